This is an optimization exercise on Yosys and OpenROAD, whose aim is small area, not a production implementation.
Where RTL was checked, it was by simulation tests only, not by an equivalence proof against the original.
The runs stand in the order in which they began. Some may have run side by side, so a run need not build on the results above it, and the first need not be the original design.
The series may have gaps, and a smaller design here may also do less where the tests do not look.
Only the layout flow was run in run 8; the RTL was not checked for function there.
The clock port is modelled as an ideal driver; clocking choices that lean on that would not hold on a real chip.
Power and IR drop assume default switching activity.

### flow/design.v
package screen_pkg;
	typedef logic [8-1:0] coord_x_t;
	typedef logic [7-1:0] coord_y_t;
	typedef logic [3-1:0] colour_t;
	typedef struct packed {
		coord_x_t x;
		coord_y_t y;
		colour_t colour;
	} pixel_t;
endpackage
package game_pkg;
	typedef logic [$clog2(5)-1:0] lane_t;
	typedef logic [$clog2(10)-1:0] slot_index_t;
	typedef enum logic [1:0] {
		heading_down,
		heading_left,
		heading_up,
		heading_right
	} heading_t;
	typedef struct packed {
		logic occupied;
		heading_t heading;
		logic [8-1:0] x;
		logic [7-1:0] y;
	} block_t;
	typedef enum logic [2:0] {
		state_idle,  
		state_armed,  
		state_capture,
		state_load,
		state_draw,
		state_hold,
		state_erase,
		state_step
	} game_state_t;
endpackage
module game_control (
	input logic clock,
	input logic reset,
	input logic go,
	input logic paint_done,
	output logic capture,
	output logic load,
	output logic step,
	output logic paint_start,
	output logic erase
);
	game_pkg::game_state_t state;
	game_pkg::game_state_t next_state;
	logic pass_busy;  
	logic [$clog2(64)-1:0] hold_count;
	logic hold_done;
	assign hold_done = (hold_count == 64 - 1);
	always_comb
	begin
		next_state = state;
		case (state)
			game_pkg::state_idle: if (go) next_state = game_pkg::state_armed;
			game_pkg::state_armed: if (!go) next_state = game_pkg::state_capture;
			game_pkg::state_capture: next_state = game_pkg::state_load;
			game_pkg::state_load: next_state = game_pkg::state_draw;
			game_pkg::state_draw: if (paint_done) next_state = game_pkg::state_hold;
			game_pkg::state_hold: if (hold_done) next_state = game_pkg::state_erase;
			game_pkg::state_erase: if (paint_done) next_state = game_pkg::state_step;
			game_pkg::state_step: next_state = game_pkg::state_capture;
			default: next_state = game_pkg::state_idle;
		endcase
	end
	always_ff @(posedge clock)
	begin
		if (!reset)
			state <= game_pkg::state_idle;
		else
			state <= next_state;
	end
	always_ff @(posedge clock)
	begin
		if (!reset || state != game_pkg::state_hold)
			hold_count <= '0;
		else
			hold_count <= hold_count + 1'b1;
	end
	always_ff @(posedge clock)
	begin
		if (!reset)
			pass_busy <= 1'b0;
		else if (paint_done)
			pass_busy <= 1'b0;
		else if (paint_start)
			pass_busy <= 1'b1;
	end
	assign capture = (state == game_pkg::state_capture);
	assign load = (state == game_pkg::state_load);
	assign step = (state == game_pkg::state_step);
	assign erase = (state == game_pkg::state_erase);
	assign paint_start = (state == game_pkg::state_draw || state == game_pkg::state_erase) && !pass_busy;
endmodule
module lane_generator (
	input logic clock,
	input logic reset,
	input logic capture,
	input game_pkg::heading_t heading,
	output game_pkg::block_t spawn_block
);
	game_pkg::lane_t count;  
	game_pkg::lane_t current;
	game_pkg::lane_t lane;
	always_comb
	begin
		if (count == current + 1)
			lane = (count == 5 - 1) ? game_pkg::lane_t'(0) : game_pkg::lane_t'(count + 1'b1);
		else if (count == current - 1)
			lane = (count == 0) ? game_pkg::lane_t'(5 - 1) : game_pkg::lane_t'(count - 1'b1);
		else
			lane = count;
	end
	always_ff @(posedge clock)
	begin
		if (!reset)
		begin
			count <= '0;
			current <= '1;  
		end
		else
		begin
			count <= (count == 5 - 1) ? '0 : count + 1'b1;
			if (capture)
				current <= count;
		end
	end
	always_ff @(posedge clock)
	begin
		if (capture)
		begin
			spawn_block.occupied <= 1'b1;
			spawn_block.heading <= heading;
			case (heading)
				game_pkg::heading_down: spawn_block.y <= screen_pkg::coord_y_t'(7);
				game_pkg::heading_up: spawn_block.y <= screen_pkg::coord_y_t'((7 + (5 - 1) * 21));
				default: spawn_block.y <= screen_pkg::coord_y_t'(7 + lane * 21);
			endcase
			case (heading)
				game_pkg::heading_left: spawn_block.x <= screen_pkg::coord_x_t'((27 + (5 - 1) * 21));
				game_pkg::heading_right: spawn_block.x <= screen_pkg::coord_x_t'(27);
				default: spawn_block.x <= screen_pkg::coord_x_t'(27 + lane * 21);
			endcase
		end
	end
endmodule
module block_slots (
	input logic clock,
	input logic reset,
	input logic load,
	input logic step,
	input game_pkg::block_t spawn_block,
	input game_pkg::slot_index_t slot_index,
	output game_pkg::block_t slot_block
);
	logic [10-1:0][17:0] slots;  
	game_pkg::slot_index_t wr_ptr;
	function automatic game_pkg::block_t clear_block(game_pkg::block_t blk);
		game_pkg::block_t cleared;
		cleared = blk;
		cleared.occupied = 1'b0;
		clear_block = cleared;
	endfunction
	function automatic game_pkg::block_t step_block(game_pkg::block_t blk);
		game_pkg::block_t moved;
		moved = blk;
		if (blk.occupied)
		begin
			case (blk.heading)
				game_pkg::heading_down:
					if (blk.y == (7 + (5 - 1) * 21))
						moved.occupied = 1'b0;
					else
						moved.y = blk.y + screen_pkg::coord_y_t'(21);
				game_pkg::heading_left:
					if (blk.x == 27)
						moved.occupied = 1'b0;
					else
						moved.x = blk.x - screen_pkg::coord_x_t'(21);
				game_pkg::heading_up:
					if (blk.y == 7)
						moved.occupied = 1'b0;
					else
						moved.y = blk.y - screen_pkg::coord_y_t'(21);
				default:
					if (blk.x == (27 + (5 - 1) * 21))
						moved.occupied = 1'b0;
					else
						moved.x = blk.x + screen_pkg::coord_x_t'(21);
			endcase
		end
		step_block = moved;
	endfunction
	always_ff @(posedge clock)
	begin
		if (!reset)
		begin
			wr_ptr <= '0;
			for (int i = 0; i < 10; i++)
				slots[i] <= clear_block(slots[i]);
		end
		else if (load)
		begin
			slots[wr_ptr] <= spawn_block;
			wr_ptr <= (wr_ptr == 10 - 1) ? '0 : wr_ptr + 1'b1;
		end
		else if (step)
		begin
			for (int i = 0; i < 10; i++)
				slots[i] <= step_block(slots[i]);
		end
	end
	always_comb
	begin
		if (slot_index < 10)
			slot_block = slots[slot_index];
		else
			slot_block = '0;
	end
endmodule
module square_painter (
	input logic clock,
	input logic reset,
	input logic paint_start,
	input logic erase,
	input game_pkg::block_t slot_block,
	output game_pkg::slot_index_t slot_index,
	output logic plot,
	output screen_pkg::pixel_t pixel,
	output logic paint_done
);
	typedef enum logic {paint_idle, paint_busy} paint_state_t;
	paint_state_t state;
	logic [$clog2(20)-1:0] col;
	logic [$clog2(20)-1:0] row;
	logic slot_done;
	assign slot_done = !slot_block.occupied
		|| (col == 20 - 1 && row == 20 - 1);
	always_ff @(posedge clock)
	begin
		if (!reset)
		begin
			state <= paint_idle;
			slot_index <= '0;
			col <= '0;
			row <= '0;
			paint_done <= 1'b0;
		end
		else
		begin
			paint_done <= 1'b0;
			if (state == paint_idle)
			begin
				if (paint_start)
				begin
					state <= paint_busy;
					slot_index <= '0;
					col <= '0;
					row <= '0;
				end
			end
			else if (slot_done)
			begin
				col <= '0;
				row <= '0;
				if (slot_index == 10 - 1)
				begin
					state <= paint_idle;
					paint_done <= 1'b1;
				end
				else
					slot_index <= slot_index + 1'b1;
			end
			else if (col == 20 - 1)
			begin
				col <= '0;
				row <= row + 1'b1;
			end
			else
				col <= col + 1'b1;
		end
	end
	assign plot = (state == paint_busy) && slot_block.occupied;
	always_comb
	begin
		pixel.x = slot_block.x + screen_pkg::coord_x_t'(col);
		pixel.y = slot_block.y + screen_pkg::coord_y_t'(row);
		pixel.colour = erase ? 3'd0 : 3'd4;
	end
endmodule
module block_game_top (
	input logic clock,
	input logic reset,
	input logic go,
	input logic [1:0] heading,
	output logic plot,
	output logic [17:0] pixel  
);
	logic capture;
	logic load;
	logic step;
	logic paint_start;
	logic paint_done;
	logic erase;
	game_pkg::block_t spawn_block;
	screen_pkg::pixel_t pixel_word;
	game_pkg::block_t slot_block;
	game_pkg::slot_index_t slot_index;
	game_control i_game_control (
		.clock(clock),
		.reset(reset),
		.go(go),
		.paint_done(paint_done),
		.capture(capture),
		.load(load),
		.step(step),
		.paint_start(paint_start),
		.erase(erase)
	);
	lane_generator i_lane_generator (
		.clock(clock),
		.reset(reset),
		.capture(capture),
		.heading(game_pkg::heading_t'(heading)),
		.spawn_block(spawn_block)
	);
	block_slots i_block_slots (
		.clock(clock),
		.reset(reset),
		.load(load),
		.step(step),
		.spawn_block(spawn_block),
		.slot_index(slot_index),
		.slot_block(slot_block)
	);
	square_painter i_square_painter (
		.clock(clock),
		.reset(reset),
		.paint_start(paint_start),
		.erase(erase),
		.slot_block(slot_block),
		.slot_index(slot_index),
		.plot(plot),
		.pixel(pixel_word),
		.paint_done(paint_done)
	);
	assign pixel = pixel_word;
endmodule
### flow/run.sh
#!/bin/bash
# synth_recipe.tcl (not shown) runs the flow's synth.tcl, then flattens the netlist and writes it again
# the make line also repeats each setting of config.mk as NAME=value (left out here)
make -C /OpenROAD-flow-scripts/flow DESIGN_CONFIG=/design/flow/config.mk WORK_HOME=/design/flow/orfs CLKGATE_MAP_FILE= SYNTH_SCRIPT=/design/flow/synth_recipe.tcl finish
### flow/config.mk
export PLATFORM = sky130hd
export DESIGN_NAME = block_game_top
export DESIGN_NICKNAME = block_game_top
export VERILOG_FILES = /design/flow/design.v
export SDC_FILE = /design/flow/constraint.sdc
export NUM_CORES = 4
export LEC_CHECK = 0
export CAP_MARGIN = 20
export CORE_MARGIN = 2
export CORE_UTILIZATION = 40
export SLEW_MARGIN = 20
### flow/constraint.sdc
create_clock -name core_clock -period 10.0 [get_ports {clock}]
set_input_delay 2.0000 -clock core_clock [delete_from_list [all_inputs] [get_ports {clock}]]
set_output_delay 2.0000 -clock core_clock [all_outputs]
set_load 0.01 [all_outputs]
==> metrics.cfg, run 1 <==
[synth]
yosysSeqAreaShare_pct=29.3
synth_top_area_share_pct=25.2
ys_ff_latch=233
synth_ff_type=edfxtp_1
syn_area_per_cell_sq_um=8.72
syn_area_sq_um=22300
yosysTopAreaCell=edfxtp_1
async_flop_share_pct=0
synth_edf_count=187
ys_types=92
ys_top_cells_by_area=edfxtp_1 25%, ha_1 8.0%, a21oi_1 6.8%, mux4_2 4.3%, dfxtp_1 4.1%
synth_warnings=4
synthCells=2559

[critical_path]
r2r_start=i_block_slots.wr_ptr[0]$_SDFFE_PN0P_
r2r_cells=13
crit_slowest_cell=buf_4
critical_path.max_stage_delay_ns=0.60
required_ns=8.00
worstPathCellList=buf_4 > mux4_2 > a21oi_1 > o22a_1 > inv_1 > ha_1 > a21o_1 > a21oi_1 > nor2b_1 > o21ai_0 > nand2b_1 > a41oi_1 > clkdlybuf4s50_1
cp-endpoint=pixel[17]
r2r-end=i_block_slots.slots[151]$_DFFE_PP_
end_kind=primary output
path_max_fanout=33
startpoint_type=flip-flop
path_class=flip-flop to primary output
crit_start=i_square_painter.slot_index[0]$_SDFFE_PN0P_
cp.arrival_ns=4.58
r2r_slack_ns=4.51
worst_path_most_repeated_cell=a21oi_1

[clock_tree]
holdBufCountCts=0
tritoncts.num_buffers=30
htreeDepth=1
post_cts_resized=0
clock_path_buffers=3
postCtsSetupBuffers=0
cts_tree=built
ctsRootBufferMaster=clkbuf_16
clk_latency_ns=0.60
clock-sinks=233
clk_pin_slew_ns=0.06

[timing]
tightest_slew_ns=1.28
rsz0062_at_grt=false
setup_violations=0
hold_viol_final=0
skew_ns=0.0184
tns_ns=0
period_share_pct=65.8
fin_crit_ns=6.58
fmax_mhz=152
relSlewSlack_pct=14.4
drv_slew=0

[layout]
final_cell_mix=299 x a21oi_1, 204 x nand2_1, 187 x edfxtp_1
final_common_cell=a21oi_1
finalNonFillerCells=3287
num-nets-final=2682
area_growth_pct=9.64
drive_gt1_share_pct=8.68
fillers=5374

[pwr]
power.density_nw_per_um2=107
p_leak_nw=8.83
vdd_drop_max_mv=0.116

[status]
status=finished clean

[global_route]
grt_pass1_vias=20225
antenna_found_initial=5
grt_pass1_wl_um=139000
grt_max_degree=212
grt_overflow=0
grtUsageTotal_pct=32.6

[drt]
drc_errors=0
drtAntennaViolNets=0
initialDrtViolationCount=2976
vias_per_cell=6.74
wire_per_inst_um=29.2
wirelength_um=96000
dr.pass1.iters=8
vias=22164

[floorplan]
die-area_sq_um=57700
core_sq_um=55100
start_util_pct=40.5
boundaryPins=24
die_y_um=240
rows=86
die_width_um=240

[job]
maxCapViolCount=0

[worst_hold_path]
hold_path.class=flip-flop to flip-flop
worstHoldPathCells=1

[placed_design]
placed_cells=3228
numPortBuffers=21
dp_hpwl_um=70300
gp_congestion=1.03

## cell type report
type | instances | area, sq um | share of cell area (%)
Clock buffer | 39 | 888 | 3.63
Timing Repair Buffer | 75 | 621 | 2.54
Inverter | 160 | 601 | 2.45
Tap cell | 748 | 936 | 3.83
Antenna cell | 3 | 7.51 | 0.0307
Multi-Input combinational cell | 2012 | 14700 | 60.0
Clock inverter | 17 | 179 | 0.731
Sequential cell | 233 | 6540 | 26.7
## registers in the layout, summed over array words and instances (netlist names), 4 cells and up
name	cells
i_lane_generator.spawn_block	17
i_block_slots.slots	180
i_square_painter.col	5
i_square_painter.slot_index	4
i_game_control.hold_count	6
i_square_painter.row	5
i_block_slots.wr_ptr	4
## cell usage after synthesis, types with 41 or more instances
library cell,count
dfxtp_1,46
o21ai_0,123
inv_1,158
mux2i_1,42
clkbuf_1,104
xnor2_1,92
nand2_1,204
edfxtp_1,187
a211oi_1,41
a21oi_1,301
xor2_1,63
a22oi_1,45
ha_1,143
nand2b_1,43
a21o_1,50
a221oi_1,80
nor2_1,154
nand3_1,86
mux4_2,43
## logic make-up after synthesis
family | count (synthesis) | synth area share (%)
adders and majority gates | 165 | 9.99
other | 1 | 0.0168
and+or+nand+nor | 705 | 15.9
buffers and inverters | 315 | 5.52
xor gates and xnor gates | 156 | 6.19
AOI/OAI and AO/OA | 885 | 26.2
DFF | 233 | 29.3
muxes | 99 | 6.93
## per-layer routing
layer	GRT usage, %	routed length (um)	vias up
met2	47.8	40000	1378
met3	6.92	10800	299
met1	44.5	38800	10853
met5	0	13	-
li1	-	-	9632
met4	18.6	6350	2
## where the power goes
group / leakage, nW / switching (W) / total [W] / internal [W]
clock network: 0.531 / 0.000480 / 0.00119 / 0.000705
registers: 2.07 / 0.0000233 / 0.00108 / 0.00106
logic: 6.23 / 0.000225 / 0.000344 / 0.000119
## critical path: cells and delay by family, from the launching register on
kind	cells	cell delay, ns
muxes	1	0.58
and+or+nand+nor	2	0.19
DFF	1	0.56
buffers and inverters	3	1.22
AOI/OAI and AO/OA	6	1.15
adders and majority gates	1	0.27
## worst min path at each step
stage,start,end,slack (ns)
after floorplan,i_square_painter.paint_done$_SDFF_PN0_,i_game_control.pass_busy$_SDFFE_PP0P_,0.40
after global placement,i_game_control.hold_count[0]$_SDFF_PP0_,i_game_control.hold_count[0]$_SDFF_PP0_,0.43
after detailed placement,i_square_painter.paint_done$_SDFF_PN0_,i_game_control.pass_busy$_SDFFE_PP0P_,0.43
after CTS,i_square_painter.paint_done$_SDFF_PN0_,i_game_control.pass_busy$_SDFFE_PP0P_,0.44
after global routing,i_square_painter.paint_done$_SDFF_PN0_,i_game_control.pass_busy$_SDFFE_PP0P_,0.46
final,i_square_painter.paint_done$_SDFF_PN0_,i_game_control.pass_busy$_SDFFE_PP0P_,0.44
## per-stage QoR
| step | hold WS [ns] | utilization, % | setup WS (ns) | cell area (sq um) | total power (W) |
|---|---|---|---|---|---|
| after global placement | 0.429 | 42.4 | 4.06 | 23400 | 0.00143 |
| after detailed placement | 0.429 | 42.4 | 4.02 | 23400 | 0.00143 |
| after CTS | 0.440 | 44.4 | 3.38 | 24400 | 0.00262 |
| final | 0.437 | 44.4 | 3.42 | 24500 | 0.00261 |
| after floorplan | 0.399 | - | 4.30 | 22300 | 0.00133 |
| after global routing | 0.463 | 44.4 | 3.12 | 24500 | 0.00269 |
==> run 2, diff against run 1 <==
==> flow/design.v (replaced) <==
package screen_pkg;
	typedef logic [8-1:0] coord_x_t;
	typedef logic [7-1:0] coord_y_t;
	typedef logic [3-1:0] colour_t;
	typedef struct packed {
		coord_x_t x;
		coord_y_t y;
		colour_t colour;
	} pixel_t;
endpackage
package game_pkg;
	typedef logic [$clog2(5)-1:0] lane_t;
	typedef logic [$clog2(10)-1:0] slot_index_t;
	typedef enum logic [1:0] {
		heading_down,
		heading_left,
		heading_up,
		heading_right
	} heading_t;
	typedef struct packed {
		logic occupied;
		heading_t heading;
		logic [8-1:0] x;
		logic [7-1:0] y;
	} block_t;
	typedef enum logic [2:0] {
		state_idle,  
		state_armed,  
		state_capture,
		state_load,
		state_draw,
		state_hold,
		state_erase,
		state_step
	} game_state_t;
endpackage
module block_game_top (
	input logic clock,
	input logic reset,
	input logic go,
	input logic [1:0] heading,
	output logic plot,
	output logic [17:0] pixel  
);
	logic armed;  
	logic running;  
	logic busy;  
	logic ph;  
	logic [4:0] col;
	logic [4:0] row;  
	logic sh;
	logic [2:0] sl;  
	logic wh;
	logic [2:0] wl;  
	logic sat;  
	logic [4:0][4:0] ent;  
	logic [2:0] count;
	logic [2:0] current;
	logic [2:0] lane;
	always_comb
	begin
		if ({1'b0, count} == {1'b0, current} + 4'd1)
			lane = (count == 3'd4) ? 3'd0 : count + 3'd1;
		else if ({1'b0, count} + 4'd1 == {1'b0, current})
			lane = (count == 3'd0) ? 3'd4 : count - 3'd1;
		else
			lane = count;
	end
	logic borrow;
	logic live;
	logic [2:0] p;
	logic [4:0] e;
	logic [2:0] xl;
	logic [2:0] yl;
	logic [2:0] mv;
	assign borrow = (sl >= wl);
	assign live = sat ? !(wh ^ sh ^ borrow) : (!sh && (sl < wl));
	always_comb
	begin
		case ({wl, sl})
			{3'd0, 3'd0}, {3'd1, 3'd1}, {3'd2, 3'd2}, {3'd3, 3'd3}, {3'd4, 3'd4}: p = 3'd4;
			{3'd1, 3'd0}, {3'd2, 3'd1}, {3'd3, 3'd2}, {3'd4, 3'd3}, {3'd0, 3'd4}: p = 3'd0;
			{3'd2, 3'd0}, {3'd3, 3'd1}, {3'd4, 3'd2}, {3'd0, 3'd3}, {3'd1, 3'd4}: p = 3'd1;
			{3'd3, 3'd0}, {3'd4, 3'd1}, {3'd0, 3'd2}, {3'd1, 3'd3}, {3'd2, 3'd4}: p = 3'd2;
			default: p = 3'd3;
		endcase
	end
	assign e = ent[sl];
	assign mv = (e[4] ^ e[3]) ? {~p[2] & ~p[1] & ~p[0], p[1] ^ p[0], p[0]} : p;  
	assign xl = e[3] ? mv : e[2:0];
	assign yl = e[3] ? e[2:0] : mv;
	logic row_end;
	logic slot_done;
	logic gap_end;
	logic capture;
	logic load;
	assign row_end = (col == 20 - 1);
	assign slot_done = !live || (row_end && row == 20 - 1);
	assign gap_end = ph ? (col == 5'd4) : (row == 5'd3 && col == 5'd5);
	assign capture = running && !busy && ph && col == 5'd2;
	assign load = running && !busy && ph && col == 5'd3;
	always_ff @(posedge clock)
	begin
		if (!reset)
		begin
			armed <= 1'b0;
			running <= 1'b0;
			busy <= 1'b0;
		end
		else if (!running)
		begin
			if (!armed)
				armed <= go;
			else if (!go)
			begin
				running <= 1'b1;
				busy <= 1'b0;
			end
		end
		else if (busy ? (slot_done && sh && sl == 3'd4) : gap_end)
			busy <= !busy;
	end
	always_ff @(posedge clock)
	begin
		if (!running)
		begin
			ph <= 1'b1;
			col <= 5'd2;
			row <= 5'd0;
		end
		else if (busy ? slot_done : gap_end)
		begin
			col <= '0;
			row <= '0;
			if (!busy)
			begin
				ph <= !ph;
				sh <= 1'b0;
				sl <= 3'd0;
			end
			else if (sl == 3'd4)
			begin
				sh <= 1'b1;
				sl <= 3'd0;
			end
			else
				sl <= sl + 1'b1;
		end
		else if (row_end)
		begin
			col <= '0;
			row <= row + 1'b1;
		end
		else
			col <= col + 1'b1;
	end
	always_ff @(posedge clock)
	begin
		if (!reset)
		begin
			count <= '0;
			current <= '1;
			wh <= 1'b0;
			wl <= 3'd0;
			sat <= 1'b0;
		end
		else
		begin
			count <= (count == 5 - 1) ? '0 : count + 1'b1;
			if (capture)
				current <= count;
			if (load)
			begin
				if (wl == 3'd4)
				begin
					wl <= 3'd0;
					wh <= !wh;
					sat <= 1'b1;
				end
				else
					wl <= wl + 1'b1;
			end
		end
	end
	always_ff @(posedge clock)
	begin
		if (capture)
			ent[wl] <= {heading, lane};
	end
	assign plot = busy && live;
	logic [7:0] bx;
	logic [6:0] by;
	always_comb
	begin
		case (xl)
			3'd0: bx = 8'd27;
			3'd1: bx = 8'd48;
			3'd2: bx = 8'd69;
			3'd3: bx = 8'd90;
			default: bx = 8'd111;
		endcase
		case (yl)
			3'd0: by = 7'd7;
			3'd1: by = 7'd28;
			3'd2: by = 7'd49;
			3'd3: by = 7'd70;
			default: by = 7'd91;
		endcase
	end
	assign pixel[17:10] = bx + {3'd0, col};
	assign pixel[9:3] = by + {2'd0, row};
	assign pixel[2:0] = ph ? 3'd0 : 3'd4;
endmodule
--- a/flow/config.mk
+++ b/flow/config.mk
@@ -7,2 +7,3 @@
 export LEC_CHECK = 0
+export ABC_AREA = 1
 export CAP_MARGIN = 20
==> metrics.cfg, run 2 <==
[global_route]
grt_max_degree=26  ; -88%
antenna_found_initial=0  ; -5
grt_overflow=0  ; unchanged
grtUsageTotal_pct=17.5  ; -15 points
grt_pass1_vias=3274  ; -84%
grt_pass1_wl_um=15700  ; -89%

[layout]
final_common_cell=nand2_1
largest_register_ffs=25  ; -86%
design_area_sq_um=4400  ; -82%
antenna_cells=0  ; -3
num-nets-final=583  ; -78%
finalNonFillerCells=675  ; -79%
reg_top3=ent (25), col (5), row (5)
fillers=997  ; -81%
multi_input_area_sq_um=2290  ; -84%
final_cell_mix=119 x nand2_1, 61 x inv_1, 46 x nor2_1
area_growth_pct=10.6
top_register=ent
drive_gt1_share_pct=6.83  ; -1.8 points
final-seq-area_sq_um=1370  ; -79%

[clock_tree]
cts_tree=built
post_cts_resized=0  ; unchanged
tritoncts.num_buffers=5  ; -83%
ctsRootBufferMaster=clkbuf_8
clock-sinks=54  ; -77%
htreeDepth=2  ; +1
holdBufCountCts=0  ; unchanged
clock_path_buffers=2  ; -1
postCtsSetupBuffers=0  ; unchanged
clk_latency_ns=0.33  ; -0.27 ns
clk_pin_slew_ns=0.11  ; +0.05 ns

[critical_path]
path_max_fanout=17  ; -48%
startpoint_type=flip-flop
required_ns=8.00  ; about the same
crit_buf_inv=3  ; unchanged
path_delay_family=simple AND/OR/NAND/NOR gates
critical_path.max_stage_delay_ns=0.73  ; +0.13 ns
path_class=flip-flop to primary output
worst_path_most_repeated_cell=nand2_1
crit_slowest_cell=edfxtp_1
cp.arrival_ns=4.55  ; -0.03 ns
worstPathCellList=inv_2 > ha_1 > inv_1 > nand2_1 > nand2_1 > nand2_1 > nand3_1 > nand3_1 > nand2_2 > nor2_1 > nand2_1 > nand3_2 > nand2_2 > nand2_1 > ha_1 > fa_1 > a21oi_1 > o21bai_1 > a21oi_1 > nand3_1 > nand3_1 > clkdlybuf4s50_1
end_kind=primary output

[synth]
ys_top_cells_by_area=edfxtp_1 22%, dfxtp_1 13%, nand2_1 11%, ha_1 11%, inv_1 5.8%
synth_top_area_share_pct=21.9  ; -3.3 points
synthCells=523  ; -80%
synth_edf_count=29  ; -84%
yosysSeqAreaShare_pct=34.5  ; +5.2 points
syn_area_per_cell_sq_um=7.61  ; -13%
yosysTopAreaCell=edfxtp_1
yosysMostFrequentCell=nand2_1
synth_warnings=1  ; -3
yosys-top-cells-count=119 x nand2_1, 61 x inv_1, 46 x nor2_1
ys_ff_latch=54  ; -77%
async_flop_share_pct=0  ; unchanged
ys_types=41  ; -55%
synth_ff_type=edfxtp_1
syn_area_sq_um=3980  ; -82%

[floorplan]
start_util_pct=40.9  ; +0.38 points
die_y_um=104  ; -57%
core_sq_um=9730  ; -82%
die-area_sq_um=10800  ; -81%
die_width_um=104  ; -57%
boundaryPins=24  ; unchanged
rows=36  ; -58%

[placed_design]
placed_cells=667  ; -79%
dp_hpwl_um=7060  ; -90%
numPortBuffers=21  ; unchanged
post_dp_cell_area_sq_um=4290  ; -82%
gp_congestion=0.875  ; -15%

[timing]
drv_slew=0  ; unchanged
period_share_pct=65.5  ; -0.39 points
hold_viol_final=0  ; unchanged
tns_ns=0  ; unchanged
tightest_slew_ns=0.970  ; -0.306 ns
setup_violations=0  ; unchanged
skew_ns=0.0202  ; +0.00179 ns
relSlewSlack_pct=35.3  ; +21 points
fmax_mhz=153  ; +0.59%
rsz0062_at_grt=false
fin_crit_ns=6.55  ; -0.0389 ns

[pwr]
vdd_drop_max_mv=0.0681  ; -41%
p_int_w=0.000348  ; -82%
comb_power_share_pct=17.1  ; +3.9 points
p_leak_nw=1.89  ; -79%
pwr-share-clk_pct=30.5  ; -15 points
netSwitchingFraction_pct=27.3  ; -0.54 points
p_sw_w=0.000131  ; -82%
power.density_nw_per_um2=109  ; +1.9%
pwr-share-seq_pct=52.4  ; +11 points

[drt]
dr.pass1.iters=5  ; -3
vias_per_cell=5.16  ; -23%
vias=3484  ; -84%
wirelength_um=9120  ; -90%
wire_per_inst_um=13.5  ; -54%
initialDrtViolationCount=226  ; -92%
drc_errors=0  ; unchanged
drtAntennaViolNets=0  ; unchanged

[job]
maxCapViolCount=0  ; unchanged

[status]
status=finished clean

[worst_hold_path]
hold_path.class=flip-flop to flip-flop

run 2: cell count changes after synthesis, moves of 79 or more:
cell	previous run	this run
nand2_1	204	119
a221oi_1	80	0
clkbuf_1	104	3
a21oi_1	301	21
nor2_1	154	46
xnor2_1	92	5
ha_1	143	35
o21ai_0	123	44
inv_1	158	61
edfxtp_1	187	29
run 2: path summary, 6_finish.rpt:
| kind | startpoint | end | slack (ns) | cells after the start |
|---|---|---|---|---|
| max | sl[0]$_SDFFCE_PN0P_ | pixel[16] | 3.45 | 22 |
| min | armed$_SDFFE_PN0N_ | armed$_SDFFE_PN0N_ | 0.47 | 2 |
| max reg2reg | wl[0]$_SDFFE_PN0P_ | ent[24]$_DFFE_PP_ | 6.45 | 9 |
| min reg2reg | armed$_SDFFE_PN0N_ | armed$_SDFFE_PN0N_ | 0.47 | 2 |
run 2: logic make-up (layout without fill, tap and decap cells):
kind of cell / Yosys count / after routing / synth area share, %
buffers and inverters: 77 / 95 / 8.15
flip-flops: 54 / 54 / 34.5
multiplexers: 2 / 2 / 0.566
AND/OR/NAND/NOR: 245 / 245 / 28.2
other: 1 / 2 / 0.0943
XOR/XNOR: 20 / 20 / 4.40
AO/OA/AOI/OAI: 87 / 87 / 12.0
adder cells (fa/ha/maj): 37 / 37 / 12.0
run 2: per-stage QoR:
step                utilization (%)  power (W)  setup WS (ns)  hold WS, ns
floorplan                         -   0.000311           4.85        0.421
global placement               44.1   0.000336           4.01        0.435
detailed placement             44.1   0.000338           3.85        0.453
CTS                            45.2   0.000483           3.48        0.468
global route                   45.2   0.000502           3.01        0.479
finish                         45.2   0.000479           3.45        0.467
run 2: layout make-up:
type | count | share of cell area [%]
multi-input cells | 393 | 52.0
flip-flops and latches | 54 | 31.2
inverters | 66 | 5.75
repair buffers | 21 | 4.78
well taps | 133 | 3.78
clock buffers | 8 | 2.53
run 2: routing by layer:
metal / vias up / track usage (%) / part of all wire [%]
li1: 1767 / - / -
met1: 1647 / 24.9 / 50
met2: 64 / 28.5 / 46
met3: 6 / 2.08 / 3.2
met4: 0 / 4.34 / 1.1
met5: - / 0 / 0
run 2: worst reg2reg max path, stage by stage (launching register included):
cell,delay (ns)
dfxtp_1,0.73
inv_1,0.46
ha_1,0.34
ha_1,0.45
nor2_1,0.23
inv_1,0.16
nor3_1,0.66
inv_1,0.13
nand2_1,0.08
o21ai_0,0.08
run 2: power groups by stage:
stage               sequential, W  clock [W]  combinational, W
floorplan                0.000252          0         0.0000590
global placement         0.000256          0         0.0000805
detailed placement       0.000256          0         0.0000820
CTS                      0.000251   0.000149         0.0000825
global route             0.000252   0.000156         0.0000929
finish                   0.000251   0.000146         0.0000817
==> run 3, diff against run 2 <==
--- a/flow/design.v
+++ b/flow/design.v
@@ -50,17 +50,26 @@
 	logic [4:0] row;  
-	logic sh;
-	logic [2:0] sl;  
-	logic wh;
-	logic [2:0] wl;  
+	logic [3:0] r;  
+	logic [3:0] newest;  
 	logic sat;  
-	logic [4:0][4:0] ent;  
+	logic [4:0][4:0] blocks;  
 	logic [2:0] count;
-	logic [2:0] current;
 	logic [2:0] lane;
+	logic [3:0] newest_inc;
+	assign newest_inc = (newest == 4'd9) ? 4'd0 : newest + 4'd1;
 	always_comb
 	begin
-		if ({1'b0, count} == {1'b0, current} + 4'd1)
-			lane = (count == 3'd4) ? 3'd0 : count + 3'd1;
-		else if ({1'b0, count} + 4'd1 == {1'b0, current})
-			lane = (count == 3'd0) ? 3'd4 : count - 3'd1;
+		if (sat)
+			case (count)
+				3'd1: lane = 3'd2;
+				3'd2: lane = 3'd3;
+				3'd3: lane = 3'd4;
+				default: lane = 3'd0;
+			endcase
+		else if (newest == 4'd0)
+			case (count)
+				3'd1: lane = 3'd0;
+				3'd2: lane = 3'd1;
+				3'd3: lane = 3'd2;
+				default: lane = 3'd4;
+			endcase
 		else
@@ -68,6 +77,5 @@
 	end
-	logic borrow;
 	logic live;
+	logic [4:0] e;
 	logic [2:0] p;
-	logic [4:0] e;
 	logic [2:0] xl;
@@ -75,15 +83,5 @@
 	logic [2:0] mv;
-	assign borrow = (sl >= wl);
-	assign live = sat ? !(wh ^ sh ^ borrow) : (!sh && (sl < wl));
-	always_comb
-	begin
-		case ({wl, sl})
-			{3'd0, 3'd0}, {3'd1, 3'd1}, {3'd2, 3'd2}, {3'd3, 3'd3}, {3'd4, 3'd4}: p = 3'd4;
-			{3'd1, 3'd0}, {3'd2, 3'd1}, {3'd3, 3'd2}, {3'd4, 3'd3}, {3'd0, 3'd4}: p = 3'd0;
-			{3'd2, 3'd0}, {3'd3, 3'd1}, {3'd4, 3'd2}, {3'd0, 3'd3}, {3'd1, 3'd4}: p = 3'd1;
-			{3'd3, 3'd0}, {3'd4, 3'd1}, {3'd0, 3'd2}, {3'd1, 3'd3}, {3'd2, 3'd4}: p = 3'd2;
-			default: p = 3'd3;
-		endcase
-	end
-	assign e = ent[sl];
+	assign live = sat ? (r < 4'd5) : (r < newest_inc);
+	assign p = r[2:0];
+	assign e = blocks[p];
 	assign mv = (e[4] ^ e[3]) ? {~p[2] & ~p[1] & ~p[0], p[1] ^ p[0], p[0]} : p;  
@@ -95,3 +93,2 @@
 	logic capture;
-	logic load;
 	assign row_end = (col == 20 - 1);
@@ -100,3 +97,2 @@
 	assign capture = running && !busy && ph && col == 5'd2;
-	assign load = running && !busy && ph && col == 5'd3;
 	always_ff @(posedge clock)
@@ -114,8 +110,5 @@
 			else if (!go)
-			begin
 				running <= 1'b1;
-				busy <= 1'b0;
-			end
 		end
-		else if (busy ? (slot_done && sh && sl == 3'd4) : gap_end)
+		else if (busy ? (slot_done && r == newest_inc) : gap_end)
 			busy <= !busy;
@@ -137,12 +130,6 @@
 				ph <= !ph;
-				sh <= 1'b0;
-				sl <= 3'd0;
-			end
-			else if (sl == 3'd4)
-			begin
-				sh <= 1'b1;
-				sl <= 3'd0;
+				r <= newest;
 			end
 			else
-				sl <= sl + 1'b1;
+				r <= (r == 4'd0) ? 4'd9 : r - 4'd1;
 		end
@@ -161,5 +148,3 @@
 			count <= '0;
-			current <= '1;
-			wh <= 1'b0;
-			wl <= 3'd0;
+			newest <= 4'd9;
 			sat <= 1'b0;
@@ -170,13 +155,6 @@
 			if (capture)
-				current <= count;
-			if (load)
 			begin
-				if (wl == 3'd4)
-				begin
-					wl <= 3'd0;
-					wh <= !wh;
+				newest <= newest_inc;
+				if (newest == 4'd3)
 					sat <= 1'b1;
-				end
-				else
-					wl <= wl + 1'b1;
 			end
@@ -187,5 +165,4 @@
 		if (capture)
-			ent[wl] <= {heading, lane};
+			blocks <= {blocks[3:0], heading, lane};
 	end
-	assign plot = busy && live;
 	logic [7:0] bx;
@@ -209,2 +186,3 @@
 	end
+	assign plot = busy && live;
 	assign pixel[17:10] = bx + {3'd0, col};
--- a/flow/config.mk
+++ b/flow/config.mk
@@ -10,3 +10,3 @@
 export CORE_MARGIN = 2
-export CORE_UTILIZATION = 40
+export CORE_UTILIZATION = 70
 export SLEW_MARGIN = 20
==> metrics.cfg, run 3 <==
[status]
status=finished clean

[clock_tree]
clk_latency_ns=0.31  ; -0.02 ns
htreeDepth=2  ; unchanged
cts_tree=built
clock-sinks=51  ; -5.6%
clk_pin_slew_ns=0.10  ; about the same
holdBufCountCts=0  ; unchanged
postCtsSetupBuffers=0  ; unchanged
post_cts_resized=0  ; unchanged
ctsRootBufferMaster=clkbuf_8
clock_path_buffers=2  ; unchanged
tritoncts.num_buffers=5  ; unchanged

[critical_path]
required_ns=8.00  ; about the same
crit_start=r[0]$_DFFE_PP_
r2r_start=r[0]$_DFFE_PP_
path_max_fanout=16  ; -1
path_class=flip-flop to primary output
end_kind=primary output
startpoint_type=flip-flop
cp.arrival_ns=4.11  ; -0.44 ns

[floorplan]
rows=24  ; -33%
start_util_pct=72.6  ; +32 points
boundaryPins=24  ; unchanged
die_y_um=71.2  ; -31%
die_width_um=71.2  ; -31%
core_sq_um=4350  ; -55%
die-area_sq_um=5070  ; -53%

[synth]
ys_ff_latch=51  ; -5.6%
ys_types=38  ; -7.3%
yosysTopAreaCell=edfxtp_1
syn_area_per_cell_sq_um=8.42  ; +11%
async_flop_share_pct=0  ; unchanged
yosysSeqAreaShare_pct=41.5  ; +7.0 points
synth_edf_count=29  ; unchanged
synth_ff_type=edfxtp_1
synth_warnings=1  ; unchanged
yosys-top-cells-count=74 x nand2_1, 51 x inv_1, 38 x nand3_1
synthCells=375  ; -28%
yosysMostFrequentCell=nand2_1
syn_area_sq_um=3160  ; -21%
ys_top_cells_by_area=edfxtp_1 28%, dfxtp_1 14%, ha_1 10%, nand2_1 8.8%, inv_1 6.1%
synth_top_area_share_pct=27.6  ; +5.7 points

[layout]
top_register=blocks
design_area_sq_um=3510  ; -20%
drive_gt1_share_pct=8.96  ; +2.1 points
final_common_cell=nand2_1
antenna_cells=0  ; unchanged
largest_register_ffs=25  ; unchanged
num-nets-final=434  ; -26%
final_cell_mix=74 x nand2_1, 51 x inv_1, 38 x nand3_1
reg_top3=blocks (25), col (5), row (5)
area_growth_pct=11.0

[timing]
skew_ns=0.00691  ; -0.0133 ns
rsz0062_at_grt=false
fin_crit_ns=6.11  ; -0.435 ns
tightest_slew_ns=0.560  ; -0.410 ns
period_share_pct=61.1  ; -4.3 points
drv_slew=0  ; unchanged
setup_violations=0  ; unchanged
fmax_mhz=164  ; +7.1%
tns_ns=0  ; unchanged
relSlewSlack_pct=62.3  ; +27 points
hold_viol_final=0  ; unchanged

[drt]
drc_errors=0  ; unchanged
dr.pass1.iters=4  ; -1
vias_per_cell=5.49  ; +6.4%
vias=2494  ; -28%
initialDrtViolationCount=154  ; -32%
wirelength_um=5770  ; -37%
drtAntennaViolNets=0  ; unchanged
wire_per_inst_um=12.7  ; -5.9%

[pwr]
power.density_nw_per_um2=115  ; +5.4%
comb_power_share_pct=11.4  ; -5.7 points
p_int_w=0.000300  ; -14%
p_sw_w=0.000102  ; -22%
vdd_drop_max_mv=0.106  ; +56%
netSwitchingFraction_pct=25.4  ; -2.0 points
pwr-share-clk_pct=30.4  ; about the same
pwr-share-seq_pct=58.2  ; +5.8 points
p_leak_nw=1.58  ; -17%

[worst_hold_path]
hold_path.class=flip-flop to flip-flop
hp-start=blocks[6]$_DFFE_PP_

[placed_design]
dp_hpwl_um=4480  ; -37%
post_dp_cell_area_sq_um=3410  ; -20%
gp_congestion=0.875  ; +0.10%
numPortBuffers=21  ; unchanged

[job]
maxCapViolCount=0  ; unchanged

[global_route]
grt_overflow=0  ; unchanged
grt_pass1_wl_um=9560  ; -39%
grt_max_degree=32  ; +23%
grtUsageTotal_pct=23.7  ; +6.2 points
grt_pass1_vias=2204  ; -33%
antenna_found_initial=0  ; unchanged

-- run 3: layer usage --
metal	global-route usage [%]	vias up	part of all wire, %
li1	-	1299	-
met1	31.9	1135	47
met2	38.4	52	48
met3	4.56	8	3.8
met4	8.39	0	1.6
met5	0	-	0
-- run 3: power groups by stage --
stage,logic (W),clock network (W),registers (W)
after floorplan,0.0000329,0,0.000238
after global placement,0.0000443,0,0.000239
after detailed placement,0.0000455,0,0.000239
after CTS,0.0000460,0.000124,0.000234
after global routing,0.0000524,0.000131,0.000235
final,0.0000458,0.000122,0.000234
-- run 3: per-stage QoR --
step	power, W	utilization, %	std cells	worst slack, ns	hold WS [ns]
after CTS	0.000404	80.6	454	3.93	0.460
final	0.000403	80.6	454	3.89	0.455
after global placement	0.000283	78.4	446	4.45	0.432
after floorplan	0.000270	-	376	5.21	0.416
after global routing	0.000418	80.6	454	3.49	0.470
after detailed placement	0.000285	78.4	446	4.29	0.439
-- run 3: cell type report --
class | count | area [sq um]
Sequential cell | 51 | 1310
Timing Repair Buffer | 22 | 218
Tap cell | 52 | 65.1
Fill cell | 282 | 846
Multi-Input combinational cell | 266 | 1610
Clock inverter | 3 | 27.5
Inverter | 55 | 209
Clock buffer | 5 | 68.8
-- run 3: cells by family (layout without fill, tap and decap cells) --
family                     count (synthesis)  after routing  share of synthesized area [%]
adders and majority gates                 28             28                           11.6
buffers and inverters                     59             85                           7.68
AOI/OAI and AO/OA                         48             48                           8.63
other                                      1              2                          0.119
xor gates and xnor gates                  13             13                           3.60
DFF                                       51             51                           41.5
and+or+nand+nor                          175            175                           26.9
-- run 3: final timing paths --
| kind | endpoint | slack (ns) | cells past startpoint |
|---|---|---|---|
| worst min-delay path | blocks[11]$_DFFE_PP_ | 0.45 | 0 |
| worst max-delay path | pixel[8] | 3.89 | 18 |
| worst min register to register | blocks[11]$_DFFE_PP_ | 0.45 | 0 |
| worst max register to register | r[0]$_DFFE_PP_ | 7.58 | 8 |
-- run 3: worst max-delay path, cell delays in order (launching register included) --
cell             delay (ns)
edfxtp_1               0.59
inv_2                  0.29
nand2_1                0.09
nand3_1                0.12
nand3_4                0.15
o21ai_0                0.49
inv_1                  0.19
nand2_2                0.14
nand2_1                0.05
inv_1                  0.05
ha_1                   0.27
a21oi_1                0.18
nand2_1                0.11
a21oi_1                0.15
inv_1                  0.06
a21oi_1                0.16
nand4_1                0.11
nand2_1                0.07
clkdlybuf4s50_1        0.53
==> run 4, diff against run 3 <==
==> flow/design.v (replaced) <==
package screen_pkg;
	typedef logic [8-1:0] coord_x_t;
	typedef logic [7-1:0] coord_y_t;
	typedef logic [3-1:0] colour_t;
	typedef struct packed {
		coord_x_t x;
		coord_y_t y;
		colour_t colour;
	} pixel_t;
endpackage
package game_pkg;
	typedef logic [$clog2(5)-1:0] lane_t;
	typedef logic [$clog2(10)-1:0] slot_index_t;
	typedef enum logic [1:0] {
		heading_down,
		heading_left,
		heading_up,
		heading_right
	} heading_t;
	typedef struct packed {
		logic occupied;
		heading_t heading;
		logic [8-1:0] x;
		logic [7-1:0] y;
	} block_t;
	typedef enum logic [2:0] {
		state_idle,  
		state_armed,  
		state_capture,
		state_load,
		state_draw,
		state_hold,
		state_erase,
		state_step
	} game_state_t;
endpackage
module block_game_top (
	input logic clock,
	input logic reset,
	input logic go,
	input logic [1:0] heading,
	output logic plot,
	output logic [17:0] pixel  
);
	localparam logic [2:0] Q0 = 3'b001;
	localparam logic [2:0] Q4 = 3'b100;
	function automatic logic [2:0] q_inc(logic [2:0] q);
		q_inc = {q[1], q[0], ~(q[2] & q[1])};
	endfunction
	function automatic logic [2:0] q_dec(logic [2:0] q);
		q_dec = {~(q[1] & q[0]), q[2], q[1]};
	endfunction
	function automatic logic [2:0] q_rev(logic [2:0] q);
		q_rev = {q[0], q[1], q[2]};
	endfunction
	function automatic logic [7:0] lane_x(logic [2:0] q);
		case (q)
			3'b001: lane_x = 8'd27;
			3'b011: lane_x = 8'd48;
			3'b111: lane_x = 8'd69;
			3'b110: lane_x = 8'd90;
			default: lane_x = 8'd111;
		endcase
	endfunction
	function automatic logic [6:0] lane_y(logic [2:0] q);
		case (q)
			3'b001: lane_y = 7'd7;
			3'b011: lane_y = 7'd28;
			3'b111: lane_y = 7'd49;
			3'b110: lane_y = 7'd70;
			default: lane_y = 7'd91;
		endcase
	endfunction
	function automatic logic q_le(logic [2:0] a, logic [2:0] b);
		case (b)
			3'b001: q_le = (a == 3'b001);
			3'b011: q_le = (a == 3'b001) || (a == 3'b011);
			3'b111: q_le = !(a == 3'b110) && !(a == 3'b100);
			3'b110: q_le = !(a == 3'b100);
			default: q_le = 1'b1;
		endcase
	endfunction
	logic running;  
	logic busy;  
	logic ph;  
	logic [4:0] col;
	logic [4:0] row;  
	logic rh;
	logic [2:0] rl;  
	logic nh;
	logic [2:0] nl;  
	logic sat;  
	logic [4:0][4:0] blocks;  
	logic [2:0] count;
	logic [2:0] lane;
	always_comb
	begin
		if (sat)
			lane = (count == Q0) ? Q0 : q_inc(count);
		else if (!nh && nl == Q0)
			lane = (count == Q4) ? Q4 : q_dec(count);
		else
			lane = count;
	end
	logic live;
	logic [4:0] e;
	logic [2:0] mv;
	logic [2:0] xl;
	logic [2:0] yl;
	assign live = !rh && (sat || q_le(rl, nl));
	always_comb
	begin
		case (rl)
			3'b001: e = blocks[0];
			3'b011: e = blocks[1];
			3'b111: e = blocks[2];
			3'b110: e = blocks[3];
			default: e = blocks[4];
		endcase
	end
	assign mv = e[3] ? q_rev(rl) : rl;
	assign xl = e[4] ? mv : e[2:0];
	assign yl = e[4] ? e[2:0] : mv;
	logic row_end;
	logic slot_done;
	logic gap_end;
	logic capture;
	logic [3:0] r_dec;
	assign row_end = col[4] && col[1] && col[0];
	assign slot_done = !live || (row_end && row[4] && row[1] && row[0]);
	assign gap_end = ph ? col[2] : (row[1] && row[0] && col[2] && col[0]);
	assign capture = running && !busy && ph && col[1] && !col[0];
	assign r_dec = {rh ^ (rl == Q0), q_dec(rl)};
	always_ff @(posedge clock)
	begin
		if (!reset)
		begin
			running <= 1'b0;
			busy <= 1'b0;
		end
		else if (!running)
			running <= ph && !go;
		else if (busy ? (slot_done && r_dec == {nh, nl}) : gap_end)
			busy <= !busy;
	end
	always_ff @(posedge clock)
	begin
		if (!reset)
			ph <= 1'b0;
		else if (!running)
			ph <= ph || go;
		else if (!busy && gap_end)
			ph <= !ph;
	end
	always_ff @(posedge clock)
	begin
		if (!running)
		begin
			col <= 5'd2;
			row <= 5'd0;
		end
		else if (busy ? slot_done : gap_end)
		begin
			col <= '0;
			row <= '0;
			{rh, rl} <= busy ? r_dec : {nh, nl};
		end
		else if (row_end)
		begin
			col <= '0;
			row <= row + 1'b1;
		end
		else
			col <= col + 1'b1;
	end
	always_ff @(posedge clock)
	begin
		if (!reset)
		begin
			count <= Q0;
			nh <= 1'b1;
			nl <= Q4;
			sat <= 1'b0;
		end
		else
		begin
			count <= q_inc(count);
			if (capture)
			begin
				nh <= nh ^ (nl == Q4);
				nl <= q_inc(nl);
				if (!nh && nl == q_dec(Q4))
					sat <= 1'b1;
			end
		end
	end
	always_ff @(posedge clock)
	begin
		if (capture)
			blocks <= {blocks[3:0], heading[0], heading[0] ^ heading[1], lane};
	end
	assign plot = busy && live;
	assign pixel[17:10] = lane_x(xl) + {3'd0, col};
	assign pixel[9:3] = lane_y(yl) + {2'd0, row};
	assign pixel[2:0] = ph ? 3'd0 : 3'd4;
endmodule
==> metrics.cfg, run 4 <==
[synth]
synth_comb_area_leader=simple AND/OR/NAND/NOR gates
synthXorXnorAreaFrac_pct=5.00  ; +1.4 points
yosysSeqAreaShare_pct=43.3  ; +1.8 points
yosysMostFrequentCell=nand2_1
synth_fa_ha_area_share_pct=6.38  ; -5.2 points
synth.area.mux_share_pct=0  ; unchanged
syn_area_sq_um=2980  ; -5.7%
synth_edf_count=29  ; unchanged
syn_area_per_cell_sq_um=8.28  ; -1.7%
ys_top_cells_by_area=edfxtp_1 29%, dfxtp_1 14%, nand2_1 9.3%, ha_1 5.0%, nand3_1 5.0%
ys_ff_latch=50  ; -2.0%
yosysTopAreaCell=edfxtp_1
synth_compound_area_share_pct=9.49  ; +0.85 points
async_flop_share_pct=0  ; unchanged
ys_types=37  ; -2.6%
yosys-top-cells-count=74 x nand2_1, 38 x inv_1, 31 x nor2_1
synth_warnings=1  ; unchanged
synth_ff_type=edfxtp_1
synth_top_area_share_pct=29.2  ; +1.7 points
synthCells=360  ; -4.0%
synthSimpleGateAreaFrac_pct=28.0  ; +1.2 points

[pwr]
p_sw_w=0.0000837  ; -18%
p_leak_nw=1.45  ; -8.2%
comb_power_share_pct=6.8  ; -4.6 points
pwr-share-seq_pct=61.3  ; +3.1 points
power.density_nw_per_um2=111  ; -3.6%
vdd_drop_max_mv=0.112  ; +5.7%
p_int_w=0.000281  ; -6.6%
netSwitchingFraction_pct=23.0  ; -2.4 points
pwr-share-clk_pct=31.9  ; +1.5 points

[clock_tree]
postCtsSetupBuffers=0  ; unchanged
holdBufCountCts=0  ; unchanged
cts_tree=built
htreeDepth=2  ; unchanged
clk_pin_slew_ns=0.09  ; about the same
clk_latency_ns=0.30  ; about the same
clock-sinks=50  ; -2.0%
post_cts_resized=0  ; unchanged
clock_path_buffers=2  ; unchanged
tritoncts.num_buffers=5  ; unchanged
ctsRootBufferMaster=clkbuf_8

[critical_path]
path_class=flip-flop to primary output
path_max_fanout=13  ; -3
cp.arrival_ns=4.33  ; +0.22 ns
end_kind=primary output
path_delay_family=simple AND/OR/NAND/NOR gates
critical_path.max_stage_delay_ns=0.66  ; +0.07 ns
startpoint_type=flip-flop
crit_buf_inv=4  ; -1
crit_slowest_cell=edfxtp_1
worst_path_most_repeated_cell=nor2_1
required_ns=8.00  ; about the same
worstPathCellList=inv_2 > nand3_1 > nor2_1 > nor2_2 > nand3_2 > o21ai_4 > nand3_2 > nand2_2 > o21ai_2 > ha_1 > a21oi_1 > inv_1 > a31oi_1 > nor2_1 > nor2_1 > inv_1 > a21oi_1 > nand3_1 > nand2_1 > clkdlybuf4s50_1

[layout]
multi_input_area_sq_um=1470  ; -8.9%
top_register=blocks
reg_top3=blocks (25), col (5), row (5)
antenna_cells=0  ; unchanged
final_common_cell=nand2_1
num-nets-final=401  ; -7.6%
final_cell_mix=74 x nand2_1, 38 x inv_1, 31 x nor2_1
final-seq-area_sq_um=1290  ; -1.5%
largest_register_ffs=25  ; unchanged
finalNonFillerCells=433  ; -4.6%
drive_gt1_share_pct=10.2  ; +1.2 points
area_growth_pct=10.5
fillers=288  ; +2.1%

[drt]
drc_errors=0  ; unchanged
vias=2452  ; -1.7%
dr.pass1.iters=5  ; +1
drtAntennaViolNets=0  ; unchanged
wirelength_um=6090  ; +5.6%
initialDrtViolationCount=159  ; +3.2%
wire_per_inst_um=14.1  ; +11%
vias_per_cell=5.66  ; +3.1%

[placed_design]
numPortBuffers=21  ; unchanged
placed_cells=425  ; -4.7%
dp_hpwl_um=4760  ; +6.2%
gp_congestion=0.884  ; +0.97%

[floorplan]
rows=23  ; -4.2%
die_y_um=69.3  ; -2.7%
die_width_um=69.3  ; -2.7%
start_util_pct=73.5  ; +0.89 points
die-area_sq_um=4800  ; -5.3%
boundaryPins=24  ; unchanged
core_sq_um=4060  ; -6.8%

[worst_hold_path]
hold_path.class=flip-flop to flip-flop

[timing]
fin_crit_ns=6.33  ; +0.217 ns
tightest_slew_ns=0.997  ; +0.437 ns
skew_ns=0.00707  ; +0.000163 ns
drv_slew=0  ; unchanged
period_share_pct=63.3  ; +2.2 points
setup_violations=0  ; unchanged
tns_ns=0  ; unchanged
relSlewSlack_pct=33.4  ; -29 points
rsz0062_at_grt=false
hold_viol_final=0  ; unchanged
fmax_mhz=158  ; -3.4%

[status]
status=finished clean

[global_route]
grt_pass1_vias=2371  ; +7.6%
grt_max_degree=30  ; -6.3%
grtUsageTotal_pct=27.4  ; +3.7 points
grtUsageMet1_pct=36.2  ; +4.3 points
grt.busiest_layer=met2
antenna_found_initial=0  ; unchanged
use_met2_pct=43.9  ; +5.5 points
grtUsageMet3_pct=5.81  ; +1.3 points
grt_overflow=0  ; unchanged
grt_pass1_wl_um=10600  ; +11%

[job]
maxCapViolCount=0  ; unchanged

-- run 4: cell types whose count changed in the layout (fill, tap and decap cells not counted), moves of 3 or more --
cell     delta
ha_1       -14
inv_1      -13
nand4_1     +9
nand3_1     -8
inv_2       +4
nand2_2     +4
nor3_1      -4
or2_1       +4
nand3_2     -3
xor2_1      +3
-- run 4: power groups by stage --
stage / sequential (W) / clock, W / combinational, W
2_1_floorplan: 0.000227 / 0 / 0.0000163
6_report: 0.000223 / 0.000116 / 0.0000249
4_1_cts: 0.000223 / 0.000117 / 0.0000249
3_3_place_gp: 0.000228 / 0 / 0.0000239
5_1_grt: 0.000224 / 0.000126 / 0.0000281
3_5_place_dp: 0.000228 / 0 / 0.0000248
-- run 4: worst register-to-register path, delay by kind of cell (launching register included) --
kind | cells | cell delay, ns
AOI/OAI and AO/OA | 1 | 0.17
buffers and inverters | 2 | 0.29
and+or+nand+nor | 6 | 0.70
DFF | 1 | 0.61
-- run 4: per-stage QoR --
| step | utilization (%) | power [W] | area, sq um | hold slack [ns] | setup slack [ns] |
|---|---|---|---|---|---|
| 2_1_floorplan | - | 0.000243 | 2980 | 0.391 | 5.28 |
| 3_3_place_gp | 79.1 | 0.000252 | 3210 | 0.400 | 4.18 |
| 3_5_place_dp | 79.1 | 0.000253 | 3210 | 0.418 | 4.09 |
| 4_1_cts | 81.2 | 0.000365 | 3290 | 0.451 | 3.74 |
| 5_1_grt | 81.2 | 0.000378 | 3290 | 0.464 | 3.25 |
| 6_report | 81.2 | 0.000364 | 3290 | 0.445 | 3.67 |
-- run 4: cell type report --
type / instances / share of cell area, %
Clock inverter: 2 / 0.380
Inverter: 47 / 5.43
Multi-Input combinational cell: 257 / 44.5
Tap cell: 50 / 1.90
Clock buffer: 6 / 2.20
Timing Repair Buffer: 21 / 6.38
Sequential cell: 50 / 39.2
-- run 4: per-layer routing --
| metal | part of all wire (%) | wire length, um |
|---|---|---|
| met5 | 0 | 0 |
| met4 | 2.8 | 169 |
| met3 | 5.7 | 348 |
| met2 | 48 | 2920 |
| met1 | 44 | 2660 |
-- run 4: final timing paths --
path	from	endpoint	slack [ns]	depth (start not counted)
worst max-delay path	rl[1]$_DFFE_PP_	pixel[15]	3.67	20
worst min-delay path	count[0]$_SDFF_PN1_	count[1]$_SDFF_PN0_	0.45	2
worst max register to register	rl[1]$_DFFE_PP_	rh$_DFFE_PP_	7.91	9
worst min register to register	count[0]$_SDFF_PN1_	count[1]$_SDFF_PN0_	0.45	2
-- run 4: logic make-up (layout without fill, tap and decap cells) --
family,Yosys count,after routing
AND/OR/NAND/NOR,178,178
XOR/XNOR,17,17
AO/OA/AOI/OAI,46,46
flip-flops,50,50
other,1,2
buffers and inverters,54,76
adder cells (fa/ha/maj),14,14
==> run 5, diff against run 4 <==
==> flow/flow/run.sh (new file) <==
#!/bin/bash
# Layout flow: the standard flow (standard.sh) with two changes:
#  - synthesis is the standard flow's script with ORFS's synth.tcl changed in one place: combinational logic
#    is mapped with the area-oriented ABC script flow/area.abc, and ORFS's full/half-adder
#    extraction is skipped (ADDER_MAP_FILE empty), so ABC sees all of the logic. Registers are
#    mapped before ABC exactly as in the standard synthesis.
#  - ports are buffered with buf_1.
# Each tool's output is in the ORFS logs under orfs/logs; make's own output is in flow.log.
set -euo pipefail
W=$(pwd)
sed -e "s#^source \$::env(SCRIPTS_DIR)/synth.tcl#source $W/area_synth.tcl#" synth_recipe.tcl > area_synth_recipe.tcl
grep -q "area_synth.tcl" area_synth_recipe.tcl
sed -e "s#^source \$::env(SCRIPTS_DIR)/synth_preamble.tcl#&\nset abc_args [list -script $W/flow/area.abc {*}\$lib_args {*}\$lib_dont_use_args]#" "$FLOW_HOME/scripts/synth.tcl" > area_synth.tcl
grep -q "area.abc" area_synth.tcl
bash standard.sh SYNTH_SCRIPT=$W/area_synth_recipe.tcl ADDER_MAP_FILE= "BUFFER_PORTS_ARGS=-buffer_cell sky130_fd_sc_hd__buf_1" finish > flow.log 2>&1
==> flow/flow/area.abc (new file) <==
strash; dch -f; amap; topo
==> flow/standard.sh (new file) <==
#!/bin/bash
# synth_recipe.tcl (not shown) runs the flow's synth.tcl, then flattens the netlist and writes it again
# the make line also repeats each setting of config.mk as NAME=value (left out here)
make -C /OpenROAD-flow-scripts/flow DESIGN_CONFIG=/design/flow/config.mk WORK_HOME=/design/flow/orfs CLKGATE_MAP_FILE= SYNTH_SCRIPT=/design/flow/synth_recipe.tcl "${@:-finish}"
--- a/flow/config.mk
+++ b/flow/config.mk
@@ -11,2 +11,3 @@
 export CORE_UTILIZATION = 70
+export CTS_BUF_LIST = sky130_fd_sc_hd__clkbuf_8
 export SLEW_MARGIN = 20
removed: flow/run.sh
==> metrics.cfg, run 5 <==
[status]
status=finished clean

[pwr]
p_leak_nw=0.861  ; -41%
power.density_nw_per_um2=133  ; +20%
vdd_drop_max_mv=0.126  ; +12%

[synth]
syn_area_sq_um=2480  ; -17%
ys_ff_latch=50  ; unchanged
synth_edf_count=29  ; unchanged
synth_top_area_share_pct=35.2  ; +6.0 points
yosysMostFrequentCell=nor2_1
synthCells=290  ; -19%
synth_warnings=1  ; unchanged
yosysSeqAreaShare_pct=52.1  ; +8.8 points
synth_ff_type=edfxtp_1
ys_types=29  ; -22%
ys_top_cells_by_area=edfxtp_1 35%, dfxtp_1 17%, nor2_1 8.5%, clkinv_1 6.5%, a21oi_1 5.7%
yosys-top-cells-count=56 x nor2_1, 43 x clkinv_1, 29 x edfxtp_1
async_flop_share_pct=0  ; unchanged
syn_area_per_cell_sq_um=8.54  ; +3.1%
yosysTopAreaCell=edfxtp_1

[floorplan]
die-area_sq_um=4030  ; -16%
boundaryPins=24  ; unchanged
core_sq_um=3360  ; -17%
die_width_um=63.5  ; -8.3%
rows=21  ; -8.7%
start_util_pct=73.6  ; +0.17 points
die_y_um=63.5  ; -8.3%

[timing]
skew_ns=0.00240  ; -0.00467 ns
fmax_mhz=149  ; -5.8%
relSlewSlack_pct=38.2  ; +4.8 points
drv_slew=0  ; unchanged
fin_crit_ns=6.71  ; +0.386 ns
tightest_slew_ns=0.921  ; -0.0762 ns
setup_slack_ns=3.29  ; -0.386 ns
period_share_pct=67.1  ; +3.9 points
setup_violations=0  ; unchanged
rsz0062_at_grt=false
hold_viol_final=0  ; unchanged
tns_ns=0  ; unchanged

[critical_path]
startpoint_type=flip-flop
r2r-end=rl[2]$_DFFE_PP_
required_ns=8.00  ; about the same
r2r_start=rl[2]$_DFFE_PP_
r2r_slack_ns=7.28  ; -0.63 ns
path_class=flip-flop to primary output
cp.arrival_ns=4.71  ; +0.38 ns
end_kind=primary output
r2r_cells=7  ; -2
path_max_fanout=9  ; -4
crit_start=rl[2]$_DFFE_PP_

[drt]
met1_length_um=2310  ; -13%
wire_per_inst_um=14.5  ; +3.1%
wl_met3_um=390  ; +12%
dr_wl_met2_um=2490  ; -15%
routed.top_layer=met4
wirelength_um=5280  ; -13%
dr.pass1.iters=5  ; unchanged
vias=2181  ; -11%
vias_per_cell=5.99  ; +5.8%
drtAntennaViolNets=0  ; unchanged
drc_errors=0  ; unchanged
initialDrtViolationCount=246  ; +55%

[layout]
largest_register_ffs=25  ; unchanged
final_cell_mix=56 x nor2_1, 43 x clkinv_1, 29 x edfxtp_1
drive_gt1_share_pct=1.89  ; -8.3 points
area_growth_pct=8.69
num-nets-final=322  ; -20%
fillers=216  ; -25%
final_common_cell=nor2_1
antenna_cells=0  ; unchanged
reg_top3=blocks (25), col (5), row (5)
design_area_sq_um=2690  ; -18%
top_register=blocks

[global_route]
grt_pass1_vias=1983  ; -16%
grt_pass1_wl_um=9020  ; -15%
grt_overflow=0  ; unchanged
antenna_found_initial=0  ; unchanged
grt_max_degree=28  ; -6.7%
grtUsageTotal_pct=29.2  ; +1.9 points

[job]
maxCapViolCount=0  ; unchanged

[clock_tree]
clock-sinks=50  ; unchanged
tritoncts.num_buffers=5  ; unchanged
holdBufCountCts=0  ; unchanged
clk_latency_ns=0.30  ; about the same
clock_path_buffers=2  ; unchanged
clk_pin_slew_ns=0.08  ; about the same
cts_tree=built
ctsRootBufferMaster=clkbuf_8
postCtsSetupBuffers=0  ; unchanged
post_cts_resized=0  ; unchanged
htreeDepth=2  ; unchanged

[placed_design]
post_dp_cell_area_sq_um=2600  ; -19%
dp_hpwl_um=3850  ; -19%
gp_congestion=0.947  ; +7.2%
pre_cts_ws_ns=3.74  ; -0.349 ns
numPortBuffers=21  ; unchanged

[worst_hold_path]
hold_path.class=flip-flop to flip-flop
hold_path_end=col[1]$_SDFF_PN1_
worstHoldPathCells=1  ; -1
hp-start=running$_SDFF_PN0_

## run 5: logic make-up after synthesis
kind of cell	Yosys count	synth area share, %
AND/OR/NAND/NOR	102	17.0
AO/OA/AOI/OAI	92	23.5
flip-flops	50	52.1
buffers and inverters	45	7.12
other	1	0.151
## run 5: metal layers
metal,vias up,global-route usage (%)
met5,-,0
met4,0,12.8
met3,7,7.14
met2,100,47.6
met1,976,37.0
li1,1098,-
## run 5: area by class of cell
class | count | area (sq um) | area share, %
sequential | 50 | 1290 | 48.0
multi-input combinational | 196 | 1010 | 37.6
inverter | 43 | 161 | 6.00
clock buffer | 6 | 82.6 | 3.07
timing repair buffer | 21 | 78.8 | 2.93
tap | 46 | 57.6 | 2.14
clock inverter | 2 | 7.51 | 0.279
## run 5: worst max-delay path, stage by stage, from the launching register on
cell	delay [ns]
edfxtp_1	0.55
clkinv_1	0.21
nand2_1	0.16
nand2_1	0.16
o21ai_0	0.57
clkinv_1	0.32
o22ai_1	0.34
nor2_1	0.13
a21oi_1	0.26
nor2_1	0.09
nor2_1	0.14
clkinv_1	0.11
o21ai_0	0.30
nand2_1	0.12
o21ai_0	0.19
clkinv_1	0.11
o21ai_0	0.27
nor2_1	0.08
a21oi_1	0.14
buf_1	0.16
## run 5: how the worst max path moves through the flow
stage | end | slack (ns) | depth (start not counted)
floorplan | pixel[9] | 4.42 | 18
global placement | pixel[9] | 4.03 | 19
detailed placement | pixel[9] | 3.74 | 19
CTS | pixel[9] | 3.39 | 19
global route | pixel[9] | 2.60 | 19
finish | pixel[9] | 3.29 | 19
## run 5: metrics by stage
step                      instances  hold WS, ns  utilization, %  power [W]
final                           364        0.421            80.0   0.000357
after global routing            364        0.448            80.0   0.000369
after CTS                       364        0.421            80.0   0.000357
after detailed placement        356        0.401            77.3   0.000245
after global placement          356        0.400            77.3   0.000245
after floorplan                 291        0.386               -   0.000240
## run 5: power by group
group	total, W	switching [W]	internal [W]	leakage [nW]
registers	0.000223	0.00000277	0.000220	0.433
logic	0.0000179	0.0000121	0.00000575	0.374
clock network	0.000116	0.0000615	0.0000544	0.0538
==> run 6, diff against run 5 <==
--- a/flow/config.mk
+++ b/flow/config.mk
@@ -12,2 +12,4 @@
 export CTS_BUF_LIST = sky130_fd_sc_hd__clkbuf_8
+export CTS_CLUSTER_DIAMETER = 100
+export CTS_CLUSTER_SIZE = 25
 export SLEW_MARGIN = 20
==> metrics.cfg, run 6 <==
[drt]
dr.pass1.iters=5  ; unchanged
initialDrtViolationCount=246  ; unchanged
wl_met3_um=390  ; unchanged
routed.top_layer=met4
met1_length_um=2310  ; unchanged
vias=2181  ; unchanged
wire_per_inst_um=14.5  ; unchanged
drtAntennaViolNets=0  ; unchanged
drc_errors=0  ; unchanged
vias_per_cell=5.99  ; unchanged
wirelength_um=5280  ; unchanged
dr_wl_met2_um=2490  ; unchanged

[synth]
synth_edf_count=29  ; unchanged
ys_top_cells_by_area=edfxtp_1 35%, dfxtp_1 17%, nor2_1 8.5%, clkinv_1 6.5%, a21oi_1 5.7%
synth_top_area_share_pct=35.2  ; unchanged
synth_warnings=1  ; unchanged
yosysMostFrequentCell=nor2_1
yosys-top-cells-count=56 x nor2_1, 43 x clkinv_1, 29 x edfxtp_1
yosysSeqAreaShare_pct=52.1  ; unchanged
ys_types=29  ; unchanged
syn_area_per_cell_sq_um=8.54  ; unchanged
yosysTopAreaCell=edfxtp_1
synth_ff_type=edfxtp_1
async_flop_share_pct=0  ; unchanged
syn_area_sq_um=2480  ; unchanged
ys_ff_latch=50  ; unchanged
synthCells=290  ; unchanged

[layout]
area_growth_pct=8.69  ; unchanged
design_area_sq_um=2690  ; unchanged
largest_register_ffs=25  ; unchanged
drive_gt1_share_pct=1.89  ; unchanged
final_common_cell=nor2_1
antenna_cells=0  ; unchanged
top_register=blocks
reg_top3=blocks (25), col (5), row (5)
num-nets-final=322  ; unchanged
final_cell_mix=56 x nor2_1, 43 x clkinv_1, 29 x edfxtp_1

[status]
status=finished clean

[clock_tree]
clk_latency_ns=0.30  ; about the same
ctsRootBufferMaster=clkbuf_8
htreeDepth=2  ; unchanged
clock_path_buffers=2  ; unchanged
clk_pin_slew_ns=0.08  ; about the same
clock-sinks=50  ; unchanged
postCtsSetupBuffers=0  ; unchanged
post_cts_resized=0  ; unchanged
tritoncts.num_buffers=5  ; unchanged
cts_tree=built
holdBufCountCts=0  ; unchanged

[global_route]
grt_overflow=0  ; unchanged
grt_pass1_wl_um=9020  ; unchanged
antenna_found_initial=0  ; unchanged
grtUsageTotal_pct=29.2  ; unchanged
grt_pass1_vias=1983  ; unchanged
grt_max_degree=28  ; unchanged

[critical_path]
crit_slowest_cell=o21ai_0
r2r-end=rl[2]$_DFFE_PP_
path_delay_family=compound AO/OA/AOI/OAI gates
worstPathCellList=clkinv_1 > nand2_1 > nand2_1 > o21ai_0 > clkinv_1 > o22ai_1 > nor2_1 > a21oi_1 > nor2_1 > nor2_1 > clkinv_1 > o21ai_0 > nand2_1 > o21ai_0 > clkinv_1 > o21ai_0 > nor2_1 > a21oi_1 > buf_1
end_kind=primary output
cp.arrival_ns=4.71  ; about the same
path_class=flip-flop to primary output
path_max_fanout=9  ; unchanged
critical_path.max_stage_delay_ns=0.57  ; about the same
r2r_cells=7  ; unchanged
startpoint_type=flip-flop
crit_buf_inv=5  ; unchanged
r2r_slack_ns=7.28  ; about the same
required_ns=8.00  ; about the same
r2r_start=rl[2]$_DFFE_PP_

[worst_hold_path]
hp-start=running$_SDFF_PN0_
worstHoldPathCells=1  ; unchanged
hold_path.class=flip-flop to flip-flop
hold_path_end=col[1]$_SDFF_PN1_

[floorplan]
core_sq_um=3360  ; unchanged
die_width_um=63.5  ; unchanged
start_util_pct=73.6  ; unchanged
boundaryPins=24  ; unchanged
rows=21  ; unchanged
die_y_um=63.5  ; unchanged
die-area_sq_um=4030  ; unchanged

[timing]
tns_ns=0  ; unchanged
tightest_slew_ns=0.921  ; unchanged
drv_slew=0  ; unchanged
relSlewSlack_pct=38.2  ; unchanged
fin_crit_ns=6.71  ; unchanged
rsz0062_at_grt=false
skew_ns=0.00240  ; unchanged
hold_slack_ns=0.421  ; unchanged
period_share_pct=67.1  ; unchanged
setup_violations=0  ; unchanged
fmax_mhz=149  ; unchanged
hold_viol_final=0  ; unchanged

[job]
maxCapViolCount=0  ; unchanged

[pwr]
p_leak_nw=0.861  ; unchanged
vdd_drop_max_mv=0.126  ; unchanged
power.density_nw_per_um2=133  ; unchanged

[placed_design]
gp_congestion=0.947  ; unchanged
dp_hpwl_um=3850  ; unchanged
numPortBuffers=21  ; unchanged
post_dp_cell_area_sq_um=2600  ; unchanged

run 6: routing by layer:
layer	vias to the layer above	GRT usage (%)
li1	1098	-
met1	976	37.0
met2	100	47.6
met3	7	7.14
met4	0	12.8
met5	-	0
run 6: cell type report:
type,instances,area (sq um)
inverters,43,161
flip-flops and latches,50,1290
well taps,46,57.6
fillers,216,672
multi-input cells,196,1010
clock buffers,6,82.6
repair buffers,21,78.8
clock inverters,2,7.51
run 6: cells by family (layout without fill, tap and decap cells):
family | count (synthesis) | after routing | share of synthesized area, %
buf+inv | 45 | 72 | 7.12
other cells | 1 | 2 | 0.151
flops | 50 | 50 | 52.1
compound gates | 92 | 92 | 23.5
simple gates | 102 | 102 | 17.0
run 6: worst register-to-register path: cells and delay by family, from the launching register on:
kind                   cells  cell delay, ns
AOI/OAI and AO/OA          4            1.06
and+or+nand+nor            2            0.57
DFF                        1            0.55
buffers and inverters      1            0.21
run 6: how the worst max path moves through the flow:
stage                               start       end  slack, ns  cells past startpoint
after floorplan           rl[2]$_DFFE_PP_  pixel[9]       4.42                     18
after global placement    rl[2]$_DFFE_PP_  pixel[9]       4.03                     19
after detailed placement  rl[2]$_DFFE_PP_  pixel[9]       3.74                     19
after CTS                 rl[2]$_DFFE_PP_  pixel[9]       3.39                     19
after global routing      rl[2]$_DFFE_PP_  pixel[9]       2.60                     19
final                     rl[2]$_DFFE_PP_  pixel[9]       3.29                     19
run 6: report_power, final:
part	leakage [nW]	internal (W)	total [W]	switching (W)
registers	0.433	0.000220	0.000223	0.00000277
clock network	0.0538	0.0000544	0.000116	0.0000615
logic	0.374	0.00000575	0.0000179	0.0000121
total	0.861	0.000280	0.000357	0.0000764
run 6: per-stage QoR:
stage / setup WS, ns / std cells / util [%] / total power (W)
global route: 2.60 / 364 / 80.0 / 0.000369
floorplan: 4.42 / 291 / - / 0.000240
finish: 3.29 / 364 / 80.0 / 0.000357
global placement: 4.03 / 356 / 77.3 / 0.000245
CTS: 3.39 / 364 / 80.0 / 0.000357
detailed placement: 3.74 / 356 / 77.3 / 0.000245
==> run 7, diff against run 6 <==
==> flow/flow/run.sh (replaced) <==
#!/bin/bash
set -euo pipefail
W=$(pwd)
sed -e "s#^source \$::env(SCRIPTS_DIR)/synth.tcl#source $W/area_synth.tcl#" synth_recipe.tcl > area_synth_recipe.tcl
grep -q "area_synth.tcl" area_synth_recipe.tcl
sed -e "s#^source \$::env(SCRIPTS_DIR)/synth_preamble.tcl#&\nset abc_args [list -script $W/flow/area.abc {*}\$lib_args {*}\$lib_dont_use_args]#" "$FLOW_HOME/scripts/synth.tcl" > area_synth.tcl
grep -q "area.abc" area_synth.tcl
bash standard.sh SYNTH_SCRIPT=$W/area_synth_recipe.tcl ADDER_MAP_FILE= "BUFFER_PORTS_ARGS=-buffer_cell sky130_fd_sc_hd__buf_1" \
  "CTS_ARGS=-sink_clustering_enable -repair_clock_nets -buf_list sky130_fd_sc_hd__clkbuf_8 -dont_use_dummy_load" finish > flow.log 2>&1
--- a/flow/config.mk
+++ b/flow/config.mk
@@ -12,4 +12,2 @@
 export CTS_BUF_LIST = sky130_fd_sc_hd__clkbuf_8
-export CTS_CLUSTER_DIAMETER = 100
-export CTS_CLUSTER_SIZE = 25
 export SLEW_MARGIN = 20
==> metrics.cfg, run 7 <==
[status]
status=finished clean

[clock_tree]
clock_path_buffers=2  ; unchanged
clock-sinks=50  ; unchanged
tritoncts.num_buffers=5  ; unchanged
clk_latency_ns=0.30  ; about the same
cts_tree=built
htreeDepth=2  ; unchanged
holdBufCountCts=0  ; unchanged
clk_pin_slew_ns=0.08  ; about the same
ctsRootBufferMaster=clkbuf_8
postCtsSetupBuffers=0  ; unchanged
post_cts_resized=0  ; unchanged

[global_route]
grt_pass1_vias=2021  ; +1.9%
grt_overflow=0  ; unchanged
grt_max_degree=28  ; unchanged
antenna_found_initial=0  ; unchanged
grtUsageTotal_pct=29.0  ; -0.23 points
grt_pass1_wl_um=8980  ; -0.39%

[critical_path]
cp.arrival_ns=4.68  ; -0.03 ns
path_class=flip-flop to primary output
crit_start=rl[2]$_DFFE_PP_
path_max_fanout=9  ; unchanged
end_kind=primary output
r2r-end=ph$_SDFFE_PN0P_
cp-endpoint=pixel[9]
startpoint_type=flip-flop
required_ns=8.00  ; about the same
r2r_cells=11  ; +4
r2r_start=rl[2]$_DFFE_PP_
r2r_slack_ns=7.30  ; +0.02 ns

[timing]
hold_viol_final=0  ; unchanged
tightest_slew_ns=0.906  ; -0.0148 ns
setup_violations=0  ; unchanged
fmax_mhz=150  ; +0.55%
drv_slew=0  ; unchanged
fin_crit_ns=6.68  ; -0.0366 ns
skew_ns=0.00792  ; +0.00552 ns
period_share_pct=66.8  ; -0.37 points
relSlewSlack_pct=39.2  ; +0.99 points
rsz0062_at_grt=false
tns_ns=0  ; unchanged

[floorplan]
rows=21  ; unchanged
boundaryPins=24  ; unchanged
die_y_um=63.5  ; unchanged
die-area_sq_um=4030  ; unchanged
start_util_pct=73.6  ; unchanged
die_width_um=63.5  ; unchanged
core_sq_um=3360  ; unchanged

[synth]
ys_top_cells_by_area=edfxtp_1 35%, dfxtp_1 17%, nor2_1 8.5%, clkinv_1 6.5%, a21oi_1 5.7%
yosys-top-cells-count=56 x nor2_1, 43 x clkinv_1, 29 x edfxtp_1
synth_edf_count=29  ; unchanged
syn_area_sq_um=2480  ; unchanged
syn_area_per_cell_sq_um=8.54  ; unchanged
yosysSeqAreaShare_pct=52.1  ; unchanged
yosysTopAreaCell=edfxtp_1
ys_types=29  ; unchanged
synthCells=290  ; unchanged
synth_warnings=1  ; unchanged
synth_top_area_share_pct=35.2  ; unchanged
ys_ff_latch=50  ; unchanged
async_flop_share_pct=0  ; unchanged
synth_ff_type=edfxtp_1
yosysMostFrequentCell=nor2_1

[pwr]
netSwitchingFraction_pct=21.1  ; -0.33 points
p_sw_w=0.0000725  ; -5.2%
power.density_nw_per_um2=129  ; -2.9%
comb_power_share_pct=5.2  ; +0.2 points
p_leak_nw=0.843  ; -2.1%
pwr-share-seq_pct=64.9  ; +2.4 points
p_int_w=0.000271  ; -3.3%
pwr-share-clk_pct=29.9  ; -2.6 points
vdd_drop_max_mv=0.122  ; -3.1%

[layout]
antenna_cells=0  ; unchanged
final_cell_mix=56 x nor2_1, 43 x clkinv_1, 29 x edfxtp_1
num-nets-final=322  ; unchanged
area_growth_pct=7.83
drive_gt1_share_pct=1.59  ; -0.30 points
reg_top3=blocks (25), col (5), row (5)
final_common_cell=nor2_1
top_register=blocks
final_util_pct=79.4  ; -0.63 points
fillers=219  ; +1.4%
largest_register_ffs=25  ; unchanged

[drt]
vias_per_cell=5.99  ; about the same
dr.pass1.iters=5  ; unchanged
vias=2161  ; -0.92%
drtAntennaViolNets=0  ; unchanged
drc_errors=0  ; unchanged
wirelength_um=5200  ; -1.6%
initialDrtViolationCount=234  ; -4.9%
wire_per_inst_um=14.4  ; -0.79%

[placed_design]
gp_congestion=0.947  ; unchanged
numPortBuffers=21  ; unchanged
dp_hpwl_um=3850  ; unchanged

[job]
maxCapViolCount=0  ; unchanged

[worst_hold_path]
hold_path.class=flip-flop to flip-flop

==> run 7: changes by cell type in the layout (fill, tap and decap cells not counted) <==
| cell | previous run | this run |
|---|---|---|
| clkbuf_8 | 6 | 5 |
| inv_1 | 2 | 0 |
==> run 7: logic make-up (layout without fill, tap and decap cells) <==
family | Yosys count | in the layout | synth area share, %
AO/OA/AOI/OAI | 92 | 92 | 23.5
buffers and inverters | 45 | 69 | 7.12
flip-flops | 50 | 50 | 52.1
other | 1 | 2 | 0.151
AND/OR/NAND/NOR | 102 | 102 | 17.0
==> run 7: layout make-up <==
type	instances	area, sq um	share of cell area [%]
repair buffers	21	78.8	2.95
well taps	46	57.6	2.16
multi-input cells	196	1010	37.9
inverters	43	161	6.04
clock buffers	5	68.8	2.58
flip-flops and latches	50	1290	48.4
==> run 7: how the worst min path moves through the flow <==
stage,startpoint,end,slack (ns),cells after the start
final,running$_SDFF_PN0_,col[1]$_SDFF_PN1_,0.42,1
after global routing,running$_SDFF_PN0_,col[1]$_SDFF_PN1_,0.45,1
after CTS,running$_SDFF_PN0_,col[1]$_SDFF_PN1_,0.42,1
after detailed placement,running$_SDFF_PN0_,col[1]$_SDFF_PN1_,0.40,1
after global placement,running$_SDFF_PN0_,col[1]$_SDFF_PN1_,0.40,1
after floorplan,running$_SDFF_PN0_,col[1]$_SDFF_PN1_,0.39,1
==> run 7: per-layer routing <==
metal | routed length (um) | vias to the layer above | track usage, % | part of all wire (%)
met4 | 142 | 0 | 14.4 | 2.7
met2 | 2400 | 98 | 45.8 | 46
met5 | 0 | - | 0 | 0
met1 | 2280 | 952 | 37.2 | 44
li1 | - | 1098 | - | -
met3 | 369 | 13 | 7.32 | 7.1
==> run 7: power groups by stage <==
stage / Combinational [W] / Clock (W) / Sequential [W]
floorplan: 0.0000135 / 0 / 0.000227
global placement: 0.0000171 / 0 / 0.000227
detailed placement: 0.0000176 / 0 / 0.000228
CTS: 0.0000177 / 0.000104 / 0.000223
global route: 0.0000201 / 0.000112 / 0.000223
finish: 0.0000179 / 0.000103 / 0.000223
==> run 7: metrics by stage <==
| stage | hold slack, ns | area, sq um | power, W | instances | setup WS [ns] |
|---|---|---|---|---|---|
| 2_1_floorplan | 0.386 | 2480 | 0.000240 | 291 | 4.42 |
| 3_3_place_gp | 0.400 | 2600 | 0.000245 | 356 | 4.03 |
| 3_5_place_dp | 0.401 | 2600 | 0.000245 | 356 | 3.74 |
| 4_1_cts | 0.421 | 2670 | 0.000345 | 361 | 3.40 |
| 5_1_grt | 0.448 | 2670 | 0.000356 | 361 | 2.60 |
| 6_report | 0.420 | 2670 | 0.000344 | 361 | 3.32 |
==> run 7: worst max-delay path: stages (launching register included) <==
cell and delay, ns:
edfxtp_1 0.54, clkinv_1 0.21, nand2_1 0.16, nand2_1 0.16, o21ai_0 0.57, clkinv_1 0.32
o22ai_1 0.34, nor2_1 0.13, a21oi_1 0.26, nor2_1 0.09, nor2_1 0.14, clkinv_1 0.11
o21ai_0 0.30, nand2_1 0.12, o21ai_0 0.19, clkinv_1 0.11, o21ai_0 0.27, nor2_1 0.08
a21oi_1 0.14, buf_1 0.16
==> run 8, diff against run 7 <==
--- a/flow/design.v
+++ b/flow/design.v
@@ -49,7 +49,40 @@
 	endfunction
-	function automatic logic [2:0] q_dec(logic [2:0] q);
-		q_dec = {~(q[1] & q[0]), q[2], q[1]};
-	endfunction
 	function automatic logic [2:0] q_rev(logic [2:0] q);
 		q_rev = {q[0], q[1], q[2]};
+	endfunction
+	function automatic logic [2:0] q_index(logic [2:0] q);
+		case (q)
+			3'b001: q_index = 3'd0;
+			3'b011: q_index = 3'd1;
+			3'b111: q_index = 3'd2;
+			3'b110: q_index = 3'd3;
+			default: q_index = 3'd4;
+		endcase
+	endfunction
+	function automatic logic [2:0] q_code(logic [2:0] i);
+		case (i)
+			3'd0: q_code = 3'b001;
+			3'd1: q_code = 3'b011;
+			3'd2: q_code = 3'b111;
+			3'd3: q_code = 3'b110;
+			default: q_code = 3'b100;
+		endcase
+	endfunction
+	function automatic logic [2:0] mod5(logic [3:0] v);
+		mod5 = 3'(v % 4'd5);
+	endfunction
+	function automatic logic [2:0] block_lane(logic first, logic [2:0] x, logic [2:0] t);
+		logic [2:0] v;
+		if (first)
+			case (t)
+				3'd0: block_lane = mod5({1'b0, x} + 4'd4);
+				3'd1: block_lane = (x == 3'd1) ? 3'd4 : mod5({1'b0, x} + 4'd2);
+				3'd4: block_lane = mod5({1'b0, x} + 4'd3);
+				default: block_lane = x;
+			endcase
+		else
+		begin
+			v = mod5({1'b0, x} + {1'b0, t} + 4'd4);
+			block_lane = (v == 3'd0) ? 3'd0 : mod5({1'b0, v} + 4'd1);
+		end
 	endfunction
@@ -73,12 +106,2 @@
 	endfunction
-	function automatic logic q_le(logic [2:0] a, logic [2:0] b);
-		case (b)
-			3'b001: q_le = (a == 3'b001);
-			3'b011: q_le = (a == 3'b001) || (a == 3'b011);
-			3'b111: q_le = !(a == 3'b110) && !(a == 3'b100);
-			3'b110: q_le = !(a == 3'b100);
-			default: q_le = 1'b1;
-		endcase
-	endfunction
-	logic running;  
 	logic busy;  
@@ -87,4 +110,4 @@
 	logic [4:0] row;  
-	logic rh;
-	logic [2:0] rl;  
+	logic sh;
+	logic [2:0] sl;  
 	logic nh;
@@ -92,16 +115,13 @@
 	logic sat;  
-	logic [4:0][4:0] blocks;  
-	logic [2:0] count;
+	logic steady;  
+	logic [4:0][1:0] headings;  
+	logic [2:0] count;  
+	logic pre;
+	logic [2:0] si;
+	logic [2:0] ni;
+	logic gt;
+	logic live;
+	logic [2:0] p;
+	logic [1:0] e;
 	logic [2:0] lane;
-	always_comb
-	begin
-		if (sat)
-			lane = (count == Q0) ? Q0 : q_inc(count);
-		else if (!nh && nl == Q0)
-			lane = (count == Q4) ? Q4 : q_dec(count);
-		else
-			lane = count;
-	end
-	logic live;
-	logic [4:0] e;
 	logic [2:0] mv;
@@ -109,16 +129,13 @@
 	logic [2:0] yl;
-	assign live = !rh && (sat || q_le(rl, nl));
-	always_comb
-	begin
-		case (rl)
-			3'b001: e = blocks[0];
-			3'b011: e = blocks[1];
-			3'b111: e = blocks[2];
-			3'b110: e = blocks[3];
-			default: e = blocks[4];
-		endcase
-	end
-	assign mv = e[3] ? q_rev(rl) : rl;
-	assign xl = e[4] ? mv : e[2:0];
-	assign yl = e[4] ? e[2:0] : mv;
+	assign pre = nh && nl == Q4 && !sat;
+	assign si = q_index(sl);
+	assign ni = q_index(nl);
+	assign gt = si > ni;
+	assign live = sat ? !(nh ^ sh ^ gt) : (!sh && !gt);
+	assign p = q_code(mod5({1'b0, ni} + 4'd5 - {1'b0, si}));  
+	assign e = headings[q_index(p)];
+	assign lane = q_code(block_lane(!steady && !sh, q_index(count), si));
+	assign mv = e[0] ? q_rev(p) : p;
+	assign xl = e[1] ? mv : lane;
+	assign yl = e[1] ? lane : mv;
 	logic row_end;
@@ -127,3 +144,2 @@
 	logic capture;
-	logic [3:0] r_dec;
 	assign row_end = col[4] && col[1] && col[0];
@@ -131,4 +147,3 @@
 	assign gap_end = ph ? col[2] : (row[1] && row[0] && col[2] && col[0]);
-	assign capture = running && !busy && ph && col[1] && !col[0];
-	assign r_dec = {rh ^ (rl == Q0), q_dec(rl)};
+	assign capture = !busy && ph && col[1] && !col[0];
 	always_ff @(posedge clock)
@@ -136,9 +151,4 @@
 		if (!reset)
-		begin
-			running <= 1'b0;
 			busy <= 1'b0;
-		end
-		else if (!running)
-			running <= ph && !go;
-		else if (busy ? (slot_done && r_dec == {nh, nl}) : gap_end)
+		else if (busy ? (slot_done && sh && sl == Q4) : gap_end)
 			busy <= !busy;
@@ -149,4 +159,4 @@
 			ph <= 1'b0;
-		else if (!running)
-			ph <= ph || go;
+		else if (pre && !ph)
+			ph <= go;
 		else if (!busy && gap_end)
@@ -156,5 +166,5 @@
 	begin
-		if (!running)
-		begin
-			col <= 5'd2;
+		if (!reset || (pre && (!ph || (go && !col[1]))))
+		begin
+			col <= 5'd1;
 			row <= 5'd0;
@@ -165,3 +175,4 @@
 			row <= '0;
-			{rh, rl} <= busy ? r_dec : {nh, nl};
+			sh <= busy && (sh || sl == Q4);
+			sl <= busy ? q_inc(sl) : Q0;
 		end
@@ -183,2 +194,3 @@
 			sat <= 1'b0;
+			steady <= 1'b0;
 		end
@@ -186,3 +198,4 @@
 		begin
-			count <= q_inc(count);
+			if (pre)
+				count <= q_inc(count);
 			if (capture)
@@ -191,4 +204,6 @@
 				nl <= q_inc(nl);
-				if (!nh && nl == q_dec(Q4))
+				if (!nh && nl == 3'b110)
 					sat <= 1'b1;
+				if (sat && nh && nl == Q4)
+					steady <= 1'b1;
 			end
@@ -199,3 +214,3 @@
 		if (capture)
-			blocks <= {blocks[3:0], heading[0], heading[0] ^ heading[1], lane};
+			headings <= {headings[3:0], heading[0], heading[0] ^ heading[1]};
 	end
==> metrics.cfg, run 8 <==
[status]
status=finished clean

[pwr]
comb_power_share_pct=14.5  ; +9.3 points
p_sw_w=0.0000742  ; +2.4%
pwr-share-seq_pct=53.3  ; -12 points
vdd_drop_max_mv=0.111  ; -8.9%
power.density_nw_per_um2=115  ; -10%
p_leak_nw=0.806  ; -4.4%
pwr-share-clk_pct=32.3  ; +2.4 points
netSwitchingFraction_pct=26.3  ; +5.2 points
p_int_w=0.000208  ; -23%

[critical_path]
cp.arrival_ns=7.08  ; +2.40 ns
crit_slowest_cell=o21ai_0
worst_path_most_repeated_cell=clkinv_1
path_max_fanout=8  ; -1
required_ns=8.00  ; about the same
end_kind=primary output
startpoint_type=flip-flop
critical_path.max_stage_delay_ns=0.56  ; about the same
path_class=flip-flop to primary output
r2r_cells=16  ; +5

[layout]
drive_gt1_share_pct=2.03  ; +0.45 points
num-nets-final=351  ; +9.0%
reg_top3=headings (10), col (5), row (5)
largest_register_ffs=10  ; -60%
antenna_cells=0  ; unchanged
finalNonFillerCells=388  ; +7.5%
final_cell_mix=69 x nor2_1, 47 x clkinv_1, 35 x o21ai_0
area_growth_pct=9.17
top_register=headings
final_common_cell=nor2_1

[synth]
ys_types=34  ; +17%
syn_area_per_cell_sq_um=7.04  ; -18%
yosysSeqAreaShare_pct=37.6  ; -15 points
yosysMostFrequentCell=nor2_1
synth_warnings=1  ; unchanged
ys_ff_latch=35  ; -30%
ys_top_cells_by_area=dfxtp_1 19%, edfxtp_1 19%, nor2_1 12%, clkinv_1 7.9%, o21ai_0 7.8%
syn_area_sq_um=2240  ; -9.6%
synthCells=318  ; +9.7%
async_flop_share_pct=0  ; unchanged
synth_top_area_share_pct=18.8  ; -16 points
synth_edf_count=14  ; -52%
synth_ff_type=dfxtp_1
yosys-top-cells-count=69 x nor2_1, 47 x clkinv_1, 35 x o21ai_0
yosysTopAreaCell=dfxtp_1

[clock_tree]
htreeDepth=2  ; unchanged
cts_tree=built
clock-sinks=35  ; -30%
ctsRootBufferMaster=clkbuf_8
tritoncts.num_buffers=5  ; unchanged
postCtsSetupBuffers=0  ; unchanged
clk_latency_ns=0.29  ; about the same
clock_path_buffers=2  ; unchanged
clk_pin_slew_ns=0.08  ; about the same
holdBufCountCts=0  ; unchanged
post_cts_resized=0  ; unchanged

[global_route]
grt_max_degree=14  ; -50%
grt_overflow=0  ; unchanged
grt_pass1_vias=1859  ; -8.0%
grtUsageTotal_pct=28.8  ; -0.19 points
antenna_found_initial=0  ; unchanged
grt_pass1_wl_um=7850  ; -13%

[timing]
setup_slack_ns=0.922  ; -2.40 ns
skew_ns=0.0269  ; +0.0190 ns
drv_slew=0  ; unchanged
tightest_slew_ns=0.699  ; -0.208 ns
hold_viol_final=0  ; unchanged
setup_violations=0  ; unchanged
relSlewSlack_pct=52.9  ; +14 points
period_share_pct=90.8  ; +24 points
hold_slack_ns=0.443  ; +0.0232 ns
rsz0062_at_grt=false
fin_crit_ns=9.08  ; +2.40 ns
fmax_mhz=110  ; -26%
tns_ns=0  ; unchanged

[worst_hold_path]
worstHoldPathCells=0  ; -1
hold_path.class=flip-flop to flip-flop

[drt]
vias=2261  ; +4.6%
drc_errors=0  ; unchanged
vias_per_cell=5.83  ; -2.7%
dr.pass1.iters=4  ; -1
wire_per_inst_um=12.6  ; -12%
wirelength_um=4910  ; -5.5%
drtAntennaViolNets=0  ; unchanged
initialDrtViolationCount=97  ; -59%

[placed_design]
placed_cells=383  ; +7.6%
numPortBuffers=21  ; unchanged
pre_cts_ws_ns=1.47  ; -2.28 ns
gp_congestion=0.973  ; +2.7%
dp_hpwl_um=3730  ; -3.2%

[job]
maxCapViolCount=0  ; unchanged

[floorplan]
start_util_pct=73.3  ; -0.30 points
core_sq_um=3050  ; -9.2%
rows=20  ; -4.8%
die_y_um=60.6  ; -4.6%
die-area_sq_um=3670  ; -9.0%
die_width_um=60.6  ; -4.6%
boundaryPins=24  ; unchanged

run 8: changes by cell type in the layout (fill, tap and decap cells not counted), moves of 6 or more:
cell	previous run	this run
o21ai_0	19	35
edfxtp_1	29	14
nor2_1	56	69
o22a_1	0	6
run 8: power groups by stage:
| stage | sequential, W | combinational (W) | clock (W) |
|---|---|---|---|
| 3_5_place_dp | 0.000153 | 0.0000401 | 0 |
| 2_1_floorplan | 0.000153 | 0.0000309 | 0 |
| 5_1_grt | 0.000150 | 0.0000461 | 0.0000970 |
| 3_3_place_gp | 0.000153 | 0.0000393 | 0 |
| 6_report | 0.000150 | 0.0000407 | 0.0000909 |
| 4_1_cts | 0.000150 | 0.0000404 | 0.0000904 |
run 8: stage by stage:
stage / area (sq um) / util [%] / total power [W]
6_report: 2440 / 80.0 / 0.000282
5_1_grt: 2440 / 80.0 / 0.000293
4_1_cts: 2440 / 80.0 / 0.000281
3_5_place_dp: 2370 / 77.8 / 0.000193
3_3_place_gp: 2370 / 77.8 / 0.000192
2_1_floorplan: 2240 / - / 0.000184
run 8: logic make-up (layout without fill, tap and decap cells):
| kind of cell | after synthesis | count (layout) | share of synthesized area (%) |
|---|---|---|---|
| other | 1 | 2 | 0.168 |
| DFF | 35 | 35 | 37.6 |
| xor gates and xnor gates | 1 | 1 | 0.391 |
| AOI/OAI and AO/OA | 118 | 118 | 32.6 |
| buffers and inverters | 49 | 74 | 8.55 |
| and+or+nand+nor | 114 | 114 | 20.7 |
run 8: layout make-up:
| cell class | instances | area (sq um) |
|---|---|---|
| well taps | 44 | 55.1 |
| fillers | 224 | 609 |
| flip-flops and latches | 35 | 841 |
| repair buffers | 22 | 86.3 |
| multi-input cells | 235 | 1220 |
| inverters | 47 | 176 |
| clock buffers | 5 | 68.8 |
run 8: path summary, 6_finish.rpt:
kind                                            start               endpoint  slack, ns
worst max-delay path              sl[0]$_SDFFCE_PN1P_              pixel[16]       0.92
worst min register to register  headings[5]$_DFFE_PP_  headings[7]$_DFFE_PP_       0.44
worst min-delay path            headings[5]$_DFFE_PP_  headings[7]$_DFFE_PP_       0.44
worst max register to register    sl[0]$_SDFFCE_PN1P_    sl[1]$_SDFFCE_PN0P_       6.01
run 8: critical path, delay by kind of cell, from the launching register on:
family / cells / cell delay [ns]
compound gates: 15 / 4.13
simple gates: 8 / 1.09
flops: 1 / 0.34
buf+inv: 7 / 1.26
run 8: layer usage:
layer / track usage, % / vias up / share of wire, %
met2: 44.3 / 71 / 44
met3: 6.18 / 8 / 6.3
li1: - / 1192 / -
met5: 0 / - / 0
met1: 40.6 / 990 / 48
met4: 10.2 / 0 / 1.2
==> run 9, diff against run 8 <==
--- a/flow/design.v
+++ b/flow/design.v
@@ -73,16 +73,13 @@
 	endfunction
-	function automatic logic [2:0] block_lane(logic first, logic [2:0] x, logic [2:0] t);
-		logic [2:0] v;
+	function automatic logic [2:0] block_lane(logic first, logic [2:0] w, logic [2:0] t);
 		if (first)
 			case (t)
-				3'd0: block_lane = mod5({1'b0, x} + 4'd4);
-				3'd1: block_lane = (x == 3'd1) ? 3'd4 : mod5({1'b0, x} + 4'd2);
-				3'd4: block_lane = mod5({1'b0, x} + 4'd3);
-				default: block_lane = x;
+				3'd0: block_lane = mod5({1'b0, w} + 4'd4);
+				3'd1: block_lane = (w == 3'd2) ? 3'd4 : mod5({1'b0, w} + 4'd1);
+				3'd2: block_lane = mod5({1'b0, w} + 4'd3);
+				3'd3: block_lane = mod5({1'b0, w} + 4'd2);
+				default: block_lane = mod5({1'b0, w} + 4'd4);
 			endcase
 		else
-		begin
-			v = mod5({1'b0, x} + {1'b0, t} + 4'd4);
-			block_lane = (v == 3'd0) ? 3'd0 : mod5({1'b0, v} + 4'd1);
-		end
+			block_lane = (w == 3'd1) ? 3'd0 : w;
 	endfunction
@@ -198,3 +195,3 @@
 		begin
-			if (pre)
+			if (pre || (busy && slot_done))
 				count <= q_inc(count);
==> metrics.cfg, run 9 <==
[status]
status=finished clean

[synth]
async_flop_share_pct=0  ; unchanged
yosysSeqAreaShare_pct=38.9  ; +1.3 points
ys_types=33  ; -2.9%
yosysMostFrequentCell=nor2_1
syn_area_per_cell_sq_um=7.07  ; +0.38%
ys_ff_latch=35  ; unchanged
yosys-top-cells-count=68 x nor2_1, 45 x clkinv_1, 34 x o21ai_0
synth.area.mux_share_pct=0  ; unchanged
synthCells=306  ; -3.8%
ys_top_cells_by_area=dfxtp_1 19%, edfxtp_1 19%, nor2_1 12%, o21ai_0 7.9%, clkinv_1 7.8%
synth_warnings=1  ; unchanged
synth_top_area_share_pct=19.4  ; +0.66 points
synth_fa_ha_area_share_pct=0  ; unchanged
synth_ff_type=dfxtp_1
yosysTopAreaCell=dfxtp_1
synthXorXnorAreaFrac_pct=0  ; -0.39 points
synthSimpleGateAreaFrac_pct=22.1  ; +1.4 points
synth_edf_count=14  ; unchanged
synth_comb_area_leader=compound AO/OA/AOI/OAI gates
synth_compound_area_share_pct=30.3  ; -2.3 points
syn_area_sq_um=2160  ; -3.4%

[timing]
tns_ns=0  ; unchanged
rsz0062_at_grt=false
tightest_slew_ns=0.705  ; +0.00634 ns
drv_slew=0  ; unchanged
setup_violations=0  ; unchanged
relSlewSlack_pct=52.5  ; -0.43 points
period_share_pct=85.9  ; -4.9 points
fin_crit_ns=8.59  ; -0.489 ns
skew_ns=0.0133  ; -0.0136 ns
fmax_mhz=116  ; +5.7%
hold_viol_final=0  ; unchanged

[critical_path]
required_ns=8.00  ; about the same
cp.arrival_ns=6.59  ; -0.49 ns
r2r_start=sl[0]$_SDFFCE_PN1P_
r2r_slack_ns=5.99  ; -0.02 ns
critical_path.max_stage_delay_ns=0.60  ; +0.04 ns
r2r-end=sh$_DFFE_PP_
r2r_cells=16  ; unchanged
path_delay_family=compound AO/OA/AOI/OAI gates
startpoint_type=flip-flop
worst_path_most_repeated_cell=o21ai_0
crit_slowest_cell=o21ai_0
path_class=flip-flop to primary output
path_max_fanout=7  ; -1
crit_buf_inv=9  ; +2
end_kind=primary output

[job]
maxCapViolCount=0  ; unchanged

[pwr]
pwr-share-clk_pct=31.7  ; -0.6 points
pwr-share-seq_pct=54.7  ; +1.4 points
power.density_nw_per_um2=117  ; +1.4%
vdd_drop_max_mv=0.101  ; -8.9%
p_sw_w=0.0000683  ; -8.0%
p_leak_nw=0.797  ; -1.1%
netSwitchingFraction_pct=24.8  ; -1.5 points
comb_power_share_pct=13.6  ; -0.9 points
p_int_w=0.000207  ; -0.32%

[placed_design]
numPortBuffers=21  ; unchanged
dp_hpwl_um=3450  ; -7.5%
gp_congestion=0.934  ; -4.0%

[floorplan]
boundaryPins=24  ; unchanged
core_sq_um=3000  ; -1.6%
die-area_sq_um=3550  ; -3.2%
rows=20  ; unchanged
start_util_pct=72.0  ; -1.3 points
die_width_um=59.6  ; -1.6%
die_y_um=59.6  ; -1.6%

[clock_tree]
cts_tree=built
holdBufCountCts=0  ; unchanged
postCtsSetupBuffers=0  ; unchanged
htreeDepth=2  ; unchanged
ctsRootBufferMaster=clkbuf_8
clock_path_buffers=2  ; unchanged
tritoncts.num_buffers=5  ; unchanged
clk_pin_slew_ns=0.07  ; about the same
clk_latency_ns=0.29  ; about the same
post_cts_resized=0  ; unchanged
clock-sinks=35  ; unchanged

[drt]
initialDrtViolationCount=152  ; +57%
drc_errors=0  ; unchanged
dr.pass1.iters=4  ; unchanged
wirelength_um=4400  ; -10%
drtAntennaViolNets=0  ; unchanged
vias_per_cell=5.76  ; -1.2%
vias=2102  ; -7.0%
wire_per_inst_um=12.0  ; -4.8%

[layout]
final_util_pct=78.4  ; -1.7 points
area_growth_pct=8.85
reg_top3=headings (10), col (5), row (5)
final_cell_mix=68 x nor2_1, 45 x clkinv_1, 34 x o21ai_0
antenna_cells=0  ; unchanged
final_common_cell=nor2_1
num-nets-final=339  ; -3.4%
drive_gt1_share_pct=2.11  ; +0.074 points
fillers=245  ; +9.4%
top_register=headings
largest_register_ffs=10  ; unchanged

[global_route]
grt_max_degree=16  ; +2
grt_pass1_wl_um=6930  ; -12%
grt_pass1_vias=1618  ; -13%
grtUsageTotal_pct=26.3  ; -2.5 points
antenna_found_initial=0  ; unchanged
grt_overflow=0  ; unchanged

[worst_hold_path]
worstHoldPathCells=0  ; unchanged
hold_path_end=headings[9]$_DFFE_PP_
hp-start=headings[7]$_DFFE_PP_
hold_path.class=flip-flop to flip-flop

[run 9: changes by cell type after synthesis, sizes merged, moves of 3 or more]
cell | before | now
a221oi | 5 | 2
o22a | 6 | 2
nor3 | 6 | 11
o21a | 8 | 5
a22o | 0 | 3
nand2 | 27 | 22
o22ai | 11 | 6
[run 9: cell families after synthesis]
kind of cell | after synthesis
compound gates | 108
buf+inv | 47
flops | 35
other cells | 1
simple gates | 115
[run 9: final cells by class]
cell class,instances,area [sq um],share of cell area [%]
multi-input cells,225,1150,48.8
flip-flops and latches,35,841,35.7
inverters,45,169,7.18
repair buffers,22,86.3,3.67
clock buffers,5,68.8,2.92
well taps,33,41.3,1.75
[run 9: layer usage]
layer / up-vias / GRT usage [%] / share of wire [%]
met3: 11 / 6.55 / 4.6
met2: 48 / 39.1 / 43
met5: - / 0 / 0
li1: 1140 / - / -
met1: 903 / 36.2 / 50
met4: 0 / 11.7 / 2.4
[run 9: power by group through the flow]
stage / Combinational, W / Sequential, W / Clock, W
3_5_place_dp: 0.0000368 / 0.000154 / 0
5_1_grt: 0.0000420 / 0.000151 / 0.0000955
2_1_floorplan: 0.0000284 / 0.000153 / 0
3_3_place_gp: 0.0000362 / 0.000154 / 0
4_1_cts: 0.0000370 / 0.000150 / 0.0000900
6_report: 0.0000374 / 0.000151 / 0.0000873
[run 9: how the worst max path moves through the flow]
stage	end	from	slack, ns	cells past startpoint
3_5_place_dp	pixel[9]	sl[0]$_SDFFCE_PN1P_	1.81	30
4_1_cts	pixel[9]	sl[0]$_SDFFCE_PN1P_	1.49	30
5_1_grt	pixel[8]	sl[0]$_SDFFCE_PN1P_	0.62	30
2_1_floorplan	pixel[9]	sl[0]$_SDFFCE_PN1P_	2.76	29
3_3_place_gp	pixel[9]	sl[0]$_SDFFCE_PN1P_	2.01	30
6_report	pixel[9]	sl[0]$_SDFFCE_PN1P_	1.41	30
[run 9: per-stage QoR]
stage / cell area (sq um) / setup slack [ns] / power [W] / hold slack [ns] / std cells
2_1_floorplan: 2170 / 2.76 / 0.000182 / 0.426 / 307
3_3_place_gp: 2280 / 2.01 / 0.000190 / 0.445 / 360
3_5_place_dp: 2280 / 1.81 / 0.000190 / 0.455 / 360
4_1_cts: 2350 / 1.49 / 0.000277 / 0.471 / 365
5_1_grt: 2350 / 0.624 / 0.000288 / 0.486 / 365
6_report: 2350 / 1.41 / 0.000275 / 0.469 / 365
==> run 10, diff against run 9 <==
--- a/flow/flow/run.sh
+++ b/flow/flow/run.sh
@@ -1,4 +1,17 @@
 #!/bin/bash
+# Layout flow: the standard flow (standard.sh) with two changes:
+#  - synthesis is the standard flow's script with ORFS's synth.tcl changed in one place: combinational logic
+#    is mapped with the area-oriented ABC script flow/area.abc, and ORFS's full/half-adder
+#    extraction is skipped (ADDER_MAP_FILE empty), so ABC sees all of the logic. Registers are
+#    mapped before ABC exactly as in the standard synthesis.
+#  - ports are buffered with buf_1.
+#  - the clock tree is built by flow/clock_tree.tcl, run as ORFS's PRE_CTS_TCL hook: the clock
+#    port drives one clkbuf_1, which drives four clkbuf_4, each driving a quarter of the
+#    registers. TritonCTS is then given only the clock port's net (-clk_nets clock), which now
+#    has a single sink, so it adds nothing; the rest of ORFS's CTS step (legalisation, timing
+#    repair) runs as usual.
+# Each tool's output is in the ORFS logs under orfs/logs; make's own output is in flow.log.
 set -euo pipefail
 W=$(pwd)
+export CLOCK_ROOT_BUF=sky130_fd_sc_hd__clkbuf_1 CLOCK_BUF=sky130_fd_sc_hd__clkbuf_4 CLOCK_GROUPS=4
 sed -e "s#^source \$::env(SCRIPTS_DIR)/synth.tcl#source $W/area_synth.tcl#" synth_recipe.tcl > area_synth_recipe.tcl
@@ -8,2 +21,2 @@
 bash standard.sh SYNTH_SCRIPT=$W/area_synth_recipe.tcl ADDER_MAP_FILE= "BUFFER_PORTS_ARGS=-buffer_cell sky130_fd_sc_hd__buf_1" \
-  "CTS_ARGS=-sink_clustering_enable -repair_clock_nets -buf_list sky130_fd_sc_hd__clkbuf_8 -dont_use_dummy_load" finish > flow.log 2>&1
+  PRE_CTS_TCL=$W/flow/clock_tree.tcl "CTS_ARGS=-clk_nets clock" finish > flow.log 2>&1
==> flow/flow/clock_tree.tcl (new file) <==
# Clock tree, built before ORFS's CTS step runs (PRE_CTS_TCL) instead of by TritonCTS: the clock port drives one root buffer
# (CLOCK_ROOT_BUF), which drives CLOCK_GROUPS leaf buffers (CLOCK_BUF); each leaf drives the
# register clock pins of one group. The registers are split into groups of equal size by
# position (sorted by x, or by y when the registers spread more in y), and each leaf sits at
# its group's centroid; detailed placement legalises the new buffers afterwards.
set block [ord::get_db_block]
set db [ord::get_db]
set leaf_master [$db findMaster $::env(CLOCK_BUF)]
set root_master [$db findMaster $::env(CLOCK_ROOT_BUF)]
set k $::env(CLOCK_GROUPS)
set clknet [$block findNet clock]
set sinks {}
set xs {}; set ys {}
foreach it [$clknet getITerms] {
  set loc [[$it getInst] getLocation]
  lappend sinks [list [lindex $loc 0] [lindex $loc 1] $it]
  lappend xs [lindex $loc 0]; lappend ys [lindex $loc 1]
}
set xs [lsort -integer $xs]; set ys [lsort -integer $ys]
set axis 0
if {[lindex $ys end] - [lindex $ys 0] > [lindex $xs end] - [lindex $xs 0]} { set axis 1 }
set sinks [lsort -integer -index $axis $sinks]
set n [llength $sinks]
set rootnet [odb::dbNet_create $block clock_root]
$rootnet setSigType CLOCK
set rx 0; set ry 0
for {set g 0} {$g < $k} {incr g} {
  set lo [expr {($g * $n) / $k}]
  set hi [expr {(($g + 1) * $n) / $k - 1}]
  set net [odb::dbNet_create $block clock_leaf_$g]
  $net setSigType CLOCK
  set sx 0; set sy 0; set m 0
  foreach s [lrange $sinks $lo $hi] {
    set it [lindex $s 2]
    $it disconnect
    $it connect $net
    set sx [expr {$sx + [lindex $s 0]}]; set sy [expr {$sy + [lindex $s 1]}]; incr m
  }
  set inst [odb::dbInst_create $block $leaf_master clkbuf_leaf_$g]
  [$inst findITerm A] connect $rootnet
  [$inst findITerm X] connect $net
  $inst setLocation [expr {$sx / $m}] [expr {$sy / $m}]
  $inst setPlacementStatus PLACED
  set rx [expr {$rx + $sx / $m}]; set ry [expr {$ry + $sy / $m}]
  puts "clock leaf buffer clkbuf_leaf_$g drives $m register clock pins"
}
set root [odb::dbInst_create $block $root_master clkbuf_root]
[$root findITerm A] connect $clknet
[$root findITerm X] connect $rootnet
$root setLocation [expr {$rx / $k}] [expr {$ry / $k}]
$root setPlacementStatus PLACED
set_propagated_clock [all_clocks]
--- a/flow/config.mk
+++ b/flow/config.mk
@@ -11,3 +11,2 @@
 export CORE_UTILIZATION = 70
-export CTS_BUF_LIST = sky130_fd_sc_hd__clkbuf_8
 export SLEW_MARGIN = 20
==> metrics.cfg, run 10 <==
[timing]
hold_viol_final=0  ; unchanged
hold_slack_ns=0.470  ; +0.000585 ns
setup_violations=0  ; unchanged
fin_crit_ns=8.72  ; +0.128 ns
rsz0062_at_grt=false
relSlewSlack_pct=52.7  ; +0.14 points
tns_ns=0  ; unchanged
skew_ns=0.0105  ; -0.00281 ns
fmax_mhz=115  ; -1.5%
period_share_pct=87.2  ; +1.3 points
tightest_slew_ns=0.703  ; -0.00214 ns
drv_slew=0  ; unchanged

[layout]
fillers=252  ; +2.9%
area_growth_pct=7.23
top_register=headings
finalNonFillerCells=365  ; unchanged
largest_register_ffs=10  ; unchanged
reg_top3=headings (10), col (5), row (5)
design_area_sq_um=2320  ; -1.5%
antenna_cells=0  ; unchanged
final_cell_mix=68 x nor2_1, 45 x clkinv_1, 34 x o21ai_0
final_common_cell=nor2_1
num-nets-final=339  ; unchanged
drive_gt1_share_pct=1.81  ; -0.30 points

[critical_path]
end_kind=primary output
path_class=flip-flop to primary output
required_ns=8.00  ; about the same
startpoint_type=flip-flop
path_max_fanout=7  ; unchanged
r2r_start=sl[0]$_SDFFCE_PN1P_
crit_slowest_cell=o21ai_0
critical_path.max_stage_delay_ns=0.60  ; about the same
worst_path_most_repeated_cell=o21ai_0
crit_start=sl[0]$_SDFFCE_PN1P_
cp.arrival_ns=6.72  ; +0.13 ns

[floorplan]
die_y_um=59.6  ; unchanged
die_width_um=59.6  ; unchanged
core_sq_um=3000  ; unchanged
start_util_pct=72.0  ; unchanged
boundaryPins=24  ; unchanged
die-area_sq_um=3550  ; unchanged
rows=20  ; unchanged

[clock_tree]
postCtsSetupBuffers=0  ; unchanged
clk_pin_slew_ns=0.11  ; +0.04 ns
holdBufCountCts=0  ; unchanged
post_cts_resized=0  ; unchanged
clk_latency_ns=0.41  ; +0.12 ns

[pwr]
vdd_drop_max_mv=0.0723  ; -29%
power.density_nw_per_um2=109  ; -7.1%
p_leak_nw=0.781  ; -2.1%

[synth]
synth.area.mux_share_pct=0  ; unchanged
synth_ff_type=dfxtp_1
async_flop_share_pct=0  ; unchanged
yosys-top-cells-count=68 x nor2_1, 45 x clkinv_1, 34 x o21ai_0
ys_top_cells_by_area=dfxtp_1 19%, edfxtp_1 19%, nor2_1 12%, o21ai_0 7.9%, clkinv_1 7.8%
synth_compound_area_share_pct=30.3  ; unchanged
yosysMostFrequentCell=nor2_1
syn_area_per_cell_sq_um=7.07  ; unchanged
ys_ff_latch=35  ; unchanged
syn_area_sq_um=2160  ; unchanged
synth_fa_ha_area_share_pct=0  ; unchanged
synth_top_area_share_pct=19.4  ; unchanged
yosysTopAreaCell=dfxtp_1
ys_types=33  ; unchanged
synthCells=306  ; unchanged
synthXorXnorAreaFrac_pct=0  ; unchanged
synth_comb_area_leader=compound AO/OA/AOI/OAI gates
synth_edf_count=14  ; unchanged
synth_warnings=1  ; unchanged
synthSimpleGateAreaFrac_pct=22.1  ; unchanged
yosysSeqAreaShare_pct=38.9  ; unchanged

[status]
status=finished clean

[global_route]
grt_overflow=0  ; unchanged
grt_pass1_vias=1631  ; +0.80%
grt_pass1_wl_um=6930  ; -0.10%
grtUsageTotal_pct=24.6  ; -1.7 points
antenna_found_initial=0  ; unchanged
grt_max_degree=16  ; unchanged

[placed_design]
gp_congestion=0.934  ; unchanged
numPortBuffers=21  ; unchanged
placed_cells=360  ; unchanged
dp_hpwl_um=3450  ; unchanged
post_dp_cell_area_sq_um=2280  ; unchanged

[job]
maxCapViolCount=0  ; unchanged

[drt]
vias_per_cell=5.75  ; about the same
wirelength_um=4350  ; -1.0%
dr.pass1.iters=6  ; +2
drtAntennaViolNets=0  ; unchanged
wire_per_inst_um=11.9  ; -1.0%
drc_errors=0  ; unchanged
initialDrtViolationCount=139  ; -8.6%
vias=2100  ; -0.095%

[worst_hold_path]
hp-start=headings[4]$_DFFE_PP_
hold_path.class=flip-flop to flip-flop

run 10: metal layers:
| layer | up-vias | wire (um) | global-route usage [%] |
|---|---|---|---|
| met5 | - | 0 | 0 |
| met4 | 0 | 82 | 5.71 |
| met3 | 8 | 224 | 1.53 |
| met2 | 60 | 1830 | 38.6 |
| met1 | 893 | 2210 | 37.3 |
| li1 | 1139 | - | - |
run 10: through the flow:
| stage | utilization, % | power (W) | worst slack (ns) |
|---|---|---|---|
| after floorplan | - | 0.000182 | 2.76 |
| after global routing | 77.2 | 0.000262 | 0.448 |
| after global placement | 76.1 | 0.000190 | 2.01 |
| after CTS | 77.2 | 0.000251 | 1.32 |
| after detailed placement | 76.1 | 0.000190 | 1.81 |
| final | 77.2 | 0.000252 | 1.28 |
run 10: cells by family after synthesis:
group | Yosys count
AO/OA/AOI/OAI | 108
AND/OR/NAND/NOR | 115
buffers and inverters | 47
flip-flops | 35
other | 1
run 10: path summary, 6_finish.rpt:
kind / to / slack [ns] / depth (start not counted)
setup / recovery: pixel[9] / 1.28 / 30
hold / removal: headings[6]$_DFFE_PP_ / 0.47 / 0
setup reg to reg: sl[0]$_SDFFCE_PN1P_ / 6.07 / 16
hold reg to reg: headings[6]$_DFFE_PP_ / 0.47 / 0
run 10: cell type report:
type / count / area, sq um / area share (%)
multi-input cells: 225 / 1150 / 49.5
repair buffers: 22 / 86.3 / 3.72
inverters: 45 / 169 / 7.29
flip-flops and latches: 35 / 841 / 36.3
well taps: 33 / 41.3 / 1.78
plain buffers: 5 / 33.8 / 1.46
run 10: worst max-delay path: cells and delay by family, from the launching register on:
| family | cells | cell delay, ns |
|---|---|---|
| AOI/OAI and AO/OA | 12 | 2.88 |
| and+or+nand+nor | 9 | 1.47 |
| buffers and inverters | 9 | 1.54 |
| DFF | 1 | 0.43 |
run 10: power by group:
part           switching [W]  internal (W)   total, W
clock network      0.0000439     0.0000201  0.0000641
logic              0.0000242     0.0000131  0.0000373
registers         0.00000142      0.000149   0.000150
==> run 11, diff against run 10 <==
--- a/flow/flow/run.sh
+++ b/flow/flow/run.sh
@@ -1,3 +1,3 @@
 #!/bin/bash
-# Layout flow: the standard flow (standard.sh) with two changes:
+# Layout flow: the standard flow (standard.sh) with these changes:
 #  - synthesis is the standard flow's script with ORFS's synth.tcl changed in one place: combinational logic
==> metrics.cfg, run 11 <==
[floorplan]
start_util_pct=72.0  ; unchanged
boundaryPins=24  ; unchanged
core_sq_um=3000  ; unchanged
die_y_um=59.6  ; unchanged
die-area_sq_um=3550  ; unchanged
die_width_um=59.6  ; unchanged
rows=20  ; unchanged

[layout]
final_common_cell=nor2_1
num-nets-final=339  ; unchanged
top_register=headings
drive_gt1_share_pct=1.81  ; unchanged
reg_top3=headings (10), col (5), row (5)
antenna_cells=0  ; unchanged
fillers=252  ; unchanged
area_growth_pct=7.23  ; unchanged
final_cell_mix=68 x nor2_1, 45 x clkinv_1, 34 x o21ai_0
largest_register_ffs=10  ; unchanged

[job]
maxCapViolCount=0  ; unchanged

[synth]
yosys-top-cells-count=68 x nor2_1, 45 x clkinv_1, 34 x o21ai_0
ys_ff_latch=35  ; unchanged
synth_ff_type=dfxtp_1
synth_top_area_share_pct=19.4  ; unchanged
syn_area_sq_um=2160  ; unchanged
yosysSeqAreaShare_pct=38.9  ; unchanged
ys_types=33  ; unchanged
yosysMostFrequentCell=nor2_1
async_flop_share_pct=0  ; unchanged
synth_edf_count=14  ; unchanged
syn_area_per_cell_sq_um=7.07  ; unchanged
ys_top_cells_by_area=dfxtp_1 19%, edfxtp_1 19%, nor2_1 12%, o21ai_0 7.9%, clkinv_1 7.8%
synthCells=306  ; unchanged
yosysTopAreaCell=dfxtp_1
synth_warnings=1  ; unchanged

[critical_path]
startpoint_type=flip-flop
end_kind=primary output
r2r_cells=16  ; unchanged
path_class=flip-flop to primary output
crit_slowest_cell=o21ai_0
worst_path_most_repeated_cell=o21ai_0
cp-endpoint=pixel[9]
r2r-end=sl[0]$_SDFFCE_PN1P_
path_max_fanout=7  ; unchanged
r2r_slack_ns=6.07  ; about the same
critical_path.max_stage_delay_ns=0.60  ; about the same
r2r_start=sl[0]$_SDFFCE_PN1P_
crit_start=sl[0]$_SDFFCE_PN1P_
cp.arrival_ns=6.72  ; about the same
required_ns=8.00  ; about the same

[timing]
fmax_mhz=115  ; unchanged
tightest_slew_ns=0.703  ; unchanged
rsz0062_at_grt=false
fin_crit_ns=8.72  ; unchanged
skew_ns=0.0105  ; unchanged
setup_violations=0  ; unchanged
drv_slew=0  ; unchanged
hold_viol_final=0  ; unchanged
period_share_pct=87.2  ; unchanged
setup_slack_ns=1.28  ; unchanged
tns_ns=0  ; unchanged
relSlewSlack_pct=52.7  ; unchanged

[status]
status=finished clean

[global_route]
grt_pass1_wl_um=6930  ; unchanged
grt_pass1_vias=1631  ; unchanged
grt_overflow=0  ; unchanged
antenna_found_initial=0  ; unchanged
grt_max_degree=16  ; unchanged
grtUsageTotal_pct=24.6  ; unchanged

[pwr]
power.density_nw_per_um2=109  ; unchanged
vdd_drop_max_mv=0.0723  ; unchanged
p_leak_nw=0.781  ; unchanged

[clock_tree]
post_cts_resized=0  ; unchanged
holdBufCountCts=0  ; unchanged
postCtsSetupBuffers=0  ; unchanged
clk_latency_ns=0.41  ; about the same
clk_pin_slew_ns=0.11  ; about the same

[drt]
initialDrtViolationCount=139  ; unchanged
wire_per_inst_um=11.9  ; unchanged
drc_errors=0  ; unchanged
drtAntennaViolNets=0  ; unchanged
wirelength_um=4350  ; unchanged
dr.pass1.iters=6  ; unchanged
vias=2100  ; unchanged
vias_per_cell=5.75  ; unchanged

[placed_design]
gp_congestion=0.934  ; unchanged
pre_cts_ws_ns=1.81  ; unchanged
dp_hpwl_um=3450  ; unchanged
numPortBuffers=21  ; unchanged

[worst_hold_path]
hold_path.class=flip-flop to flip-flop

==> run 11: logic make-up after synthesis <==
logic type             share of synthesized area (%)
buffers and inverters                           8.51
flip-flops                                      38.9
AO/OA/AOI/OAI                                   30.3
other                                          0.173
AND/OR/NAND/NOR                                 22.1
==> run 11: per-stage QoR <==
stage	cells	power, W	area, sq um	hold slack (ns)	util, %
6_report	365	0.000252	2320	0.470	77.2
3_3_place_gp	360	0.000190	2280	0.445	76.1
4_1_cts	365	0.000251	2320	0.471	77.2
2_1_floorplan	307	0.000182	2170	0.426	-
5_1_grt	365	0.000262	2320	0.488	77.2
3_5_place_dp	360	0.000190	2280	0.455	76.1
==> run 11: final cells by class <==
| class | instances | area, sq um | share of cell area [%] |
|---|---|---|---|
| repair buffers | 22 | 86.3 | 3.72 |
| well taps | 33 | 41.3 | 1.78 |
| plain buffers | 5 | 33.8 | 1.46 |
| multi-input cells | 225 | 1150 | 49.5 |
| flip-flops and latches | 35 | 841 | 36.3 |
| inverters | 45 | 169 | 7.29 |
==> run 11: where the power goes <==
group / switching, W / total, W / internal [W]
clock: 0.0000439 / 0.0000641 / 0.0000201
sequential: 0.00000142 / 0.000150 / 0.000149
combinational: 0.0000242 / 0.0000373 / 0.0000131
==> run 11: worst min path at each step <==
stage	start	to	cells after the start
global route	headings[1]$_DFFE_PP_	headings[3]$_DFFE_PP_	0
floorplan	headings[0]$_DFFE_PP_	headings[2]$_DFFE_PP_	0
global placement	headings[0]$_DFFE_PP_	headings[2]$_DFFE_PP_	0
CTS	headings[4]$_DFFE_PP_	headings[6]$_DFFE_PP_	0
finish	headings[4]$_DFFE_PP_	headings[6]$_DFFE_PP_	0
detailed placement	headings[4]$_DFFE_PP_	headings[6]$_DFFE_PP_	0
==> run 11: worst max-delay path, delay by kind of cell (launching register included) <==
family	cells	cell delay, ns
buf+inv	9	1.54
flops	1	0.43
simple gates	9	1.47
compound gates	12	2.88
==> run 11: metal layers <==
metal | track usage [%] | vias to the layer above | part of all wire (%)
met1 | 37.3 | 893 | 51
met3 | 1.53 | 8 | 5.2
met5 | 0 | - | 0
met4 | 5.71 | 0 | 1.9
li1 | - | 1139 | -
met2 | 38.6 | 60 | 42
==> run 12, diff against run 11 <==
--- a/flow/flow/run.sh
+++ b/flow/flow/run.sh
@@ -3,3 +3,4 @@
 #  - synthesis is the standard flow's script with ORFS's synth.tcl changed in one place: combinational logic
-#    is mapped with the area-oriented ABC script flow/area.abc, and ORFS's full/half-adder
+#    is mapped with the area-oriented ABC script flow/area.abc (30 s of deepsyn, then area
+#    mapping), and ORFS's full/half-adder
 #    extraction is skipped (ADDER_MAP_FILE empty), so ABC sees all of the logic. Registers are
==> flow/flow/area.abc (replaced) <==
strash; &get -n; &deepsyn -T 30; &put; dch -f; amap; topo
--- a/flow/config.mk
+++ b/flow/config.mk
@@ -9,4 +9,4 @@
 export CAP_MARGIN = 20
-export CORE_MARGIN = 2
-export CORE_UTILIZATION = 70
+export CORE_AREA = 2 2 58 58
+export DIE_AREA = 0 0 60 60
 export SLEW_MARGIN = 20
==> metrics.cfg, run 12 <==
[status]
status=finished clean

[timing]
skew_ns=0.0166  ; +0.00615 ns
fmax_mhz=126  ; +9.8%
drv_slew=0  ; unchanged
tns_ns=0  ; unchanged
relSlewSlack_pct=55.5  ; +2.8 points
setup_slack_ns=2.06  ; +0.775 ns
period_share_pct=79.4  ; -7.7 points
fin_crit_ns=7.94  ; -0.775 ns
rsz0062_at_grt=false
hold_viol_final=0  ; unchanged
tightest_slew_ns=0.661  ; -0.0414 ns
setup_violations=0  ; unchanged

[global_route]
antenna_found_initial=0  ; unchanged
grt_pass1_wl_um=6930  ; unchanged
grt_max_degree=16  ; unchanged
grtUsageTotal_pct=24.3  ; -0.30 points
grt_overflow=0  ; unchanged
grt_pass1_vias=1627  ; -0.25%

[floorplan]
die_y_um=60  ; +0.71%
rows=20  ; unchanged
core_sq_um=3030  ; +0.83%
start_util_pct=67.3  ; -4.7 points
die-area_sq_um=3600  ; +1.4%
die_width_um=60  ; +0.71%
boundaryPins=24  ; unchanged

[layout]
drive_gt1_share_pct=1.94  ; +0.13 points
antenna_cells=0  ; unchanged
reg_top3=headings (10), col (5), row (5)
fillers=247  ; -2.0%
final_cell_mix=69 x nor2_1, 43 x clkinv_1, 31 x a21oi_1
final_common_cell=nor2_1
design_area_sq_um=2210  ; -4.7%
largest_register_ffs=10  ; unchanged
area_growth_pct=8.35
finalNonFillerCells=354  ; -3.0%
top_register=headings
num-nets-final=317  ; -6.5%
multi_input_area_sq_um=1030  ; -10%
final-seq-area_sq_um=841  ; unchanged

[critical_path]
path_max_fanout=6  ; -1
required_ns=8.00  ; about the same
end_kind=primary output
cp.arrival_ns=5.94  ; -0.78 ns
startpoint_type=flip-flop
path_class=flip-flop to primary output

[synth]
synthCells=284  ; -7.2%
async_flop_share_pct=0  ; unchanged
synth_ff_type=dfxtp_1
synth_warnings=1  ; unchanged
syn_area_sq_um=2040  ; -5.7%
syn_area_per_cell_sq_um=7.18  ; +1.6%
yosys-top-cells-count=69 x nor2_1, 43 x clkinv_1, 31 x a21oi_1
ys_types=27  ; -18%
synth_top_area_share_pct=20.6  ; +1.2 points
yosysSeqAreaShare_pct=41.3  ; +2.4 points
yosysMostFrequentCell=nor2_1
ys_top_cells_by_area=dfxtp_1 21%, edfxtp_1 21%, nor2_1 13%, clkinv_1 7.9%, a21oi_1 7.6%
ys_ff_latch=35  ; unchanged
synth_edf_count=14  ; unchanged
yosysTopAreaCell=dfxtp_1

[drt]
dr.pass1.iters=4  ; -2
drtAntennaViolNets=0  ; unchanged
vias_per_cell=5.50  ; -4.5%
vias=1946  ; -7.3%
wirelength_um=4110  ; -5.5%
wire_per_inst_um=11.6  ; -2.6%
drc_errors=0  ; unchanged
initialDrtViolationCount=107  ; -23%

[clock_tree]
postCtsSetupBuffers=0  ; unchanged
clk_pin_slew_ns=0.11  ; about the same
post_cts_resized=0  ; unchanged
holdBufCountCts=0  ; unchanged
clk_latency_ns=0.43  ; +0.02 ns

[pwr]
pwr-share-clk_pct=25.1  ; -0.4 points
p_leak_nw=0.735  ; -5.9%
p_sw_w=0.0000683  ; -1.8%
power.density_nw_per_um2=113  ; +4.3%
p_total_w=0.000250  ; -0.68%
p_int_w=0.000182  ; -0.27%
comb_power_share_pct=14.8  ; about the same
netSwitchingFraction_pct=27.3  ; -0.30 points
pwr-share-seq_pct=60.1  ; +0.4 points
vdd_drop_max_mv=0.0927  ; +28%

[placed_design]
post_dp_cell_area_sq_um=2170  ; -4.8%
placed_cells=349  ; -3.1%
gp_congestion=0.846  ; -9.4%
dp_hpwl_um=3190  ; -7.7%
numPortBuffers=21  ; unchanged
pre_cts_ws_ns=2.70  ; +0.889 ns

[job]
maxCapViolCount=0  ; unchanged

[worst_hold_path]
hold_path.class=flip-flop to flip-flop

==> run 12: cell count changes after synthesis, moves of 3 or more <==
cell      delta
a221oi_1     +5
o221ai_1     +3
o21ai_0      -7
o32ai_1      -3
a22o_1       -3
nor3_1       -3
==> run 12: worst paths after layout <==
check	from	to	slack, ns	depth (start not counted)
setup / recovery	sl[1]$_SDFFCE_PN0P_	pixel[16]	2.06	25
hold / removal	headings[4]$_DFFE_PP_	headings[6]$_DFFE_PP_	0.42	0
setup reg to reg	sl[1]$_SDFFCE_PN0P_	col[1]$_SDFF_PP0_	6.75	14
hold reg to reg	headings[4]$_DFFE_PP_	headings[6]$_DFFE_PP_	0.42	0
==> run 12: kinds of logic (layout without fill, tap and decap cells) <==
group	after synthesis	count (layout)	share of synthesized area, %
AO/OA/AOI/OAI	94	94	28.0
buffers and inverters	45	70	8.66
flip-flops	35	35	41.3
other	1	2	0.184
AND/OR/NAND/NOR	109	109	21.9
==> run 12: metrics by stage <==
| stage | util, % | hold WS, ns |
|---|---|---|
| 5_1_grt | 72.9 | 0.446 |
| 2_1_floorplan | - | 0.400 |
| 4_1_cts | 72.9 | 0.430 |
| 6_report | 72.9 | 0.422 |
| 3_3_place_gp | 71.8 | 0.421 |
| 3_5_place_dp | 71.8 | 0.406 |
==> run 12: power groups by stage <==
stage	Clock (W)	Combinational (W)	Sequential, W
floorplan	0	0.0000280	0.000153
CTS	0.0000644	0.0000370	0.000150
global placement	0	0.0000362	0.000153
global route	0.0000688	0.0000427	0.000150
finish	0.0000627	0.0000370	0.000150
detailed placement	0	0.0000367	0.000153
==> run 12: cell type report <==
type	count	share of cell area, %
Multi-Input combinational cell	205	46.7
Sequential cell	35	38.1
Inverter	43	7.31
Timing Repair Buffer	22	3.91
Tap cell	44	2.49
Buffer	5	1.53
==> run 12: per-layer routing <==
| metal | vias up | global-route usage, % | wire length [um] |
|---|---|---|---|
| li1 | 1056 | - | - |
| met1 | 831 | 38.9 | 2120 |
| met2 | 54 | 36.5 | 1760 |
| met3 | 5 | 1.30 | 178 |
| met4 | 0 | 4.44 | 48 |
| met5 | - | 0 | 0 |
==> run 12: critical path, stage by stage (launching register included) <==
cell      delay, ns
edfxtp_1       0.36
clkinv_1       0.12
nor2_1         0.34
clkinv_1       0.20
a22oi_1        0.27
nand2_1        0.10
o21ai_0        0.11
nor2_1         0.11
a221oi_1       0.60
clkinv_1       0.18
a221oi_1       0.26
nor3_1         0.08
a21oi_1        0.34
clkinv_1       0.21
o21ai_0        0.34
clkinv_1       0.16
o21ai_0        0.46
a21oi_1        0.16
nand2_1        0.10
o21ai_0        0.13
a21oi_1        0.23
nand2_1        0.10
o21ai_0        0.12
nand2_1        0.10
a21oi_1        0.15
buf_1          0.16
==> run 13, diff against run 12 <==
--- a/flow/design.v
+++ b/flow/design.v
@@ -73,13 +73,17 @@
 	endfunction
+	function automatic logic [2:0] q_dec(logic [2:0] q);
+		q_dec = {~(q[1] & q[0]), q[2], q[1]};
+	endfunction
 	function automatic logic [2:0] block_lane(logic first, logic [2:0] w, logic [2:0] t);
 		if (first)
-			case (t)
-				3'd0: block_lane = mod5({1'b0, w} + 4'd4);
-				3'd1: block_lane = (w == 3'd2) ? 3'd4 : mod5({1'b0, w} + 4'd1);
-				3'd2: block_lane = mod5({1'b0, w} + 4'd3);
-				3'd3: block_lane = mod5({1'b0, w} + 4'd2);
-				default: block_lane = mod5({1'b0, w} + 4'd4);
-			endcase
+		begin
+			if (t == 3'b110 || t == 3'b100)
+				block_lane = q_inc(w);
+			else if (t == 3'b011 && w == Q4)
+				block_lane = Q4;
+			else
+				block_lane = q_dec(w);
+		end
 		else
-			block_lane = (w == 3'd1) ? 3'd0 : w;
+			block_lane = (w == 3'b011) ? Q0 : w;
 	endfunction
@@ -133,3 +137,3 @@
 	assign e = headings[q_index(p)];
-	assign lane = q_code(block_lane(!steady && !sh, q_index(count), si));
+	assign lane = block_lane(!steady && !sh, count, sl);
 	assign mv = e[0] ? q_rev(p) : p;
@@ -195,4 +199,6 @@
 		begin
-			if (pre || (busy && slot_done))
+			if (pre)
 				count <= q_inc(count);
+			else if (busy && slot_done)
+				count <= (!steady && !sh) ? q_dec(q_dec(count)) : q_inc(count);
 			if (capture)
==> metrics.cfg, run 13 <==
[status]
status=finished clean

[synth]
synthCells=275  ; -3.2%
async_flop_share_pct=0  ; unchanged
synth_ff_type=dfxtp_1
synth_edf_count=14  ; unchanged
ys_top_cells_by_area=dfxtp_1 21%, edfxtp_1 21%, nor2_1 12%, clkinv_1 8.3%, o21ai_0 7.0%
ys_ff_latch=35  ; unchanged
syn_area_per_cell_sq_um=7.27  ; +1.3%
yosysSeqAreaShare_pct=42.1  ; +0.80 points
yosysTopAreaCell=dfxtp_1
ys_types=26  ; -3.7%
yosys-top-cells-count=63 x nor2_1, 44 x clkinv_1, 28 x o21ai_0
synth_warnings=1  ; unchanged
synth_top_area_share_pct=21.0  ; +0.40 points
yosysMostFrequentCell=nor2_1
syn_area_sq_um=2000  ; -1.9%

[pwr]
vdd_drop_max_mv=0.0682  ; -26%
pwr-share-seq_pct=62.5  ; +2.4 points
p_leak_nw=0.725  ; -1.3%
power.density_nw_per_um2=111  ; -1.7%
p_sw_w=0.0000630  ; -7.8%
netSwitchingFraction_pct=26.1  ; -1.2 points
p_int_w=0.000178  ; -1.7%
comb_power_share_pct=11.0  ; -3.8 points
pwr-share-clk_pct=26.5  ; +1.4 points

[global_route]
grt_overflow=0  ; unchanged
grt_pass1_wl_um=6580  ; -5.1%
grt_max_degree=16  ; unchanged
grt_pass1_vias=1529  ; -6.0%
grtUsageTotal_pct=22.8  ; -1.5 points
antenna_found_initial=0  ; unchanged

[clock_tree]
clk_pin_slew_ns=0.09  ; -0.02 ns
postCtsSetupBuffers=0  ; unchanged
clk_latency_ns=0.44  ; about the same
holdBufCountCts=0  ; unchanged
post_cts_resized=0  ; unchanged

[critical_path]
critical_path.max_stage_delay_ns=0.41  ; -0.19 ns
crit_slowest_cell=o22ai_1
cp.arrival_ns=6.87  ; +0.93 ns
r2r_start=nl[2]$_SDFFE_PN1P_
path_max_fanout=7  ; +1
end_kind=primary output
required_ns=8.00  ; about the same
worst_path_most_repeated_cell=clkinv_1
crit_start=nl[2]$_SDFFE_PN1P_
path_class=flip-flop to primary output
startpoint_type=flip-flop

[drt]
vias=1913  ; -1.7%
wirelength_um=3960  ; -3.6%
wire_per_inst_um=11.5  ; -1.1%
drtAntennaViolNets=0  ; unchanged
drc_errors=0  ; unchanged
initialDrtViolationCount=107  ; unchanged
vias_per_cell=5.54  ; +0.87%
dr.pass1.iters=4  ; unchanged

[timing]
drv_slew=0  ; unchanged
skew_ns=0.00948  ; -0.00716 ns
hold_viol_final=0  ; unchanged
tns_ns=0  ; unchanged
period_share_pct=88.7  ; +9.3 points
setup_violations=0  ; unchanged
relSlewSlack_pct=48.0  ; -7.5 points
rsz0062_at_grt=false
fin_crit_ns=8.87  ; +0.928 ns
fmax_mhz=113  ; -10%
tightest_slew_ns=0.778  ; +0.117 ns

[floorplan]
die-area_sq_um=3600  ; unchanged
die_y_um=60  ; unchanged
start_util_pct=66.0  ; -1.3 points
die_width_um=60  ; unchanged
boundaryPins=24  ; unchanged
rows=20  ; unchanged
core_sq_um=3030  ; unchanged

[layout]
drive_gt1_share_pct=1.99  ; +0.058 points
num-nets-final=308  ; -2.8%
final_common_cell=nor2_1
fillers=244  ; -1.2%
design_area_sq_um=2170  ; -1.8%
final_cell_mix=63 x nor2_1, 44 x clkinv_1, 28 x o21ai_0
largest_register_ffs=10  ; unchanged
reg_top3=headings (10), col (5), row (5)
area_growth_pct=8.51
final_util_pct=71.7  ; -1.3 points
top_register=headings
antenna_cells=0  ; unchanged

[placed_design]
gp_congestion=0.812  ; -4.0%
post_dp_cell_area_sq_um=2140  ; -1.8%
dp_hpwl_um=3080  ; -3.4%
numPortBuffers=21  ; unchanged

[worst_hold_path]
hold_path.class=flip-flop to flip-flop
hp-start=headings[4]$_DFFE_PP_

[job]
maxCapViolCount=0  ; unchanged

[run 13: layer usage]
layer,vias to the layer above,global-route usage [%],wire (um)
met5,-,0,0
met4,0,4.13,49
met3,5,1.52,165
met2,43,36.0,1710
met1,832,34.6,2030
li1,1033,-,-
[run 13: layout make-up]
| class | instances | area [sq um] | area share, % |
|---|---|---|---|
| plain buffers | 5 | 33.8 | 1.56 |
| inverters | 44 | 165 | 7.61 |
| multi-input cells | 195 | 988 | 45.6 |
| flip-flops and latches | 35 | 841 | 38.8 |
| well taps | 44 | 55.1 | 2.54 |
| repair buffers | 22 | 86.3 | 3.98 |
[run 13: cell families after synthesis]
group                  share of synthesized area [%]
other                                          0.188
buffers and inverters                           9.01
AND/OR/NAND/NOR                                 20.2
AO/OA/AOI/OAI                                   28.6
flip-flops                                      42.1
[run 13: critical path, delay by kind of cell (launching register included)]
kind	cells	cell delay (ns)
AO/OA/AOI/OAI	14	2.99
buffers and inverters	8	1.48
flip-flops	1	0.36
AND/OR/NAND/NOR	11	1.62
[run 13: power by group through the flow]
stage	clock [W]	sequential, W	combinational [W]
after detailed placement	0	0.000154	0.0000264
after CTS	0.0000650	0.000151	0.0000265
final	0.0000641	0.000151	0.0000265
after global placement	0	0.000154	0.0000261
after global routing	0.0000694	0.000151	0.0000305
after floorplan	0	0.000154	0.0000202
[run 13: worst paths after layout]
| path | slack, ns | cells past startpoint | to |
|---|---|---|---|
| setup / recovery | 1.13 | 33 | pixel[15] |
| hold / removal | 0.44 | 0 | headings[6]$_DFFE_PP_ |
| setup reg to reg | 6.45 | 18 | row[4]$_SDFFE_PP0P_ |
| hold reg to reg | 0.44 | 0 | headings[6]$_DFFE_PP_ |
[run 13: metrics by stage]
stage               hold slack (ns)  setup WS [ns]  total power, W  instances
floorplan                     0.400           2.64        0.000174        276
global placement              0.409           1.97        0.000180        340
detailed placement            0.412           1.71        0.000181        340
CTS                           0.448           1.20        0.000242        345
global route                  0.465          0.319        0.000251        345
finish                        0.440           1.13        0.000242        345
==> run 14, diff against run 13 <==
--- a/flow/design.v
+++ b/flow/design.v
@@ -45,3 +45,6 @@
 	localparam logic [2:0] Q0 = 3'b001;
+	localparam logic [2:0] Q1 = 3'b011;
+	localparam logic [2:0] Q3 = 3'b110;
 	localparam logic [2:0] Q4 = 3'b100;
+	localparam logic [2:0] QIDLE = 3'b000;  
 	function automatic logic [2:0] q_inc(logic [2:0] q);
@@ -79,5 +82,5 @@
 		begin
-			if (t == 3'b110 || t == 3'b100)
+			if (t == Q3 || t == Q4)
 				block_lane = q_inc(w);
-			else if (t == 3'b011 && w == Q4)
+			else if (t == Q1 && w == Q4)
 				block_lane = Q4;
@@ -87,3 +90,3 @@
 		else
-			block_lane = (w == 3'b011) ? Q0 : w;
+			block_lane = (w == Q1) ? Q0 : w;
 	endfunction
@@ -107,3 +110,2 @@
 	endfunction
-	logic busy;  
 	logic ph;  
@@ -113,2 +115,3 @@
 	logic [2:0] sl;  
+	logic busy;  
 	logic nh;
@@ -149,9 +152,3 @@
 	assign capture = !busy && ph && col[1] && !col[0];
-	always_ff @(posedge clock)
-	begin
-		if (!reset)
-			busy <= 1'b0;
-		else if (busy ? (slot_done && sh && sl == Q4) : gap_end)
-			busy <= !busy;
-	end
+	assign busy = (sl != QIDLE);
 	always_ff @(posedge clock)
@@ -171,2 +168,3 @@
 			row <= 5'd0;
+			sl <= QIDLE;
 		end
@@ -176,4 +174,14 @@
 			row <= '0;
-			sh <= busy && (sh || sl == Q4);
-			sl <= busy ? q_inc(sl) : Q0;
+			if (!busy)
+			begin
+				sh <= 1'b0;
+				sl <= Q0;
+			end
+			else if (sl == Q4)
+			begin
+				sh <= 1'b1;
+				sl <= sh ? QIDLE : Q0;
+			end
+			else
+				sl <= q_inc(sl);
 		end
@@ -207,3 +215,3 @@
 				nl <= q_inc(nl);
-				if (!nh && nl == 3'b110)
+				if (!nh && nl == Q3)
 					sat <= 1'b1;
==> metrics.cfg, run 14 <==
[global_route]
grt_pass1_vias=1528  ; -0.065%
grt_max_degree=16  ; unchanged
grtUsageTotal_pct=22.7  ; -0.10 points
grt_overflow=0  ; unchanged
grt_pass1_wl_um=6420  ; -2.3%
antenna_found_initial=0  ; unchanged

[synth]
synthCells=273  ; -0.73%
syn_area_sq_um=1970  ; -1.6%
yosys-top-cells-count=57 x nor2_1, 46 x clkinv_1, 31 x o21ai_0
synth_edf_count=11  ; -3
synth_top_area_share_pct=23.4  ; +2.4 points
syn_area_per_cell_sq_um=7.21  ; -0.84%
async_flop_share_pct=0  ; unchanged
yosysSeqAreaShare_pct=40.2  ; -1.9 points
synth_warnings=1  ; unchanged
ys_top_cells_by_area=dfxtp_1 23%, edfxtp_1 17%, nor2_1 11%, clkinv_1 8.8%, o21ai_0 7.9%
yosysMostFrequentCell=nor2_1
ys_ff_latch=34  ; -2.9%
synth_ff_type=dfxtp_1
yosysTopAreaCell=dfxtp_1
ys_types=24  ; -7.7%

[pwr]
p_total_w=0.000237  ; -1.7%
power.density_nw_per_um2=111  ; -0.26%
vdd_drop_max_mv=0.0718  ; +5.2%
p_leak_nw=0.693  ; -4.4%

[critical_path]
worst_path_most_repeated_cell=nor2_1
path_class=flip-flop to primary output
crit_buf_inv=6  ; -2
critical_path.max_stage_delay_ns=0.40  ; about the same
crit_start=sl[2]$_SDFFE_PP0P_
cp.arrival_ns=6.56  ; -0.31 ns
r2r_start=sl[2]$_SDFFE_PP0P_
path_depth=33  ; unchanged
r2r-end=sh$_SDFFCE_PP0P_
crit_slowest_cell=dfxtp_1
r2r_cells=14  ; -4
cp-endpoint=pixel[16]
r2r_slack_ns=5.99  ; -0.46 ns
required_ns=8.00  ; about the same
path_delay_family=compound AO/OA/AOI/OAI gates
startpoint_type=flip-flop
path_max_fanout=6  ; -1
end_kind=primary output

[placed_design]
dp_hpwl_um=3210  ; +4.3%
gp_congestion=0.834  ; +2.7%
numPortBuffers=21  ; unchanged

[timing]
fin_crit_ns=8.56  ; -0.307 ns
period_share_pct=85.6  ; -3.1 points
skew_ns=0.0193  ; +0.00978 ns
drv_slew=0  ; unchanged
tns_ns=0  ; unchanged
rsz0062_at_grt=false
tightest_slew_ns=0.652  ; -0.126 ns
setup_violations=0  ; unchanged
relSlewSlack_pct=56.1  ; +8.1 points
hold_viol_final=0  ; unchanged
fmax_mhz=117  ; +3.6%

[job]
maxCapViolCount=0  ; unchanged

[layout]
final-seq-area_sq_um=791  ; -6.0%
top_register=headings
antenna_cells=0  ; unchanged
multi_input_area_sq_um=1000  ; +1.1%
reg_top3=headings (10), col (5), row (5)
drive_gt1_share_pct=2.01  ; +0.013 points
fillers=286  ; +17%
final_common_cell=nor2_1
area_growth_pct=8.65
final_cell_mix=57 x nor2_1, 46 x clkinv_1, 31 x o21ai_0
largest_register_ffs=10  ; unchanged
num-nets-final=306  ; -0.65%

[floorplan]
die-area_sq_um=3600  ; unchanged
rows=20  ; unchanged
die_y_um=60  ; unchanged
boundaryPins=24  ; unchanged
core_sq_um=3030  ; unchanged
die_width_um=60  ; unchanged
start_util_pct=65.0  ; -1.0 points

[status]
status=finished clean

[clock_tree]
clk_latency_ns=0.44  ; about the same
clk_pin_slew_ns=0.10  ; about the same
holdBufCountCts=0  ; unchanged
post_cts_resized=0  ; unchanged
postCtsSetupBuffers=0  ; unchanged

[drt]
initialDrtViolationCount=107  ; unchanged
vias=1895  ; -0.94%
wirelength_um=4100  ; +3.6%
wire_per_inst_um=12.0  ; +4.2%
drtAntennaViolNets=0  ; unchanged
drc_errors=0  ; unchanged
vias_per_cell=5.52  ; -0.36%
dr.pass1.iters=4  ; unchanged

[worst_hold_path]
hold_path.class=flip-flop to flip-flop

## run 14: worst min path at each step
| stage | to | cells after the start | from |
|---|---|---|---|
| floorplan | headings[6]$_DFFE_PP_ | 0 | headings[4]$_DFFE_PP_ |
| global placement | headings[6]$_DFFE_PP_ | 0 | headings[4]$_DFFE_PP_ |
| detailed placement | headings[6]$_DFFE_PP_ | 0 | headings[4]$_DFFE_PP_ |
| CTS | headings[6]$_DFFE_PP_ | 0 | headings[4]$_DFFE_PP_ |
| global route | headings[6]$_DFFE_PP_ | 0 | headings[4]$_DFFE_PP_ |
| finish | headings[6]$_DFFE_PP_ | 0 | headings[4]$_DFFE_PP_ |
## run 14: through the flow
| step | instances | area (sq um) | hold slack, ns | util, % | worst slack [ns] |
|---|---|---|---|---|---|
| after floorplan | 274 | 1970 | 0.400 | - | 2.98 |
| after global placement | 338 | 2100 | 0.424 | 69.5 | 2.27 |
| after detailed placement | 338 | 2100 | 0.409 | 69.5 | 2.01 |
| after CTS | 343 | 2140 | 0.447 | 70.6 | 1.53 |
| after global routing | 343 | 2140 | 0.450 | 70.6 | 0.734 |
| final | 343 | 2140 | 0.440 | 70.6 | 1.44 |
## run 14: area by class of cell
class                           count  share of cell area (%)
Buffer                              5                    1.58
Inverter                           46                    8.07
Multi-Input combinational cell    192                    46.8
Sequential cell                    34                    37.0
Tap cell                           44                    2.57
Timing Repair Buffer               22                    4.04
## run 14: power by group
part           switching [W]  internal [W]  leakage (nW)
Clock              0.0000421     0.0000201        0.0196
Combinational      0.0000195     0.0000108         0.388
Sequential        0.00000144      0.000143         0.286
## run 14: logic make-up after synthesis
family          after synthesis  synth area share (%)
xor+xnor                      1                 0.445
simple gates                 90                  18.0
flops                        34                  40.2
buf+inv                      48                  9.54
compound gates               99                  31.7
other cells                   1                 0.191
## run 14: per-layer routing
metal	up-vias	wire length, um	GRT usage, %
met5	-	0	0
met4	0	76	3.81
met3	8	147	1.08
met2	39	1800	37.0
met1	824	2080	33.8
li1	1024	-	-
==> run 15, diff against run 14 <==
--- a/flow/design.v
+++ b/flow/design.v
@@ -44,12 +44,12 @@
 );
-	localparam logic [2:0] Q0 = 3'b001;
-	localparam logic [2:0] Q1 = 3'b011;
-	localparam logic [2:0] Q3 = 3'b110;
-	localparam logic [2:0] Q4 = 3'b100;
-	localparam logic [2:0] QIDLE = 3'b000;  
+	localparam logic [2:0] Q0 = 3'b000;
+	localparam logic [2:0] Q1 = 3'b001;
+	localparam logic [2:0] Q3 = 3'b011;
+	localparam logic [2:0] Q4 = 3'b110;
+	localparam logic [2:0] QIDLE = 3'b111;  
 	function automatic logic [2:0] q_inc(logic [2:0] q);
-		q_inc = {q[1], q[0], ~(q[2] & q[1])};
+		q_inc = q_code(mod5({1'b0, q_index(q)} + 4'd1));
 	endfunction
 	function automatic logic [2:0] q_rev(logic [2:0] q);
-		q_rev = {q[0], q[1], q[2]};
+		q_rev = q_code(3'd4 - q_index(q));
 	endfunction
@@ -57,6 +57,6 @@
 		case (q)
-			3'b001: q_index = 3'd0;
-			3'b011: q_index = 3'd1;
-			3'b111: q_index = 3'd2;
-			3'b110: q_index = 3'd3;
+			3'b000: q_index = 3'd0;
+			3'b001: q_index = 3'd1;
+			3'b010: q_index = 3'd2;
+			3'b011: q_index = 3'd3;
 			default: q_index = 3'd4;
@@ -66,7 +66,7 @@
 		case (i)
-			3'd0: q_code = 3'b001;
-			3'd1: q_code = 3'b011;
-			3'd2: q_code = 3'b111;
-			3'd3: q_code = 3'b110;
-			default: q_code = 3'b100;
+			3'd0: q_code = 3'b000;
+			3'd1: q_code = 3'b001;
+			3'd2: q_code = 3'b010;
+			3'd3: q_code = 3'b011;
+			default: q_code = 3'b110;
 		endcase
@@ -77,3 +77,3 @@
 	function automatic logic [2:0] q_dec(logic [2:0] q);
-		q_dec = {~(q[1] & q[0]), q[2], q[1]};
+		q_dec = q_code(mod5({1'b0, q_index(q)} + 4'd4));
 	endfunction
@@ -94,6 +94,6 @@
 		case (q)
-			3'b001: lane_x = 8'd27;
-			3'b011: lane_x = 8'd48;
-			3'b111: lane_x = 8'd69;
-			3'b110: lane_x = 8'd90;
+			3'b000: lane_x = 8'd27;
+			3'b001: lane_x = 8'd48;
+			3'b010: lane_x = 8'd69;
+			3'b011: lane_x = 8'd90;
 			default: lane_x = 8'd111;
@@ -103,6 +103,6 @@
 		case (q)
-			3'b001: lane_y = 7'd7;
-			3'b011: lane_y = 7'd28;
-			3'b111: lane_y = 7'd49;
-			3'b110: lane_y = 7'd70;
+			3'b000: lane_y = 7'd7;
+			3'b001: lane_y = 7'd28;
+			3'b010: lane_y = 7'd49;
+			3'b011: lane_y = 7'd70;
 			default: lane_y = 7'd91;
==> metrics.cfg, run 15 <==
[drt]
drc_errors=0  ; unchanged
wirelength_um=4110  ; about the same
vias_per_cell=5.52  ; about the same
dr.pass1.iters=4  ; unchanged
wire_per_inst_um=11.9  ; -0.48%
drtAntennaViolNets=0  ; unchanged
vias=1905  ; +0.53%
initialDrtViolationCount=51  ; -52%

[critical_path]
cp.arrival_ns=5.98  ; -0.58 ns
r2r-end=sh$_SDFFCE_PP0P_
startpoint_type=flip-flop
end_kind=primary output
critical_path.max_stage_delay_ns=0.42  ; +0.02 ns
required_ns=8.00  ; about the same
r2r_slack_ns=6.92  ; +0.93 ns
r2r_cells=12  ; -2
r2r_start=sl[1]$_SDFFE_PP1P_
crit_buf_inv=6  ; unchanged
path_delay_family=compound AO/OA/AOI/OAI gates
crit_slowest_cell=a21oi_1
path_class=flip-flop to primary output
path_max_fanout=7  ; +1

[timing]
rsz0062_at_grt=false
relSlewSlack_pct=54.5  ; -1.5 points
drv_slew=0  ; unchanged
fin_crit_ns=7.98  ; -0.579 ns
hold_viol_final=0  ; unchanged
tightest_slew_ns=0.675  ; +0.0229 ns
fmax_mhz=125  ; +7.3%
setup_violations=0  ; unchanged
skew_ns=0.0123  ; -0.00698 ns
tns_ns=0  ; unchanged
period_share_pct=79.8  ; -5.8 points

[clock_tree]
postCtsSetupBuffers=0  ; unchanged
post_cts_resized=0  ; unchanged
holdBufCountCts=0  ; unchanged
clk_pin_slew_ns=0.10  ; about the same
clk_latency_ns=0.43  ; about the same

[synth]
synth_warnings=1  ; unchanged
synth_top_area_share_pct=23.5  ; +0.15 points
ys_top_cells_by_area=dfxtp_1 24%, edfxtp_1 17%, nor2_1 12%, clkinv_1 8.3%, o21ai_0 7.9%
synthCells=275  ; +0.73%
yosys-top-cells-count=62 x nor2_1, 43 x clkinv_1, 31 x o21ai_0
synth_ff_type=dfxtp_1
async_flop_share_pct=0  ; unchanged
ys_ff_latch=34  ; unchanged
yosysSeqAreaShare_pct=40.4  ; +0.26 points
syn_area_sq_um=1960  ; -0.64%
yosysMostFrequentCell=nor2_1
ys_types=27  ; +13%
synth_edf_count=11  ; unchanged
syn_area_per_cell_sq_um=7.11  ; -1.4%
yosysTopAreaCell=dfxtp_1

[floorplan]
die-area_sq_um=3600  ; unchanged
start_util_pct=64.6  ; -0.41 points
die_width_um=60  ; unchanged
core_sq_um=3030  ; unchanged
boundaryPins=24  ; unchanged
rows=20  ; unchanged
die_y_um=60  ; unchanged

[layout]
top_register=headings
final-seq-area_sq_um=791  ; unchanged
largest_register_ffs=10  ; unchanged
reg_top3=headings (10), col (5), row (5)
final_cell_mix=62 x nor2_1, 43 x clkinv_1, 31 x o21ai_0
multi_input_area_sq_um=998  ; -0.13%
num-nets-final=308  ; +0.65%
finalNonFillerCells=345  ; +0.58%
area_growth_pct=8.70  ; about the same
antenna_cells=0  ; unchanged
fillers=274  ; -4.2%
drive_gt1_share_pct=1.99  ; -0.013 points
final_common_cell=nor2_1
final_util_pct=70.2  ; -0.41 points

[placed_design]
numPortBuffers=21  ; unchanged
dp_hpwl_um=3180  ; -1.0%
gp_congestion=0.796  ; -4.6%
placed_cells=340  ; +0.59%

[global_route]
grt_overflow=0  ; unchanged
use_met2_pct=37.0  ; unchanged
grtUsageMet3_pct=1.08  ; unchanged
grtUsageTotal_pct=24.0  ; +1.3 points
grtUsageMet1_pct=37.6  ; +3.7 points
grt_pass1_vias=1536  ; +0.52%
antenna_found_initial=0  ; unchanged
grt_pass1_wl_um=6830  ; +6.4%
grt_max_degree=18  ; +2
grt.busiest_layer=met1

[worst_hold_path]
hold_path_end=headings[6]$_DFFE_PP_
worstHoldPathCells=0  ; unchanged
hold_path.class=flip-flop to flip-flop
hp-start=headings[4]$_DFFE_PP_

[job]
maxCapViolCount=0  ; unchanged

[pwr]
p_leak_nw=0.700  ; +0.92%
power.density_nw_per_um2=114  ; +2.9%
vdd_drop_max_mv=0.0784  ; +9.2%

[status]
status=finished clean

-- run 15: worst max path at each step --
stage / startpoint / endpoint / slack (ns) / cells past startpoint
CTS: sl[0]$_SDFFE_PP1P_ / pixel[16] / 2.06 / 30
floorplan: sl[0]$_SDFFE_PP1P_ / pixel[16] / 3.43 / 29
global route: sl[0]$_SDFFE_PP1P_ / pixel[16] / 1.04 / 30
detailed placement: sl[0]$_SDFFE_PP1P_ / pixel[16] / 2.60 / 30
global placement: sl[0]$_SDFFE_PP1P_ / pixel[16] / 2.78 / 30
finish: sl[1]$_SDFFE_PP1P_ / pixel[16] / 2.02 / 30
-- run 15: metrics by stage --
stage | hold slack [ns] | cell area [sq um] | power, W | setup WS, ns
floorplan | 0.400 | 1960 | 0.000175 | 3.43
global route | 0.453 | 2130 | 0.000254 | 1.04
CTS | 0.440 | 2130 | 0.000244 | 2.06
global placement | 0.420 | 2090 | 0.000183 | 2.78
finish | 0.433 | 2130 | 0.000243 | 2.02
detailed placement | 0.419 | 2090 | 0.000184 | 2.60
-- run 15: area by class of cell --
cell class	instances	area share, %
multi-input combinational	197	47.0
sequential	34	37.2
inverter	43	7.59
timing repair buffer	22	4.06
tap	44	2.59
buffer	5	1.59
-- run 15: metal layers --
layer  vias to the layer above  share of wire, %
li1                       1019                 -
met2                        42                43
met1                       838                52
met3                         6               3.1
met4                         0               1.4
met5                         -                 0
-- run 15: cell families after synthesis --
family                 synth area share (%)
AO/OA/AOI/OAI                          28.8
buffers and inverters                  9.02
flip-flops                             40.4
other                                 0.192
AND/OR/NAND/NOR                        21.6
-- run 15: power breakdown --
group / internal [W] / total, W / switching, W
Combinational: 0.0000125 / 0.0000356 / 0.0000231
Clock: 0.0000200 / 0.0000619 / 0.0000419
Sequential: 0.000144 / 0.000145 / 0.00000174
Total: 0.000176 / 0.000243 / 0.0000667
==> run 16, diff against run 15 <==
--- a/flow/config.mk
+++ b/flow/config.mk
@@ -8,5 +8,5 @@
 export ABC_AREA = 1
-export CAP_MARGIN = 20
+export CAP_MARGIN = 0
 export CORE_AREA = 2 2 58 58
 export DIE_AREA = 0 0 60 60
-export SLEW_MARGIN = 20
+export SLEW_MARGIN = 0
==> metrics.cfg, run 16 <==
[status]
status=finished clean

[layout]
final_util_pct=70.2  ; unchanged
largest_register_ffs=10  ; unchanged
final_cell_mix=62 x nor2_1, 43 x clkinv_1, 31 x o21ai_0
top_register=headings
reg_top3=headings (10), col (5), row (5)
num-nets-final=308  ; unchanged
final_common_cell=nor2_1
design_area_sq_um=2130  ; unchanged
fillers=274  ; unchanged
drive_gt1_share_pct=1.99  ; unchanged
antenna_cells=0  ; unchanged
area_growth_pct=8.70  ; unchanged

[global_route]
grt_pass1_vias=1536  ; unchanged
grt_overflow=0  ; unchanged
antenna_found_initial=0  ; unchanged
grtUsageTotal_pct=24.0  ; unchanged
grt_max_degree=18  ; unchanged
grt_pass1_wl_um=6830  ; unchanged

[synth]
yosys-top-cells-count=62 x nor2_1, 43 x clkinv_1, 31 x o21ai_0
synthCells=275  ; unchanged
ys_types=27  ; unchanged
synth_ff_type=dfxtp_1
ys_top_cells_by_area=dfxtp_1 24%, edfxtp_1 17%, nor2_1 12%, clkinv_1 8.3%, o21ai_0 7.9%
yosysMostFrequentCell=nor2_1
synth_top_area_share_pct=23.5  ; unchanged
synth_edf_count=11  ; unchanged
yosysSeqAreaShare_pct=40.4  ; unchanged
syn_area_per_cell_sq_um=7.11  ; unchanged
ys_ff_latch=34  ; unchanged
yosysTopAreaCell=dfxtp_1
async_flop_share_pct=0  ; unchanged
syn_area_sq_um=1960  ; unchanged
synth_warnings=1  ; unchanged

[clock_tree]
clk_pin_slew_ns=0.10  ; about the same
post_cts_resized=0  ; unchanged
postCtsSetupBuffers=0  ; unchanged
holdBufCountCts=0  ; unchanged
clk_latency_ns=0.43  ; about the same

[critical_path]
cp.arrival_ns=5.98  ; about the same
path_class=flip-flop to primary output
crit_buf_inv=6  ; unchanged
path_max_fanout=7  ; unchanged
critical_path.max_stage_delay_ns=0.42  ; about the same
path_delay_family=compound AO/OA/AOI/OAI gates
end_kind=primary output
required_ns=8.00  ; about the same
startpoint_type=flip-flop
crit_slowest_cell=a21oi_1

[floorplan]
start_util_pct=64.6  ; unchanged
die-area_sq_um=3600  ; unchanged
rows=20  ; unchanged
die_width_um=60  ; unchanged
die_y_um=60  ; unchanged
boundaryPins=24  ; unchanged
core_sq_um=3030  ; unchanged

[timing]
hold_slack_ns=0.433  ; unchanged
relSlewSlack_pct=54.5  ; unchanged
skew_ns=0.0123  ; unchanged
period_share_pct=79.8  ; unchanged
tightest_slew_ns=0.675  ; unchanged
setup_slack_ns=2.02  ; unchanged
rsz0062_at_grt=false
hold_viol_final=0  ; unchanged
fin_crit_ns=7.98  ; unchanged
drv_slew=0  ; unchanged
tns_ns=0  ; unchanged
fmax_mhz=125  ; unchanged
setup_violations=0  ; unchanged

[drt]
wire_per_inst_um=11.9  ; unchanged
initialDrtViolationCount=51  ; unchanged
vias_per_cell=5.52  ; unchanged
vias=1905  ; unchanged
drtAntennaViolNets=0  ; unchanged
wirelength_um=4110  ; unchanged
drc_errors=0  ; unchanged
dr.pass1.iters=4  ; unchanged

[placed_design]
gp_congestion=0.796  ; unchanged
post_dp_cell_area_sq_um=2090  ; unchanged
pre_cts_ws_ns=2.60  ; unchanged
dp_hpwl_um=3180  ; unchanged
numPortBuffers=21  ; unchanged

[pwr]
p_leak_nw=0.700  ; unchanged
power.density_nw_per_um2=114  ; unchanged
vdd_drop_max_mv=0.0784  ; unchanged

[worst_hold_path]
hold_path.class=flip-flop to flip-flop

[job]
maxCapViolCount=0  ; unchanged

## run 16: cell counts after synthesis
No cell type changed its count.
## run 16: final timing paths
path | start | slack (ns) | cells after the start | to
worst max register to register | sl[1]$_SDFFE_PP1P_ | 6.92 | 12 | sh$_SDFFCE_PP0P_
worst max-delay path | sl[1]$_SDFFE_PP1P_ | 2.02 | 30 | pixel[16]
worst min register to register | headings[4]$_DFFE_PP_ | 0.43 | 0 | headings[6]$_DFFE_PP_
worst min-delay path | headings[4]$_DFFE_PP_ | 0.43 | 0 | headings[6]$_DFFE_PP_
## run 16: area by class of cell
| cell class | instances | area (sq um) | area share [%] |
|---|---|---|---|
| plain buffers | 5 | 33.8 | 1.59 |
| inverters | 43 | 161 | 7.59 |
| multi-input cells | 197 | 998 | 47.0 |
| flip-flops and latches | 34 | 791 | 37.2 |
| well taps | 44 | 55.1 | 2.59 |
| repair buffers | 22 | 86.3 | 4.06 |
## run 16: through the flow
| step | cells | total power [W] |
|---|---|---|
| finish | 345 | 0.000243 |
| global route | 345 | 0.000254 |
| CTS | 345 | 0.000244 |
| detailed placement | 340 | 0.000184 |
| global placement | 340 | 0.000183 |
| floorplan | 276 | 0.000175 |
## run 16: logic make-up (layout without fill, tap and decap cells)
family / count (synthesis) / after routing / synth area share [%]
AO/OA/AOI/OAI: 93 / 93 / 28.8
buffers and inverters: 45 / 70 / 9.02
other: 1 / 2 / 0.192
flip-flops: 34 / 34 / 40.4
AND/OR/NAND/NOR: 102 / 102 / 21.6
## run 16: report_power, final
part	internal [W]	leakage, nW	switching (W)
sequential	0.000144	0.286	0.00000174
combinational	0.0000125	0.394	0.0000231
clock	0.0000200	0.0196	0.0000419
total	0.000176	0.700	0.0000667
## run 16: worst register-to-register path: stages, from the launching register on
cell and delay, ns:
dfxtp_1 0.32, clkinv_1 0.14, nor2_1 0.21, nor2_1 0.07, a21oi_1 0.22, nor4_1 0.08
a21oi_1 0.18, clkinv_1 0.15, o22ai_1 0.29, a21oi_1 0.10, o21ai_0 0.56, clkinv_1 0.19
nor3_1 0.25
## run 16: metal layers
metal	vias up	global-route usage (%)	share of wire, %	routed length [um]
met3	6	1.08	3.1	126
met5	-	0	0	0
met1	838	37.6	52	2140
met2	42	37.0	43	1780
met4	0	4.13	1.4	56
li1	1019	-	-	-
==> run 17, diff against run 16 <==
--- a/flow/flow/run.sh
+++ b/flow/flow/run.sh
@@ -4,12 +4,6 @@
 #    is mapped with the area-oriented ABC script flow/area.abc (30 s of deepsyn, then area
-#    mapping), and ORFS's full/half-adder
-#    extraction is skipped (ADDER_MAP_FILE empty), so ABC sees all of the logic. Registers are
-#    mapped before ABC exactly as in the standard synthesis.
+#    mapping), and ORFS's full/half-adder extraction is skipped (ADDER_MAP_FILE empty), so ABC
+#    sees all of the logic. Registers are mapped before ABC exactly as in the standard
+#    synthesis.
 #  - ports are buffered with buf_1.
-#  - the clock tree is built by flow/clock_tree.tcl, run as ORFS's PRE_CTS_TCL hook: the clock
-#    port drives one clkbuf_1, which drives four clkbuf_4, each driving a quarter of the
-#    registers. TritonCTS is then given only the clock port's net (-clk_nets clock), which now
-#    has a single sink, so it adds nothing; the rest of ORFS's CTS step (legalisation, timing
-#    repair) runs as usual.
-# Each tool's output is in the ORFS logs under orfs/logs; make's own output is in flow.log.
 set -euo pipefail
--- a/flow/config.mk
+++ b/flow/config.mk
@@ -8,5 +8,5 @@
 export ABC_AREA = 1
-export CAP_MARGIN = 0
+export CAP_MARGIN = 20
 export CORE_AREA = 2 2 58 58
 export DIE_AREA = 0 0 60 60
-export SLEW_MARGIN = 0
+export SLEW_MARGIN = 20
==> metrics.cfg, run 17 <==
[timing]
hold_slack_ns=0.433  ; unchanged
drv_slew=0  ; unchanged
fmax_mhz=125  ; unchanged
tightest_slew_ns=0.675  ; unchanged
hold_viol_final=0  ; unchanged
skew_ns=0.0123  ; unchanged
rsz0062_at_grt=false
fin_crit_ns=7.98  ; unchanged
setup_violations=0  ; unchanged
tns_ns=0  ; unchanged
period_share_pct=79.8  ; unchanged
relSlewSlack_pct=54.5  ; unchanged

[floorplan]
rows=20  ; unchanged
die-area_sq_um=3600  ; unchanged
core_sq_um=3030  ; unchanged
start_util_pct=64.6  ; unchanged
die_width_um=60  ; unchanged
boundaryPins=24  ; unchanged
die_y_um=60  ; unchanged

[critical_path]
crit_start=sl[1]$_SDFFE_PP1P_
cp.arrival_ns=5.98  ; about the same
required_ns=8.00  ; about the same
crit_slowest_cell=a21oi_1
critical_path.max_stage_delay_ns=0.42  ; about the same
startpoint_type=flip-flop
path_class=flip-flop to primary output
end_kind=primary output
path_max_fanout=7  ; unchanged
r2r_start=sl[1]$_SDFFE_PP1P_

[clock_tree]
postCtsSetupBuffers=0  ; unchanged
clk_latency_ns=0.43  ; about the same
holdBufCountCts=0  ; unchanged
clk_pin_slew_ns=0.10  ; about the same
post_cts_resized=0  ; unchanged

[layout]
top_register=headings
reg_top3=headings (10), col (5), row (5)
antenna_cells=0  ; unchanged
area_growth_pct=8.70  ; unchanged
num-nets-final=308  ; unchanged
drive_gt1_share_pct=1.99  ; unchanged
final_cell_mix=62 x nor2_1, 43 x clkinv_1, 31 x o21ai_0
final_common_cell=nor2_1
largest_register_ffs=10  ; unchanged

[worst_hold_path]
hp-start=headings[4]$_DFFE_PP_
hold_path.class=flip-flop to flip-flop

[global_route]
grt_overflow=0  ; unchanged
grt_pass1_vias=1536  ; unchanged
grt_max_degree=18  ; unchanged
grt_pass1_wl_um=6830  ; unchanged
grtUsageTotal_pct=24.0  ; unchanged
antenna_found_initial=0  ; unchanged

[synth]
yosysTopAreaCell=dfxtp_1
async_flop_share_pct=0  ; unchanged
yosysMostFrequentCell=nor2_1
synth_warnings=1  ; unchanged
synthCells=275  ; unchanged
ys_top_cells_by_area=dfxtp_1 24%, edfxtp_1 17%, nor2_1 12%, clkinv_1 8.3%, o21ai_0 7.9%
yosys-top-cells-count=62 x nor2_1, 43 x clkinv_1, 31 x o21ai_0
syn_area_per_cell_sq_um=7.11  ; unchanged
synth_ff_type=dfxtp_1
syn_area_sq_um=1960  ; unchanged
synth_top_area_share_pct=23.5  ; unchanged
ys_ff_latch=34  ; unchanged
synth_edf_count=11  ; unchanged
ys_types=27  ; unchanged
yosysSeqAreaShare_pct=40.4  ; unchanged

[status]
status=finished clean

[job]
maxCapViolCount=0  ; unchanged

[placed_design]
numPortBuffers=21  ; unchanged
dp_hpwl_um=3180  ; unchanged
gp_congestion=0.796  ; unchanged

[drt]
wirelength_um=4110  ; unchanged
drc_errors=0  ; unchanged
vias_per_cell=5.52  ; unchanged
vias=1905  ; unchanged
dr.pass1.iters=4  ; unchanged
initialDrtViolationCount=51  ; unchanged
wire_per_inst_um=11.9  ; unchanged
drtAntennaViolNets=0  ; unchanged

[pwr]
p_total_w=0.000243  ; unchanged
vdd_drop_max_mv=0.0784  ; unchanged
p_leak_nw=0.700  ; unchanged
power.density_nw_per_um2=114  ; unchanged

## run 17: cell counts after synthesis
Identical to the previous run, type by type.
## run 17: cell families after synthesis
family	Yosys count	share of synthesized area, %
and+or+nand+nor	102	21.6
AOI/OAI and AO/OA	93	28.8
buffers and inverters	45	9.02
DFF	34	40.4
other	1	0.192
## run 17: critical path, delay by kind of cell (launching register included)
| family | cells | cell delay, ns |
|---|---|---|
| compound gates | 12 | 2.54 |
| simple gates | 12 | 1.52 |
| buf+inv | 6 | 1.15 |
| flops | 1 | 0.32 |
## run 17: layout make-up
cell class / instances / area [sq um]
multi-input combinational: 197 / 998
fill: 274 / 902
inverter: 43 / 161
tap: 44 / 55.1
buffer: 5 / 33.8
timing repair buffer: 22 / 86.3
sequential: 34 / 791
## run 17: routing by layer
metal | routed length [um] | global-route usage [%] | vias to the layer above | part of all wire [%]
li1 | - | - | 1019 | -
met1 | 2140 | 37.6 | 838 | 52
met2 | 1780 | 37.0 | 42 | 43
met3 | 126 | 1.08 | 6 | 3.1
met4 | 56 | 4.13 | 0 | 1.4
met5 | 0 | 0 | - | 0
## run 17: report_power, final
group,internal (W),switching (W),total [W]
registers,0.000144,0.00000174,0.000145
logic,0.0000125,0.0000231,0.0000356
clock network,0.0000200,0.0000419,0.0000619
## run 17: path summary, 6_finish.rpt
path	cells past startpoint	slack, ns	to
worst min register to register	0	0.43	headings[6]$_DFFE_PP_
worst min-delay path	0	0.43	headings[6]$_DFFE_PP_
worst max register to register	12	6.92	sh$_SDFFCE_PP0P_
worst max-delay path	30	2.02	pixel[16]
## run 17: per-stage QoR
stage | utilization [%] | worst slack (ns) | instance area [sq um] | std cells
global placement | 69.1 | 2.78 | 2090 | 340
detailed placement | 69.1 | 2.60 | 2090 | 340
CTS | 70.2 | 2.06 | 2130 | 345
finish | 70.2 | 2.02 | 2130 | 345
floorplan | - | 3.43 | 1960 | 276
global route | 70.2 | 1.04 | 2130 | 345
==> run 18, diff against run 17 <==
--- a/flow/config.mk
+++ b/flow/config.mk
@@ -11,2 +11,3 @@
 export DIE_AREA = 0 0 60 60
+export GPL_TIMING_DRIVEN = 0
 export SLEW_MARGIN = 20
==> metrics.cfg, run 18 <==
[status]
status=finished clean

[timing]
hold_viol_final=0  ; unchanged
skew_ns=0.0167  ; +0.00446 ns
drv_slew=0  ; unchanged
tns_ns=0  ; unchanged
setup_slack_ns=1.87  ; -0.143 ns
fin_crit_ns=8.13  ; +0.143 ns
hold_slack_ns=0.437  ; +0.00375 ns
relSlewSlack_pct=54.9  ; +0.40 points
tightest_slew_ns=0.669  ; -0.00595 ns
period_share_pct=81.3  ; +1.4 points
setup_violations=0  ; unchanged
fmax_mhz=123  ; -1.8%
rsz0062_at_grt=false

[critical_path]
required_ns=8.00  ; about the same
r2r_slack_ns=6.92  ; about the same
crit_slowest_cell=a21oi_1
critical_path.max_stage_delay_ns=0.43  ; about the same
end_kind=primary output
r2r_start=sl[1]$_SDFFE_PP1P_
r2r_cells=12  ; unchanged
path_max_fanout=7  ; unchanged
crit_buf_inv=7  ; +1
r2r-end=sh$_SDFFCE_PP0P_
startpoint_type=flip-flop
cp.arrival_ns=6.13  ; +0.15 ns
path_class=flip-flop to primary output
worst_path_most_repeated_cell=clkinv_1
path_delay_family=compound AO/OA/AOI/OAI gates

[drt]
initialDrtViolationCount=102  ; +100%
wirelength_um=4080  ; -0.68%
vias_per_cell=5.62  ; +1.8%
wire_per_inst_um=11.7  ; -1.5%
drtAntennaViolNets=0  ; unchanged
drc_errors=0  ; unchanged
dr.pass1.iters=4  ; unchanged
vias=1957  ; +2.7%

[synth]
synth_warnings=1  ; unchanged
yosysSeqAreaShare_pct=40.4  ; unchanged
yosys-top-cells-count=62 x nor2_1, 43 x clkinv_1, 31 x o21ai_0
synth_edf_count=11  ; unchanged
syn_area_sq_um=1960  ; unchanged
synthCells=275  ; unchanged
yosysMostFrequentCell=nor2_1
ys_ff_latch=34  ; unchanged
yosysTopAreaCell=dfxtp_1
synth_ff_type=dfxtp_1
syn_area_per_cell_sq_um=7.11  ; unchanged
synth_top_area_share_pct=23.5  ; unchanged
ys_types=27  ; unchanged
ys_top_cells_by_area=dfxtp_1 24%, edfxtp_1 17%, nor2_1 12%, clkinv_1 8.3%, o21ai_0 7.9%
async_flop_share_pct=0  ; unchanged

[global_route]
grt_pass1_vias=1575  ; +2.5%
antenna_found_initial=0  ; unchanged
grt_max_degree=10  ; -8
grt_overflow=0  ; unchanged
grtUsageTotal_pct=23.9  ; -0.077 points
grt_pass1_wl_um=6890  ; +0.91%

[floorplan]
die_width_um=60  ; unchanged
start_util_pct=64.6  ; unchanged
core_sq_um=3030  ; unchanged
rows=20  ; unchanged
die-area_sq_um=3600  ; unchanged
boundaryPins=24  ; unchanged
die_y_um=60  ; unchanged

[layout]
reg_top3=headings (10), col (5), row (5)
design_area_sq_um=2150  ; +0.94%
final_util_pct=70.9  ; +0.66 points
largest_register_ffs=10  ; unchanged
fillers=269  ; -1.8%
drive_gt1_share_pct=2.96  ; +0.97 points
num-nets-final=311  ; +0.97%
area_growth_pct=9.72
final_common_cell=nor2_1
top_register=headings
final_cell_mix=62 x nor2_1, 43 x clkinv_1, 31 x o21ai_0
antenna_cells=0  ; unchanged

[worst_hold_path]
hold_path_end=headings[6]$_DFFE_PP_
worstHoldPathCells=0  ; unchanged
hold_path.class=flip-flop to flip-flop
hp-start=headings[4]$_DFFE_PP_

[clock_tree]
post_cts_resized=0  ; unchanged
postCtsSetupBuffers=0  ; unchanged
clk_latency_ns=0.43  ; about the same
holdBufCountCts=0  ; unchanged
clk_pin_slew_ns=0.10  ; about the same

[pwr]
vdd_drop_max_mv=0.0693  ; -12%
p_leak_nw=0.716  ; +2.4%
power.density_nw_per_um2=113  ; -0.64%

[placed_design]
dp_hpwl_um=3200  ; +0.57%
pre_cts_ws_ns=2.48  ; -0.121 ns
post_dp_cell_area_sq_um=2110  ; +0.96%
gp_congestion=0.791  ; -0.64%
numPortBuffers=21  ; unchanged

[job]
maxCapViolCount=0  ; unchanged

## run 18: cell counts after synthesis
No cell type changed its count.
## run 18: layout make-up
type                            instances  area [sq um]  area share, %
Inverter                               43           161           7.52
Multi-Input combinational cell        197           998           46.5
Tap cell                               44          55.1           2.57
Buffer                                  7          48.8           2.27
Timing Repair Buffer                   23          91.3           4.26
Sequential cell                        34           791           36.9
## run 18: worst max path at each step
stage                       startpoint         to  slack (ns)  cells past startpoint
floorplan           sl[0]$_SDFFE_PP1P_  pixel[16]        3.43                     29
global placement    sl[0]$_SDFFE_PP1P_  pixel[16]        2.57                     30
detailed placement  sl[0]$_SDFFE_PP1P_  pixel[16]        2.48                     30
CTS                 sl[0]$_SDFFE_PP1P_  pixel[16]        1.93                     30
global route        sl[0]$_SDFFE_PP1P_  pixel[16]        1.07                     30
finish              sl[0]$_SDFFE_PP1P_  pixel[16]        1.87                     30
## run 18: where the power goes
| part | leakage, nW | internal, W | total [W] | switching [W] |
|---|---|---|---|---|
| registers | 0.286 | 0.000144 | 0.000145 | 0.00000171 |
| clock network | 0.0196 | 0.0000201 | 0.0000620 | 0.0000420 |
| logic | 0.411 | 0.0000130 | 0.0000362 | 0.0000232 |
| total | 0.716 | 0.000177 | 0.000243 | 0.0000669 |
## run 18: cells by family (layout without fill, tap and decap cells)
group                  Yosys count  count (layout)  synth area share (%)
AO/OA/AOI/OAI                   93              93                  28.8
buffers and inverters           45              73                  9.02
flip-flops                      34              34                  40.4
other                            1               2                 0.192
AND/OR/NAND/NOR                102             102                  21.6
## run 18: routing by layer
metal,vias to the layer above,track usage [%],wire length [um]
met5,-,0,0
met4,0,5.71,90
met3,10,0.866,143
met2,45,36.3,1800
met1,852,37.3,2050
li1,1050,-,-
## run 18: worst reg2reg max path, cell delays in order, from the launching register on
cell	delay [ns]
dfxtp_1	0.32
clkinv_1	0.14
nor2_1	0.22
nor2_1	0.07
a21oi_1	0.19
nor4_1	0.08
a21oi_1	0.19
clkinv_1	0.17
o22ai_1	0.31
a21oi_1	0.11
o21ai_0	0.56
clkinv_1	0.19
nor3_1	0.22
## run 18: through the flow
step / instances / total power [W]
after floorplan: 276 / 0.000175
after global placement: 341 / 0.000184
after detailed placement: 343 / 0.000184
after CTS: 348 / 0.000245
after global routing: 348 / 0.000254
final: 348 / 0.000243
==> run 19, diff against run 18 <==
--- a/flow/flow/run.sh
+++ b/flow/flow/run.sh
@@ -10,3 +10,3 @@
 W=$(pwd)
-export CLOCK_ROOT_BUF=sky130_fd_sc_hd__clkbuf_1 CLOCK_BUF=sky130_fd_sc_hd__clkbuf_4 CLOCK_GROUPS=4
+export CLOCK_ROOT_BUF=sky130_fd_sc_hd__clkbuf_1 CLOCK_BUF=sky130_fd_sc_hd__clkbuf_16 CLOCK_GROUPS=1
 sed -e "s#^source \$::env(SCRIPTS_DIR)/synth.tcl#source $W/area_synth.tcl#" synth_recipe.tcl > area_synth_recipe.tcl
--- a/flow/config.mk
+++ b/flow/config.mk
@@ -11,3 +11,2 @@
 export DIE_AREA = 0 0 60 60
-export GPL_TIMING_DRIVEN = 0
 export SLEW_MARGIN = 20
==> metrics.cfg, run 19 <==
[synth]
syn_area_per_cell_sq_um=7.11  ; unchanged
synth_comb_area_leader=compound AO/OA/AOI/OAI gates
yosysSeqAreaShare_pct=40.4  ; unchanged
synth_ff_type=dfxtp_1
yosys-top-cells-count=62 x nor2_1, 43 x clkinv_1, 31 x o21ai_0
synthSimpleGateAreaFrac_pct=21.6  ; unchanged
synth_fa_ha_area_share_pct=0  ; unchanged
ys_ff_latch=34  ; unchanged
synth_warnings=1  ; unchanged
synthXorXnorAreaFrac_pct=0  ; unchanged
synth_compound_area_share_pct=28.8  ; unchanged
async_flop_share_pct=0  ; unchanged
ys_types=27  ; unchanged
yosysMostFrequentCell=nor2_1
ys_top_cells_by_area=dfxtp_1 24%, edfxtp_1 17%, nor2_1 12%, clkinv_1 8.3%, o21ai_0 7.9%
synth_top_area_share_pct=23.5  ; unchanged
synthCells=275  ; unchanged
synth_edf_count=11  ; unchanged
syn_area_sq_um=1960  ; unchanged
yosysTopAreaCell=dfxtp_1
synth.area.mux_share_pct=0  ; unchanged

[global_route]
grt_overflow=0  ; unchanged
grtUsageTotal_pct=23.3  ; -0.55 points
grt_pass1_vias=1532  ; -2.7%
antenna_found_initial=0  ; unchanged
grt_max_degree=35  ; +25
grt_pass1_wl_um=6680  ; -3.1%

[floorplan]
die_y_um=60  ; unchanged
die_width_um=60  ; unchanged
core_sq_um=3030  ; unchanged
start_util_pct=64.6  ; unchanged
rows=20  ; unchanged
boundaryPins=24  ; unchanged
die-area_sq_um=3600  ; unchanged

[critical_path]
required_ns=8.00  ; about the same
cp.arrival_ns=5.91  ; -0.22 ns
r2r_cells=12  ; unchanged
crit_slowest_cell=a21oi_1
critical_path.max_stage_delay_ns=0.42  ; about the same
path_class=flip-flop to primary output
worst_path_most_repeated_cell=clkinv_1
startpoint_type=flip-flop
end_kind=primary output
path_max_fanout=7  ; unchanged

[drt]
wire_per_inst_um=11.8  ; +0.36%
vias=1887  ; -3.6%
dr.pass1.iters=4  ; unchanged
drtAntennaViolNets=0  ; unchanged
drc_errors=0  ; unchanged
wirelength_um=4020  ; -1.4%
initialDrtViolationCount=57  ; -44%
vias_per_cell=5.52  ; -1.9%

[clock_tree]
clk_pin_slew_ns=0.12  ; +0.02 ns
postCtsSetupBuffers=0  ; unchanged
holdBufCountCts=0  ; unchanged
clk_latency_ns=0.36  ; -0.07 ns
post_cts_resized=0  ; unchanged

[pwr]
power.density_nw_per_um2=112  ; -1.1%
vdd_drop_max_mv=0.0808  ; +16%
p_leak_nw=0.694  ; -3.2%

[timing]
period_share_pct=79.1  ; -2.1 points
drv_slew=0  ; unchanged
fin_crit_ns=7.91  ; -0.212 ns
fmax_mhz=126  ; +2.7%
hold_slack_ns=0.442  ; +0.00495 ns
tns_ns=0  ; unchanged
rsz0062_at_grt=false
relSlewSlack_pct=54.6  ; -0.34 points
setup_violations=0  ; unchanged
hold_viol_final=0  ; unchanged
setup_slack_ns=2.09  ; +0.212 ns
tightest_slew_ns=0.674  ; +0.00499 ns
skew_ns=0.00880  ; -0.00794 ns

[placed_design]
post_dp_cell_area_sq_um=2090  ; -0.95%
numPortBuffers=21  ; unchanged
dp_hpwl_um=3180  ; -0.57%
gp_congestion=0.796  ; +0.65%
pre_cts_ws_ns=2.60  ; +0.121 ns

[layout]
area_growth_pct=8.45
final_cell_mix=62 x nor2_1, 43 x clkinv_1, 31 x o21ai_0
reg_top3=headings (10), col (5), row (5)
design_area_sq_um=2120  ; -1.2%
final_common_cell=nor2_1
final_util_pct=70.0  ; -0.83 points
num-nets-final=305  ; -1.9%
top_register=headings
antenna_cells=0  ; unchanged
drive_gt1_share_pct=1.01  ; -2.0 points
largest_register_ffs=10  ; unchanged

[status]
status=finished clean

[job]
maxCapViolCount=0  ; unchanged

[worst_hold_path]
hold_path.class=flip-flop to flip-flop
worstHoldPathCells=0  ; unchanged

run 19: cell counts after synthesis:
Identical to the previous run, type by type.
run 19: cells by family (layout without fill, tap and decap cells):
logic type | after synthesis | count (layout)
compound gates | 93 | 93
buf+inv | 45 | 67
flops | 34 | 34
other cells | 1 | 2
simple gates | 102 | 102
run 19: area by class of cell:
cell class              instances  area, sq um
plain buffers                   2         28.8
fillers                       271          907
well taps                      44         55.1
inverters                      43          161
flip-flops and latches         34          791
multi-input cells             197          998
repair buffers                 22         86.3
run 19: power by group:
part / switching (W) / leakage (nW) / internal (W)
sequential: 0.00000175 / 0.286 / 0.000144
clock: 0.0000372 / 0.0135 / 0.0000201
combinational: 0.0000230 / 0.394 / 0.0000125
total: 0.0000619 / 0.694 / 0.000176
run 19: final timing paths:
path,from,endpoint,slack [ns]
setup reg to reg,sl[1]$_SDFFE_PP1P_,sh$_SDFFCE_PP0P_,6.91
hold / removal,headings[4]$_DFFE_PP_,headings[6]$_DFFE_PP_,0.44
hold reg to reg,headings[4]$_DFFE_PP_,headings[6]$_DFFE_PP_,0.44
setup / recovery,sl[0]$_SDFFE_PP1P_,pixel[16],2.09
run 19: metal layers:
layer	vias to the layer above	GRT usage [%]	wire length, um
li1	1016	-	-
met1	820	35.7	2030
met2	45	37.3	1770
met3	6	0.649	158
met4	0	4.13	68
met5	-	0	0
run 19: critical path, delay by kind of cell (launching register included):
kind / cells / cell delay [ns]
DFF: 1 / 0.36
and+or+nand+nor: 12 / 1.76
buffers and inverters: 7 / 1.25
AOI/OAI and AO/OA: 11 / 2.19
run 19: metrics by stage:
step | instances | total power, W
detailed placement | 340 | 0.000184
finish | 342 | 0.000238
floorplan | 276 | 0.000175
global placement | 340 | 0.000183
CTS | 342 | 0.000239
global route | 342 | 0.000248
==> run 20, diff against run 19 <==
--- a/flow/flow/run.sh
+++ b/flow/flow/run.sh
@@ -10,3 +10,3 @@
 W=$(pwd)
-export CLOCK_ROOT_BUF=sky130_fd_sc_hd__clkbuf_1 CLOCK_BUF=sky130_fd_sc_hd__clkbuf_16 CLOCK_GROUPS=1
+export CLOCK_ROOT_BUF=sky130_fd_sc_hd__clkbuf_1 CLOCK_BUF=sky130_fd_sc_hd__clkbuf_8 CLOCK_GROUPS=2
 sed -e "s#^source \$::env(SCRIPTS_DIR)/synth.tcl#source $W/area_synth.tcl#" synth_recipe.tcl > area_synth_recipe.tcl
==> metrics.cfg, run 20 <==
[layout]
final-seq-area_sq_um=791  ; unchanged
num-nets-final=306  ; +0.33%
reg_top3=headings (10), col (5), row (5)
final_cell_mix=62 x nor2_1, 43 x clkinv_1, 31 x o21ai_0
top_register=headings
drive_gt1_share_pct=1.34  ; +0.33 points
final_common_cell=nor2_1
antenna_cells=0  ; unchanged
area_growth_pct=8.57
fillers=271  ; unchanged
largest_register_ffs=10  ; unchanged
final_util_pct=70.1  ; +0.083 points
multi_input_area_sq_um=998  ; unchanged

[drt]
dr.pass1.iters=4  ; unchanged
wirelength_um=4020  ; -0.17%
drtAntennaViolNets=0  ; unchanged
initialDrtViolationCount=68  ; +19%
drc_errors=0  ; unchanged
vias=1881  ; -0.32%
vias_per_cell=5.48  ; -0.61%
wire_per_inst_um=11.7  ; -0.47%

[synth]
ys_ff_latch=34  ; unchanged
synth_warnings=1  ; unchanged
syn_area_per_cell_sq_um=7.11  ; unchanged
ys_types=27  ; unchanged
async_flop_share_pct=0  ; unchanged
syn_area_sq_um=1960  ; unchanged
yosysSeqAreaShare_pct=40.4  ; unchanged
ys_top_cells_by_area=dfxtp_1 24%, edfxtp_1 17%, nor2_1 12%, clkinv_1 8.3%, o21ai_0 7.9%
yosys-top-cells-count=62 x nor2_1, 43 x clkinv_1, 31 x o21ai_0
synth_edf_count=11  ; unchanged
synth_ff_type=dfxtp_1
synth_top_area_share_pct=23.5  ; unchanged
synthCells=275  ; unchanged
yosysTopAreaCell=dfxtp_1
yosysMostFrequentCell=nor2_1

[global_route]
grt_overflow=0  ; unchanged
antenna_found_initial=0  ; unchanged
grt_max_degree=18  ; -49%
grtUsageTotal_pct=23.3  ; unchanged
grt_pass1_vias=1526  ; -0.39%
grt_pass1_wl_um=6680  ; unchanged

[critical_path]
cp.arrival_ns=5.92  ; about the same
startpoint_type=flip-flop
end_kind=primary output
required_ns=8.00  ; about the same
crit_slowest_cell=a21oi_1
critical_path.max_stage_delay_ns=0.41  ; about the same
path_max_fanout=7  ; unchanged
worst_path_most_repeated_cell=clkinv_1
path_class=flip-flop to primary output

[timing]
tightest_slew_ns=0.680  ; +0.00595 ns
setup_violations=0  ; unchanged
skew_ns=0.00480  ; -0.00399 ns
tns_ns=0  ; unchanged
drv_slew=0  ; unchanged
fin_crit_ns=7.92  ; +0.00297 ns
rsz0062_at_grt=false
period_share_pct=79.2  ; about the same
relSlewSlack_pct=54.2  ; -0.40 points
fmax_mhz=126  ; about the same
hold_viol_final=0  ; unchanged

[pwr]
vdd_drop_max_mv=0.0998  ; +24%
p_int_w=0.000176  ; -0.27%
netSwitchingFraction_pct=26.0  ; +0.050 points
p_sw_w=0.0000619  ; about the same
pwr-share-seq_pct=61.2  ; about the same
pwr-share-clk_pct=23.9  ; -0.2 points
power.density_nw_per_um2=112  ; -0.32%
p_leak_nw=0.696  ; +0.30%
comb_power_share_pct=14.9  ; about the same
p_total_w=0.000238  ; -0.20%

[placed_design]
numPortBuffers=21  ; unchanged
dp_hpwl_um=3180  ; unchanged
gp_congestion=0.796  ; unchanged

[floorplan]
die-area_sq_um=3600  ; unchanged
boundaryPins=24  ; unchanged
die_width_um=60  ; unchanged
start_util_pct=64.6  ; unchanged
rows=20  ; unchanged
die_y_um=60  ; unchanged
core_sq_um=3030  ; unchanged

[clock_tree]
clk_latency_ns=0.37  ; about the same
postCtsSetupBuffers=0  ; unchanged
holdBufCountCts=0  ; unchanged
clk_pin_slew_ns=0.10  ; -0.02 ns
post_cts_resized=0  ; unchanged

[worst_hold_path]
hold_path.class=flip-flop to flip-flop

[status]
status=finished clean

[job]
maxCapViolCount=0  ; unchanged

[run 20: cell counts after synthesis]
Identical to the previous run, type by type.
[run 20: power by group through the flow]
stage	clock (W)	sequential (W)	combinational, W
final	0.0000569	0.000145	0.0000354
after global routing	0.0000627	0.000146	0.0000408
after CTS	0.0000597	0.000145	0.0000355
after detailed placement	0	0.000148	0.0000353
after global placement	0	0.000148	0.0000349
after floorplan	0	0.000148	0.0000270
[run 20: final cells by class]
class / count / area share (%)
inverters: 43 / 7.60
well taps: 44 / 2.59
plain buffers: 3 / 1.47
flip-flops and latches: 34 / 37.2
repair buffers: 22 / 4.07
multi-input cells: 197 / 47.0
[run 20: path summary, 6_finish.rpt]
kind	to	slack [ns]	from	depth (start not counted)
min	headings[6]$_DFFE_PP_	0.44	headings[4]$_DFFE_PP_	0
max reg2reg	sh$_SDFFCE_PP0P_	6.96	sl[1]$_SDFFE_PP1P_	12
min reg2reg	headings[6]$_DFFE_PP_	0.44	headings[4]$_DFFE_PP_	0
max	pixel[16]	2.08	sl[0]$_SDFFE_PP1P_	30
[run 20: layer usage]
layer | vias to the layer above | global-route usage (%) | share of wire (%)
met5 | - | 0 | 0
met4 | 0 | 3.81 | 1.2
met3 | 4 | 0.649 | 3.7
met2 | 36 | 37.3 | 44
met1 | 822 | 35.8 | 51
li1 | 1019 | - | -
[run 20: critical path: cells and delay by family, from the launching register on]
| family | cells | cell delay [ns] |
|---|---|---|
| buffers and inverters | 7 | 1.26 |
| AND/OR/NAND/NOR | 12 | 1.75 |
| flip-flops | 1 | 0.35 |
| AO/OA/AOI/OAI | 11 | 2.18 |
[run 20: per-stage QoR]
stage                     hold slack (ns)  area (sq um)  setup WS (ns)  cells
after floorplan                     0.400          1960           3.43    276
after global placement              0.420          2090           2.78    340
after detailed placement            0.419          2090           2.60    340
after CTS                           0.443          2120           2.11    343
after global routing                0.457          2120           1.12    343
final                               0.435          2120           2.08    343
[run 20: logic make-up after synthesis]
| kind of cell | count (synthesis) | share of synthesized area, % |
|---|---|---|
| buffers and inverters | 45 | 9.02 |
| DFF | 34 | 40.4 |
| and+or+nand+nor | 102 | 21.6 |
| other | 1 | 0.192 |
| AOI/OAI and AO/OA | 93 | 28.8 |

## afterwards: timing with drivers on the ports
Ports are ideal in the flow. The routed layouts listed here were re-timed in OpenROAD. Step 1: set_driving_cell puts a clkbuf_16 on clock and a buf_2 on each other input, an assumption about the parent block. Step 2 also shifts input and output timing later by t, the mid clock arrival at the registers, as if the neighbouring blocks saw the same clock. a / b / c = ideal / step 1 / step 2; a / b = the first two.
run | t (ns) | slack for setup (ns) | hold slack, ns | worst setup path after step 2 | worst register clock-pin slew, ns
run 1 | 0.653 | 3.416 / 3.352 / 4.005 | 0.437 / 0.437 / 0.437 | register to output | 0.08 / 0.08
run 2 | 0.350 | 3.454 / 3.421 / 3.770 | 0.467 / 0.467 / 0.467 | register to output | 0.11 / 0.11
run 3 | 0.331 | 3.889 / 3.861 / 4.191 | 0.455 / 0.455 / 0.455 | register to output | 0.10 / 0.10
run 4 | 0.327 | 3.672 / 3.646 / 3.972 | 0.445 / 0.445 / 0.445 | register to output | 0.09 / 0.09
run 5 | 0.334 | 3.286 / 3.254 / 3.587 | 0.421 / 0.421 / 0.421 | register to output | 0.08 / 0.08
run 6 | 0.334 | 3.286 / 3.254 / 3.587 | 0.421 / 0.421 / 0.421 | register to output | 0.08 / 0.08
run 7 | 0.325 | 3.322 / 3.292 / 3.617 | 0.420 / 0.420 / 0.420 | register to output | 0.08 / 0.08
run 8 | 0.304 | 0.922 / 0.898 / 1.202 | 0.443 / 0.443 / 0.443 | register to output | 0.08 / 0.08
run 9 | 0.303 | 1.411 / 1.386 / 1.690 | 0.469 / 0.469 / 0.469 | register to output | 0.07 / 0.07
run 10 | 0.430 | 1.282 / 1.259 / 1.689 | 0.470 / 0.470 / 0.470 | register to output | 0.11 / 0.11
run 11 | 0.430 | 1.282 / 1.259 / 1.689 | 0.470 / 0.470 / 0.470 | register to output | 0.11 / 0.11
run 12 | 0.444 | 2.057 / 2.034 / 2.477 | 0.422 / 0.422 / 0.422 | register to output | 0.11 / 0.11
run 13 | 0.457 | 1.129 / 1.104 / 1.561 | 0.440 / 0.440 / 0.440 | register to output | 0.10 / 0.10
run 14 | 0.451 | 1.436 / 1.412 / 1.863 | 0.440 / 0.440 / 0.440 | register to output | 0.11 / 0.11
run 15 | 0.453 | 2.016 / 1.991 / 2.444 | 0.433 / 0.433 / 0.433 | register to output | 0.10 / 0.10
run 16 | 0.453 | 2.016 / 1.991 / 2.444 | 0.433 / 0.433 / 0.433 | register to output | 0.10 / 0.10
run 17 | 0.453 | 2.016 / 1.991 / 2.444 | 0.433 / 0.433 / 0.433 | register to output | 0.10 / 0.10
run 18 | 0.445 | 1.873 / 1.851 / 2.296 | 0.437 / 0.437 / 0.437 | register to output | 0.11 / 0.11
run 19 | 0.380 | 2.085 / 2.061 / 2.440 | 0.442 / 0.442 / 0.442 | register to output | 0.12 / 0.12
run 20 | 0.397 | 2.082 / 2.058 / 2.454 | 0.435 / 0.435 / 0.435 | register to output | 0.10 / 0.10
After both steps setup and hold are still met in every run listed.
